Source: an optimization exercise on an open RTL-to-GDS flow (aim: small area, a short achievable clock period and few clock cycles per item). Production flows keep margins and buffers that such runs may drop. The RTL was checked by simulation tests, not by an equivalence proof against the original design. The runs stand in the order in which they began. Some may have run side by side, so a run need not build on the results above it, and the first need not be the original design. Some runs may be left out. An edit can pass the tests and still lose a function that they never use.

File: flow/design.v
module cosine_distance_unit #(
    parameter int W     = 16,
    parameter int FRAC  = 11,
    parameter int TERMS = 4
) (
    input  logic         clk,
    input  logic         reset_n,
    input  logic         start,
    input  logic [W-1:0] x_in,
    input  logic [W-1:0] v_in,
    output logic         busy,
    output logic         done,
    output logic [W-1:0] cos_out,
    output logic [W-1:0] distance,
    output logic         sat
);
    generate
        if (TERMS < 1 || TERMS > 8) begin : g_bad_terms
            $fatal(1, "cosine_distance_unit: TERMS must be in 1..8");
        end
        if (FRAC >= W) begin : g_bad_frac
            $fatal(1, "cosine_distance_unit: FRAC must be smaller than W");
        end
    endgenerate
    typedef enum logic [2:0] {
        IDLE = 3'd0,
        LOAD = 3'd1,
        MUL1 = 3'd2,
        MUL2 = 3'd3,
        DIST = 3'd4
    } state_t;
    localparam logic [W-1:0] ONE    = {{(W-1){1'b0}}, 1'b1} << FRAC;
    localparam logic [W-1:0] MAX_W  = {1'b0, {(W-1){1'b1}}};
    localparam logic [W-1:0] MIN_W  = {1'b1, {(W-1){1'b0}}};
    localparam logic [3:0]   LAST_K = TERMS - 1;
    function automatic logic [W-1:0] recip(input int k);
        int d;
        int num;
        d     = (2 * k - 1) * (2 * k);
        num   = (1 << (FRAC + 1)) + d;
        recip = num / (2 * d);
    endfunction
    function automatic logic [W:0] sat_mul(input logic [W-1:0] a, input logic [W-1:0] b);
        logic signed [2*W-1:0] prod;
        logic signed [2*W-1:0] shr;
        prod = $signed({{W{a[W-1]}}, a}) * $signed({{W{b[W-1]}}, b});
        shr  = prod >>> FRAC;
        if (shr[2*W-1:W-1] == {(W+1){1'b0}} || shr[2*W-1:W-1] == {(W+1){1'b1}}) begin
            sat_mul = {1'b0, shr[W-1:0]};
        end else begin
            sat_mul = {1'b1, (shr[2*W-1] ? MIN_W : MAX_W)};
        end
    endfunction
    function automatic logic [W:0] sat_add(input logic [W-1:0] a, input logic [W-1:0] b);
        logic [W:0] s;
        s = {a[W-1], a} + {b[W-1], b};
        if (s[W] != s[W-1]) begin
            sat_add = {1'b1, (s[W] ? MIN_W : MAX_W)};
        end else begin
            sat_add = {1'b0, s[W-1:0]};
        end
    endfunction
    function automatic logic [W:0] sat_neg(input logic [W-1:0] a);
        if (a == MIN_W) begin
            sat_neg = {1'b1, MAX_W};
        end else begin
            sat_neg = {1'b0, (~a) + {{(W-1){1'b0}}, 1'b1}};
        end
    endfunction
    state_t       state_q, state_d;
    logic [W-1:0] x_q, x_d, v_q, v_d, x2_q, x2_d;
    logic [W-1:0] term_q, term_d, expr_q, expr_d, p_q, p_d;
    logic [W-1:0] cos_q, cos_d, dist_q, dist_d;
    logic [3:0]   k_q, k_d;
    logic         busy_q, busy_d, done_q, done_d, sat_q, sat_d;
    logic [W-1:0] r_tab [8];
    logic [W:0]   r_mul, r_neg, r_add;
    always_comb begin
        r_tab[0] = '0;
        for (int i = 1; i < 8; i++) begin
            r_tab[i] = recip(i);
        end
    end
    always_comb begin
        state_d = state_q;
        x_d     = x_q;
        v_d     = v_q;
        x2_d    = x2_q;
        term_d  = term_q;
        expr_d  = expr_q;
        p_d     = p_q;
        cos_d   = cos_q;
        dist_d  = dist_q;
        k_d     = k_q;
        busy_d  = busy_q;
        done_d  = done_q;
        sat_d   = sat_q;
        r_mul   = '0;
        r_neg   = '0;
        r_add   = '0;
        case (state_q)
            IDLE: begin
                if (start) begin
                    state_d = LOAD;
                    x_d     = x_in;
                    v_d     = v_in;
                    busy_d  = 1'b1;
                    done_d  = 1'b0;
                    sat_d   = 1'b0;
                end
            end
            LOAD: begin
                r_mul   = sat_mul(x_q, x_q);
                x2_d    = r_mul[W-1:0];
                sat_d   = sat_q | r_mul[W];
                term_d  = ONE;
                expr_d  = ONE;
                k_d     = 4'd1;
                state_d = (TERMS > 1) ? MUL1 : DIST;
            end
            MUL1: begin
                r_mul   = sat_mul(term_q, x2_q);
                p_d     = r_mul[W-1:0];
                sat_d   = sat_q | r_mul[W];
                state_d = MUL2;
            end
            MUL2: begin
                r_mul   = sat_mul(p_q, r_tab[k_q[2:0]]);
                r_neg   = sat_neg(r_mul[W-1:0]);
                r_add   = sat_add(expr_q, r_neg[W-1:0]);
                term_d  = r_neg[W-1:0];
                expr_d  = r_add[W-1:0];
                sat_d   = sat_q | r_mul[W] | r_neg[W] | r_add[W];
                k_d     = k_q + 4'd1;
                state_d = (k_q < LAST_K) ? MUL1 : DIST;
            end
            DIST: begin
                r_mul   = sat_mul(v_q, expr_q);
                dist_d  = r_mul[W-1:0];
                cos_d   = expr_q;
                sat_d   = sat_q | r_mul[W];
                done_d  = 1'b1;
                busy_d  = 1'b0;
                state_d = IDLE;
            end
            default: begin
                state_d = IDLE;
                busy_d  = 1'b0;
            end
        endcase
    end
    always_ff @(posedge clk or negedge reset_n) begin
        if (!reset_n) begin
            state_q <= IDLE;
            x_q     <= '0;
            v_q     <= '0;
            x2_q    <= '0;
            term_q  <= '0;
            expr_q  <= '0;
            p_q     <= '0;
            cos_q   <= '0;
            dist_q  <= '0;
            k_q     <= '0;
            busy_q  <= 1'b0;
            done_q  <= 1'b0;
            sat_q   <= 1'b0;
        end else begin
            state_q <= state_d;
            x_q     <= x_d;
            v_q     <= v_d;
            x2_q    <= x2_d;
            term_q  <= term_d;
            expr_q  <= expr_d;
            p_q     <= p_d;
            cos_q   <= cos_d;
            dist_q  <= dist_d;
            k_q     <= k_d;
            busy_q  <= busy_d;
            done_q  <= done_d;
            sat_q   <= sat_d;
        end
    end
    assign busy      = busy_q;
    assign done      = done_q;
    assign cos_out   = cos_q;
    assign distance  = dist_q;
    assign sat       = sat_q;
endmodule
File: flow/run.sh
#!/bin/bash
# synth_recipe.tcl (not shown) runs the flow's synth.tcl, then flattens the netlist and writes it again
# the make line also repeats each setting of config.mk as NAME=value (left out here)
make -C /OpenROAD-flow-scripts/flow DESIGN_CONFIG=/design/flow/config.mk WORK_HOME=/design/flow/orfs CLKGATE_MAP_FILE= SYNTH_SCRIPT=/design/flow/synth_recipe.tcl finish
File: flow/config.mk
export PLATFORM = sky130hd
export DESIGN_NAME = cosine_distance_unit
export DESIGN_NICKNAME = cosine_distance_unit
export VERILOG_FILES = /design/flow/design.v
export SDC_FILE = /design/flow/constraint.sdc
export NUM_CORES = 4
export LEC_CHECK = 0
export CAP_MARGIN = 20
export CORE_MARGIN = 2
export CORE_UTILIZATION = 40
export SLEW_MARGIN = 20
File: flow/constraint.sdc
create_clock -name core_clock -period 12.0 [get_ports {clk}]
set_input_delay 2.4000 -clock core_clock [delete_from_list [all_inputs] [get_ports {clk}]]
set_output_delay 2.4000 -clock core_clock [all_outputs]
set_load 0.01 [all_outputs]
==> flow_metrics.env, run 1 <==
export IMPL_synth_fa_ha_area_share_pct=53.9
export IMPL_cp_max_fo=10
export IMPL_ys_types=100
export IMPL_finalMaxSlewViolations=0
export IMPL_synth_top_area_share_pct=43.3
export IMPL_drt_iter0_markers=1365
export IMPL_drt_total_wl_um=96500
export IMPL_endpoint_kind="register"
export IMPL_crit_required_ns=12.36
export IMPL_fp_dieW_um=325
export IMPL_antenna_found_initial=1
export IMPL_synth_fp_nets=5801
export IMPL_finalCriticalPeriod_ns=11.28
export IMPL_synth_avg_cell_area_um2=9.08
export IMPL_firstDrtPassIters=8
export IMPL_synthArstFlopShare_pct=100
export IMPL_grt_pass1_vias=31300
export IMPL_area_delta_synth_final_pct=6.93
export IMPL_drv_cap=0
export IMPL_num_io_pins=70
export IMPL_ys_top_cells_by_count="1054 x inv_1, 890 x fa_1, 566 x nand2_1, 346 x ha_1, 331 x and2_1"
export IMPL_wl_per_cell_um=16.4
export IMPL_synth_area_leaders="fa_1 43%, ha_1 11%, inv_1 9.6%"
export IMPL_core_um2=102000
export IMPL_skew_ns=0.0154
export IMPL_clk_latency_ns=0.49
export IMPL_synth_area_leader_cell="fa_1"
export IMPL_synth_edf_count=0
export IMPL_cts_num_sinks=138
export IMPL_fp_dieH_um=325
export IMPL_status="timing/DRC/antenna clean"
export IMPL_cpPeakStageDelay_ns=0.53
export IMPL_io_buffer_count=69
export IMPL_ys_seq_area_share_pct=8.39
export IMPL_rsz0062_at_grt="no"
export IMPL_ys_seq_elements=138
export IMPL_synth_mux_area_share_pct=0.964
export IMPL_crit_type="register to register"
export IMPL_synth_compound_area_share_pct=7.59
export IMPL_fp_dieArea_um2=105000
export IMPL_slew_limit_headroom_pct=31.9
export IMPL_finalCritPeriodShare_pct=94.0
export IMPL_rrSetupSlack_ns=0.72
export IMPL_gp_congestion=0.865
export IMPL_cts_buffers=17
export IMPL_clk_path_buf_depth=2
export IMPL_post_dp_cell_area_um2=43300
export IMPL_drc=0
export IMPL_cts_tree="done"
export IMPL_min_path_cells=2
export IMPL_gr_total_overflow=0
export IMPL_finalHoldViolations=0
export IMPL_grt_first_pass_wirelength_um=165000
export IMPL_slowest_stage="fa_1"
export IMPL_initial_utilization_pct=40.4
export IMPL_htreeDepth=4
export IMPL_startpoint_type="register"
export IMPL_dp_hpwl_um=79300
export IMPL_synth_warnings=2
export IMPL_cpMostUsedCell="fa_1"
export IMPL_synth_xor_area_share_pct=2.47
export IMPL_grt_use_total_pct=19.3
export IMPL_synthSimpleGateAreaFrac_pct=15.4
export IMPL_cts_hold_buffers_added=0
export IMPL_viasPerCell=4.98
export IMPL_clk_pin_slew_worst_paths_ns=0.08
export IMPL_rows=117
export IMPL_grt_max_degree=73
export IMPL_layout_nets=5777
export IMPL_dr_total_vias=29300
export IMPL_ff2ff_path_depth=44
export IMPL_cts_root_buf="clkbuf_16"
export IMPL_postRouteAntennaNets=0
export IMPL_worst_pin_slew_ns=1.02
export IMPL_synth_most_common_cell="inv_1"
export IMPL_synth_comb_area_leader="adder cells"
export IMPL_fin_tns_setup_ns=0
export IMPL_final_area_um2=44000
export IMPL_worstPathArrival_ns=11.64
export IMPL_netlist_area_um2=41200
export IMPL_holdCritPathClass="register to register"
export IMPL_drive_gt1_share_pct=3.85
export IMPL_synth_flop_cell="dfrtp_1"
export IMPL_setup_violations_final=0
export IMPL_netlist_instances=4530
export IMPL_clock_fmax_mhz=88.6
==> per-stage QoR <==
stage                     worst slack, ns  util [%]  std cells  hold WS, ns
after floorplan                     0.752         -       4530        0.453
after global placement              0.399      42.5       5853        0.466
after detailed placement           0.0552      42.5       5853        0.463
after CTS                          0.0296      43.1       5885        0.489
after global routing               0.0374      43.2       5887        0.505
final                               0.718      43.2       5888        0.479
==> per-layer routing <==
metal / vias up / part of all wire (%) / track usage (%) / routed length (um)
met5: - / 0 / 0 / 0
met4: 0 / 1.9 / 4.41 / 1820
met3: 85 / 4.1 / 2.16 / 3920
met2: 545 / 49 / 32.2 / 46900
met1: 15000 / 45 / 27.0 / 43900
li1: 13700 / - / - / -
==> path summary, 6_finish.rpt <==
| kind | from | endpoint |
|---|---|---|
| hold / removal | cos_q[1]$_DFFE_PN0P_ | cos_q[1]$_DFFE_PN0P_ |
| min in group asynchronous | reset_n | x_q[15]$_DFFE_PN0P_ |
| setup reg to reg | k_q[0]$_DFFE_PN0P_ | sat_q$_DFFE_PN0P_ |
| hold reg to reg | cos_q[1]$_DFFE_PN0P_ | cos_q[1]$_DFFE_PN0P_ |
| setup / recovery | k_q[0]$_DFFE_PN0P_ | sat_q$_DFFE_PN0P_ |
| max in group asynchronous | reset_n | k_q[2]$_DFFE_PN0P_ |
==> worst max-delay path, delay by kind of cell (launching register included) <==
family	cells	cell delay, ns
adder cells (fa/ha/maj)	12	4.55
AO/OA/AOI/OAI	15	3.03
AND/OR/NAND/NOR	8	1.98
buffers and inverters	7	0.62
flip-flops	1	0.45
multiplexers	1	0.32
XOR/XNOR	1	0.17
==> cell families after synthesis <==
family	after synthesis
xor+xnor	116
mux	36
buf+inv	1227
simple gates	1301
flops	138
fa+ha+maj	1239
compound gates	473
==> state kept, by name (all words and copies together) (netlist names) <==
signal / cells
x_q: 16
x2_q: 16
busy_q: 1
sat_q: 1
k_q: 4
cos_q: 16
expr_q: 16
state_q: 3
dist_q: 16
p_q: 16
done_q: 1
term_q: 16
v_q: 16
==> timing repair <==
action,4_1_cts,5_1_grt
setup endpoints to repair,0,17
gates resized for setup,0,16
setup buffers,0,2
==> final cells by class <==
cell class                 count  area (um2)
fill                       10100       57900
inverter                    1055        3960
timing repair buffer         129        1140
clock buffer                  17         425
tap                         1368        1710
sequential                   138        3460
clock inverter                15         168
multi-input combinational   3165       33100
antenna                        1        2.50
==> cell usage in the layout, fill, tap and decap left out, types with 11 or more instances in the layout <==
| cell | n |
|---|---|
| a211oi_1 | 20 |
| a21o_1 | 45 |
| a21oi_1 | 129 |
| a31oi_1 | 14 |
| and2_1 | 331 |
| and3_1 | 11 |
| buf_4 | 60 |
| clkbuf_16 | 17 |
| clkdlybuf4s50_1 | 68 |
| dfrtp_1 | 136 |
| fa_1 | 889 |
| ha_1 | 343 |
| inv_1 | 1054 |
| mux2_2 | 28 |
| nand2_1 | 565 |
| nand2b_1 | 42 |
| nand3_1 | 21 |
| nand4_1 | 33 |
| nor2_1 | 173 |
| nor2b_1 | 35 |
| nor3_1 | 23 |
| o211ai_1 | 15 |
| o21a_1 | 19 |
| o21ai_0 | 95 |
| o21ai_1 | 16 |
| o22ai_1 | 19 |
| xnor2_1 | 81 |
| xor2_1 | 35 |
Testbench counts, summed over its fixed seeds: cycles 14,400, items 1,600.
Power of run 1 is not shown: default switching activity piles up to over one toggle a cycle in this logic, so the estimate is an artifact.
==> run 2: changes to the inputs <==
==> flow/design.v (replaced) <==
module cosine_distance_unit #(
    parameter int W     = 16,
    parameter int FRAC  = 11,
    parameter int TERMS = 4
) (
    input  logic         clk,
    input  logic         reset_n,
    input  logic         start,
    input  logic [W-1:0] x_in,
    input  logic [W-1:0] v_in,
    output logic         busy,
    output logic         done,
    output logic [W-1:0] cos_out,
    output logic [W-1:0] distance,
    output logic         sat
);
    logic s1_q, s2_q, s3_q, done_q;
    logic accept;
    logic [15:0] a_q, b_q, d_q;
    logic        sat_q;
    assign busy   = s1_q | s2_q | s3_q;
    assign accept = start & ~busy;
    logic signed [13:0] xs;
    logic        [27:0] sq;
    logic               sq_ovf;
    logic        [14:0] x2_in;
    assign xs     = x_in[13:0];
    assign sq     = xs * xs;
    assign sq_ovf = (x_in[15:13] != 3'b000 && x_in[15:13] != 3'b111) || sq[26];
    assign x2_in  = sq_ovf ? 15'h7fff : sq[25:11];
    logic signed [31:0] prod;
    assign prod = $signed(a_q) * $signed(b_q) + $signed({21'd0, {11{s1_q}}});
    logic        q_big, sat1;
    logic [11:0] term2;
    logic [23:0] t2_full;
    assign q_big   = prod[31:26] != 6'd0;
    assign sat1    = (prod[31:27] != 5'd0) || (prod[26] && prod[25:11] != 15'd0);
    assign t2_full = prod[25:11] * 9'd171 + 24'd2047;
    assign term2   = q_big ? 12'd2736 : t2_full[22:11];
    logic        sat2;
    logic [10:0] t3;
    logic [19:0] t3_full;
    logic [15:0] expr3;
    assign sat2    = prod[31:26] != 6'd0;
    assign t3_full = prod[25:11] * 5'd17;
    assign t3      = sat2 ? 11'd1087 : t3_full[19:9];
    assign expr3   = 16'd2048 - {2'b00, b_q[14:1]} + {4'b0000, a_q[11:0]} - {5'b00000, t3};
    logic        sat3;
    logic [15:0] dres;
    assign sat3 = !(prod[31:26] == 6'h00 || prod[31:26] == 6'h3f);
    assign dres = sat3 ? (prod[31] ? 16'h8000 : 16'h7fff) : prod[26:11];
    always_ff @(posedge clk or negedge reset_n) begin
        if (!reset_n) begin
            s1_q   <= 1'b0;
            s2_q   <= 1'b0;
            s3_q   <= 1'b0;
            done_q <= 1'b0;
        end else begin
            s1_q <= accept;
            s2_q <= s1_q;
            s3_q <= s2_q;
            if (accept) done_q <= 1'b0;
            else if (s3_q) done_q <= 1'b1;
        end
    end
    always_ff @(posedge clk) begin
        if (s1_q) a_q <= {4'b0000, term2};
        else if (s2_q) a_q <= d_q;
        else a_q <= {2'b00, x2_in[14:1]};
        if (accept) b_q <= {1'b0, x2_in};
        else if (s2_q) b_q <= expr3;
        if (accept) d_q <= v_in;
        else if (s3_q) d_q <= dres;
        if (accept) sat_q <= sq_ovf;
        else if (s1_q) sat_q <= sat_q | sat1;
        else if (s2_q) sat_q <= sat_q | sat2;
        else if (s3_q) sat_q <= sat_q | sat3;
    end
    assign done     = done_q;
    assign cos_out  = b_q;
    assign distance = d_q;
    assign sat      = sat_q;
endmodule
==> flow_metrics.env, run 2 <==
export IMPL_skew_ns=0.0101
export IMPL_finalMaxSlewViolations=0
export IMPL_viasPerCell=5.08
export IMPL_finish_utilization_pct=43.9
export IMPL_synth_edf_count=32
export IMPL_crit_required_ns=12.20
export IMPL_htreeDepth=2
export IMPL_synth_xor_area_share_pct=4.09
export IMPL_grt_use_total_pct=21.3
export IMPL_ys_types=72
export IMPL_dr_total_vias=16400
export IMPL_clk_pin_slew_worst_paths_ns=0.08
export IMPL_synth_warnings=1
export IMPL_cpPeakStageDelay_ns=0.76
export IMPL_endpoint_kind="register"
export IMPL_grt_first_pass_wirelength_um=96300
export IMPL_synth_flop_cell="edfxtp_1"
export IMPL_ys_seq_area_share_pct=6.22
export IMPL_clk_latency_ns=0.30
export IMPL_cpMostUsedCell="fa_1"
export IMPL_netlist_area_um2=22500
export IMPL_clk_path_buf_depth=2
export IMPL_rows=86
export IMPL_wl_per_cell_um=18.0
export IMPL_fp_dieArea_um2=58200
export IMPL_stdcell_count=3220
export IMPL_cp_depth=39
export IMPL_startpoint_type="register"
export IMPL_rsz0062_at_grt="no"
export IMPL_holdCritPathClass="register to register"
export IMPL_grt_pass1_vias=18100
export IMPL_drt_total_wl_um=57900
export IMPL_finalCritPeriodShare_pct=95.7
export IMPL_synth_most_common_cell="inv_1"
export IMPL_core_um2=55400
export IMPL_min_path_cells=1
export IMPL_final_common_cell="inv_1"
export IMPL_path_delay_family="adder cells"
export IMPL_hold_path_end="a_q[15]$_SDFF_PP0_"
export IMPL_cts_hold_buffers_added=0
export IMPL_io_buffer_count=69
export IMPL_synth_compound_area_share_pct=6.98
export IMPL_hold_start="d_q[15]$_DFFE_PP_"
export IMPL_final_area_um2=24300
export IMPL_finalCriticalPeriod_ns=11.48
export IMPL_layout_nets=3242
export IMPL_critPathBufInv=6
export IMPL_final_cell_mix="607 x inv_1, 493 x fa_1, 243 x ha_1, 211 x nand2_1, 158 x and2_1"
export IMPL_dp_hpwl_um=49200
export IMPL_antenna_found_initial=1
export IMPL_fin_tns_setup_ns=0
export IMPL_initial_utilization_pct=40.6
export IMPL_drv_cap=0
export IMPL_postRouteAntennaNets=0
export IMPL_gr_total_overflow=0
export IMPL_num_io_pins=70
export IMPL_post_dp_cell_area_um2=24100
export IMPL_status="timing/DRC/antenna clean"
export IMPL_synthSimpleGateAreaFrac_pct=13.7
export IMPL_synth_fp_nets=3206
export IMPL_synth_area_leader_cell="fa_1"
export IMPL_netlist_instances=2435
export IMPL_crit_type="register to register"
export IMPL_synth_comb_area_leader="adder cells"
export IMPL_r2r_start="b_q[10]$_DFFE_PP_"
export IMPL_rrSetupSlack_ns=0.52
export IMPL_fp_dieH_um=241
export IMPL_synth_top_area_share_pct=43.8
export IMPL_slew_limit_headroom_pct=33.5
export IMPL_dp_cells=3209
export IMPL_ys_seq_elements=53
export IMPL_cts_root_buf="clkbuf_16"
export IMPL_drc=0
export IMPL_cts_buffers=5
export IMPL_area_delta_synth_final_pct=8.03
export IMPL_diodes=0
export IMPL_drt_iter0_markers=967
export IMPL_gp_congestion=0.904
export IMPL_grt_max_degree=49
export IMPL_firstDrtPassIters=8
export IMPL_finalHoldViolations=0
export IMPL_worst_pin_slew_ns=0.978
export IMPL_r2r_end="b_q[15]$_SDFFE_PP0P_"
export IMPL_ys_top_cells_by_count="607 x inv_1, 493 x fa_1, 243 x ha_1, 211 x nand2_1, 158 x and2_1"
export IMPL_drive_gt1_share_pct=3.88
export IMPL_cp_max_fo=15
export IMPL_reg_largest_list="a_q (16), b_q (16), d_q (16)"
export IMPL_cts_tree="done"
export IMPL_setup_violations_final=0
export IMPL_slowest_stage="edfxtp_1"
export IMPL_synth_mux_area_share_pct=0.145
export IMPL_synth_fa_ha_area_share_pct=57.3
export IMPL_ff2ff_path_depth=39
export IMPL_cts_num_sinks=53
export IMPL_synth_area_leaders="fa_1 44%, ha_1 14%, inv_1 10%"
export IMPL_worstPathArrival_ns=11.68
export IMPL_fp_dieW_um=241
export IMPL_clock_fmax_mhz=87.1
export IMPL_synthArstFlopShare_pct=7.55
export IMPL_synth_avg_cell_area_um2=9.25
==> run 2: cell types whose count changed after synthesis, moves of 27 or more <==
cell      change
a21o_1       -29
nor2_1       -88
nand2_1     -355
dfrtp_1     -134
ha_1        -103
a21oi_1      -60
fa_1        -397
o21ai_0      -56
inv_1       -447
nand4_1      -27
clkbuf_1     -85
and2_1      -173
edfxtp_1     +32
==> run 2: logic make-up (layout without fill, tap and decap cells) <==
family | Yosys count | count (layout)
DFF | 53 | 53
xor gates and xnor gates | 105 | 105
buffers and inverters | 689 | 726
adders and majority gates | 736 | 736
and+or+nand+nor | 619 | 619
muxes | 3 | 3
AOI/OAI and AO/OA | 230 | 230
==> run 2: how the worst max path moves through the flow <==
stage | from | endpoint | slack (ns)
final | b_q[10]$_DFFE_PP_ | b_q[15]$_SDFFE_PP0P_ | 0.52
after CTS | b_q[1]$_DFFE_PP_ | b_q[15]$_SDFFE_PP0P_ | 0.62
after global placement | b_q[1]$_DFFE_PP_ | b_q[13]$_DFFE_PP_ | 0.92
after floorplan | b_q[7]$_DFFE_PP_ | b_q[14]$_DFFE_PP_ | 1.69
after global routing | b_q[10]$_DFFE_PP_ | b_q[15]$_SDFFE_PP0P_ | 0.05
after detailed placement | b_q[1]$_DFFE_PP_ | b_q[15]$_SDFFE_PP0P_ | 0.70
==> run 2: stage by stage <==
stage | hold slack [ns] | setup WS (ns)
after global placement | 0.559 | 0.920
after global routing | 0.609 | 0.0531
after CTS | 0.577 | 0.622
final | 0.587 | 0.520
after detailed placement | 0.558 | 0.696
after floorplan | 0.352 | 1.69
==> run 2: worst register-to-register path: cells and delay by family, from the launching register on <==
family / cells / cell delay [ns]
AO/OA/AOI/OAI: 16 / 3.89
XOR/XNOR: 1 / 0.50
adder cells (fa/ha/maj): 10 / 4.54
buffers and inverters: 6 / 0.61
flip-flops: 1 / 0.76
AND/OR/NAND/NOR: 6 / 1.09
==> run 2: final cells by class <==
cell class / count / area, um2
Clock buffer: 6 / 139
Tap cell: 748 / 936
Multi-Input combinational cell: 1693 / 18500
Clock inverter: 2 / 17.5
Fill cell: 5335 / 31100
Sequential cell: 53 / 1410
Timing Repair Buffer: 109 / 1000
Inverter: 609 / 2290
==> run 2: timing repair <==
item / in CTS / in global routing
resized for setup: 0 / 6
endpoints found under the setup margin: 0 / 3
setup buffers: 0 / 3
==> run 2: per-layer routing <==
layer	up-vias	GRT usage (%)	wire, um
li1	7487	-	-
met1	8319	29.7	26000
met2	478	35.2	27000
met3	77	3.25	3690
met4	2	4.06	1220
met5	-	0	11
Testbench counts for the RTL of run 2, summed over its fixed seeds: cycles 6,400, items 1,600.
Power of run 2 is left out for the same reason.
==> run 3: changes to the inputs <==
--- a/flow/config.mk
+++ b/flow/config.mk
@@ -9,3 +9,4 @@
 export CORE_MARGIN = 2
 export CORE_UTILIZATION = 40
+export SETUP_SLACK_MARGIN = 4
 export SLEW_MARGIN = 20
==> flow_metrics.env, run 3 <==
export IMPL_fin_tns_setup_ns=0
export IMPL_initial_utilization_pct=40.6
export IMPL_synth_area_leaders="fa_1 44%, ha_1 14%, inv_1 10%"
export IMPL_min_path_cells=1
export IMPL_grt_pass1_vias=18900
export IMPL_cts_tree="done"
export IMPL_cpPeakStageDelay_ns=0.57
export IMPL_synth_flop_cell="edfxtp_1"
export IMPL_firstDrtPassIters=5
export IMPL_slowest_stage="or4_4"
export IMPL_slew_limit_headroom_pct=37.6
export IMPL_ff2ff_path_depth=47
export IMPL_cp_max_fo=7
export IMPL_r2r_start="b_q[5]$_DFFE_PP_"
export IMPL_rrSetupSlack_ns=2.06
export IMPL_gr_total_overflow=0
export IMPL_ys_seq_elements=53
export IMPL_wl_per_cell_um=18.4
export IMPL_r2r_end="b_q[4]$_DFFE_PP_"
export IMPL_post_dp_cell_area_um2=24400
export IMPL_final_cell_mix="581 x inv_1, 481 x fa_1, 205 x nand2_1, 202 x ha_1, 147 x buf_4"
export IMPL_netlist_instances=2435
export IMPL_final_common_cell="inv_1"
export IMPL_htreeDepth=2
export IMPL_synth_fp_nets=3206
export IMPL_worstPathArrival_ns=10.06
export IMPL_dp_hpwl_um=48000
export IMPL_clk_latency_ns=0.30
export IMPL_grt_max_degree=48
export IMPL_skew_ns=0.00807
export IMPL_gp_congestion=0.918
export IMPL_rsz0062_at_grt="yes"
export IMPL_area_delta_synth_final_pct=20.9
export IMPL_finalHoldViolations=0
export IMPL_synth_avg_cell_area_um2=9.25
export IMPL_diodes=0
export IMPL_reg_largest_list="a_q (16), b_q (16), d_q (16)"
export IMPL_ys_top_cells_by_count="607 x inv_1, 493 x fa_1, 243 x ha_1, 211 x nand2_1, 158 x and2_1"
export IMPL_layout_nets=3384
export IMPL_netlist_area_um2=22500
export IMPL_postRouteAntennaNets=0
export IMPL_grt_first_pass_wirelength_um=100000
export IMPL_clock_fmax_mhz=101
export IMPL_clk_path_buf_depth=2
export IMPL_cpMostUsedCell="buf_4"
export IMPL_fp_dieW_um=241
export IMPL_synth_warnings=1
export IMPL_fp_dieArea_um2=58200
export IMPL_ys_types=72
export IMPL_crit_type="register to register"
export IMPL_core_um2=55400
export IMPL_setup_ws_ns=2.06
export IMPL_finalMaxSlewViolations=0
export IMPL_place_ws_ns=1.24
export IMPL_endpoint_kind="register"
export IMPL_finalCritPeriodShare_pct=82.8
export IMPL_drt_total_wl_um=62000
export IMPL_num_io_pins=70
export IMPL_setup_violations_final=0
export IMPL_antenna_found_initial=0
export IMPL_crit_required_ns=12.12
export IMPL_worst_pin_slew_ns=0.935
export IMPL_drc=0
export IMPL_cts_root_buf="clkbuf_16"
export IMPL_clk_pin_slew_worst_paths_ns=0.08
export IMPL_status="timing/DRC/antenna clean"
export IMPL_io_buffer_count=69
export IMPL_cts_num_sinks=53
export IMPL_drv_cap=0
export IMPL_cts_buffers=5
export IMPL_holdCritPathClass="register to register"
export IMPL_startpoint_type="register"
export IMPL_ys_seq_area_share_pct=6.22
export IMPL_dr_total_vias=17300
export IMPL_rows=86
export IMPL_synth_most_common_cell="inv_1"
export IMPL_finalCriticalPeriod_ns=9.94
export IMPL_synthArstFlopShare_pct=7.55
export IMPL_drive_gt1_share_pct=18.3
export IMPL_drt_iter0_markers=1208
export IMPL_final_area_um2=27200
export IMPL_viasPerCell=5.15
export IMPL_endpoint="b_q[4]$_DFFE_PP_"
export IMPL_synth_top_area_share_pct=43.8
export IMPL_critPathLaunch="b_q[5]$_DFFE_PP_"
export IMPL_cts_hold_buffers_added=0
export IMPL_synth_edf_count=32
export IMPL_synth_area_leader_cell="fa_1"
export IMPL_grt_use_total_pct=22.1
export IMPL_fp_dieH_um=241
export IMPL_whs_ns=0.567
[run 3: worst max-delay path, delay by kind of cell, from the launching register on]
kind                       cells  cell delay [ns]
and+or+nand+nor               12             1.59
xor gates and xnor gates       1             0.16
buffers and inverters         17             1.84
DFF                            1             0.45
adders and majority gates     11             4.61
AOI/OAI and AO/OA              6             1.08
[run 3: how the worst min path moves through the flow]
stage	start	to	slack [ns]
2_1_floorplan	s2_q$_DFF_PN0_	s3_q$_DFF_PN0_	0.35
3_3_place_gp	d_q[14]$_DFFE_PP_	a_q[14]$_SDFF_PP0_	0.51
3_5_place_dp	d_q[14]$_DFFE_PP_	a_q[14]$_SDFF_PP0_	0.48
4_1_cts	d_q[14]$_DFFE_PP_	a_q[14]$_SDFF_PP0_	0.51
5_1_grt	d_q[14]$_DFFE_PP_	a_q[14]$_SDFF_PP0_	0.59
6_report	d_q[14]$_DFFE_PP_	a_q[14]$_SDFF_PP0_	0.57
[run 3: kinds of logic after synthesis]
family,share of synthesized area (%)
AOI/OAI and AO/OA,6.98
xor gates and xnor gates,4.09
adders and majority gates,57.3
buffers and inverters,11.5
DFF,6.23
muxes,0.145
and+or+nand+nor,13.7
[run 3: area by class of cell]
type                       count  area (um2)
clock buffer                   6         129
clock inverter                 2        13.8
fill                        5071       28200
inverter                     609        2330
multi-input combinational   1693       20000
sequential                    53        1430
tap                          748         936
timing repair buffer         251        2390
[run 3: per-stage QoR]
stage	cells	util [%]
2_1_floorplan	2435	-
3_3_place_gp	3200	44.0
3_5_place_dp	3200	44.0
4_1_cts	3317	47.4
5_1_grt	3362	49.1
6_report	3362	49.1
[run 3: layer usage]
metal / global-route usage (%) / vias to the layer above / part of all wire [%]
li1: - / 7782 / -
met1: 30.0 / 8957 / 43
met2: 38.1 / 486 / 49
met3: 2.72 / 85 / 5.6
met4: 4.47 / 0 / 2.5
met5: 0 / - / 0
[run 3: what timing repair did]
item,4_1_cts,5_1_grt
endpoints found under the setup margin,31,31
cloned,3,1
gates resized for setup,238,127
setup buffers,106,44
pin swaps,89,113
Power of run 3 is left out for the same reason.
==> run 4: changes to the inputs <==
--- a/flow/design.v
+++ b/flow/design.v
@@ -17,18 +17,61 @@
     logic s1_q, s2_q, s3_q, done_q;
     logic accept;
-    logic [15:0] a_q, b_q, d_q;
+    logic [15:0] a_q, d_q;
+    logic [15:0] b_q;
     logic        sat_q;
     assign busy   = s1_q | s2_q | s3_q;
     assign accept = start & ~busy;
-    logic signed [13:0] xs;
-    logic        [27:0] sq;
-    logic               sq_ovf;
-    logic        [14:0] x2_in;
-    assign xs     = x_in[13:0];
-    assign sq     = xs * xs;
+    logic        xsg;
+    logic [12:0] u;
+    logic [27:0] sqrow [14];
+    logic [27:0] sq;
+    logic        sq_ovf;
+    logic [14:0] x2_in;
+    assign xsg = x_in[15];
+    assign u   = x_in[12:0] ^ {13{xsg}};
+    always_comb begin
+        for (int i = 0; i < 13; i++) begin
+            sqrow[i] = '0;
+            sqrow[i][2*i] = u[i];
+            for (int j = i + 1; j < 13; j++) begin
+                sqrow[i][i+j+1] = u[i] & u[j];
+            end
+        end
+        sqrow[13] = {14'd0, u & {13{xsg}}, xsg};
+    end
+    assign sq = sqrow[0] + sqrow[1] + sqrow[2] + sqrow[3] + sqrow[4] + sqrow[5] + sqrow[6]
+              + sqrow[7] + sqrow[8] + sqrow[9] + sqrow[10] + sqrow[11] + sqrow[12] + sqrow[13];
     assign sq_ovf = (x_in[15:13] != 3'b000 && x_in[15:13] != 3'b111) || sq[26];
     assign x2_in  = sq_ovf ? 15'h7fff : sq[25:11];
-    logic signed [31:0] prod;
-    assign prod = $signed(a_q) * $signed(b_q) + $signed({21'd0, {11{s1_q}}});
+    logic [16:0] ae;
+    logic [15:0] bx;
+    logic [16:0] row [8];
+    logic [31:0] rsum [8];
+    logic [31:0] negv;
+    logic [31:0] prod;
+    assign ae = {a_q[15], a_q};
+    assign bx = {b_q[14:0], 1'b0};
+    always_comb begin
+        negv = '0;
+        for (int i = 0; i < 8; i++) begin
+            logic b0, b1, b2, one, two, neg;
+            b0  = bx[2*i];
+            b1  = bx[2*i+1];
+            b2  = (i == 7) ? b_q[14] : bx[2*i+2];
+            one = b0 ^ b1;
+            two = (b2 & ~b1 & ~b0) | (~b2 & b1 & b0);
+            neg = b2;
+            for (int j = 0; j < 17; j++) begin
+                row[i][j] = ((one & ae[j]) | (two & ((j == 0) ? 1'b0 : ae[j-1]))) ^ neg;
+            end
+            negv[2*i] = neg;
+            rsum[i] = {15'd0, ~row[i][16], row[i][15:0]} << (2*i);
+        end
+    end
+    localparam logic [31:0] KSE = 32'hAAAB_0000;
+    logic [31:0] kadd;
+    assign kadd = KSE | {21'd0, {11{s1_q}}};
+    assign prod = rsum[0] + rsum[1] + rsum[2] + rsum[3] + rsum[4] + rsum[5] + rsum[6] + rsum[7]
+                + negv + kadd;
     logic        q_big, sat1;
     logic [11:0] term2;
@@ -45,5 +88,5 @@
     assign t3_full = prod[25:11] * 5'd17;
     assign t3      = sat2 ? 11'd1087 : t3_full[19:9];
-    assign expr3   = 16'd2048 - {2'b00, b_q[14:1]} + {4'b0000, a_q[11:0]} - {5'b00000, t3};
+    assign expr3   = 16'd2048 - {2'b00, a_q[14:1]} + {4'b0000, b_q[11:0]} - {5'b00000, t3};
     logic        sat3;
     logic [15:0] dres;
@@ -65,8 +108,8 @@
     end
     always_ff @(posedge clk) begin
-        if (s1_q) a_q <= {4'b0000, term2};
+        if (accept) a_q <= {1'b0, x2_in};
         else if (s2_q) a_q <= d_q;
-        else a_q <= {2'b00, x2_in[14:1]};
-        if (accept) b_q <= {1'b0, x2_in};
+        if (accept) b_q <= {2'b00, x2_in[14:1]};
+        else if (s1_q) b_q <= {4'b0000, term2};
         else if (s2_q) b_q <= expr3;
         if (accept) d_q <= v_in;
--- a/flow/config.mk
+++ b/flow/config.mk
@@ -9,4 +9,3 @@
 export CORE_MARGIN = 2
 export CORE_UTILIZATION = 40
-export SETUP_SLACK_MARGIN = 4
 export SLEW_MARGIN = 20
==> flow_metrics.env, run 4 <==
export IMPL_hold_start="done_q$_DFFE_PN0P_"
export IMPL_finalHoldViolations=0
export IMPL_endpoint="b_q[15]$_SDFFE_PP0P_"
export IMPL_worst_pin_slew_ns=1.11
export IMPL_clock_fmax_mhz=88.8
export IMPL_num_io_pins=70
export IMPL_synth_most_common_cell="inv_1"
export IMPL_area_delta_synth_final_pct=7.36
export IMPL_synthArstFlopShare_pct=7.55
export IMPL_fp_dieW_um=221
export IMPL_netlist_area_um2=18800
export IMPL_fp_dieArea_um2=48900
export IMPL_rrSetupSlack_ns=0.74
export IMPL_final_common_cell="inv_1"
export IMPL_drt_total_wl_um=59800
export IMPL_ys_types=88
export IMPL_dr_total_vias=17000
export IMPL_skew_ns=0.0250
export IMPL_reg_largest_list="a_q (16), b_q (16), d_q (16)"
export IMPL_synth_flop_cell="edfxtp_1"
export IMPL_cts_num_sinks=53
export IMPL_cts_tree="done"
export IMPL_r2r_end="b_q[15]$_SDFFE_PP0P_"
export IMPL_endpoint_kind="register"
export IMPL_cpPeakStageDelay_ns=0.73
export IMPL_clk_latency_ns=0.33
export IMPL_finalCriticalPeriod_ns=11.26
export IMPL_synth_fp_nets=2823
export IMPL_grt_first_pass_wirelength_um=95600
export IMPL_r2r_start="b_q[7]$_DFFE_PP_"
export IMPL_critPathLaunch="b_q[7]$_DFFE_PP_"
export IMPL_grt_use_total_pct=24.5
export IMPL_viasPerCell=5.85
export IMPL_fin_tns_setup_ns=0
export IMPL_ff2ff_path_depth=38
export IMPL_synth_avg_cell_area_um2=8.09
export IMPL_htreeDepth=2
export IMPL_cts_root_buf="clkbuf_16"
export IMPL_antenna_found_initial=2
export IMPL_slowest_stage="xnor2_1"
export IMPL_clk_path_buf_depth=2
export IMPL_gp_congestion=0.943
export IMPL_cpMostUsedCell="fa_1"
export IMPL_drv_cap=0
export IMPL_slew_limit_headroom_pct=25.7
export IMPL_cts_buffers=5
export IMPL_ys_seq_area_share_pct=8.18
export IMPL_dp_hpwl_um=48000
export IMPL_layout_nets=2790
export IMPL_drc=0
export IMPL_gr_total_overflow=0
export IMPL_synth_edf_count=46
export IMPL_wl_per_cell_um=20.6
export IMPL_whs_ns=0.515
export IMPL_crit_type="register to register"
export IMPL_setup_violations_final=0
export IMPL_finalCritPeriodShare_pct=93.8
export IMPL_ys_seq_elements=53
export IMPL_grt_max_degree=85
export IMPL_drive_gt1_share_pct=6.62
export IMPL_rsz0062_at_grt="no"
export IMPL_netlist_instances=2329
export IMPL_cp_max_fo=65
export IMPL_crit_required_ns=12.26
export IMPL_drt_iter0_markers=1554
export IMPL_final_cell_mix="303 x inv_1, 255 x ha_1, 204 x fa_1, 193 x nand2_1, 161 x nor2_1"
export IMPL_finish_utilization_pct=43.5
export IMPL_firstDrtPassIters=6
export IMPL_synth_area_leader_cell="fa_1"
export IMPL_core_um2=46600
export IMPL_io_buffer_count=69
export IMPL_holdCritPathClass="register to register"
export IMPL_grt_pass1_vias=16800
export IMPL_rows=79
export IMPL_finalMaxSlewViolations=0
export IMPL_worstPathArrival_ns=11.52
export IMPL_synth_area_leaders="fa_1 22%, ha_1 17%, edfxtp_1 7.3%"
export IMPL_ys_top_cells_by_count="303 x inv_1, 255 x ha_1, 204 x fa_1, 193 x nand2_1, 162 x nor2_1"
export IMPL_postRouteAntennaNets=0
export IMPL_startpoint_type="register"
export IMPL_synth_warnings=4
export IMPL_status="timing/DRC/antenna clean"
export IMPL_synth_top_area_share_pct=21.7
export IMPL_clk_pin_slew_worst_paths_ns=0.10
export IMPL_fp_dieH_um=221
export IMPL_initial_utilization_pct=40.5
export IMPL_diodes=0
-- run 4: through the flow --
| step | cell area (um2) | cells | setup WS [ns] |
|---|---|---|---|
| 2_1_floorplan | 18800 | 2329 | 2.26 |
| 3_3_place_gp | 20000 | 2895 | 0.749 |
| 3_5_place_dp | 20000 | 2895 | 0.814 |
| 4_1_cts | 20200 | 2903 | 0.732 |
| 5_1_grt | 20200 | 2904 | 0.0565 |
| 6_report | 20200 | 2904 | 0.742 |
-- run 4: worst min path at each step --
stage / slack, ns / end / cells after the start
6_report: 0.51 / done_q$_DFFE_PN0P_ / 2
5_1_grt: 0.54 / done_q$_DFFE_PN0P_ / 2
4_1_cts: 0.52 / done_q$_DFFE_PN0P_ / 2
3_5_place_dp: 0.50 / done_q$_DFFE_PN0P_ / 2
3_3_place_gp: 0.48 / done_q$_DFFE_PN0P_ / 2
2_1_floorplan: 0.45 / s3_q$_DFF_PN0_ / 0
-- run 4: final cells by class --
| class | count | area [um2] |
|---|---|---|
| multi-input cells | 1801 | 15500 |
| repair buffers | 127 | 1130 |
| inverters | 308 | 1160 |
| clock inverters | 3 | 47.5 |
| fillers | 4663 | 26300 |
| clock buffers | 5 | 125 |
| flip-flops and latches | 53 | 1540 |
| well taps | 607 | 759 |
-- run 4: cells by family (layout without fill, tap and decap cells) --
group / Yosys count / in the layout / share of synthesized area [%]
compound gates: 599 / 599 / 20.9
simple gates: 584 / 584 / 14.6
fa+ha+maj: 503 / 503 / 40.9
buf+inv: 475 / 443 / 9.81
xor+xnor: 89 / 89 / 4.18
flops: 53 / 53 / 8.18
mux: 26 / 26 / 1.39
-- run 4: per-layer routing --
layer / wire length [um] / GRT usage (%) / vias up
met5: 0 / 0 / -
met4: 1470 / 5.43 / 0
met3: 4630 / 3.55 / 74
met2: 27100 / 39.4 / 643
met1: 26500 / 34.7 / 8307
li1: - / - / 7953
-- run 4: timing repair --
action,CTS,global route
resized for setup,0,2
hold buffers,0,0
endpoints found under the setup margin,0,8
setup buffers,0,1
-- run 4: critical path: cells and delay by family (launching register included) --
kind                     cells  cell delay [ns]
XOR/XNOR                     1             0.73
buffers and inverters        5             1.13
flip-flops                   1             0.47
AO/OA/AOI/OAI               12             2.78
adder cells (fa/ha/maj)      9             3.92
AND/OR/NAND/NOR             11             2.11
Testbench counts for the RTL of run 4, summed over its fixed seeds: cycles 6,400, items 1,600.
Power of run 4 is left out for the same reason.
==> run 5: changes to the inputs <==
--- a/flow/config.mk
+++ b/flow/config.mk
@@ -6,4 +6,5 @@
 export NUM_CORES = 4
 export LEC_CHECK = 0
+export ABC_AREA = 1
 export CAP_MARGIN = 20
 export CORE_MARGIN = 2
==> flow_metrics.env, run 5 <==
export IMPL_r2r_start="b_q[7]$_DFFE_PP_"
export IMPL_ys_seq_elements=53
export IMPL_netlist_area_um2=17400
export IMPL_grt_use_met1_pct=32.5
export IMPL_grtUsageMet2_pct=39.1
export IMPL_finalCriticalPeriod_ns=11.20
export IMPL_synthArstFlopShare_pct=7.55
export IMPL_crit_required_ns=12.04
export IMPL_ff2ff_path_depth=43
export IMPL_diodes=0
export IMPL_synth_warnings=4
export IMPL_status="timing/DRC/antenna clean"
export IMPL_synth_most_common_cell="nand2_1"
export IMPL_fp_dieArea_um2=45100
export IMPL_clock_fmax_mhz=89.3
export IMPL_cp_max_fo=15
export IMPL_startpoint_type="register"
export IMPL_dp_cells=2902
export IMPL_fp_dieW_um=212
export IMPL_drc=0
export IMPL_rows=76
export IMPL_finalCritPeriodShare_pct=93.3
export IMPL_gr_total_overflow=0
export IMPL_initial_utilization_pct=40.4
export IMPL_cts_buffers=5
export IMPL_ys_seq_area_share_pct=8.88
export IMPL_final_common_cell="nand2_1"
export IMPL_dr_total_vias=15500
export IMPL_grt_use_total_pct=23.8
export IMPL_min_path_cells=2
export IMPL_dp_hpwl_um=44100
export IMPL_worst_pin_slew_ns=1.12
export IMPL_postRouteAntennaNets=0
export IMPL_firstDrtPassIters=7
export IMPL_clk_path_buf_depth=2
export IMPL_core_um2=43000
export IMPL_finish_utilization_pct=43.9
export IMPL_synth_flop_cell="edfxtp_1"
export IMPL_final_cell_mix="449 x nand2_1, 421 x inv_1, 255 x ha_1, 204 x fa_1, 157 x nor2_1"
export IMPL_slowest_stage="o21ai_1"
export IMPL_fp_dieH_um=212
export IMPL_synth_edf_count=46
export IMPL_drive_gt1_share_pct=3.57
export IMPL_r2r_end="b_q[10]$_DFFE_PP_"
export IMPL_htreeDepth=2
export IMPL_io_buffer_count=69
export IMPL_synth_area_leader_cell="fa_1"
export IMPL_rrSetupSlack_ns=0.80
export IMPL_gp_congestion=0.934
export IMPL_reg_largest_list="a_q (16), b_q (16), d_q (16)"
export IMPL_ys_types=54
export IMPL_netlist_instances=2286
export IMPL_drt_iter0_markers=1204
export IMPL_hold_path_end="done_q$_DFFE_PN0P_"
export IMPL_area_delta_synth_final_pct=8.70
export IMPL_grt_max_degree=33
export IMPL_cts_num_sinks=53
export IMPL_viasPerCell=5.31
export IMPL_hold_start="done_q$_DFFE_PN0P_"
export IMPL_grtUsageMet3_pct=2.81
export IMPL_stdcell_count=2910
export IMPL_grt_pass1_vias=15600
export IMPL_cts_setup_buffers=0
export IMPL_antenna_found_initial=0
export IMPL_wl_per_cell_um=18.1
export IMPL_synth_top_area_share_pct=23.5
export IMPL_grt_first_pass_wirelength_um=83700
export IMPL_worstPathArrival_ns=11.23
export IMPL_holdCritPathClass="register to register"
export IMPL_cts_hold_buffers_added=0
export IMPL_synth_area_leaders="fa_1 24%, ha_1 18%, nand2_1 9.7%"
export IMPL_fin_tns_setup_ns=0
export IMPL_clk_latency_ns=0.30
export IMPL_cpPeakStageDelay_ns=1.00
export IMPL_busiest_layer="met2"
export IMPL_drt_total_wl_um=52700
export IMPL_whs_ns=0.500
export IMPL_layout_nets=2818
export IMPL_synth_avg_cell_area_um2=7.59
export IMPL_ys_top_cells_by_count="449 x nand2_1, 421 x inv_1, 255 x ha_1, 204 x fa_1, 157 x nor2_1"
export IMPL_clk_pin_slew_worst_paths_ns=0.08
export IMPL_drv_cap=0
export IMPL_slew_limit_headroom_pct=24.8
export IMPL_rsz0062_at_grt="no"
export IMPL_cts_root_buf="clkbuf_16"
export IMPL_cts_resized_gates=0
export IMPL_crit_type="register to register"
export IMPL_cts_tree="done"
export IMPL_skew_ns=0.0106
export IMPL_setup_violations_final=0
export IMPL_cpMostUsedCell="nand2_1"
export IMPL_synth_fp_nets=2780
export IMPL_finalHoldViolations=0
export IMPL_endpoint_kind="register"
export IMPL_fillCellCount=4452
export IMPL_num_io_pins=70
export IMPL_finalMaxSlewViolations=0
-- run 5: cell count changes after synthesis, sizes merged, moves of 56 or more --
cell,change
clkbuf,-78
inv,+125
nand2,+268
or2,-56
xor2,+107
-- run 5: layout make-up --
class	instances	area [um2]	share of cell area (%)
inverters	439	1650	8.75
clock buffers	5	125	0.663
multi-input cells	1731	13900	73.6
well taps	585	732	3.88
clock inverters	3	50.0	0.265
flip-flops and latches	53	1540	8.17
repair buffers	94	878	4.66
-- run 5: kinds of logic after synthesis --
group	share of synthesized area, %
fa+ha+maj	41.9
buf+inv	11.1
xor+xnor	7.82
simple gates	17.2
compound gates	13.0
flops	8.88
-- run 5: routing by layer --
metal	share of wire [%]	vias to the layer above	wire length [um]
met3	6.1	93	3240
met5	0	-	0
met2	46	551	24100
met1	44	7388	23400
li1	-	7424	-
met4	3.7	0	1950
-- run 5: worst max path at each step --
stage                     start                 to  cells past startpoint
2_1_floorplan  b_q[5]$_DFFE_PP_  b_q[10]$_DFFE_PP_                     45
3_3_place_gp   b_q[7]$_DFFE_PP_  b_q[10]$_DFFE_PP_                     43
3_5_place_dp   b_q[7]$_DFFE_PP_  b_q[10]$_DFFE_PP_                     41
4_1_cts        b_q[7]$_DFFE_PP_  b_q[10]$_DFFE_PP_                     43
5_1_grt        b_q[7]$_DFFE_PP_  b_q[10]$_DFFE_PP_                     41
6_report       b_q[7]$_DFFE_PP_  b_q[10]$_DFFE_PP_                     43
-- run 5: critical path: cells and delay by family, from the launching register on --
kind / cells / cell delay (ns)
xor+xnor: 3 / 0.96
buf+inv: 7 / 1.11
compound gates: 8 / 2.35
simple gates: 16 / 1.55
fa+ha+maj: 9 / 4.22
flops: 1 / 0.72
-- run 5: per-stage QoR --
step                      area (um2)  worst slack [ns]
after floorplan                17400              2.73
after global placement         18700              1.17
after detailed placement       18700              1.02
after CTS                      18900             0.983
after global routing           18900            0.0187
final                          18900             0.805
Power of run 5 is left out for the same reason.
==> run 6: changes to the inputs <==
==> flow/design.v (replaced) <==
module cosine_distance_unit #(
    parameter int W     = 16,
    parameter int FRAC  = 11,
    parameter int TERMS = 4
) (
    input  logic         clk,
    input  logic         reset_n,
    input  logic         start,
    input  logic [W-1:0] x_in,
    input  logic [W-1:0] v_in,
    output logic         busy,
    output logic         done,
    output logic [W-1:0] cos_out,
    output logic [W-1:0] distance,
    output logic         sat
);
    logic s1_q, s2_q, s3_q, done_q;
    logic accept;
    logic [15:0] a_q, b_q, d_q;
    logic        xo_q, fl_q, ds_q;
    logic        sat_q;
    assign busy   = s1_q | s2_q | s3_q;
    assign accept = start & ~busy;
    logic [15:0] xs;
    logic [15:0] x2f;
    assign xs  = {{2{x_in[13]}}, x_in[13:0]};
    assign x2f = {a_q[15], a_q[14:0] | {15{xo_q & ~s3_q}}};
    logic [23:0] t2_full;
    logic [11:0] term2;
    assign t2_full = b_q[14:0] * 9'd171 + 24'd2047;
    assign term2   = fl_q ? 12'd2736 : t2_full[22:11];
    logic [19:0] t3_full;
    logic [10:0] t3;
    logic [15:0] expr3;
    assign t3_full = b_q[14:0] * 5'd17;
    assign t3      = fl_q ? 11'd1087 : t3_full[19:9];
    assign expr3   = d_q - {5'd0, t3};
    logic [15:0] mr, mcand;
    assign mr = busy ? x2f : xs;
    always_comb begin
        if (s1_q) mcand = {2'b00, x2f[14:1]};
        else if (s2_q) mcand = {4'd0, term2};
        else if (s3_q) mcand = expr3;
        else mcand = xs;
    end
    logic [16:0] me;
    logic [16:0] bx;
    logic [16:0] row [8];
    logic [31:0] rsum [8];
    logic [31:0] negv;
    logic [31:0] prod;
    assign me = {mcand[15], mcand};
    assign bx = {mr, 1'b0};
    always_comb begin
        negv = '0;
        for (int i = 0; i < 8; i++) begin
            logic b0, b1, b2, one, two, neg;
            b0  = bx[2*i];
            b1  = bx[2*i+1];
            b2  = bx[2*i+2];
            one = b0 ^ b1;
            two = (b2 & ~b1 & ~b0) | (~b2 & b1 & b0);
            neg = b2;
            for (int j = 0; j < 17; j++) begin
                row[i][j] = ((one & me[j]) | (two & ((j == 0) ? 1'b0 : me[j-1]))) ^ neg;
            end
            negv[2*i] = neg;
            rsum[i] = {15'd0, ~row[i][16], row[i][15:0]} << (2*i);
        end
    end
    localparam logic [31:0] KSE = 32'hAAAB_0000;
    logic [31:0] kadd;
    assign kadd = KSE | {21'd0, {11{s1_q}}};
    assign prod = rsum[0] + rsum[1] + rsum[2] + rsum[3] + rsum[4] + rsum[5] + rsum[6] + rsum[7]
                + negv + kadd;
    logic x2ovf;
    assign x2ovf = (x_in[15:13] != 3'b000 && x_in[15:13] != 3'b111) || prod[26];
    logic hi_nz, sat1;
    assign hi_nz = prod[31:26] != 6'd0;
    assign sat1  = (prod[31:27] != 5'd0) || (prod[26] && prod[25:11] != 15'd0);
    logic sat3;
    assign sat3 = !(prod[31:26] == 6'h00 || prod[31:26] == 6'h3f);
    logic [15:0] e2;
    assign e2 = 16'd2048 - {2'b00, x2f[14:1]} + {4'd0, term2};
    always_ff @(posedge clk or negedge reset_n) begin
        if (!reset_n) begin
            s1_q   <= 1'b0;
            s2_q   <= 1'b0;
            s3_q   <= 1'b0;
            done_q <= 1'b0;
        end else begin
            s1_q <= accept;
            s2_q <= s1_q;
            s3_q <= s2_q;
            if (accept) done_q <= 1'b0;
            else if (s3_q) done_q <= 1'b1;
        end
    end
    always_ff @(posedge clk) begin
        if (accept) a_q <= {1'b0, prod[25:11]};
        else if (s2_q) a_q <= d_q;
        if (accept) xo_q <= x2ovf;
        if (s1_q | s2_q) b_q <= {1'b0, prod[25:11]};
        else if (s3_q) b_q <= expr3;
        if (s1_q | s2_q) fl_q <= hi_nz;
        else if (s3_q) fl_q <= sat3;
        if (s3_q) ds_q <= prod[31];
        if (accept) d_q <= v_in;
        else if (s2_q) d_q <= e2;
        else if (s3_q) d_q <= prod[26:11];
        if (accept) sat_q <= x2ovf;
        else if (s1_q) sat_q <= sat_q | sat1;
        else if (s2_q) sat_q <= sat_q | hi_nz;
        else if (s3_q) sat_q <= sat_q | sat3;
    end
    assign done     = done_q;
    assign cos_out  = b_q;
    assign distance = fl_q ? (ds_q ? 16'h8000 : 16'h7fff) : d_q;
    assign sat      = sat_q;
endmodule
==> flow_metrics.env, run 6 <==
export IMPL_status="timing/DRC/antenna clean"
export IMPL_grt_max_degree=48
export IMPL_cts_root_buf="clkbuf_16"
export IMPL_area_delta_synth_final_pct=8.73
export IMPL_initial_utilization_pct=40.6
export IMPL_clock_fmax_mhz=92.2
export IMPL_hold_start="done_q$_DFFE_PN0P_"
export IMPL_setup_ws_ns=1.15
export IMPL_fp_dieArea_um2=39800
export IMPL_clk_path_buf_depth=2
export IMPL_cpMostUsedCell="nand2_1"
export IMPL_core_um2=37700
export IMPL_rsz0062_at_grt="no"
export IMPL_slew_limit_headroom_pct=42.0
export IMPL_clk_pin_slew_worst_paths_ns=0.08
export IMPL_synth_flop_cell="edfxtp_1"
export IMPL_viasPerCell=5.42
export IMPL_ys_seq_elements=56
export IMPL_num_io_pins=70
export IMPL_r2r_end="sat_q$_DFFE_PP_"
export IMPL_grt_first_pass_wirelength_um=78100
export IMPL_finalCriticalPeriod_ns=10.85
export IMPL_rrSetupSlack_ns=1.15
export IMPL_endpoint_kind="register"
export IMPL_cts_buffers=5
export IMPL_ys_seq_area_share_pct=10.7
export IMPL_synth_warnings=3
export IMPL_layout_nets=2479
export IMPL_cpPeakStageDelay_ns=0.54
export IMPL_gp_congestion=0.964
export IMPL_finalHoldViolations=0
export IMPL_register_area_um2=1640
export IMPL_ff2ff_path_depth=58
export IMPL_fillCellCount=3960
export IMPL_rows=71
export IMPL_htreeDepth=2
export IMPL_cts_hold_buffers_added=0
export IMPL_firstDrtPassIters=5
export IMPL_dp_hpwl_um=41200
export IMPL_fin_tns_setup_ns=0
export IMPL_worstPathArrival_ns=10.92
export IMPL_io_buffer_count=69
export IMPL_synth_area_leader_cell="fa_1"
export IMPL_ys_types=63
export IMPL_postRouteAntennaNets=0
export IMPL_synth_avg_cell_area_um2=7.36
export IMPL_diodes=0
export IMPL_multi_input_area_um2=11700
export IMPL_grt_pass1_vias=14000
export IMPL_r2r_start="b_q[2]$_DFFE_PN_"
export IMPL_drc=0
export IMPL_clk_latency_ns=0.31
export IMPL_grt_use_total_pct=25.7
export IMPL_drt_total_wl_um=50200
export IMPL_skew_ns=0.00811
export IMPL_ys_top_cells_by_count="421 x inv_1, 352 x nand2_1, 200 x ha_1, 156 x nor2_1, 142 x xor2_1"
export IMPL_drv_cap=0
export IMPL_netlist_area_um2=15300
export IMPL_netlist_instances=2077
export IMPL_antenna_found_initial=0
export IMPL_drive_gt1_share_pct=4.98
export IMPL_cts_num_sinks=56
export IMPL_finalMaxSlewViolations=0
export IMPL_gr_total_overflow=0
export IMPL_place_ws_ns=1.30
export IMPL_worst_pin_slew_ns=0.869
export IMPL_final_common_cell="inv_1"
export IMPL_synth_area_leaders="fa_1 18%, ha_1 16%, inv_1 10%"
export IMPL_hold_path_end="done_q$_DFFE_PN0P_"
export IMPL_reg_largest_list="a_q (16), b_q (16), d_q (16)"
export IMPL_fp_dieH_um=200
export IMPL_crit_type="register to register"
export IMPL_startpoint_type="register"
export IMPL_synth_most_common_cell="inv_1"
export IMPL_synth_fp_nets=2448
export IMPL_synth_edf_count=50
export IMPL_cts_setup_buffers=0
export IMPL_cp_max_fo=16
export IMPL_cts_tree="done"
export IMPL_wl_per_cell_um=19.2
export IMPL_dr_total_vias=14200
export IMPL_min_path_cells=2
export IMPL_fp_dieW_um=200
export IMPL_crit_required_ns=12.06
export IMPL_finalCritPeriodShare_pct=90.4
export IMPL_final_cell_mix="421 x inv_1, 352 x nand2_1, 200 x ha_1, 155 x nor2_1, 142 x xor2_1"
export IMPL_synthArstFlopShare_pct=7.14
export IMPL_cts_resized_gates=0
export IMPL_slowest_stage="edfxtp_1"
export IMPL_drt_iter0_markers=1325
export IMPL_synth_top_area_share_pct=17.8
export IMPL_holdCritPathClass="register to register"
export IMPL_setup_violations_final=0
run 6: cell count changes in the layout (fill, tap and decap cells not counted), sizes merged, moves of 6 or more:
cell | previous run | this run
nand2 | 461 | 371
fa | 204 | 136
ha | 255 | 200
a21oi | 126 | 99
o22ai | 104 | 84
o21ai | 114 | 125
inv | 429 | 437
buf | 25 | 18
nor3 | 8 | 15
o221ai | 1 | 8
a31oi | 3 | 9
nand4 | 18 | 12
run 6: cell families (layout without fill, tap and decap cells):
kind of cell / count (synthesis) / in the layout / share of synthesized area [%]
buf+inv: 506 / 538 / 12.8
fa+ha+maj: 336 / 336 / 34.2
xor+xnor: 152 / 152 / 8.71
flops: 56 / 56 / 10.7
simple gates: 643 / 643 / 17.9
mux: 1 / 1 / 0.0655
compound gates: 383 / 383 / 15.6
run 6: area by class of cell:
type | count | share of cell area, %
clock buffers | 5 | 0.753
clock inverters | 3 | 0.203
repair buffers | 87 | 4.97
flip-flops and latches | 56 | 9.87
multi-input cells | 1515 | 70.4
inverters | 443 | 10.0
well taps | 511 | 3.85
run 6: per-layer routing:
metal	share of wire [%]	wire length, um	track usage, %
met1	43	21700	35.2
met2	45	22700	41.6
met3	8.2	4120	3.73
met4	3.1	1570	8.12
met5	0	0	0
run 6: worst max-delay path by stage:
stage / cells after the start / end / startpoint / slack, ns
final: 58 / sat_q$_DFFE_PP_ / b_q[2]$_DFFE_PN_ / 1.15
after global routing: 58 / sat_q$_DFFE_PP_ / b_q[2]$_DFFE_PN_ / 0.29
after CTS: 58 / sat_q$_DFFE_PP_ / b_q[2]$_DFFE_PN_ / 1.25
after detailed placement: 58 / sat_q$_DFFE_PP_ / b_q[2]$_DFFE_PN_ / 1.30
after global placement: 58 / sat_q$_DFFE_PP_ / b_q[2]$_DFFE_PN_ / 1.39
after floorplan: 59 / sat_q$_DFFE_PP_ / b_q[2]$_DFFE_PN_ / 2.66
run 6: per-stage QoR:
step	hold WS [ns]	std cells	util, %	cell area [um2]
6_report	0.505	2620	44.1	16600
5_1_grt	0.541	2620	44.1	16600
4_1_cts	0.499	2620	44.1	16600
3_5_place_dp	0.480	2612	43.7	16500
3_3_place_gp	0.476	2612	43.7	16500
2_1_floorplan	0.355	2077	-	15300
run 6: worst max-delay path, delay by kind of cell (launching register included):
| family | cells | cell delay, ns |
|---|---|---|
| xor+xnor | 1 | 0.24 |
| simple gates | 26 | 2.99 |
| fa+ha+maj | 8 | 3.47 |
| compound gates | 19 | 3.07 |
| buf+inv | 4 | 0.24 |
| flops | 1 | 0.54 |
Testbench counts for the RTL of run 6, summed over its fixed seeds: cycles 6,400, items 1,600.
Power of run 6 is left out for the same reason.
==> run 7: changes to the inputs <==
--- a/flow/config.mk
+++ b/flow/config.mk
@@ -10,3 +10,4 @@
 export CORE_MARGIN = 2
 export CORE_UTILIZATION = 40
+export SETUP_SLACK_MARGIN = 3
 export SLEW_MARGIN = 20
==> flow_metrics.env, run 7 <==
export IMPL_cp_max_fo=4
export IMPL_netlist_area_um2=15300
export IMPL_grt_first_pass_wirelength_um=82800
export IMPL_ys_seq_area_share_pct=10.7
export IMPL_synth_area_leaders="fa_1 18%, ha_1 16%, inv_1 10%"
export IMPL_dp_cells=2614
export IMPL_drive_gt1_share_pct=22.4
export IMPL_area_delta_synth_final_pct=27.5
export IMPL_wl_met3_um=3260
export IMPL_synth_top_area_share_pct=17.8
export IMPL_status="timing/DRC/antenna clean"
export IMPL_cts_num_sinks=56
export IMPL_synthArstFlopShare_pct=7.14
export IMPL_finalCritPeriodShare_pct=82.8
export IMPL_critPathBufInv=11
export IMPL_finalHoldViolations=0
export IMPL_firstDrtPassIters=5
export IMPL_finalCriticalPeriod_ns=9.94
export IMPL_r2r_end="sat_q$_DFFE_PP_"
export IMPL_postRouteAntennaNets=0
export IMPL_crit_required_ns=12.07
export IMPL_gr_total_overflow=0
export IMPL_ys_top_cells_by_count="421 x inv_1, 352 x nand2_1, 200 x ha_1, 156 x nor2_1, 142 x xor2_1"
export IMPL_reg_largest_list="a_q (16), b_q (16), d_q (16)"
export IMPL_worstPathArrival_ns=10.01
export IMPL_netlist_instances=2077
export IMPL_synth_warnings=3
export IMPL_htreeDepth=2
export IMPL_fp_dieH_um=200
export IMPL_synth_flop_cell="edfxtp_1"
export IMPL_fin_tns_setup_ns=0
export IMPL_place_ws_ns=1.23
export IMPL_clk_latency_ns=0.31
export IMPL_multi_input_area_um2=13100
export IMPL_startpoint_type="register"
export IMPL_fillCellCount=3658
export IMPL_r2r_start="b_q[7]$_DFFE_PN_"
export IMPL_dr_max_layer_used="met4"
export IMPL_wl_met1_um=23300
export IMPL_clk_pin_slew_worst_paths_ns=0.09
export IMPL_cts_root_buf="clkbuf_16"
export IMPL_io_buffer_count=69
export IMPL_holdCritPathClass="register to register"
export IMPL_rsz0062_at_grt="yes"
export IMPL_min_path_cells=2
export IMPL_synth_edf_count=50
export IMPL_drt_iter0_markers=1148
export IMPL_ff2ff_path_depth=61
export IMPL_cts_tree="done"
export IMPL_worst_pin_slew_ns=1.05
export IMPL_dp_hpwl_um=40800
export IMPL_finalMaxSlewViolations=0
export IMPL_rrSetupSlack_ns=2.06
export IMPL_num_io_pins=70
export IMPL_setup_violations_final=0
export IMPL_skew_ns=0.0175
export IMPL_final_cell_mix="387 x inv_1, 301 x nand2_1, 174 x ha_1, 150 x buf_4, 132 x xor2_1"
export IMPL_slowest_stage="fa_1"
export IMPL_clock_fmax_mhz=101
export IMPL_clk_path_buf_depth=2
export IMPL_fp_dieArea_um2=39800
export IMPL_grt_pass1_vias=15100
export IMPL_setup_ws_ns=2.06
export IMPL_synth_avg_cell_area_um2=7.36
export IMPL_final_common_cell="inv_1"
export IMPL_slew_limit_headroom_pct=30.1
export IMPL_diodes=0
export IMPL_viasPerCell=5.44
export IMPL_cts_hold_buffers_added=0
export IMPL_rows=71
export IMPL_fp_dieW_um=200
export IMPL_cpPeakStageDelay_ns=0.54
export IMPL_wl_met2_um=25400
export IMPL_drv_cap=0
export IMPL_layout_nets=2643
export IMPL_hold_path_end="b_q[15]$_SDFFE_PN0P_"
export IMPL_stdcell_count=2784
export IMPL_endpoint_kind="register"
export IMPL_synth_area_leader_cell="fa_1"
export IMPL_grt_use_total_pct=27.0
export IMPL_grt_max_degree=48
export IMPL_crit_type="register to register"
export IMPL_gp_congestion=0.928
export IMPL_wl_per_cell_um=19.3
export IMPL_synth_most_common_cell="inv_1"
export IMPL_drc=0
export IMPL_initial_utilization_pct=40.6
export IMPL_antenna_found_initial=0
export IMPL_core_um2=37700
export IMPL_ys_types=63
export IMPL_dr_total_vias=15200
export IMPL_cts_buffers=5
export IMPL_synth_fp_nets=2448
export IMPL_register_area_um2=1640
export IMPL_ys_seq_elements=56
export IMPL_path_delay_family="adder cells"
export IMPL_hold_start="b_q[15]$_SDFFE_PN0P_"
export IMPL_drt_total_wl_um=53600
## run 7: worst max path at each step
stage	startpoint	endpoint	slack [ns]	depth (start not counted)
5_1_grt	b_q[2]$_DFFE_PN_	sat_q$_DFFE_PP_	1.52	63
3_5_place_dp	b_q[2]$_DFFE_PN_	sat_q$_DFFE_PP_	1.23	59
2_1_floorplan	b_q[6]$_DFFE_PN_	sat_q$_DFFE_PP_	2.88	59
3_3_place_gp	b_q[2]$_DFFE_PN_	sat_q$_DFFE_PP_	1.37	59
4_1_cts	b_q[2]$_DFFE_PN_	sat_q$_DFFE_PP_	2.37	59
6_report	b_q[7]$_DFFE_PN_	sat_q$_DFFE_PP_	2.06	61
## run 7: cells by family (layout without fill, tap and decap cells)
| kind of cell | Yosys count | after routing | synth area share, % |
|---|---|---|---|
| buffers and inverters | 506 | 701 | 12.8 |
| AO/OA/AOI/OAI | 383 | 383 | 15.6 |
| adder cells (fa/ha/maj) | 336 | 336 | 34.2 |
| AND/OR/NAND/NOR | 643 | 644 | 17.9 |
| XOR/XNOR | 152 | 152 | 8.71 |
| flip-flops | 56 | 56 | 10.7 |
| multiplexers | 1 | 1 | 0.0655 |
## run 7: layout make-up
class,instances,share of cell area [%]
Sequential cell,56,8.42
Multi-Input combinational cell,1516,67.4
Clock buffer,5,0.641
Clock inverter,3,0.115
Inverter,443,8.65
Timing Repair Buffer,250,11.5
Tap cell,511,3.28
## run 7: stage by stage
step | hold WS (ns) | instance area, um2 | util [%]
finish | 0.477 | 19500 | 51.8
floorplan | 0.355 | 15400 | -
global placement | 0.462 | 16600 | 44.1
global route | 0.530 | 19500 | 51.8
detailed placement | 0.471 | 16600 | 44.1
CTS | 0.480 | 18800 | 50.0
## run 7: timing repair
| action | in CTS | in global routing |
|---|---|---|
| hold endpoints to repair | 0 | 0 |
| setup endpoints to repair | 50 | 50 |
| pin swaps | 97 | 65 |
| gates resized for setup | 243 | 114 |
| setup buffers | 129 | 31 |
| cloned | 2 | 0 |
## run 7: worst reg2reg max path, delay by kind of cell, from the launching register on
kind | cells | cell delay (ns)
AOI/OAI and AO/OA | 13 | 1.97
adders and majority gates | 8 | 3.22
buffers and inverters | 11 | 0.98
DFF | 1 | 0.44
and+or+nand+nor | 29 | 3.13
## run 7: layer usage
| layer | vias to the layer above | global-route usage [%] |
|---|---|---|
| li1 | 7064 | - |
| met3 | 116 | 1.49 |
| met2 | 576 | 45.8 |
| met5 | - | 0 |
| met1 | 7401 | 37.2 |
| met4 | 0 | 7.63 |
Power of run 7 is left out for the same reason.
==> run 8: changes to the inputs <==
==> flow/design.v (replaced) <==
module cosine_distance_unit #(
    parameter int W     = 16,
    parameter int FRAC  = 11,
    parameter int TERMS = 4
) (
    input  logic         clk,
    input  logic         reset_n,
    input  logic         start,
    input  logic [W-1:0] x_in,
    input  logic [W-1:0] v_in,
    output logic         busy,
    output logic         done,
    output logic [W-1:0] cos_out,
    output logic [W-1:0] distance,
    output logic         sat
);
    logic s1_q, s2_q, s3_q, done_q;
    logic accept;
    logic [15:0] a_q, b_q, d_q;
    logic        xo_q, hi_q, ds_q;
    logic        sat_q;
    assign busy   = s1_q | s2_q | s3_q;
    assign accept = start & ~busy;
    logic [15:0] x2f;
    assign x2f = {a_q[15], a_q[14:0] | {15{xo_q & ~s3_q}}};
    logic [14:0] bc;
    assign bc = b_q[14:0];
    logic [22:0] cr7, cr5, cr3, cr1, cr0, crk;
    logic [22:0] ca_s, ca_c, cb_s, cb_c, cc_s, cc_c, cd_s, cd_c;
    logic [22:0] t2_full;
    logic [11:0] term2;
    assign cr7  = {1'd0, bc, 7'd0};
    assign cr5  = {3'd0, bc, 5'd0};
    assign cr3  = {5'd0, bc, 3'd0};
    assign cr1  = {7'd0, bc, 1'd0};
    assign cr0  = {8'd0, bc};
    assign crk  = 23'd2047;
    assign ca_s = cr7 ^ cr5 ^ cr3;
    assign ca_c = {(cr7[21:0] & cr5[21:0]) | (cr7[21:0] & cr3[21:0]) | (cr5[21:0] & cr3[21:0]), 1'b0};
    assign cb_s = cr1 ^ cr0 ^ crk;
    assign cb_c = {(cr1[21:0] & cr0[21:0]) | (cr1[21:0] & crk[21:0]) | (cr0[21:0] & crk[21:0]), 1'b0};
    assign cc_s = ca_s ^ ca_c ^ cb_s;
    assign cc_c = {(ca_s[21:0] & ca_c[21:0]) | (ca_s[21:0] & cb_s[21:0]) | (ca_c[21:0] & cb_s[21:0]), 1'b0};
    assign cd_s = cc_s ^ cc_c ^ cb_c;
    assign cd_c = {(cc_s[21:0] & cc_c[21:0]) | (cc_s[21:0] & cb_c[21:0]) | (cc_c[21:0] & cb_c[21:0]), 1'b0};
    assign t2_full = cd_s + cd_c;
    assign term2   = t2_full[22:11];
    logic [19:0] t3_full;
    logic [15:0] expr3;
    assign t3_full = bc * 5'd17;
    assign expr3   = d_q - {5'd0, t3_full[19:9]};
    logic [15:0] mr;
    logic [14:0] mcand;
    assign mr = busy ? x2f : {{2{x_in[13]}}, x_in[13:0]};
    always_comb begin
        if (s1_q) mcand = {1'b0, x2f[14:1]};
        else if (s2_q) mcand = {3'd0, term2};
        else if (s3_q) mcand = expr3[14:0];
        else mcand = {x_in[13], x_in[13:0]};
    end
    logic [15:0] me;
    logic [16:0] bx;
    logic [15:0] row [8];
    logic [29:0] rsum [8];
    logic [29:0] negv;
    logic [29:0] prod;
    assign me = {mcand[14], mcand};
    assign bx = {mr, 1'b0};
    always_comb begin
        negv = '0;
        for (int i = 0; i < 8; i++) begin
            logic b0, b1, b2, one, two, neg;
            b0  = bx[2*i];
            b1  = bx[2*i+1];
            b2  = bx[2*i+2];
            one = b0 ^ b1;
            two = (b2 & ~b1 & ~b0) | (~b2 & b1 & b0);
            neg = b2;
            for (int j = 0; j < 16; j++) begin
                row[i][j] = ((one & me[j]) | (two & ((j == 0) ? 1'b0 : me[j-1]))) ^ neg;
            end
            negv[2*i] = neg;
            rsum[i] = {14'd0, ~row[i][15], row[i][14:0]} << (2*i);
        end
    end
    localparam logic [29:0] KSE = 30'h1555_8000;
    logic [29:0] kadd;
    assign kadd = KSE | {19'd0, {11{s1_q}}};
    assign prod = rsum[0] + rsum[1] + rsum[2] + rsum[3] + rsum[4] + rsum[5] + rsum[6] + rsum[7]
                + negv + kadd;
    logic x2ovf;
    assign x2ovf = (x_in[15:13] != 3'b000 && x_in[15:13] != 3'b111) || prod[26];
    logic hi, sat1, sat3;
    assign hi   = prod[29:26] != 4'd0;
    assign sat1 = (prod[29:27] != 3'd0) || (prod[26] && prod[25:11] != 15'd0);
    assign sat3 = hi_q | (d_q[15] ^ ds_q);
    logic [15:0] e2;
    assign e2 = 16'd2048 - {2'b00, x2f[14:1]} + {4'd0, term2};
    always_ff @(posedge clk or negedge reset_n) begin
        if (!reset_n) begin
            s1_q   <= 1'b0;
            s2_q   <= 1'b0;
            s3_q   <= 1'b0;
            done_q <= 1'b0;
        end else begin
            s1_q <= accept;
            s2_q <= s1_q;
            s3_q <= s2_q;
            if (accept) done_q <= 1'b0;
            else if (s3_q) done_q <= 1'b1;
        end
    end
    always_ff @(posedge clk) begin
        if (accept) a_q <= {1'b0, prod[25:11]};
        else if (s2_q) a_q <= d_q;
        if (accept) xo_q <= x2ovf;
        if (s1_q | s2_q) b_q <= {1'b0, prod[25:11] | {15{hi}}};
        else if (s3_q) b_q <= expr3;
        if (busy) begin
            hi_q <= (s3_q ? ((prod[29:27] != 3'b000) && (prod[29:27] != 3'b111))
                          : (prod[29:27] != 3'b000));
            ds_q <= prod[29];
        end
        if (accept) d_q <= v_in;
        else if (s2_q) d_q <= e2;
        else if (s3_q) d_q <= prod[26:11];
        if (accept) sat_q <= x2ovf;
        else if (s1_q) sat_q <= sat_q | sat1;
        else if (s2_q) sat_q <= sat_q | hi;
    end
    assign done     = done_q;
    assign cos_out  = b_q;
    assign distance = sat3 ? (ds_q ? 16'h8000 : 16'h7fff) : d_q;
    assign sat      = sat_q | sat3;
endmodule
--- a/flow/config.mk
+++ b/flow/config.mk
@@ -10,4 +10,3 @@
 export CORE_MARGIN = 2
 export CORE_UTILIZATION = 40
-export SETUP_SLACK_MARGIN = 3
 export SLEW_MARGIN = 20
==> flow_metrics.env, run 8 <==
export IMPL_multi_input_area_um2=11100
export IMPL_cp_max_fo=14
export IMPL_ys_seq_area_share_pct=11.4
export IMPL_synth_fp_nets=2360
export IMPL_io_buffer_count=69
export IMPL_rows=69
export IMPL_synthArstFlopShare_pct=7.14
export IMPL_final_common_cell="nand2_1"
export IMPL_fp_dieArea_um2=37400
export IMPL_grt_max_degree=42
export IMPL_netlist_area_um2=14300
export IMPL_synth_area_leaders="fa_1 17%, ha_1 15%, nand2_1 13%"
export IMPL_drv_cap=0
export IMPL_clk_pin_slew_worst_paths_ns=0.07
export IMPL_initial_utilization_pct=40.5
export IMPL_postRouteAntennaNets=0
export IMPL_diodes=0
export IMPL_clk_latency_ns=0.31
export IMPL_clock_fmax_mhz=90.2
export IMPL_cts_tree="done"
export IMPL_rsz0062_at_grt="no"
export IMPL_crit_type="register to register"
export IMPL_synth_area_leader_cell="fa_1"
export IMPL_dp_cells=2531
export IMPL_viasPerCell=5.43
export IMPL_skew_ns=0.00447
export IMPL_crit_required_ns=12.02
export IMPL_cpPeakStageDelay_ns=0.56
export IMPL_cpMostUsedCell="nand2_1"
export IMPL_worstPathArrival_ns=11.11
export IMPL_antenna_found_initial=0
export IMPL_critPathBufInv=9
export IMPL_firstDrtPassIters=5
export IMPL_htreeDepth=2
export IMPL_layout_nets=2405
export IMPL_cts_hold_buffers_added=0
export IMPL_finalCriticalPeriod_ns=11.09
export IMPL_synth_edf_count=50
export IMPL_synth_warnings=3
export IMPL_drc=0
export IMPL_cts_buffers=5
export IMPL_slowest_stage="inv_1"
export IMPL_endpoint_kind="register"
export IMPL_grt_first_pass_wirelength_um=78200
export IMPL_area_delta_synth_final_pct=9.66
export IMPL_num_io_pins=70
export IMPL_status="timing/DRC/antenna clean"
export IMPL_drt_total_wl_um=50400
export IMPL_final_cell_mix="484 x nand2_1, 359 x inv_1, 170 x ha_1, 137 x nor2_1, 132 x xor2_1"
export IMPL_finalHoldViolations=0
export IMPL_drive_gt1_share_pct=3.99
export IMPL_dr_total_vias=13800
export IMPL_grt_pass1_vias=13600
export IMPL_ys_top_cells_by_count="484 x nand2_1, 359 x inv_1, 170 x ha_1, 137 x nor2_1, 132 x xor2_1"
export IMPL_finalCritPeriodShare_pct=92.4
export IMPL_setup_violations_final=0
export IMPL_startpoint_type="register"
export IMPL_reg_largest_list="a_q (16), b_q (16), d_q (16)"
export IMPL_fp_dieH_um=193
export IMPL_cts_root_buf="clkbuf_16"
export IMPL_finish_utilization_pct=44.4
export IMPL_grt_use_total_pct=26.7
export IMPL_path_delay_family="adder cells"
export IMPL_worst_pin_slew_ns=1.01
export IMPL_fp_dieW_um=193
export IMPL_synth_flop_cell="edfxtp_1"
export IMPL_finalMaxSlewViolations=0
export IMPL_synth_top_area_share_pct=17.2
export IMPL_synth_avg_cell_area_um2=7.06
export IMPL_clk_path_buf_depth=2
export IMPL_gp_congestion=1.01
export IMPL_dp_hpwl_um=41600
export IMPL_cts_num_sinks=56
export IMPL_slew_limit_headroom_pct=32.6
export IMPL_ys_seq_elements=56
export IMPL_wl_per_cell_um=19.8
export IMPL_synth_most_common_cell="nand2_1"
export IMPL_fillCellCount=3708
export IMPL_stdcell_count=2539
export IMPL_holdCritPathClass="register to register"
export IMPL_core_um2=35400
export IMPL_netlist_instances=2032
export IMPL_cts_setup_buffers=0
export IMPL_gr_total_overflow=0
export IMPL_register_area_um2=1640
export IMPL_cts_resized_gates=0
export IMPL_drt_iter0_markers=1174
export IMPL_ys_types=60
export IMPL_fin_tns_setup_ns=0
==> run 8: cell types whose count changed after synthesis, sizes merged, moves of 13 or more <==
cell / previous run / this run
a21oi: 99 / 121
fa: 136 / 123
ha: 200 / 170
inv: 436 / 371
nand2: 371 / 489
nand3: 64 / 78
nor2: 162 / 146
o22ai: 84 / 35
==> run 8: stage by stage <==
stage / hold WS, ns / area [um2] / setup slack (ns)
finish: 0.515 / 15700 / 0.915
CTS: 0.520 / 15700 / 1.15
global route: 0.559 / 15700 / 0.219
floorplan: 0.522 / 14300 / 3.19
detailed placement: 0.499 / 15500 / 1.23
global placement: 0.478 / 15500 / 1.41
==> run 8: per-layer routing <==
layer | global-route usage (%) | wire (um) | vias to the layer above
met5 | 0 | 0 | -
met4 | 7.63 | 1540 | 0
met3 | 2.06 | 2820 | 99
met2 | 44.5 | 23500 | 495
met1 | 37.3 | 22500 | 6585
li1 | - | - | 6612
==> run 8: path summary, 6_finish.rpt <==
path | startpoint | to | slack (ns) | cells after the start
min in group asynchronous | reset_n | s1_q$_DFF_PN0_ | 2.33 | 1
worst min register to register | done_q$_DFFE_PN0P_ | done_q$_DFFE_PN0P_ | 0.52 | 2
max in group asynchronous | reset_n | done_q$_DFFE_PN0P_ | 9.46 | 1
worst min-delay path | done_q$_DFFE_PN0P_ | done_q$_DFFE_PN0P_ | 0.52 | 2
worst max register to register | b_q[2]$_DFFE_PN_ | b_q[0]$_DFFE_PN_ | 0.91 | 53
worst max-delay path | b_q[2]$_DFFE_PN_ | b_q[0]$_DFFE_PN_ | 0.91 | 53
==> run 8: cell type report <==
class                   count  area share (%)
clock buffers               8            1.14
well taps                 461            3.67
multi-input cells        1549            70.3
repair buffers             91            5.44
flip-flops and latches     56            10.4
inverters                 374            8.99
==> run 8: worst min-delay path, cell delays in order (launching register included) <==
cell and delay (ns):
dfrtp_1 0.36, o21ai_0 0.08, inv_1 0.05
==> run 8: cell families (layout without fill, tap and decap cells) <==
| group | after synthesis | count (layout) | share of synthesized area, % |
|---|---|---|---|
| AO/OA/AOI/OAI | 355 | 355 | 14.4 |
| flip-flops | 56 | 56 | 11.4 |
| adder cells (fa/ha/maj) | 293 | 293 | 32.0 |
| XOR/XNOR | 144 | 144 | 8.79 |
| buffers and inverters | 427 | 473 | 11.4 |
| AND/OR/NAND/NOR | 757 | 757 | 21.9 |
Testbench counts for the RTL of run 8, summed over its fixed seeds: cycles 6,400, items 1,600.
Power of run 8 is left out for the same reason.
==> run 9: changes to the inputs <==
--- a/flow/design.v
+++ b/flow/design.v
@@ -25,5 +25,7 @@
     assign x2f = {a_q[15], a_q[14:0] | {15{xo_q & ~s3_q}}};
     logic [14:0] bc;
-    assign bc = b_q[14:0];
+    logic        big;
+    assign bc  = b_q[14:0];
+    assign big = hi_q | b_q[15];
     logic [22:0] cr7, cr5, cr3, cr1, cr0, crk;
     logic [22:0] ca_s, ca_c, cb_s, cb_c, cc_s, cc_c, cd_s, cd_c;
@@ -45,9 +47,9 @@
     assign cd_c = {(cc_s[21:0] & cc_c[21:0]) | (cc_s[21:0] & cb_c[21:0]) | (cc_c[21:0] & cb_c[21:0]), 1'b0};
     assign t2_full = cd_s + cd_c;
-    assign term2   = t2_full[22:11];
+    assign term2   = big ? 12'd2736 : t2_full[22:11];
     logic [19:0] t3_full;
     logic [15:0] expr3;
     assign t3_full = bc * 5'd17;
-    assign expr3   = d_q - {5'd0, t3_full[19:9]};
+    assign expr3   = d_q - {5'd0, (big ? 11'd1087 : t3_full[19:9])};
     logic [15:0] mr;
     logic [14:0] mcand;
@@ -62,5 +64,4 @@
     logic [16:0] bx;
     logic [15:0] row [8];
-    logic [29:0] rsum [8];
     logic [29:0] negv;
     logic [29:0] prod;
@@ -81,17 +82,247 @@
             end
             negv[2*i] = neg;
-            rsum[i] = {14'd0, ~row[i][15], row[i][14:0]} << (2*i);
         end
     end
-    localparam logic [29:0] KSE = 30'h1555_8000;
-    logic [29:0] kadd;
-    assign kadd = KSE | {19'd0, {11{s1_q}}};
-    assign prod = rsum[0] + rsum[1] + rsum[2] + rsum[3] + rsum[4] + rsum[5] + rsum[6] + rsum[7]
-                + negv + kadd;
+    logic tw1, tw2, tw3, tw4, tw5, tw6, tw7, tw8, tw9, tw10, tw11, tw12, tw13, tw14, tw15, tw16, tw17, tw18, tw19, tw20, tw21, tw22, tw23, tw24, tw25, tw26, tw27, tw28, tw29, tw30, tw31, tw32, tw33, tw34, tw35, tw36, tw37, tw38, tw39, tw40, tw41, tw42, tw43, tw44, tw45, tw46, tw47, tw48, tw49, tw50, tw51, tw52, tw53, tw54, tw55, tw56, tw57, tw58, tw59, tw60, tw61, tw62, tw63, tw64, tw65, tw66, tw67, tw68, tw69, tw70, tw71, tw72, tw73, tw74, tw75, tw76, tw77, tw78, tw79, tw80, tw81, tw82, tw83, tw84, tw85, tw86, tw87, tw88, tw89, tw90, tw91, tw92, tw93, tw94, tw95, tw96, tw97, tw98, tw99, tw100, tw101, tw102, tw103, tw104, tw105, tw106, tw107, tw108, tw109, tw110, tw111, tw112, tw113, tw114, tw115, tw116, tw117, tw118, tw119, tw120, tw121, tw122, tw123, tw124, tw125, tw126, tw127, tw128, tw129, tw130, tw131, tw132, tw133, tw134, tw135, tw136, tw137, tw138, tw139, tw140, tw141, tw142, tw143, tw144, tw145, tw146, tw147, tw148, tw149, tw150, tw151, tw152, tw153, tw154, tw155, tw156, tw157, tw158, tw159, tw160, tw161, tw162, tw163, tw164, tw165, tw166, tw167, tw168, tw169, tw170, tw171, tw172, tw173, tw174, tw175, tw176, tw177, tw178, tw179, tw180, tw181, tw182, tw183, tw184, tw185, tw186, tw187, tw188, tw189, tw190, tw191, tw192, tw193, tw194, tw195, tw196, tw197, tw198, tw199, tw200, tw201, tw202, tw203, tw204, tw205, tw206, tw207, tw208, tw209, tw210, tw211, tw212, tw213, tw214, tw215, tw216, tw217, tw218, tw219, tw220, tw221, tw222, tw223, tw224, tw225, tw226, tw227, tw228, tw229, tw230, tw231, tw232;
+    assign tw1 = row[0][8] ^ row[1][6];
+    assign tw2 = row[0][8] & row[1][6];
+    assign tw3 = row[0][9] ^ row[1][7];
+    assign tw4 = row[0][9] & row[1][7];
+    assign tw5 = row[0][10] ^ row[1][8] ^ row[2][6];
+    assign tw6 = (row[0][10] & row[1][8]) | (row[0][10] & row[2][6]) | (row[1][8] & row[2][6]);
+    assign tw7 = row[3][4] ^ row[4][2];
+    assign tw8 = row[3][4] & row[4][2];
+    assign tw9 = row[0][11] ^ row[1][9] ^ row[2][7];
+    assign tw10 = (row[0][11] & row[1][9]) | (row[0][11] & row[2][7]) | (row[1][9] & row[2][7]);
+    assign tw11 = row[0][12] ^ row[1][10] ^ row[2][8];
+    assign tw12 = (row[0][12] & row[1][10]) | (row[0][12] & row[2][8]) | (row[1][10] & row[2][8]);
+    assign tw13 = row[3][6] ^ row[4][4];
+    assign tw14 = row[3][6] & row[4][4];
+    assign tw15 = row[0][13] ^ row[1][11] ^ row[2][9];
+    assign tw16 = (row[0][13] & row[1][11]) | (row[0][13] & row[2][9]) | (row[1][11] & row[2][9]);
+    assign tw17 = row[3][7] ^ row[4][5];
+    assign tw18 = row[3][7] & row[4][5];
+    assign tw19 = row[0][14] ^ row[1][12] ^ row[2][10];
+    assign tw20 = (row[0][14] & row[1][12]) | (row[0][14] & row[2][10]) | (row[1][12] & row[2][10]);
+    assign tw21 = row[3][8] ^ row[4][6] ^ row[5][4];
+    assign tw22 = (row[3][8] & row[4][6]) | (row[3][8] & row[5][4]) | (row[4][6] & row[5][4]);
+    assign tw23 = row[6][2] ^ row[7][0];
+    assign tw24 = row[6][2] & row[7][0];
+    assign tw25 = ~row[0][15] ^ row[1][13] ^ row[2][11];
+    assign tw26 = (~row[0][15] & row[1][13]) | (~row[0][15] & row[2][11]) | (row[1][13] & row[2][11]);
+    assign tw27 = row[3][9] ^ row[4][7] ^ row[5][5];
+    assign tw28 = (row[3][9] & row[4][7]) | (row[3][9] & row[5][5]) | (row[4][7] & row[5][5]);
+    assign tw29 = row[6][3] ^ row[7][1] ^ 1'b1;
+    assign tw30 = (row[6][3] & row[7][1]) | (row[6][3] & 1'b1) | (row[7][1] & 1'b1);
+    assign tw31 = row[1][14] ^ row[2][12] ^ row[3][10];
+    assign tw32 = (row[1][14] & row[2][12]) | (row[1][14] & row[3][10]) | (row[2][12] & row[3][10]);
+    assign tw33 = row[4][8] ^ row[5][6] ^ row[6][4];
+    assign tw34 = (row[4][8] & row[5][6]) | (row[4][8] & row[6][4]) | (row[5][6] & row[6][4]);
+    assign tw35 = row[7][2] ^ 1'b1;
+    assign tw36 = row[7][2] & 1'b1;
+    assign tw37 = ~row[1][15] ^ row[2][13] ^ row[3][11];
+    assign tw38 = (~row[1][15] & row[2][13]) | (~row[1][15] & row[3][11]) | (row[2][13] & row[3][11]);
+    assign tw39 = row[4][9] ^ row[5][7] ^ row[6][5];
+    assign tw40 = (row[4][9] & row[5][7]) | (row[4][9] & row[6][5]) | (row[5][7] & row[6][5]);
+    assign tw41 = row[2][14] ^ row[3][12] ^ row[4][10];
+    assign tw42 = (row[2][14] & row[3][12]) | (row[2][14] & row[4][10]) | (row[3][12] & row[4][10]);
+    assign tw43 = row[5][8] ^ row[6][6];
+    assign tw44 = row[5][8] & row[6][6];
+    assign tw45 = ~row[2][15] ^ row[3][13] ^ row[4][11];
+    assign tw46 = (~row[2][15] & row[3][13]) | (~row[2][15] & row[4][11]) | (row[3][13] & row[4][11]);
+    assign tw47 = row[3][14] ^ row[4][12];
+    assign tw48 = row[3][14] & row[4][12];
+    assign tw49 = row[0][4] ^ row[1][2];
+    assign tw50 = row[0][4] & row[1][2];
+    assign tw51 = row[0][5] ^ row[1][3];
+    assign tw52 = row[0][5] & row[1][3];
+    assign tw53 = row[0][6] ^ row[1][4] ^ row[2][2];
+    assign tw54 = (row[0][6] & row[1][4]) | (row[0][6] & row[2][2]) | (row[1][4] & row[2][2]);
+    assign tw55 = row[3][0] ^ negv[6];
+    assign tw56 = row[3][0] & negv[6];
+    assign tw57 = row[0][7] ^ row[1][5] ^ row[2][3];
+    assign tw58 = (row[0][7] & row[1][5]) | (row[0][7] & row[2][3]) | (row[1][5] & row[2][3]);
+    assign tw59 = row[3][1] ^ s1_q;
+    assign tw60 = row[3][1] & s1_q;
+    assign tw61 = row[2][4] ^ row[3][2] ^ row[4][0];
+    assign tw62 = (row[2][4] & row[3][2]) | (row[2][4] & row[4][0]) | (row[3][2] & row[4][0]);
+    assign tw63 = negv[8] ^ s1_q ^ tw1;
+    assign tw64 = (negv[8] & s1_q) | (negv[8] & tw1) | (s1_q & tw1);
+    assign tw65 = row[2][5] ^ row[3][3] ^ row[4][1];
+    assign tw66 = (row[2][5] & row[3][3]) | (row[2][5] & row[4][1]) | (row[3][3] & row[4][1]);
+    assign tw67 = s1_q ^ tw2 ^ tw3;
+    assign tw68 = (s1_q & tw2) | (s1_q & tw3) | (tw2 & tw3);
+    assign tw69 = row[5][0] ^ negv[10] ^ s1_q;
+    assign tw70 = (row[5][0] & negv[10]) | (row[5][0] & s1_q) | (negv[10] & s1_q);
+    assign tw71 = tw4 ^ tw5 ^ tw7;
+    assign tw72 = (tw4 & tw5) | (tw4 & tw7) | (tw5 & tw7);
+    assign tw73 = row[3][5] ^ row[4][3] ^ row[5][1];
+    assign tw74 = (row[3][5] & row[4][3]) | (row[3][5] & row[5][1]) | (row[4][3] & row[5][1]);
+    assign tw75 = tw6 ^ tw8 ^ tw9;
+    assign tw76 = (tw6 & tw8) | (tw6 & tw9) | (tw8 & tw9);
+    assign tw77 = row[5][2] ^ row[6][0] ^ negv[12];
+    assign tw78 = (row[5][2] & row[6][0]) | (row[5][2] & negv[12]) | (row[6][0] & negv[12]);
+    assign tw79 = tw10 ^ tw11 ^ tw13;
+    assign tw80 = (tw10 & tw11) | (tw10 & tw13) | (tw11 & tw13);
+    assign tw81 = row[5][3] ^ row[6][1] ^ tw12;
+    assign tw82 = (row[5][3] & row[6][1]) | (row[5][3] & tw12) | (row[6][1] & tw12);
+    assign tw83 = tw14 ^ tw15 ^ tw17;
+    assign tw84 = (tw14 & tw15) | (tw14 & tw17) | (tw15 & tw17);
+    assign tw85 = negv[14] ^ tw16 ^ tw18;
+    assign tw86 = (negv[14] & tw16) | (negv[14] & tw18) | (tw16 & tw18);
+    assign tw87 = tw19 ^ tw21 ^ tw23;
+    assign tw88 = (tw19 & tw21) | (tw19 & tw23) | (tw21 & tw23);
+    assign tw89 = tw20 ^ tw22 ^ tw24;
+    assign tw90 = (tw20 & tw22) | (tw20 & tw24) | (tw22 & tw24);
+    assign tw91 = tw25 ^ tw27 ^ tw29;
+    assign tw92 = (tw25 & tw27) | (tw25 & tw29) | (tw27 & tw29);
+    assign tw93 = tw26 ^ tw28 ^ tw30;
+    assign tw94 = (tw26 & tw28) | (tw26 & tw30) | (tw28 & tw30);
+    assign tw95 = tw31 ^ tw33 ^ tw35;
+    assign tw96 = (tw31 & tw33) | (tw31 & tw35) | (tw33 & tw35);
+    assign tw97 = row[7][3] ^ tw32 ^ tw34;
+    assign tw98 = (row[7][3] & tw32) | (row[7][3] & tw34) | (tw32 & tw34);
+    assign tw99 = tw36 ^ tw37 ^ tw39;
+    assign tw100 = (tw36 & tw37) | (tw36 & tw39) | (tw37 & tw39);
+    assign tw101 = row[7][4] ^ 1'b1 ^ tw38;
+    assign tw102 = (row[7][4] & 1'b1) | (row[7][4] & tw38) | (1'b1 & tw38);
+    assign tw103 = tw40 ^ tw41 ^ tw43;
+    assign tw104 = (tw40 & tw41) | (tw40 & tw43) | (tw41 & tw43);
+    assign tw105 = row[5][9] ^ row[6][7] ^ row[7][5];
+    assign tw106 = (row[5][9] & row[6][7]) | (row[5][9] & row[7][5]) | (row[6][7] & row[7][5]);
+    assign tw107 = tw42 ^ tw44 ^ tw45;
+    assign tw108 = (tw42 & tw44) | (tw42 & tw45) | (tw44 & tw45);
+    assign tw109 = row[5][10] ^ row[6][8] ^ row[7][6];
+    assign tw110 = (row[5][10] & row[6][8]) | (row[5][10] & row[7][6]) | (row[6][8] & row[7][6]);
+    assign tw111 = 1'b1 ^ tw46 ^ tw47;
+    assign tw112 = (1'b1 & tw46) | (1'b1 & tw47) | (tw46 & tw47);
+    assign tw113 = ~row[3][15] ^ row[4][13] ^ row[5][11];
+    assign tw114 = (~row[3][15] & row[4][13]) | (~row[3][15] & row[5][11]) | (row[4][13] & row[5][11]);
+    assign tw115 = row[6][9] ^ row[7][7] ^ tw48;
+    assign tw116 = (row[6][9] & row[7][7]) | (row[6][9] & tw48) | (row[7][7] & tw48);
+    assign tw117 = row[4][14] ^ row[5][12] ^ row[6][10];
+    assign tw118 = (row[4][14] & row[5][12]) | (row[4][14] & row[6][10]) | (row[5][12] & row[6][10]);
+    assign tw119 = row[7][8] ^ 1'b1;
+    assign tw120 = row[7][8] & 1'b1;
+    assign tw121 = ~row[4][15] ^ row[5][13] ^ row[6][11];
+    assign tw122 = (~row[4][15] & row[5][13]) | (~row[4][15] & row[6][11]) | (row[5][13] & row[6][11]);
+    assign tw123 = row[5][14] ^ row[6][12];
+    assign tw124 = row[5][14] & row[6][12];
+    assign tw125 = row[0][2] ^ row[1][0];
+    assign tw126 = row[0][2] & row[1][0];
+    assign tw127 = row[0][3] ^ row[1][1];
+    assign tw128 = row[0][3] & row[1][1];
+    assign tw129 = row[2][0] ^ negv[4] ^ s1_q;
+    assign tw130 = (row[2][0] & negv[4]) | (row[2][0] & s1_q) | (negv[4] & s1_q);
+    assign tw131 = row[2][1] ^ s1_q ^ tw50;
+    assign tw132 = (row[2][1] & s1_q) | (row[2][1] & tw50) | (s1_q & tw50);
+    assign tw133 = s1_q ^ tw52 ^ tw53;
+    assign tw134 = (s1_q & tw52) | (s1_q & tw53) | (tw52 & tw53);
+    assign tw135 = tw54 ^ tw56 ^ tw57;
+    assign tw136 = (tw54 & tw56) | (tw54 & tw57) | (tw56 & tw57);
+    assign tw137 = tw58 ^ tw60 ^ tw61;
+    assign tw138 = (tw58 & tw60) | (tw58 & tw61) | (tw60 & tw61);
+    assign tw139 = tw62 ^ tw64 ^ tw65;
+    assign tw140 = (tw62 & tw64) | (tw62 & tw65) | (tw64 & tw65);
+    assign tw141 = tw66 ^ tw68 ^ tw69;
+    assign tw142 = (tw66 & tw68) | (tw66 & tw69) | (tw68 & tw69);
+    assign tw143 = tw70 ^ tw72 ^ tw73;
+    assign tw144 = (tw70 & tw72) | (tw70 & tw73) | (tw72 & tw73);
+    assign tw145 = tw74 ^ tw76 ^ tw77;
+    assign tw146 = (tw74 & tw76) | (tw74 & tw77) | (tw76 & tw77);
+    assign tw147 = tw78 ^ tw80 ^ tw81;
+    assign tw148 = (tw78 & tw80) | (tw78 & tw81) | (tw80 & tw81);
+    assign tw149 = tw82 ^ tw84 ^ tw85;
+    assign tw150 = (tw82 & tw84) | (tw82 & tw85) | (tw84 & tw85);
+    assign tw151 = tw86 ^ tw88 ^ tw89;
+    assign tw152 = (tw86 & tw88) | (tw86 & tw89) | (tw88 & tw89);
+    assign tw153 = tw90 ^ tw92 ^ tw93;
+    assign tw154 = (tw90 & tw92) | (tw90 & tw93) | (tw92 & tw93);
+    assign tw155 = tw94 ^ tw96 ^ tw97;
+    assign tw156 = (tw94 & tw96) | (tw94 & tw97) | (tw96 & tw97);
+    assign tw157 = tw98 ^ tw100 ^ tw101;
+    assign tw158 = (tw98 & tw100) | (tw98 & tw101) | (tw100 & tw101);
+    assign tw159 = tw102 ^ tw104 ^ tw105;
+    assign tw160 = (tw102 & tw104) | (tw102 & tw105) | (tw104 & tw105);
+    assign tw161 = tw106 ^ tw108 ^ tw109;
+    assign tw162 = (tw106 & tw108) | (tw106 & tw109) | (tw108 & tw109);
+    assign tw163 = tw110 ^ tw112 ^ tw113;
+    assign tw164 = (tw110 & tw112) | (tw110 & tw113) | (tw112 & tw113);
+    assign tw165 = tw114 ^ tw116 ^ tw117;
+    assign tw166 = (tw114 & tw116) | (tw114 & tw117) | (tw116 & tw117);
+    assign tw167 = row[7][9] ^ tw118 ^ tw120;
+    assign tw168 = (row[7][9] & tw118) | (row[7][9] & tw120) | (tw118 & tw120);
+    assign tw169 = row[7][10] ^ 1'b1 ^ tw122;
+    assign tw170 = (row[7][10] & 1'b1) | (row[7][10] & tw122) | (1'b1 & tw122);
+    assign tw171 = ~row[5][15] ^ row[6][13] ^ row[7][11];
+    assign tw172 = (~row[5][15] & row[6][13]) | (~row[5][15] & row[7][11]) | (row[6][13] & row[7][11]);
+    assign tw173 = row[6][14] ^ row[7][12];
+    assign tw174 = row[6][14] & row[7][12];
+    assign tw175 = row[0][0] ^ negv[0];
+    assign tw176 = row[0][0] & negv[0];
+    assign tw177 = row[0][1] ^ s1_q;
+    assign tw178 = row[0][1] & s1_q;
+    assign tw179 = negv[2] ^ s1_q ^ tw125;
+    assign tw180 = (negv[2] & s1_q) | (negv[2] & tw125) | (s1_q & tw125);
+    assign tw181 = s1_q ^ tw126 ^ tw127;
+    assign tw182 = (s1_q & tw126) | (s1_q & tw127) | (tw126 & tw127);
+    assign tw183 = tw49 ^ tw128 ^ tw129;
+    assign tw184 = (tw49 & tw128) | (tw49 & tw129) | (tw128 & tw129);
+    assign tw185 = tw51 ^ tw130 ^ tw131;
+    assign tw186 = (tw51 & tw130) | (tw51 & tw131) | (tw130 & tw131);
+    assign tw187 = tw55 ^ tw132 ^ tw133;
+    assign tw188 = (tw55 & tw132) | (tw55 & tw133) | (tw132 & tw133);
+    assign tw189 = tw59 ^ tw134 ^ tw135;
+    assign tw190 = (tw59 & tw134) | (tw59 & tw135) | (tw134 & tw135);
+    assign tw191 = tw63 ^ tw136 ^ tw137;
+    assign tw192 = (tw63 & tw136) | (tw63 & tw137) | (tw136 & tw137);
+    assign tw193 = tw67 ^ tw138 ^ tw139;
+    assign tw194 = (tw67 & tw138) | (tw67 & tw139) | (tw138 & tw139);
+    assign tw195 = tw71 ^ tw140 ^ tw141;
+    assign tw196 = (tw71 & tw140) | (tw71 & tw141) | (tw140 & tw141);
+    assign tw197 = tw75 ^ tw142 ^ tw143;
+    assign tw198 = (tw75 & tw142) | (tw75 & tw143) | (tw142 & tw143);
+    assign tw199 = tw79 ^ tw144 ^ tw145;
+    assign tw200 = (tw79 & tw144) | (tw79 & tw145) | (tw144 & tw145);
+    assign tw201 = tw83 ^ tw146 ^ tw147;
+    assign tw202 = (tw83 & tw146) | (tw83 & tw147) | (tw146 & tw147);
+    assign tw203 = tw87 ^ tw148 ^ tw149;
+    assign tw204 = (tw87 & tw148) | (tw87 & tw149) | (tw148 & tw149);
+    assign tw205 = tw91 ^ tw150 ^ tw151;
+    assign tw206 = (tw91 & tw150) | (tw91 & tw151) | (tw150 & tw151);
+    assign tw207 = tw95 ^ tw152 ^ tw153;
+    assign tw208 = (tw95 & tw152) | (tw95 & tw153) | (tw152 & tw153);
+    assign tw209 = tw99 ^ tw154 ^ tw155;
+    assign tw210 = (tw99 & tw154) | (tw99 & tw155) | (tw154 & tw155);
+    assign tw211 = tw103 ^ tw156 ^ tw157;
+    assign tw212 = (tw103 & tw156) | (tw103 & tw157) | (tw156 & tw157);
+    assign tw213 = tw107 ^ tw158 ^ tw159;
+    assign tw214 = (tw107 & tw158) | (tw107 & tw159) | (tw158 & tw159);
+    assign tw215 = tw111 ^ tw160 ^ tw161;
+    assign tw216 = (tw111 & tw160) | (tw111 & tw161) | (tw160 & tw161);
+    assign tw217 = tw115 ^ tw162 ^ tw163;
+    assign tw218 = (tw115 & tw162) | (tw115 & tw163) | (tw162 & tw163);
+    assign tw219 = tw119 ^ tw164 ^ tw165;
+    assign tw220 = (tw119 & tw164) | (tw119 & tw165) | (tw164 & tw165);
+    assign tw221 = tw121 ^ tw166 ^ tw167;
+    assign tw222 = (tw121 & tw166) | (tw121 & tw167) | (tw166 & tw167);
+    assign tw223 = tw123 ^ tw168 ^ tw169;
+    assign tw224 = (tw123 & tw168) | (tw123 & tw169) | (tw168 & tw169);
+    assign tw225 = tw124 ^ tw170 ^ tw171;
+    assign tw226 = (tw124 & tw170) | (tw124 & tw171) | (tw170 & tw171);
+    assign tw227 = 1'b1 ^ tw172 ^ tw173;
+    assign tw228 = (1'b1 & tw172) | (1'b1 & tw173) | (tw172 & tw173);
+    assign tw229 = ~row[6][15] ^ row[7][13] ^ tw174;
+    assign tw230 = (~row[6][15] & row[7][13]) | (~row[6][15] & tw174) | (row[7][13] & tw174);
+    assign tw231 = row[7][14] ^ 1'b1;
+    assign tw232 = row[7][14] & 1'b1;
+    logic [29:0] tva, tvb;
+    assign tva = {~row[7][15], tw230, tw228, tw226, tw224, tw222, tw220, tw218, tw216, tw214, tw212, tw210, tw208, tw206, tw204, tw202, tw200, tw198, tw196, tw194, tw192, tw190, tw188, tw186, tw184, tw182, tw180, tw178, tw176, s1_q};
+    assign tvb = {tw232, tw231, tw229, tw227, tw225, tw223, tw221, tw219, tw217, tw215, tw213, tw211, tw209, tw207, tw205, tw203, tw201, tw199, tw197, tw195, tw193, tw191, tw189, tw187, tw185, tw183, tw181, tw179, tw177, tw175};
+    assign prod = tva + tvb;
     logic x2ovf;
     assign x2ovf = (x_in[15:13] != 3'b000 && x_in[15:13] != 3'b111) || prod[26];
-    logic hi, sat1, sat3;
-    assign hi   = prod[29:26] != 4'd0;
-    assign sat1 = (prod[29:27] != 3'd0) || (prod[26] && prod[25:11] != 15'd0);
+    logic sat1, sat3;
+    assign sat1 = hi_q | (b_q[15] & (b_q[14:0] != 15'd0));
     assign sat3 = hi_q | (d_q[15] ^ ds_q);
     logic [15:0] e2;
@@ -115,5 +346,5 @@
         else if (s2_q) a_q <= d_q;
         if (accept) xo_q <= x2ovf;
-        if (s1_q | s2_q) b_q <= {1'b0, prod[25:11] | {15{hi}}};
+        if (s1_q | s2_q) b_q <= prod[26:11];
         else if (s3_q) b_q <= expr3;
         if (busy) begin
@@ -126,6 +357,6 @@
         else if (s3_q) d_q <= prod[26:11];
         if (accept) sat_q <= x2ovf;
-        else if (s1_q) sat_q <= sat_q | sat1;
-        else if (s2_q) sat_q <= sat_q | hi;
+        else if (s2_q) sat_q <= sat_q | sat1;
+        else if (s3_q) sat_q <= sat_q | big;
     end
     assign done     = done_q;
==> flow_metrics.env, run 9 <==
export IMPL_rows=72
export IMPL_crit_type="register to register"
export IMPL_dp_cells=2952
export IMPL_finalHoldViolations=0
export IMPL_cts_root_buf="clkbuf_16"
export IMPL_cts_resized_gates=0
export IMPL_finish_utilization_pct=43.7
export IMPL_drv_cap=0
export IMPL_drt_iter0_markers=1743
export IMPL_synth_edf_count=51
export IMPL_slew_limit_headroom_pct=7.99
export IMPL_synthArstFlopShare_pct=7.14
export IMPL_io_buffer_count=69
export IMPL_area_delta_synth_final_pct=7.85
export IMPL_synth_area_leaders="nand2_1 18%, fa_1 16%, ha_1 12%"
export IMPL_synth_avg_cell_area_um2=6.46
export IMPL_wl_per_cell_um=19.6
export IMPL_gp_congestion=0.949
export IMPL_clk_path_buf_depth=2
export IMPL_viasPerCell=5.49
export IMPL_initial_utilization_pct=40.5
export IMPL_status="timing/DRC/antenna clean"
export IMPL_critPathLaunch="b_q[13]$_DFFE_PN_"
export IMPL_clk_pin_slew_worst_paths_ns=0.07
export IMPL_skew_ns=0.00621
export IMPL_ys_top_cells_by_count="761 x nand2_1, 374 x inv_1, 255 x nand3_1, 153 x ha_1, 131 x nor2_1"
export IMPL_cts_tree="done"
export IMPL_cp_max_fo=16
export IMPL_worst_pin_slew_ns=1.37
export IMPL_dr_total_vias=16300
export IMPL_setup_ws_ns=1.70
export IMPL_fp_dieH_um=202
export IMPL_firstDrtPassIters=9
export IMPL_fin_tns_setup_ns=0
export IMPL_num_io_pins=70
export IMPL_synth_area_leader_cell="nand2_1"
export IMPL_cpMostUsedCell="nand2_1"
export IMPL_critPathBufInv=2
export IMPL_dp_hpwl_um=47000
export IMPL_ff2ff_path_depth=38
export IMPL_core_um2=38600
export IMPL_slowest_stage="edfxtp_1"
export IMPL_layout_nets=2751
export IMPL_r2r_end="b_q[12]$_DFFE_PN_"
export IMPL_postRouteAntennaNets=0
export IMPL_clock_fmax_mhz=97.1
export IMPL_synth_warnings=2
export IMPL_cpPeakStageDelay_ns=0.70
export IMPL_drc=0
export IMPL_ys_seq_elements=56
export IMPL_r2r_start="b_q[13]$_DFFE_PN_"
export IMPL_rrSetupSlack_ns=1.70
export IMPL_final_cell_mix="760 x nand2_1, 374 x inv_1, 255 x nand3_1, 153 x ha_1, 130 x nor2_1"
export IMPL_grt_first_pass_wirelength_um=89800
export IMPL_ys_seq_area_share_pct=10.6
export IMPL_cts_setup_buffers=0
export IMPL_rsz0062_at_grt="no"
export IMPL_startpoint_type="register"
export IMPL_grt_max_degree=32
export IMPL_endpoint="b_q[12]$_DFFE_PN_"
export IMPL_fp_dieW_um=202
export IMPL_clk_latency_ns=0.30
export IMPL_diodes=0
export IMPL_grt_pass1_vias=15500
export IMPL_final_common_cell="nand2_1"
export IMPL_synth_fp_nets=2731
export IMPL_crit_required_ns=11.95
export IMPL_worstPathArrival_ns=10.25
export IMPL_synth_most_common_cell="nand2_1"
export IMPL_cts_buffers=5
export IMPL_place_ws_ns=2.08
export IMPL_antenna_found_initial=1
export IMPL_cts_num_sinks=56
export IMPL_gr_total_overflow=0
export IMPL_synth_flop_cell="edfxtp_1"
export IMPL_grt_use_total_pct=28.5
export IMPL_drt_total_wl_um=58100
export IMPL_reg_largest_list="a_q (16), b_q (16), d_q (16)"
export IMPL_netlist_instances=2421
export IMPL_finalCriticalPeriod_ns=10.30
export IMPL_fp_dieArea_um2=40700
export IMPL_stdcell_count=2960
export IMPL_holdCritPathClass="register to register"
export IMPL_setup_violations_final=0
export IMPL_endpoint_kind="register"
export IMPL_netlist_area_um2=15600
export IMPL_path_delay_family="adder cells"
export IMPL_cp_depth=38
export IMPL_finalCritPeriodShare_pct=85.8
export IMPL_synth_top_area_share_pct=18.3
export IMPL_drive_gt1_share_pct=4.14
export IMPL_ys_types=63
export IMPL_cts_hold_buffers_added=0
export IMPL_finalMaxSlewViolations=0
export IMPL_htreeDepth=2
run 9: layout make-up:
class                           instances  area, um2
Timing Repair Buffer                   83        796
Sequential cell                        56       1650
Fill cell                            4099      21800
Multi-Input combinational cell       1897      12100
Tap cell                              518        648
Clock buffer                            7        143
Clock inverter                          1       7.51
Inverter                              398       1500
run 9: worst reg2reg max path: cells and delay by family, from the launching register on:
kind / cells / cell delay, ns
DFF: 1 / 0.70
adders and majority gates: 8 / 3.39
buffers and inverters: 2 / 0.11
and+or+nand+nor: 16 / 2.78
AOI/OAI and AO/OA: 12 / 2.97
run 9: layer usage:
metal / part of all wire [%] / track usage (%)
met1: 44 / 41.0
met2: 45 / 45.4
met3: 7.7 / 2.83
met4: 3.2 / 8.38
met5: 0 / 0
run 9: stage by stage:
stage	hold slack, ns	cell area (um2)
floorplan	0.459	15600
global placement	0.476	16700
detailed placement	0.481	16700
CTS	0.508	16900
global route	0.549	16900
finish	0.504	16900
run 9: worst min-delay path by stage:
stage                             startpoint            endpoint  slack (ns)  cells after the start
after floorplan               s2_q$_DFF_PN0_      s3_q$_DFF_PN0_        0.46                      0
after global placement    done_q$_DFFE_PN0P_  done_q$_DFFE_PN0P_        0.48                      2
after detailed placement  done_q$_DFFE_PN0P_  done_q$_DFFE_PN0P_        0.48                      2
after CTS                 done_q$_DFFE_PN0P_  done_q$_DFFE_PN0P_        0.51                      2
after global routing      done_q$_DFFE_PN0P_  done_q$_DFFE_PN0P_        0.55                      2
final                     done_q$_DFFE_PN0P_  done_q$_DFFE_PN0P_        0.50                      2
run 9: cell families (layout without fill, tap and decap cells):
| family | Yosys count | in the layout | synth area share [%] |
|---|---|---|---|
| xor+xnor | 58 | 58 | 3.25 |
| compound gates | 317 | 317 | 12.0 |
| buf+inv | 468 | 489 | 12.0 |
| fa+ha+maj | 275 | 275 | 27.9 |
| flops | 56 | 56 | 10.6 |
| simple gates | 1243 | 1243 | 34.1 |
| mux | 4 | 4 | 0.256 |
Testbench counts for the RTL of run 9, summed over its fixed seeds: cycles 6,400, items 1,600.
Power of run 9 is left out for the same reason.
==> run 10: changes to the inputs <==
--- a/flow/config.mk
+++ b/flow/config.mk
@@ -9,4 +9,5 @@
 export CAP_MARGIN = 20
 export CORE_MARGIN = 2
-export CORE_UTILIZATION = 40
+export CORE_UTILIZATION = 70
+export PLACE_DENSITY = 0.8
 export SLEW_MARGIN = 20
==> flow_metrics.env, run 10 <==
export IMPL_setup_violations_final=0
export IMPL_finalMaxSlewViolations=0
export IMPL_synth_flop_cell="edfxtp_1"
export IMPL_rrSetupSlack_ns=2.20
export IMPL_holdCritPathClass="register to register"
export IMPL_endpoint_kind="register"
export IMPL_finalHoldViolations=0
export IMPL_synth_avg_cell_area_um2=6.46
export IMPL_synth_most_common_cell="nand2_1"
export IMPL_viasPerCell=6.44
export IMPL_clk_path_buf_depth=2
export IMPL_reg_largest_list="a_q (16), b_q (16), d_q (16)"
export IMPL_grt_use_total_pct=47.1
export IMPL_final_cell_mix="760 x nand2_1, 374 x inv_1, 255 x nand3_1, 153 x ha_1, 131 x nor2_1"
export IMPL_slowest_stage="edfxtp_1"
export IMPL_synth_warnings=2
export IMPL_antenna_found_initial=0
export IMPL_finish_utilization_pct=75.4
export IMPL_clk_pin_slew_worst_paths_ns=0.08
export IMPL_netlist_instances=2421
export IMPL_crit_type="register to register"
export IMPL_post_dp_cell_area_um2=16400
export IMPL_dr_total_vias=17500
export IMPL_firstDrtPassIters=10
export IMPL_r2r_start="b_q[12]$_DFFE_PN_"
export IMPL_synth_area_leader_cell="nand2_1"
export IMPL_final_common_cell="nand2_1"
export IMPL_startpoint_type="register"
export IMPL_fp_dieH_um=153
export IMPL_synth_edf_count=51
export IMPL_grt_pass1_vias=17000
export IMPL_cpMostUsedCell="nand2_1"
export IMPL_finalCritPeriodShare_pct=81.7
export IMPL_drt_iter0_markers=2097
export IMPL_cts_tree="done"
export IMPL_area_delta_synth_final_pct=5.54
export IMPL_netlist_area_um2=15600
export IMPL_drt_total_wl_um=56600
export IMPL_cts_num_sinks=56
export IMPL_critPathLaunch="b_q[12]$_DFFE_PN_"
export IMPL_layout_nets=2744
export IMPL_cts_setup_buffers=0
export IMPL_num_io_pins=70
export IMPL_synth_fp_nets=2731
export IMPL_cp_max_fo=12
export IMPL_ys_seq_elements=56
export IMPL_fp_dieW_um=153
export IMPL_grt_first_pass_wirelength_um=88000
export IMPL_status="timing/DRC/antenna clean"
export IMPL_fin_tns_setup_ns=0
export IMPL_ff2ff_path_depth=37
export IMPL_min_path_cells=2
export IMPL_crit_required_ns=12.12
export IMPL_io_buffer_count=69
export IMPL_cts_hold_buffers_added=0
export IMPL_register_area_um2=1650
export IMPL_dp_hpwl_um=44800
export IMPL_ys_types=63
export IMPL_r2r_end="b_q[9]$_DFFE_PN_"
export IMPL_cts_root_buf="clkbuf_16"
export IMPL_core_um2=21900
export IMPL_cts_buffers=5
export IMPL_hold_path_end="done_q$_DFFE_PN0P_"
export IMPL_synth_area_leaders="nand2_1 18%, fa_1 16%, ha_1 12%"
export IMPL_final_area_um2=16500
export IMPL_gr_total_overflow=0
export IMPL_worst_pin_slew_ns=1.04
export IMPL_rsz0062_at_grt="no"
export IMPL_htreeDepth=2
export IMPL_worstPathArrival_ns=9.92
export IMPL_grt_max_degree=34
export IMPL_ys_seq_area_share_pct=10.6
export IMPL_fillCellCount=1738
export IMPL_wl_per_cell_um=20.8
export IMPL_diodes=0
export IMPL_multi_input_area_um2=12100
export IMPL_finalCriticalPeriod_ns=9.80
export IMPL_postRouteAntennaNets=0
export IMPL_slew_limit_headroom_pct=30.7
export IMPL_synthArstFlopShare_pct=7.14
export IMPL_drive_gt1_share_pct=3.82
export IMPL_drc=0
export IMPL_ys_top_cells_by_count="761 x nand2_1, 374 x inv_1, 255 x nand3_1, 153 x ha_1, 131 x nor2_1"
export IMPL_hold_start="done_q$_DFFE_PN0P_"
export IMPL_drv_cap=0
export IMPL_fp_dieArea_um2=23600
export IMPL_synth_top_area_share_pct=18.3
export IMPL_cts_resized_gates=0
export IMPL_rows=54
export IMPL_whs_ns=0.507
export IMPL_cpPeakStageDelay_ns=0.68
export IMPL_initial_utilization_pct=71.5
export IMPL_skew_ns=0.0106
export IMPL_clk_latency_ns=0.30
export IMPL_clock_fmax_mhz=102
export IMPL_gp_congestion=1.11
==> run 10: cell counts after synthesis <==
No cell type changed its count.
==> run 10: routing by layer <==
metal / share of wire [%] / global-route usage [%] / up-vias
met5: 0 / 0 / -
li1: - / - / 7787
met2: 45 / 77.1 / 1433
met4: 8.6 / 32.9 / 0
met1: 33 / 54.3 / 7896
met3: 13 / 11.3 / 369
==> run 10: cell type report <==
| class | instances | share of cell area (%) |
|---|---|---|
| Inverter | 398 | 9.11 |
| Sequential cell | 56 | 10.0 |
| Clock inverter | 3 | 0.106 |
| Multi-Input combinational cell | 1897 | 73.4 |
| Timing Repair Buffer | 76 | 4.50 |
| Clock buffer | 5 | 0.758 |
| Tap cell | 280 | 2.12 |
==> run 10: how the worst max path moves through the flow <==
stage               depth (start not counted)               end
floorplan                                  42    hi_q$_DFFE_PN_
global placement                           27  b_q[9]$_DFFE_PN_
detailed placement                         38  b_q[9]$_DFFE_PN_
CTS                                        38  b_q[9]$_DFFE_PN_
global route                               40   sat_q$_DFFE_PP_
finish                                     37  b_q[9]$_DFFE_PN_
==> run 10: stage by stage <==
stage	setup slack, ns	cells
2_1_floorplan	4.42	2421
3_5_place_dp	2.77	2707
6_report	2.20	2715
3_3_place_gp	2.78	2707
5_1_grt	1.87	2715
4_1_cts	2.72	2715
==> run 10: kinds of logic (layout without fill, tap and decap cells) <==
kind of cell | after synthesis | after routing | synth area share [%]
muxes | 4 | 4 | 0.256
xor gates and xnor gates | 58 | 58 | 3.25
DFF | 56 | 56 | 10.6
AOI/OAI and AO/OA | 317 | 317 | 12.0
buffers and inverters | 468 | 482 | 12.0
and+or+nand+nor | 1243 | 1243 | 34.1
adders and majority gates | 275 | 275 | 27.9
==> run 10: critical path, delay by kind of cell (launching register included) <==
family                     cells  cell delay (ns)
adders and majority gates      8             3.46
and+or+nand+nor               13             2.25
buffers and inverters          5             0.86
DFF                            1             0.68
xor gates and xnor gates       2             0.65
AOI/OAI and AO/OA              9             1.69
Power of run 10 is left out for the same reason.
==> run 11: changes to the inputs <==
--- a/flow/config.mk
+++ b/flow/config.mk
@@ -11,3 +11,5 @@
 export CORE_UTILIZATION = 70
 export PLACE_DENSITY = 0.8
+export SETUP_SLACK_MARGIN = 2
 export SLEW_MARGIN = 20
+export TNS_END_PERCENT = 5
==> flow_metrics.env, run 11 <==
export IMPL_finalCriticalPeriod_ns=9.61
export IMPL_gp_congestion=1.11
export IMPL_synthArstFlopShare_pct=7.14
export IMPL_diodes=0
export IMPL_synth_edf_count=51
export IMPL_startpoint_type="register"
export IMPL_core_um2=21900
export IMPL_netlist_instances=2421
export IMPL_synth_most_common_cell="nand2_1"
export IMPL_drt_total_wl_um=56500
export IMPL_finalHoldViolations=0
export IMPL_antenna_found_initial=0
export IMPL_holdCritPathClass="register to register"
export IMPL_worst_pin_slew_ns=1.00
export IMPL_grt_pass1_vias=17000
export IMPL_final_common_cell="nand2_1"
export IMPL_dp_hpwl_um=44800
export IMPL_synth_avg_cell_area_um2=6.46
export IMPL_ys_seq_area_share_pct=10.6
export IMPL_fp_dieH_um=153
export IMPL_htreeDepth=2
export IMPL_status="timing/DRC/antenna clean"
export IMPL_synth_area_leader_cell="nand2_1"
export IMPL_setup_violations_final=0
export IMPL_io_buffer_count=69
export IMPL_layout_nets=2744
export IMPL_cpPeakStageDelay_ns=0.55
export IMPL_fp_dieArea_um2=23600
export IMPL_firstDrtPassIters=8
export IMPL_crit_required_ns=12.12
export IMPL_drive_gt1_share_pct=3.90
export IMPL_cp_max_fo=16
export IMPL_worstPathArrival_ns=9.73
export IMPL_slew_limit_headroom_pct=33.0
export IMPL_viasPerCell=6.40
export IMPL_grt_max_degree=34
export IMPL_drc=0
export IMPL_cts_buffers=5
export IMPL_grt_use_total_pct=47.1
export IMPL_wl_per_cell_um=20.8
export IMPL_num_io_pins=70
export IMPL_finalCritPeriodShare_pct=80.1
export IMPL_ys_types=63
export IMPL_clk_pin_slew_worst_paths_ns=0.08
export IMPL_gr_total_overflow=0
export IMPL_finalMaxSlewViolations=0
export IMPL_clk_path_buf_depth=2
export IMPL_clk_latency_ns=0.30
export IMPL_synth_area_leaders="nand2_1 18%, fa_1 16%, ha_1 12%"
export IMPL_reg_largest_list="a_q (16), b_q (16), d_q (16)"
export IMPL_fp_dieW_um=153
export IMPL_rows=54
export IMPL_whs_ns=0.504
export IMPL_postRouteAntennaNets=0
export IMPL_netlist_area_um2=15600
export IMPL_cts_tree="done"
export IMPL_ys_seq_elements=56
export IMPL_synth_fp_nets=2731
export IMPL_fillCellCount=1737
export IMPL_drt_iter0_markers=2118
export IMPL_final_cell_mix="759 x nand2_1, 373 x inv_1, 255 x nand3_1, 153 x ha_1, 131 x nor2_1"
export IMPL_endpoint_kind="register"
export IMPL_skew_ns=0.00780
export IMPL_dr_total_vias=17400
export IMPL_fin_tns_setup_ns=0
export IMPL_initial_utilization_pct=71.5
export IMPL_cts_num_sinks=56
export IMPL_cpMostUsedCell="nand2_1"
export IMPL_synth_top_area_share_pct=18.3
export IMPL_grt_first_pass_wirelength_um=88000
export IMPL_cts_setup_buffers=0
export IMPL_cts_hold_buffers_added=0
export IMPL_area_delta_synth_final_pct=5.58
export IMPL_cts_root_buf="clkbuf_16"
export IMPL_rsz0062_at_grt="yes"
export IMPL_drv_cap=0
export IMPL_ys_top_cells_by_count="761 x nand2_1, 374 x inv_1, 255 x nand3_1, 153 x ha_1, 131 x nor2_1"
export IMPL_clock_fmax_mhz=104
export IMPL_crit_type="register to register"
export IMPL_synth_flop_cell="edfxtp_1"
export IMPL_slowest_stage="nand2_1"
export IMPL_synth_warnings=2
## run 11: timing repair
action,4_1_cts,5_1_grt
resized for setup,0,2
hold endpoints to repair,0,0
setup endpoints to repair,0,15
## run 11: path summary, 6_finish.rpt
check / start / endpoint / slack, ns / cells past startpoint
setup / recovery: b_q[7]$_DFFE_PN_ / b_q[9]$_DFFE_PN_ / 2.39 / 43
hold / removal: done_q$_DFFE_PN0P_ / done_q$_DFFE_PN0P_ / 0.50 / 2
setup reg to reg: b_q[7]$_DFFE_PN_ / b_q[9]$_DFFE_PN_ / 2.39 / 43
hold reg to reg: done_q$_DFFE_PN0P_ / done_q$_DFFE_PN0P_ / 0.50 / 2
max in group asynchronous: reset_n / s3_q$_DFF_PN0_ / 9.54 / 1
min in group asynchronous: reset_n / s2_q$_DFF_PN0_ / 2.29 / 1
## run 11: cell families after synthesis
group,count (synthesis),share of synthesized area (%)
compound gates,317,12.0
xor+xnor,58,3.25
fa+ha+maj,275,27.9
buf+inv,468,12.0
flops,56,10.6
mux,4,0.256
simple gates,1243,34.1
## run 11: per-stage QoR
step	area [um2]	utilization (%)	instances	setup slack, ns
3_3_place_gp	16400	74.8	2707	2.78
3_5_place_dp	16400	74.8	2707	2.77
5_1_grt	16500	75.4	2715	1.96
6_report	16500	75.4	2715	2.39
4_1_cts	16500	75.4	2715	2.72
2_1_floorplan	15600	-	2421	4.42
## run 11: routing by layer
metal	global-route usage (%)	vias up	wire length, um
li1	-	7787	-
met1	54.3	7890	19000
met2	77.1	1350	25400
met3	11.3	341	7280
met4	32.9	0	4800
met5	0	-	0
## run 11: area by class of cell
class | count | area (um2) | area share (%)
Inverter | 398 | 1510 | 9.13
Clock inverter | 3 | 17.5 | 0.106
Multi-Input combinational cell | 1897 | 12100 | 73.4
Tap cell | 280 | 350 | 2.12
Clock buffer | 5 | 125 | 0.758
Sequential cell | 56 | 1650 | 10.0
Timing Repair Buffer | 76 | 743 | 4.50
## run 11: worst max-delay path, delay by kind of cell (launching register included)
| family | cells | cell delay (ns) |
|---|---|---|
| AO/OA/AOI/OAI | 12 | 1.97 |
| XOR/XNOR | 2 | 0.90 |
| adder cells (fa/ha/maj) | 8 | 3.31 |
| buffers and inverters | 6 | 0.45 |
| flip-flops | 1 | 0.53 |
| AND/OR/NAND/NOR | 15 | 2.27 |
Power of run 11 is left out for the same reason.
==> run 12: changes to the inputs <==
--- a/flow/design.v
+++ b/flow/design.v
@@ -28,23 +28,271 @@
     assign bc  = b_q[14:0];
     assign big = hi_q | b_q[15];
-    logic [22:0] cr7, cr5, cr3, cr1, cr0, crk;
-    logic [22:0] ca_s, ca_c, cb_s, cb_c, cc_s, cc_c, cd_s, cd_c;
     logic [22:0] t2_full;
     logic [11:0] term2;
-    assign cr7  = {1'd0, bc, 7'd0};
-    assign cr5  = {3'd0, bc, 5'd0};
-    assign cr3  = {5'd0, bc, 3'd0};
-    assign cr1  = {7'd0, bc, 1'd0};
-    assign cr0  = {8'd0, bc};
-    assign crk  = 23'd2047;
-    assign ca_s = cr7 ^ cr5 ^ cr3;
-    assign ca_c = {(cr7[21:0] & cr5[21:0]) | (cr7[21:0] & cr3[21:0]) | (cr5[21:0] & cr3[21:0]), 1'b0};
-    assign cb_s = cr1 ^ cr0 ^ crk;
-    assign cb_c = {(cr1[21:0] & cr0[21:0]) | (cr1[21:0] & crk[21:0]) | (cr0[21:0] & crk[21:0]), 1'b0};
-    assign cc_s = ca_s ^ ca_c ^ cb_s;
-    assign cc_c = {(ca_s[21:0] & ca_c[21:0]) | (ca_s[21:0] & cb_s[21:0]) | (ca_c[21:0] & cb_s[21:0]), 1'b0};
-    assign cd_s = cc_s ^ cc_c ^ cb_c;
-    assign cd_c = {(cc_s[21:0] & cc_c[21:0]) | (cc_s[21:0] & cb_c[21:0]) | (cc_c[21:0] & cb_c[21:0]), 1'b0};
-    assign t2_full = cd_s + cd_c;
+    logic cw464, cw465, cw466, cw467, cw468, cw469, cw470, cw471, cw472, cw473, cw474, cw475, cw476, cw477, cw478, cw479, cw480, cw481, cw482, cw483, cw484, cw485, cw486, cw487, cw488, cw489, cw490, cw491, cw492, cw493, cw494, cw495, cw496, cw497, cw498, cw499, cw500, cw501, cw502, cw503, cw504, cw505, cw506, cw507, cw508, cw509, cw510, cw511, cw512, cw513, cw514, cw515, cw516, cw517, cw518, cw519, cw520, cw521, cw522, cw523, cw524, cw525, cw526, cw527, cw528, cw529, cw530, cw531, cw532, cw533, cw534, cw535, cw536, cw537, cw538, cw539, cw540, cw541, cw542, cw543, cw544, cw545, cw546, cw547, cw548, cw549, cw550, cw551, cw552, cw553, cw554, cw555, cw556, cw557, cw558, cw559, cw560, cw561, cw562, cw563, cw564, cw565, cw566, cw567, cw568, cw569, cw570, cw571, cw572, cw573, cw574, cw575, cw576, cw577, cw578, cw579, cw580, cw581, cw582, cw583, cw584, cw585, cw586, cw587, cw588, cw589, cw590, cw591, cw592, cw593, cw594, cw595, cw596, cw597, cw598, cw599, cw600, cw601, cw602, cw603, cw604, cw605, cw606, cw607, cw608, cw609, cw610, cw611, cw612, cw613, cw614, cw615, cw616, cw617, cw618, cw619, cw620, cw621, cw622, cw623, cw624, cw625, cw626, cw627, cw628, cw629, cw630, cw631, cw632, cw633, cw634, cw635, cw636, cw637, cw638, cw639, cw640, cw641, cw642, cw643, cw644, cw645, cw646, cw647, cw648, cw649, cw650, cw651, cw652, cw653, cw654, cw655, cw656, cw657, cw658, cw659, cw660, cw661, cw662, cw663, cw664, cw665, cw666, cw667, cw668, cw669, cw670, cw671, cw672, cw673, cw674, cw675, cw676, cw677, cw678, cw679, cw680, cw681, cw682, cw683, cw684, cw685, cw686, cw687, cw688, cw689, cw690, cw691, cw692, cw693, cw694, cw695, cw696, cw697, cw698, cw699, cw700, cw701, cw702, cw703, cw704, cw705, cw706, cw707, cw708, cw709, cw710, cw711, cw712, cw713, cw714, cw715, cw716, cw717, cw718, cw719, cw720, cw721, cw722, cw723, cw724, cw725, cw726;
+    assign cw464 = bc[5] ^ bc[4];
+    assign cw465 = bc[5] & bc[4];
+    assign cw466 = bc[6] ^ bc[5] ^ bc[3];
+    assign cw467 = (bc[6] & bc[5]) | (bc[6] & bc[3]) | (bc[5] & bc[3]);
+    assign cw468 = bc[7] ^ bc[6] ^ bc[4];
+    assign cw469 = (bc[7] & bc[6]) | (bc[7] & bc[4]) | (bc[6] & bc[4]);
+    assign cw470 = bc[2] ^ bc[0];
+    assign cw471 = bc[2] & bc[0];
+    assign cw472 = bc[8] ^ bc[7] ^ bc[5];
+    assign cw473 = (bc[8] & bc[7]) | (bc[8] & bc[5]) | (bc[7] & bc[5]);
+    assign cw474 = bc[3] ^ bc[1] ^ 1'b1;
+    assign cw475 = (bc[3] & bc[1]) | (bc[3] & 1'b1) | (bc[1] & 1'b1);
+    assign cw476 = bc[9] ^ bc[8] ^ bc[6];
+    assign cw477 = (bc[9] & bc[8]) | (bc[9] & bc[6]) | (bc[8] & bc[6]);
+    assign cw478 = bc[4] ^ bc[2] ^ 1'b1;
+    assign cw479 = (bc[4] & bc[2]) | (bc[4] & 1'b1) | (bc[2] & 1'b1);
+    assign cw480 = bc[10] ^ bc[9] ^ bc[7];
+    assign cw481 = (bc[10] & bc[9]) | (bc[10] & bc[7]) | (bc[9] & bc[7]);
+    assign cw482 = bc[5] ^ bc[3] ^ 1'b1;
+    assign cw483 = (bc[5] & bc[3]) | (bc[5] & 1'b1) | (bc[3] & 1'b1);
+    assign cw484 = bc[11] ^ bc[10] ^ bc[8];
+    assign cw485 = (bc[11] & bc[10]) | (bc[11] & bc[8]) | (bc[10] & bc[8]);
+    assign cw486 = bc[6] ^ bc[4];
+    assign cw487 = bc[6] & bc[4];
+    assign cw488 = bc[12] ^ bc[11] ^ bc[9];
+    assign cw489 = (bc[12] & bc[11]) | (bc[12] & bc[9]) | (bc[11] & bc[9]);
+    assign cw490 = bc[7] ^ bc[5];
+    assign cw491 = bc[7] & bc[5];
+    assign cw492 = bc[13] ^ bc[12] ^ bc[10];
+    assign cw493 = (bc[13] & bc[12]) | (bc[13] & bc[10]) | (bc[12] & bc[10]);
+    assign cw494 = bc[8] ^ bc[6];
+    assign cw495 = bc[8] & bc[6];
+    assign cw496 = bc[14] ^ bc[13] ^ bc[11];
+    assign cw497 = (bc[14] & bc[13]) | (bc[14] & bc[11]) | (bc[13] & bc[11]);
+    assign cw498 = bc[9] ^ bc[7];
+    assign cw499 = bc[9] & bc[7];
+    assign cw500 = bc[14] ^ bc[12] ^ bc[10];
+    assign cw501 = (bc[14] & bc[12]) | (bc[14] & bc[10]) | (bc[12] & bc[10]);
+    assign cw502 = bc[3] ^ bc[2];
+    assign cw503 = bc[3] & bc[2];
+    assign cw504 = bc[4] ^ bc[3] ^ bc[1];
+    assign cw505 = (bc[4] & bc[3]) | (bc[4] & bc[1]) | (bc[3] & bc[1]);
+    assign cw506 = bc[2] ^ bc[0] ^ 1'b1;
+    assign cw507 = (bc[2] & bc[0]) | (bc[2] & 1'b1) | (bc[0] & 1'b1);
+    assign cw508 = bc[1] ^ 1'b1 ^ cw465;
+    assign cw509 = (bc[1] & 1'b1) | (bc[1] & cw465) | (1'b1 & cw465);
+    assign cw510 = 1'b1 ^ cw467 ^ cw468;
+    assign cw511 = (1'b1 & cw467) | (1'b1 & cw468) | (cw467 & cw468);
+    assign cw512 = cw469 ^ cw471 ^ cw472;
+    assign cw513 = (cw469 & cw471) | (cw469 & cw472) | (cw471 & cw472);
+    assign cw514 = cw473 ^ cw475 ^ cw476;
+    assign cw515 = (cw473 & cw475) | (cw473 & cw476) | (cw475 & cw476);
+    assign cw516 = cw477 ^ cw479 ^ cw480;
+    assign cw517 = (cw477 & cw479) | (cw477 & cw480) | (cw479 & cw480);
+    assign cw518 = cw481 ^ cw483 ^ cw484;
+    assign cw519 = (cw481 & cw483) | (cw481 & cw484) | (cw483 & cw484);
+    assign cw520 = cw485 ^ cw487 ^ cw488;
+    assign cw521 = (cw485 & cw487) | (cw485 & cw488) | (cw487 & cw488);
+    assign cw522 = cw489 ^ cw491 ^ cw492;
+    assign cw523 = (cw489 & cw491) | (cw489 & cw492) | (cw491 & cw492);
+    assign cw524 = cw493 ^ cw495 ^ cw496;
+    assign cw525 = (cw493 & cw495) | (cw493 & cw496) | (cw495 & cw496);
+    assign cw526 = bc[8] ^ cw497 ^ cw499;
+    assign cw527 = (bc[8] & cw497) | (bc[8] & cw499) | (cw497 & cw499);
+    assign cw528 = bc[13] ^ bc[11] ^ bc[9];
+    assign cw529 = (bc[13] & bc[11]) | (bc[13] & bc[9]) | (bc[11] & bc[9]);
+    assign cw530 = bc[14] ^ bc[12];
+    assign cw531 = bc[14] & bc[12];
+    assign cw532 = bc[1] ^ bc[0];
+    assign cw533 = bc[1] & bc[0];
+    assign cw534 = bc[2] ^ bc[1] ^ 1'b1;
+    assign cw535 = (bc[2] & bc[1]) | (bc[2] & 1'b1) | (bc[1] & 1'b1);
+    assign cw536 = bc[0] ^ 1'b1 ^ cw502;
+    assign cw537 = (bc[0] & 1'b1) | (bc[0] & cw502) | (1'b1 & cw502);
+    assign cw538 = 1'b1 ^ cw503 ^ cw504;
+    assign cw539 = (1'b1 & cw503) | (1'b1 & cw504) | (cw503 & cw504);
+    assign cw540 = cw464 ^ cw505 ^ cw506;
+    assign cw541 = (cw464 & cw505) | (cw464 & cw506) | (cw505 & cw506);
+    assign cw542 = cw466 ^ cw507 ^ cw508;
+    assign cw543 = (cw466 & cw507) | (cw466 & cw508) | (cw507 & cw508);
+    assign cw544 = cw470 ^ cw509 ^ cw510;
+    assign cw545 = (cw470 & cw509) | (cw470 & cw510) | (cw509 & cw510);
+    assign cw546 = cw474 ^ cw511 ^ cw512;
+    assign cw547 = (cw474 & cw511) | (cw474 & cw512) | (cw511 & cw512);
+    assign cw548 = cw478 ^ cw513 ^ cw514;
+    assign cw549 = (cw478 & cw513) | (cw478 & cw514) | (cw513 & cw514);
+    assign cw550 = cw482 ^ cw515 ^ cw516;
+    assign cw551 = (cw482 & cw515) | (cw482 & cw516) | (cw515 & cw516);
+    assign cw552 = cw486 ^ cw517 ^ cw518;
+    assign cw553 = (cw486 & cw517) | (cw486 & cw518) | (cw517 & cw518);
+    assign cw554 = cw490 ^ cw519 ^ cw520;
+    assign cw555 = (cw490 & cw519) | (cw490 & cw520) | (cw519 & cw520);
+    assign cw556 = cw494 ^ cw521 ^ cw522;
+    assign cw557 = (cw494 & cw521) | (cw494 & cw522) | (cw521 & cw522);
+    assign cw558 = cw498 ^ cw523 ^ cw524;
+    assign cw559 = (cw498 & cw523) | (cw498 & cw524) | (cw523 & cw524);
+    assign cw560 = cw500 ^ cw525 ^ cw526;
+    assign cw561 = (cw500 & cw525) | (cw500 & cw526) | (cw525 & cw526);
+    assign cw562 = cw501 ^ cw527 ^ cw528;
+    assign cw563 = (cw501 & cw527) | (cw501 & cw528) | (cw527 & cw528);
+    assign cw564 = bc[10] ^ cw529 ^ cw530;
+    assign cw565 = (bc[10] & cw529) | (bc[10] & cw530) | (cw529 & cw530);
+    assign cw566 = bc[13] ^ bc[11] ^ cw531;
+    assign cw567 = (bc[13] & bc[11]) | (bc[13] & cw531) | (bc[11] & cw531);
+    assign cw568 = bc[14] ^ bc[12];
+    assign cw569 = bc[14] & bc[12];
+    assign cw570 = bc[0] & 1'b1;
+    assign cw571 = bc[0] ^ 1'b1;
+    assign cw572 = 1'b1 & cw532;
+    assign cw573 = 1'b1 ^ cw532;
+    assign cw574 = cw533 & cw534;
+    assign cw575 = cw533 ^ cw534;
+    assign cw576 = cw535 & cw536;
+    assign cw577 = cw535 ^ cw536;
+    assign cw578 = cw537 & cw538;
+    assign cw579 = cw537 ^ cw538;
+    assign cw580 = cw539 & cw540;
+    assign cw581 = cw539 ^ cw540;
+    assign cw582 = cw541 & cw542;
+    assign cw583 = cw541 ^ cw542;
+    assign cw584 = cw543 & cw544;
+    assign cw585 = cw543 ^ cw544;
+    assign cw586 = cw545 & cw546;
+    assign cw587 = cw545 ^ cw546;
+    assign cw588 = cw547 & cw548;
+    assign cw589 = cw547 ^ cw548;
+    assign cw590 = cw549 & cw550;
+    assign cw591 = cw549 ^ cw550;
+    assign cw592 = cw551 & cw552;
+    assign cw593 = cw551 ^ cw552;
+    assign cw594 = cw553 & cw554;
+    assign cw595 = cw553 ^ cw554;
+    assign cw596 = cw555 & cw556;
+    assign cw597 = cw555 ^ cw556;
+    assign cw598 = cw557 & cw558;
+    assign cw599 = cw557 ^ cw558;
+    assign cw600 = cw559 & cw560;
+    assign cw601 = cw559 ^ cw560;
+    assign cw602 = cw561 & cw562;
+    assign cw603 = cw561 ^ cw562;
+    assign cw604 = cw563 & cw564;
+    assign cw605 = cw563 ^ cw564;
+    assign cw606 = cw565 & cw566;
+    assign cw607 = cw565 ^ cw566;
+    assign cw608 = cw567 & cw568;
+    assign cw609 = cw567 ^ cw568;
+    assign cw610 = bc[13] & cw569;
+    assign cw611 = bc[13] ^ cw569;
+    assign cw612 = cw572 | (cw573 & cw570);
+    assign cw613 = cw573 & cw571;
+    assign cw614 = cw576 | (cw577 & cw574);
+    assign cw615 = cw577 & cw575;
+    assign cw616 = cw580 | (cw581 & cw578);
+    assign cw617 = cw581 & cw579;
+    assign cw618 = cw584 | (cw585 & cw582);
+    assign cw619 = cw585 & cw583;
+    assign cw620 = cw588 | (cw589 & cw586);
+    assign cw621 = cw589 & cw587;
+    assign cw622 = cw592 | (cw593 & cw590);
+    assign cw623 = cw593 & cw591;
+    assign cw624 = cw596 | (cw597 & cw594);
+    assign cw625 = cw597 & cw595;
+    assign cw626 = cw600 | (cw601 & cw598);
+    assign cw627 = cw601 & cw599;
+    assign cw628 = cw604 | (cw605 & cw602);
+    assign cw629 = cw605 & cw603;
+    assign cw630 = cw608 | (cw609 & cw606);
+    assign cw631 = cw609 & cw607;
+    assign cw632 = 1'b0 | (bc[14] & cw610);
+    assign cw633 = bc[14] & cw611;
+    assign cw634 = cw574 | (cw575 & cw612);
+    assign cw635 = cw575 & cw613;
+    assign cw636 = cw614 | (cw615 & cw612);
+    assign cw637 = cw615 & cw613;
+    assign cw638 = cw582 | (cw583 & cw616);
+    assign cw639 = cw583 & cw617;
+    assign cw640 = cw618 | (cw619 & cw616);
+    assign cw641 = cw619 & cw617;
+    assign cw642 = cw590 | (cw591 & cw620);
+    assign cw643 = cw591 & cw621;
+    assign cw644 = cw622 | (cw623 & cw620);
+    assign cw645 = cw623 & cw621;
+    assign cw646 = cw598 | (cw599 & cw624);
+    assign cw647 = cw599 & cw625;
+    assign cw648 = cw626 | (cw627 & cw624);
+    assign cw649 = cw627 & cw625;
+    assign cw650 = cw606 | (cw607 & cw628);
+    assign cw651 = cw607 & cw629;
+    assign cw652 = cw630 | (cw631 & cw628);
+    assign cw653 = cw631 & cw629;
+    assign cw654 = 1'b0;
+    assign cw655 = cw578 | (cw579 & cw636);
+    assign cw656 = cw579 & cw637;
+    assign cw657 = cw616 | (cw617 & cw636);
+    assign cw658 = cw617 & cw637;
+    assign cw659 = cw638 | (cw639 & cw636);
+    assign cw660 = cw639 & cw637;
+    assign cw661 = cw640 | (cw641 & cw636);
+    assign cw662 = cw641 & cw637;
+    assign cw663 = cw594 | (cw595 & cw644);
+    assign cw664 = cw595 & cw645;
+    assign cw665 = cw624 | (cw625 & cw644);
+    assign cw666 = cw625 & cw645;
+    assign cw667 = cw646 | (cw647 & cw644);
+    assign cw668 = cw647 & cw645;
+    assign cw669 = cw648 | (cw649 & cw644);
+    assign cw670 = cw649 & cw645;
+    assign cw671 = cw610 | (cw611 & cw652);
+    assign cw672 = cw611 & cw653;
+    assign cw673 = cw632 | (cw633 & cw652);
+    assign cw674 = cw633 & cw653;
+    assign cw675 = cw654;
+    assign cw676 = cw586 | (cw587 & cw661);
+    assign cw677 = cw587 & cw662;
+    assign cw678 = cw620 | (cw621 & cw661);
+    assign cw679 = cw621 & cw662;
+    assign cw680 = cw642 | (cw643 & cw661);
+    assign cw681 = cw643 & cw662;
+    assign cw682 = cw644 | (cw645 & cw661);
+    assign cw683 = cw645 & cw662;
+    assign cw684 = cw663 | (cw664 & cw661);
+    assign cw685 = cw664 & cw662;
+    assign cw686 = cw665 | (cw666 & cw661);
+    assign cw687 = cw666 & cw662;
+    assign cw688 = cw667 | (cw668 & cw661);
+    assign cw689 = cw668 & cw662;
+    assign cw690 = cw669 | (cw670 & cw661);
+    assign cw691 = cw670 & cw662;
+    assign cw692 = cw602 | (cw603 & cw690);
+    assign cw693 = cw603 & cw691;
+    assign cw694 = cw628 | (cw629 & cw690);
+    assign cw695 = cw629 & cw691;
+    assign cw696 = cw650 | (cw651 & cw690);
+    assign cw697 = cw651 & cw691;
+    assign cw698 = cw652 | (cw653 & cw690);
+    assign cw699 = cw653 & cw691;
+    assign cw700 = cw671 | (cw672 & cw690);
+    assign cw701 = cw672 & cw691;
+    assign cw702 = cw673 | (cw674 & cw690);
+    assign cw703 = cw674 & cw691;
+    assign cw704 = cw675;
+    assign cw705 = cw573 ^ cw570;
+    assign cw706 = cw575 ^ cw612;
+    assign cw707 = cw577 ^ cw634;
+    assign cw708 = cw579 ^ cw636;
+    assign cw709 = cw581 ^ cw655;
+    assign cw710 = cw583 ^ cw657;
+    assign cw711 = cw585 ^ cw659;
+    assign cw712 = cw587 ^ cw661;
+    assign cw713 = cw589 ^ cw676;
+    assign cw714 = cw591 ^ cw678;
+    assign cw715 = cw593 ^ cw680;
+    assign cw716 = cw595 ^ cw682;
+    assign cw717 = cw597 ^ cw684;
+    assign cw718 = cw599 ^ cw686;
+    assign cw719 = cw601 ^ cw688;
+    assign cw720 = cw603 ^ cw690;
+    assign cw721 = cw605 ^ cw692;
+    assign cw722 = cw607 ^ cw694;
+    assign cw723 = cw609 ^ cw696;
+    assign cw724 = cw611 ^ cw698;
+    assign cw725 = bc[14] ^ cw700;
+    assign cw726 = 1'b0 ^ cw702;
+    assign t2_full = {cw726, cw725, cw724, cw723, cw722, cw721, cw720, cw719, cw718, cw717, cw716, cw715, cw714, cw713, cw712, cw711, cw710, cw709, cw708, cw707, cw706, cw705, cw571};
     assign term2   = big ? 12'd2736 : t2_full[22:11];
     logic [19:0] t3_full;
@@ -84,5 +332,5 @@
         end
     end
-    logic tw1, tw2, tw3, tw4, tw5, tw6, tw7, tw8, tw9, tw10, tw11, tw12, tw13, tw14, tw15, tw16, tw17, tw18, tw19, tw20, tw21, tw22, tw23, tw24, tw25, tw26, tw27, tw28, tw29, tw30, tw31, tw32, tw33, tw34, tw35, tw36, tw37, tw38, tw39, tw40, tw41, tw42, tw43, tw44, tw45, tw46, tw47, tw48, tw49, tw50, tw51, tw52, tw53, tw54, tw55, tw56, tw57, tw58, tw59, tw60, tw61, tw62, tw63, tw64, tw65, tw66, tw67, tw68, tw69, tw70, tw71, tw72, tw73, tw74, tw75, tw76, tw77, tw78, tw79, tw80, tw81, tw82, tw83, tw84, tw85, tw86, tw87, tw88, tw89, tw90, tw91, tw92, tw93, tw94, tw95, tw96, tw97, tw98, tw99, tw100, tw101, tw102, tw103, tw104, tw105, tw106, tw107, tw108, tw109, tw110, tw111, tw112, tw113, tw114, tw115, tw116, tw117, tw118, tw119, tw120, tw121, tw122, tw123, tw124, tw125, tw126, tw127, tw128, tw129, tw130, tw131, tw132, tw133, tw134, tw135, tw136, tw137, tw138, tw139, tw140, tw141, tw142, tw143, tw144, tw145, tw146, tw147, tw148, tw149, tw150, tw151, tw152, tw153, tw154, tw155, tw156, tw157, tw158, tw159, tw160, tw161, tw162, tw163, tw164, tw165, tw166, tw167, tw168, tw169, tw170, tw171, tw172, tw173, tw174, tw175, tw176, tw177, tw178, tw179, tw180, tw181, tw182, tw183, tw184, tw185, tw186, tw187, tw188, tw189, tw190, tw191, tw192, tw193, tw194, tw195, tw196, tw197, tw198, tw199, tw200, tw201, tw202, tw203, tw204, tw205, tw206, tw207, tw208, tw209, tw210, tw211, tw212, tw213, tw214, tw215, tw216, tw217, tw218, tw219, tw220, tw221, tw222, tw223, tw224, tw225, tw226, tw227, tw228, tw229, tw230, tw231, tw232;
+    logic tw1, tw2, tw3, tw4, tw5, tw6, tw7, tw8, tw9, tw10, tw11, tw12, tw13, tw14, tw15, tw16, tw17, tw18, tw19, tw20, tw21, tw22, tw23, tw24, tw25, tw26, tw27, tw28, tw29, tw30, tw31, tw32, tw33, tw34, tw35, tw36, tw37, tw38, tw39, tw40, tw41, tw42, tw43, tw44, tw45, tw46, tw47, tw48, tw49, tw50, tw51, tw52, tw53, tw54, tw55, tw56, tw57, tw58, tw59, tw60, tw61, tw62, tw63, tw64, tw65, tw66, tw67, tw68, tw69, tw70, tw71, tw72, tw73, tw74, tw75, tw76, tw77, tw78, tw79, tw80, tw81, tw82, tw83, tw84, tw85, tw86, tw87, tw88, tw89, tw90, tw91, tw92, tw93, tw94, tw95, tw96, tw97, tw98, tw99, tw100, tw101, tw102, tw103, tw104, tw105, tw106, tw107, tw108, tw109, tw110, tw111, tw112, tw113, tw114, tw115, tw116, tw117, tw118, tw119, tw120, tw121, tw122, tw123, tw124, tw125, tw126, tw127, tw128, tw129, tw130, tw131, tw132, tw133, tw134, tw135, tw136, tw137, tw138, tw139, tw140, tw141, tw142, tw143, tw144, tw145, tw146, tw147, tw148, tw149, tw150, tw151, tw152, tw153, tw154, tw155, tw156, tw157, tw158, tw159, tw160, tw161, tw162, tw163, tw164, tw165, tw166, tw167, tw168, tw169, tw170, tw171, tw172, tw173, tw174, tw175, tw176, tw177, tw178, tw179, tw180, tw181, tw182, tw183, tw184, tw185, tw186, tw187, tw188, tw189, tw190, tw191, tw192, tw193, tw194, tw195, tw196, tw197, tw198, tw199, tw200, tw201, tw202, tw203, tw204, tw205, tw206, tw207, tw208, tw209, tw210, tw211, tw212, tw213, tw214, tw215, tw216, tw217, tw218, tw219, tw220, tw221, tw222, tw223, tw224, tw225, tw226, tw227, tw228, tw229, tw230, tw231, tw232, tw233, tw234, tw235, tw236, tw237, tw238, tw239, tw240, tw241, tw242, tw243, tw244, tw245, tw246, tw247, tw248, tw249, tw250, tw251, tw252, tw253, tw254, tw255, tw256, tw257, tw258, tw259, tw260, tw261, tw262, tw263, tw264, tw265, tw266, tw267, tw268, tw269, tw270, tw271, tw272, tw273, tw274, tw275, tw276, tw277, tw278, tw279, tw280, tw281, tw282, tw283, tw284, tw285, tw286, tw287, tw288, tw289, tw290, tw291, tw292, tw293, tw294, tw295, tw296, tw297, tw298, tw299, tw300, tw301, tw302, tw303, tw304, tw305, tw306, tw307, tw308, tw309, tw310, tw311, tw312, tw313, tw314, tw315, tw316, tw317, tw318, tw319, tw320, tw321, tw322, tw323, tw324, tw325, tw326, tw327, tw328, tw329, tw330, tw331, tw332, tw333, tw334, tw335, tw336, tw337, tw338, tw339, tw340, tw341, tw342, tw343, tw344, tw345, tw346, tw347, tw348, tw349, tw350, tw351, tw352, tw353, tw354, tw355, tw356, tw357, tw358, tw359, tw360, tw361, tw362, tw363, tw364, tw365, tw366, tw367, tw368, tw369, tw370, tw371, tw372, tw373, tw374, tw375, tw376, tw377, tw378, tw379, tw380, tw381, tw382, tw383, tw384, tw385, tw386, tw387, tw388, tw389, tw390, tw391, tw392, tw393, tw394, tw395, tw396, tw397, tw398, tw399, tw400, tw401, tw402, tw403, tw404, tw405, tw406, tw407, tw408, tw409, tw410, tw411, tw412, tw413, tw414, tw415, tw416, tw417, tw418, tw419, tw420, tw421, tw422, tw423, tw424, tw425, tw426, tw427, tw428, tw429, tw430, tw431, tw432, tw433, tw434, tw435, tw436, tw437, tw438, tw439, tw440, tw441, tw442, tw443, tw444, tw445, tw446, tw447, tw448, tw449, tw450, tw451, tw452, tw453, tw454, tw455, tw456, tw457, tw458, tw459, tw460, tw461, tw462, tw463;
     assign tw1 = row[0][8] ^ row[1][6];
     assign tw2 = row[0][8] & row[1][6];
@@ -317,8 +565,236 @@
     assign tw231 = row[7][14] ^ 1'b1;
     assign tw232 = row[7][14] & 1'b1;
-    logic [29:0] tva, tvb;
-    assign tva = {~row[7][15], tw230, tw228, tw226, tw224, tw222, tw220, tw218, tw216, tw214, tw212, tw210, tw208, tw206, tw204, tw202, tw200, tw198, tw196, tw194, tw192, tw190, tw188, tw186, tw184, tw182, tw180, tw178, tw176, s1_q};
-    assign tvb = {tw232, tw231, tw229, tw227, tw225, tw223, tw221, tw219, tw217, tw215, tw213, tw211, tw209, tw207, tw205, tw203, tw201, tw199, tw197, tw195, tw193, tw191, tw189, tw187, tw185, tw183, tw181, tw179, tw177, tw175};
-    assign prod = tva + tvb;
+    assign tw233 = s1_q & tw175;
+    assign tw234 = s1_q ^ tw175;
+    assign tw235 = tw176 & tw177;
+    assign tw236 = tw176 ^ tw177;
+    assign tw237 = tw178 & tw179;
+    assign tw238 = tw178 ^ tw179;
+    assign tw239 = tw180 & tw181;
+    assign tw240 = tw180 ^ tw181;
+    assign tw241 = tw182 & tw183;
+    assign tw242 = tw182 ^ tw183;
+    assign tw243 = tw184 & tw185;
+    assign tw244 = tw184 ^ tw185;
+    assign tw245 = tw186 & tw187;
+    assign tw246 = tw186 ^ tw187;
+    assign tw247 = tw188 & tw189;
+    assign tw248 = tw188 ^ tw189;
+    assign tw249 = tw190 & tw191;
+    assign tw250 = tw190 ^ tw191;
+    assign tw251 = tw192 & tw193;
+    assign tw252 = tw192 ^ tw193;
+    assign tw253 = tw194 & tw195;
+    assign tw254 = tw194 ^ tw195;
+    assign tw255 = tw196 & tw197;
+    assign tw256 = tw196 ^ tw197;
+    assign tw257 = tw198 & tw199;
+    assign tw258 = tw198 ^ tw199;
+    assign tw259 = tw200 & tw201;
+    assign tw260 = tw200 ^ tw201;
+    assign tw261 = tw202 & tw203;
+    assign tw262 = tw202 ^ tw203;
+    assign tw263 = tw204 & tw205;
+    assign tw264 = tw204 ^ tw205;
+    assign tw265 = tw206 & tw207;
+    assign tw266 = tw206 ^ tw207;
+    assign tw267 = tw208 & tw209;
+    assign tw268 = tw208 ^ tw209;
+    assign tw269 = tw210 & tw211;
+    assign tw270 = tw210 ^ tw211;
+    assign tw271 = tw212 & tw213;
+    assign tw272 = tw212 ^ tw213;
+    assign tw273 = tw214 & tw215;
+    assign tw274 = tw214 ^ tw215;
+    assign tw275 = tw216 & tw217;
+    assign tw276 = tw216 ^ tw217;
+    assign tw277 = tw218 & tw219;
+    assign tw278 = tw218 ^ tw219;
+    assign tw279 = tw220 & tw221;
+    assign tw280 = tw220 ^ tw221;
+    assign tw281 = tw222 & tw223;
+    assign tw282 = tw222 ^ tw223;
+    assign tw283 = tw224 & tw225;
+    assign tw284 = tw224 ^ tw225;
+    assign tw285 = tw226 & tw227;
+    assign tw286 = tw226 ^ tw227;
+    assign tw287 = tw228 & tw229;
+    assign tw288 = tw228 ^ tw229;
+    assign tw289 = tw230 & tw231;
+    assign tw290 = tw230 ^ tw231;
+    assign tw291 = ~row[7][15] & tw232;
+    assign tw292 = ~row[7][15] ^ tw232;
+    assign tw293 = tw235 | (tw236 & tw233);
+    assign tw294 = tw236 & tw234;
+    assign tw295 = tw239 | (tw240 & tw237);
+    assign tw296 = tw240 & tw238;
+    assign tw297 = tw243 | (tw244 & tw241);
+    assign tw298 = tw244 & tw242;
+    assign tw299 = tw247 | (tw248 & tw245);
+    assign tw300 = tw248 & tw246;
+    assign tw301 = tw251 | (tw252 & tw249);
+    assign tw302 = tw252 & tw250;
+    assign tw303 = tw255 | (tw256 & tw253);
+    assign tw304 = tw256 & tw254;
+    assign tw305 = tw259 | (tw260 & tw257);
+    assign tw306 = tw260 & tw258;
+    assign tw307 = tw263 | (tw264 & tw261);
+    assign tw308 = tw264 & tw262;
+    assign tw309 = tw267 | (tw268 & tw265);
+    assign tw310 = tw268 & tw266;
+    assign tw311 = tw271 | (tw272 & tw269);
+    assign tw312 = tw272 & tw270;
+    assign tw313 = tw275 | (tw276 & tw273);
+    assign tw314 = tw276 & tw274;
+    assign tw315 = tw279 | (tw280 & tw277);
+    assign tw316 = tw280 & tw278;
+    assign tw317 = tw283 | (tw284 & tw281);
+    assign tw318 = tw284 & tw282;
+    assign tw319 = tw287 | (tw288 & tw285);
+    assign tw320 = tw288 & tw286;
+    assign tw321 = tw291 | (tw292 & tw289);
+    assign tw322 = tw292 & tw290;
+    assign tw323 = tw237 | (tw238 & tw293);
+    assign tw324 = tw238 & tw294;
+    assign tw325 = tw295 | (tw296 & tw293);
+    assign tw326 = tw296 & tw294;
+    assign tw327 = tw245 | (tw246 & tw297);
+    assign tw328 = tw246 & tw298;
+    assign tw329 = tw299 | (tw300 & tw297);
+    assign tw330 = tw300 & tw298;
+    assign tw331 = tw253 | (tw254 & tw301);
+    assign tw332 = tw254 & tw302;
+    assign tw333 = tw303 | (tw304 & tw301);
+    assign tw334 = tw304 & tw302;
+    assign tw335 = tw261 | (tw262 & tw305);
+    assign tw336 = tw262 & tw306;
+    assign tw337 = tw307 | (tw308 & tw305);
+    assign tw338 = tw308 & tw306;
+    assign tw339 = tw269 | (tw270 & tw309);
+    assign tw340 = tw270 & tw310;
+    assign tw341 = tw311 | (tw312 & tw309);
+    assign tw342 = tw312 & tw310;
+    assign tw343 = tw277 | (tw278 & tw313);
+    assign tw344 = tw278 & tw314;
+    assign tw345 = tw315 | (tw316 & tw313);
+    assign tw346 = tw316 & tw314;
+    assign tw347 = tw285 | (tw286 & tw317);
+    assign tw348 = tw286 & tw318;
+    assign tw349 = tw319 | (tw320 & tw317);
+    assign tw350 = tw320 & tw318;
+    assign tw351 = tw241 | (tw242 & tw325);
+    assign tw352 = tw242 & tw326;
+    assign tw353 = tw297 | (tw298 & tw325);
+    assign tw354 = tw298 & tw326;
+    assign tw355 = tw327 | (tw328 & tw325);
+    assign tw356 = tw328 & tw326;
+    assign tw357 = tw329 | (tw330 & tw325);
+    assign tw358 = tw330 & tw326;
+    assign tw359 = tw257 | (tw258 & tw333);
+    assign tw360 = tw258 & tw334;
+    assign tw361 = tw305 | (tw306 & tw333);
+    assign tw362 = tw306 & tw334;
+    assign tw363 = tw335 | (tw336 & tw333);
+    assign tw364 = tw336 & tw334;
+    assign tw365 = tw337 | (tw338 & tw333);
+    assign tw366 = tw338 & tw334;
+    assign tw367 = tw273 | (tw274 & tw341);
+    assign tw368 = tw274 & tw342;
+    assign tw369 = tw313 | (tw314 & tw341);
+    assign tw370 = tw314 & tw342;
+    assign tw371 = tw343 | (tw344 & tw341);
+    assign tw372 = tw344 & tw342;
+    assign tw373 = tw345 | (tw346 & tw341);
+    assign tw374 = tw346 & tw342;
+    assign tw375 = tw289 | (tw290 & tw349);
+    assign tw376 = tw290 & tw350;
+    assign tw377 = tw321 | (tw322 & tw349);
+    assign tw378 = tw322 & tw350;
+    assign tw379 = tw249 | (tw250 & tw357);
+    assign tw380 = tw250 & tw358;
+    assign tw381 = tw301 | (tw302 & tw357);
+    assign tw382 = tw302 & tw358;
+    assign tw383 = tw331 | (tw332 & tw357);
+    assign tw384 = tw332 & tw358;
+    assign tw385 = tw333 | (tw334 & tw357);
+    assign tw386 = tw334 & tw358;
+    assign tw387 = tw359 | (tw360 & tw357);
+    assign tw388 = tw360 & tw358;
+    assign tw389 = tw361 | (tw362 & tw357);
+    assign tw390 = tw362 & tw358;
+    assign tw391 = tw363 | (tw364 & tw357);
+    assign tw392 = tw364 & tw358;
+    assign tw393 = tw365 | (tw366 & tw357);
+    assign tw394 = tw366 & tw358;
+    assign tw395 = tw281 | (tw282 & tw373);
+    assign tw396 = tw282 & tw374;
+    assign tw397 = tw317 | (tw318 & tw373);
+    assign tw398 = tw318 & tw374;
+    assign tw399 = tw347 | (tw348 & tw373);
+    assign tw400 = tw348 & tw374;
+    assign tw401 = tw349 | (tw350 & tw373);
+    assign tw402 = tw350 & tw374;
+    assign tw403 = tw375 | (tw376 & tw373);
+    assign tw404 = tw376 & tw374;
+    assign tw405 = tw377 | (tw378 & tw373);
+    assign tw406 = tw378 & tw374;
+    assign tw407 = tw265 | (tw266 & tw393);
+    assign tw408 = tw266 & tw394;
+    assign tw409 = tw309 | (tw310 & tw393);
+    assign tw410 = tw310 & tw394;
+    assign tw411 = tw339 | (tw340 & tw393);
+    assign tw412 = tw340 & tw394;
+    assign tw413 = tw341 | (tw342 & tw393);
+    assign tw414 = tw342 & tw394;
+    assign tw415 = tw367 | (tw368 & tw393);
+    assign tw416 = tw368 & tw394;
+    assign tw417 = tw369 | (tw370 & tw393);
+    assign tw418 = tw370 & tw394;
+    assign tw419 = tw371 | (tw372 & tw393);
+    assign tw420 = tw372 & tw394;
+    assign tw421 = tw373 | (tw374 & tw393);
+    assign tw422 = tw374 & tw394;
+    assign tw423 = tw395 | (tw396 & tw393);
+    assign tw424 = tw396 & tw394;
+    assign tw425 = tw397 | (tw398 & tw393);
+    assign tw426 = tw398 & tw394;
+    assign tw427 = tw399 | (tw400 & tw393);
+    assign tw428 = tw400 & tw394;
+    assign tw429 = tw401 | (tw402 & tw393);
+    assign tw430 = tw402 & tw394;
+    assign tw431 = tw403 | (tw404 & tw393);
+    assign tw432 = tw404 & tw394;
+    assign tw433 = tw405 | (tw406 & tw393);
+    assign tw434 = tw406 & tw394;
+    assign tw435 = tw236 ^ tw233;
+    assign tw436 = tw238 ^ tw293;
+    assign tw437 = tw240 ^ tw323;
+    assign tw438 = tw242 ^ tw325;
+    assign tw439 = tw244 ^ tw351;
+    assign tw440 = tw246 ^ tw353;
+    assign tw441 = tw248 ^ tw355;
+    assign tw442 = tw250 ^ tw357;
+    assign tw443 = tw252 ^ tw379;
+    assign tw444 = tw254 ^ tw381;
+    assign tw445 = tw256 ^ tw383;
+    assign tw446 = tw258 ^ tw385;
+    assign tw447 = tw260 ^ tw387;
+    assign tw448 = tw262 ^ tw389;
+    assign tw449 = tw264 ^ tw391;
+    assign tw450 = tw266 ^ tw393;
+    assign tw451 = tw268 ^ tw407;
+    assign tw452 = tw270 ^ tw409;
+    assign tw453 = tw272 ^ tw411;
+    assign tw454 = tw274 ^ tw413;
+    assign tw455 = tw276 ^ tw415;
+    assign tw456 = tw278 ^ tw417;
+    assign tw457 = tw280 ^ tw419;
+    assign tw458 = tw282 ^ tw421;
+    assign tw459 = tw284 ^ tw423;
+    assign tw460 = tw286 ^ tw425;
+    assign tw461 = tw288 ^ tw427;
+    assign tw462 = tw290 ^ tw429;
+    assign tw463 = tw292 ^ tw431;
+    assign prod = {tw463, tw462, tw461, tw460, tw459, tw458, tw457, tw456, tw455, tw454, tw453, tw452, tw451, tw450, tw449, tw448, tw447, tw446, tw445, tw444, tw443, tw442, tw441, tw440, tw439, tw438, tw437, tw436, tw435, tw234};
     logic x2ovf;
     assign x2ovf = (x_in[15:13] != 3'b000 && x_in[15:13] != 3'b111) || prod[26];
--- a/flow/config.mk
+++ b/flow/config.mk
@@ -11,5 +11,5 @@
 export CORE_UTILIZATION = 70
 export PLACE_DENSITY = 0.8
-export SETUP_SLACK_MARGIN = 2
+export SETUP_SLACK_MARGIN = 5
 export SLEW_MARGIN = 20
 export TNS_END_PERCENT = 5
==> flow_metrics.env, run 12 <==
export IMPL_finalCritPeriodShare_pct=75.4
export IMPL_cpPeakStageDelay_ns=0.59
export IMPL_dr_total_vias=16000
export IMPL_clk_latency_ns=0.31
export IMPL_postRouteAntennaNets=0
export IMPL_clk_pin_slew_worst_paths_ns=0.08
export IMPL_synth_avg_cell_area_um2=6.83
export IMPL_netlist_instances=2064
export IMPL_htreeDepth=2
export IMPL_synth_most_common_cell="nand2_1"
export IMPL_layout_nets=2488
export IMPL_synth_flop_cell="edfxtp_1"
export IMPL_grt_max_degree=36
export IMPL_synth_area_leaders="fa_1 18%, nand2_1 16%, ha_1 12%"
export IMPL_netlist_area_um2=14100
export IMPL_hold_start="done_q$_DFFE_PN0P_"
export IMPL_crit_type="register to register"
export IMPL_synth_edf_count=51
export IMPL_gr_total_overflow=0
export IMPL_fin_tns_setup_ns=0
export IMPL_grt_first_pass_wirelength_um=76900
export IMPL_worstPathArrival_ns=9.09
export IMPL_finalCriticalPeriod_ns=9.04
export IMPL_slowest_stage="xor2_1"
export IMPL_critPathLaunch="b_q[3]$_DFFE_PN_"
export IMPL_synthArstFlopShare_pct=7.14
export IMPL_cts_num_sinks=56
export IMPL_ys_seq_area_share_pct=11.7
export IMPL_num_io_pins=70
export IMPL_finalHoldViolations=0
export IMPL_fp_dieW_um=146
export IMPL_final_common_cell="nand2_1"
export IMPL_drive_gt1_share_pct=15.5
export IMPL_fillCellCount=1206
export IMPL_clk_path_buf_depth=2
export IMPL_synth_top_area_share_pct=17.7
export IMPL_viasPerCell=6.54
export IMPL_rsz0062_at_grt="yes"
export IMPL_finalMaxSlewViolations=0
export IMPL_slew_limit_headroom_pct=32.2
export IMPL_cp_max_fo=15
export IMPL_firstDrtPassIters=11
export IMPL_synth_area_leader_cell="fa_1"
export IMPL_wl_per_cell_um=21.7
export IMPL_fp_dieArea_um2=21300
export IMPL_initial_utilization_pct=72.0
export IMPL_register_area_um2=1650
export IMPL_ys_types=61
export IMPL_ys_seq_elements=56
export IMPL_status="timing/DRC/antenna clean"
export IMPL_r2r_start="b_q[3]$_DFFE_PN_"
export IMPL_fp_dieH_um=146
export IMPL_holdCritPathClass="register to register"
export IMPL_rows=51
export IMPL_crit_required_ns=12.05
export IMPL_io_buffer_count=69
export IMPL_cpMostUsedCell="nand2_1"
export IMPL_synth_fp_nets=2364
export IMPL_ys_top_cells_by_count="606 x nand2_1, 338 x inv_1, 191 x nand3_1, 140 x ha_1, 125 x fa_1"
export IMPL_setup_violations_final=0
export IMPL_drc=0
export IMPL_core_um2=19600
export IMPL_cts_root_buf="clkbuf_16"
export IMPL_cts_buffers=5
export IMPL_synth_warnings=2
export IMPL_final_cell_mix="588 x nand2_1, 314 x inv_1, 181 x nand3_1, 119 x ha_1, 109 x fa_1"
export IMPL_endpoint_kind="register"
export IMPL_worst_pin_slew_ns=1.02
export IMPL_gp_congestion=1.05
export IMPL_drt_iter0_markers=2523
export IMPL_cts_tree="done"
export IMPL_multi_input_area_um2=11500
export IMPL_reg_largest_list="a_q (16), b_q (16), d_q (16)"
export IMPL_drt_total_wl_um=53200
export IMPL_diodes=0
export IMPL_area_delta_synth_final_pct=18.0
export IMPL_dp_hpwl_um=36800
export IMPL_drv_cap=0
export IMPL_grt_use_total_pct=45.9
export IMPL_grt_pass1_vias=15000
export IMPL_cts_hold_buffers_added=0
export IMPL_startpoint_type="register"
export IMPL_clock_fmax_mhz=111
export IMPL_skew_ns=0.00799
export IMPL_antenna_found_initial=1
-- run 12: cell types whose count changed after synthesis, sizes merged, moves of 7 or more --
cell,change
nand2,-148
nand3,-67
nor2,-53
inv,-39
a21oi,-28
xor2,+25
ha,-13
nand3b,-7
nand4,-7
-- run 12: metrics by stage --
step	setup slack, ns	util, %	instance area (um2)	hold WS (ns)	cells
finish	2.96	85.0	16600	0.515	2454
global route	2.72	85.0	16600	0.551	2454
CTS	3.60	82.2	16100	0.512	2421
detailed placement	2.76	76.5	15000	0.492	2347
global placement	2.98	76.5	15000	0.492	2347
floorplan	3.99	-	14200	0.374	2064
-- run 12: logic make-up after synthesis --
logic type	share of synthesized area, %
simple gates	29.1
buf+inv	12.0
fa+ha+maj	30.2
xor+xnor	5.40
compound gates	11.7
flops	11.7
-- run 12: cell type report --
cell class              count  area share, %
flip-flops and latches     56           9.92
well taps                 265           1.99
multi-input cells        1588           69.0
repair buffers            178           9.65
clock inverters             3          0.413
clock buffers               5          0.751
inverters                 359           8.23
-- run 12: path summary, 6_finish.rpt --
| kind | end | slack, ns | depth (start not counted) |
|---|---|---|---|
| setup / recovery | b_q[5]$_DFFE_PN_ | 2.96 | 36 |
| hold / removal | done_q$_DFFE_PN0P_ | 0.51 | 2 |
| setup reg to reg | b_q[5]$_DFFE_PN_ | 2.96 | 36 |
| hold reg to reg | done_q$_DFFE_PN0P_ | 0.51 | 2 |
| max in group asynchronous | done_q$_DFFE_PN0P_ | 9.49 | 1 |
| min in group asynchronous | s1_q$_DFF_PN0_ | 2.31 | 1 |
-- run 12: layer usage --
layer / share of wire, % / track usage [%] / up-vias
li1: - / - / 6824
met1: 33 / 58.2 / 7237
met2: 43 / 72.1 / 1502
met3: 15 / 10.9 / 482
met4: 8.7 / 26.0 / 0
met5: 0 / 0 / -
-- run 12: critical path: cells and delay by family (launching register included) --
family,cells,cell delay (ns)
AO/OA/AOI/OAI,8,1.17
XOR/XNOR,1,0.59
adder cells (fa/ha/maj),9,3.76
buffers and inverters,5,0.49
flip-flops,1,0.57
AND/OR/NAND/NOR,13,2.19
-- run 12: what timing repair did --
action | in CTS | in global routing
resized for setup | 94 | 59
cloned | 1 | 0
endpoints found under the setup margin | 51 | 51
pin swaps | 61 | 64
setup buffers | 65 | 33
Testbench counts for the RTL of run 12, summed over its fixed seeds: cycles 6,400, items 1,600.
Power of run 12 is left out for the same reason.
==> run 13: changes to the inputs <==
--- a/flow/config.mk
+++ b/flow/config.mk
@@ -9,6 +9,6 @@
 export CAP_MARGIN = 20
 export CORE_MARGIN = 2
-export CORE_UTILIZATION = 70
-export PLACE_DENSITY = 0.8
+export CORE_UTILIZATION = 60
+export PLACE_DENSITY = 0.7
 export SETUP_SLACK_MARGIN = 5
 export SLEW_MARGIN = 20
==> flow_metrics.env, run 13 <==
export IMPL_critPathLaunch="b_q[8]$_DFFE_PN_"
export IMPL_finalHoldViolations=0
export IMPL_drv_cap=0
export IMPL_rrSetupSlack_ns=3.45
export IMPL_reg_largest_list="a_q (16), b_q (16), d_q (16)"
export IMPL_holdCritPathClass="register to register"
export IMPL_fp_dieArea_um2=24800
export IMPL_netlist_area_um2=14100
export IMPL_gr_total_overflow=0
export IMPL_wl_per_cell_um=19.9
export IMPL_drc=0
export IMPL_drt_iter0_markers=1672
export IMPL_synth_avg_cell_area_um2=6.83
export IMPL_cts_num_sinks=56
export IMPL_area_delta_synth_final_pct=18.7
export IMPL_drt_total_wl_um=49800
export IMPL_r2r_start="b_q[8]$_DFFE_PN_"
export IMPL_cts_tree="done"
export IMPL_synth_top_area_share_pct=17.7
export IMPL_num_io_pins=70
export IMPL_grt_pass1_vias=14000
export IMPL_crit_type="register to register"
export IMPL_endpoint="a_q[10]$_DFFE_PP_"
export IMPL_synth_warnings=2
export IMPL_grt_use_total_pct=39.4
export IMPL_worst_pin_slew_ns=1.14
export IMPL_cpMostUsedCell="fa_2"
export IMPL_ys_seq_area_share_pct=11.7
export IMPL_grt_first_pass_wirelength_um=74600
export IMPL_core_um2=23300
export IMPL_fp_dieW_um=157
export IMPL_dp_hpwl_um=36700
export IMPL_setup_violations_final=0
export IMPL_rsz0062_at_grt="yes"
export IMPL_io_buffer_count=69
export IMPL_cts_root_buf="clkbuf_16"
export IMPL_cpPeakStageDelay_ns=0.61
export IMPL_synth_most_common_cell="nand2_1"
export IMPL_slew_limit_headroom_pct=24.0
export IMPL_r2r_end="a_q[10]$_DFFE_PP_"
export IMPL_drive_gt1_share_pct=16.0
export IMPL_postRouteAntennaNets=0
export IMPL_clk_pin_slew_worst_paths_ns=0.08
export IMPL_antenna_found_initial=1
export IMPL_gp_congestion=0.992
export IMPL_ys_top_cells_by_count="606 x nand2_1, 338 x inv_1, 191 x nand3_1, 140 x ha_1, 125 x fa_1"
export IMPL_finalCritPeriodShare_pct=71.2
export IMPL_status="timing/DRC/antenna clean"
export IMPL_final_common_cell="nand2_1"
export IMPL_synthArstFlopShare_pct=7.14
export IMPL_initial_utilization_pct=60.6
export IMPL_synth_edf_count=51
export IMPL_clk_path_buf_depth=2
export IMPL_synth_flop_cell="edfxtp_1"
export IMPL_synth_fp_nets=2364
export IMPL_ff2ff_path_depth=40
export IMPL_worstPathArrival_ns=8.56
export IMPL_final_cell_mix="585 x nand2_1, 314 x inv_1, 183 x nand3_1, 119 x ha_1, 104 x fa_1"
export IMPL_cp_max_fo=8
export IMPL_diodes=0
export IMPL_synth_area_leader_cell="fa_1"
export IMPL_grt_max_degree=36
export IMPL_netlist_instances=2064
export IMPL_skew_ns=0.00712
export IMPL_crit_required_ns=12.01
export IMPL_finalCriticalPeriod_ns=8.55
export IMPL_finalMaxSlewViolations=0
export IMPL_synth_area_leaders="fa_1 18%, nand2_1 16%, ha_1 12%"
export IMPL_endpoint_kind="register"
export IMPL_rows=56
export IMPL_fp_dieH_um=157
export IMPL_fillCellCount=1952
export IMPL_layout_nets=2488
export IMPL_clk_latency_ns=0.31
export IMPL_ys_types=61
export IMPL_slowest_stage="fa_1"
export IMPL_dr_total_vias=14800
export IMPL_clock_fmax_mhz=117
export IMPL_firstDrtPassIters=8
export IMPL_cts_buffers=5
export IMPL_viasPerCell=5.92
export IMPL_htreeDepth=2
export IMPL_startpoint_type="register"
export IMPL_ys_seq_elements=56
export IMPL_fin_tns_setup_ns=0
==> run 13: cell families after synthesis <==
family / synth area share (%)
buffers and inverters: 12.0
AO/OA/AOI/OAI: 11.7
XOR/XNOR: 5.40
AND/OR/NAND/NOR: 29.1
flip-flops: 11.7
adder cells (fa/ha/maj): 30.2
==> run 13: how the worst min path moves through the flow <==
| stage | start | endpoint | slack, ns | cells past startpoint |
|---|---|---|---|---|
| 6_report | done_q$_DFFE_PN0P_ | done_q$_DFFE_PN0P_ | 0.51 | 2 |
| 5_1_grt | done_q$_DFFE_PN0P_ | done_q$_DFFE_PN0P_ | 0.54 | 2 |
| 4_1_cts | done_q$_DFFE_PN0P_ | done_q$_DFFE_PN0P_ | 0.51 | 2 |
| 3_5_place_dp | done_q$_DFFE_PN0P_ | done_q$_DFFE_PN0P_ | 0.49 | 2 |
| 3_3_place_gp | done_q$_DFFE_PN0P_ | done_q$_DFFE_PN0P_ | 0.48 | 2 |
| 2_1_floorplan | s2_q$_DFF_PN0_ | s3_q$_DFF_PN0_ | 0.37 | 0 |
==> run 13: metrics by stage <==
stage | hold slack, ns | cell area, um2 | utilization [%] | std cells | worst slack (ns)
2_1_floorplan | 0.374 | 14200 | - | 2064 | 3.99
6_report | 0.506 | 16700 | 72.0 | 2508 | 3.45
3_3_place_gp | 0.480 | 15000 | 64.7 | 2400 | 2.77
5_1_grt | 0.538 | 16700 | 72.0 | 2508 | 3.07
3_5_place_dp | 0.486 | 15000 | 64.7 | 2400 | 2.72
4_1_cts | 0.508 | 16100 | 69.2 | 2477 | 3.67
==> run 13: routing by layer <==
metal | track usage (%) | up-vias | part of all wire, %
li1 | - | 6834 | -
met1 | 53.0 | 6895 | 38
met2 | 62.9 | 946 | 46
met3 | 7.08 | 166 | 12
met4 | 15.5 | 2 | 4.3
met5 | 0 | - | 0.022
==> run 13: what timing repair did <==
action                     in CTS  in global routing
hold buffers                    0                  0
pin swaps                      54                 97
gates cloned                    0                  1
setup buffers                  69                 30
resized for setup              90                 88
setup endpoints to repair      51                 51
==> run 13: layout make-up <==
class	count	area [um2]	area share [%]
Multi-Input combinational cell	1588	11600	69.0
Sequential cell	56	1650	9.86
Timing Repair Buffer	178	1620	9.64
Inverter	359	1370	8.19
Tap cell	319	399	2.38
Clock buffer	5	125	0.747
Clock inverter	3	22.5	0.134
==> run 13: critical path: cells and delay by family (launching register included) <==
family,cells,cell delay [ns]
adder cells (fa/ha/maj),10,4.15
AND/OR/NAND/NOR,14,1.47
AO/OA/AOI/OAI,7,1.13
buffers and inverters,7,0.71
flip-flops,1,0.44
XOR/XNOR,2,0.34
Power of run 13 is left out for the same reason.
==> run 14: changes to the inputs <==
--- a/flow/config.mk
+++ b/flow/config.mk
@@ -7,9 +7,9 @@
 export LEC_CHECK = 0
 export ABC_AREA = 1
-export CAP_MARGIN = 20
+export CAP_MARGIN = 0
 export CORE_MARGIN = 2
-export CORE_UTILIZATION = 60
-export PLACE_DENSITY = 0.7
+export CORE_UTILIZATION = 55
+export PLACE_DENSITY = 0.65
 export SETUP_SLACK_MARGIN = 5
-export SLEW_MARGIN = 20
+export SLEW_MARGIN = 0
 export TNS_END_PERCENT = 5
==> flow_metrics.env, run 14 <==
export IMPL_synth_area_leaders="fa_1 18%, nand2_1 16%, ha_1 12%"
export IMPL_clk_pin_slew_worst_paths_ns=0.09
export IMPL_cts_num_sinks=56
export IMPL_cts_tree="done"
export IMPL_fp_dieH_um=164
export IMPL_status="timing/DRC/antenna clean"
export IMPL_cts_hold_buffers_added=0
export IMPL_hold_start="done_q$_DFFE_PN0P_"
export IMPL_worst_pin_slew_ns=1.06
export IMPL_htreeDepth=2
export IMPL_core_um2=25200
export IMPL_synth_top_area_share_pct=17.7
export IMPL_grt_use_total_pct=36.3
export IMPL_netlist_instances=2064
export IMPL_drv_cap=0
export IMPL_slowest_stage="fa_1"
export IMPL_synth_comb_area_leader="adder cells"
export IMPL_cp_max_fo=8
export IMPL_initial_utilization_pct=56.0
export IMPL_drt_total_wl_um=49100
export IMPL_finalMaxSlewViolations=0
export IMPL_synth_avg_cell_area_um2=6.83
export IMPL_ys_top_cells_by_count="606 x nand2_1, 338 x inv_1, 191 x nand3_1, 140 x ha_1, 125 x fa_1"
export IMPL_reg_largest_list="a_q (16), b_q (16), d_q (16)"
export IMPL_rsz0062_at_grt="yes"
export IMPL_crit_type="register to register"
export IMPL_ys_seq_elements=56
export IMPL_fin_tns_setup_ns=0
export IMPL_crit_required_ns=12.03
export IMPL_cts_root_buf="clkbuf_16"
export IMPL_area_delta_synth_final_pct=17.8
export IMPL_clk_path_buf_depth=2
export IMPL_netlist_area_um2=14100
export IMPL_grt_max_degree=36
export IMPL_synthArstFlopShare_pct=7.14
export IMPL_dr_total_vias=14500
export IMPL_num_io_pins=70
export IMPL_viasPerCell=5.82
export IMPL_grt_first_pass_wirelength_um=74600
export IMPL_cpPeakStageDelay_ns=0.55
export IMPL_skew_ns=0.0156
export IMPL_holdCritPathClass="register to register"
export IMPL_synth_flop_cell="edfxtp_1"
export IMPL_ys_types=61
export IMPL_antenna_found_initial=0
export IMPL_synth_xor_area_share_pct=5.40
export IMPL_final_area_um2=16600
export IMPL_synth_compound_area_share_pct=11.7
export IMPL_clock_fmax_mhz=116
export IMPL_synth_edf_count=51
export IMPL_layout_nets=2466
export IMPL_drc=0
export IMPL_worstPathArrival_ns=8.62
export IMPL_firstDrtPassIters=6
export IMPL_ys_seq_area_share_pct=11.7
export IMPL_synth_most_common_cell="nand2_1"
export IMPL_synth_area_leader_cell="fa_1"
export IMPL_synthSimpleGateAreaFrac_pct=29.1
export IMPL_final_common_cell="nand2_1"
export IMPL_io_buffer_count=69
export IMPL_finalHoldViolations=0
export IMPL_post_dp_cell_area_um2=15100
export IMPL_synth_fp_nets=2364
export IMPL_synth_warnings=2
export IMPL_critPathLaunch="b_q[7]$_DFFE_PN_"
export IMPL_slew_limit_headroom_pct=29.2
export IMPL_dp_hpwl_um=37400
export IMPL_gr_total_overflow=0
export IMPL_endpoint_kind="register"
export IMPL_wl_per_cell_um=19.7
export IMPL_rows=58
export IMPL_synth_fa_ha_area_share_pct=30.2
export IMPL_dp_cells=2411
export IMPL_fp_dieArea_um2=26900
export IMPL_cpMostUsedCell="fa_1"
export IMPL_grt_pass1_vias=13700
export IMPL_finalCritPeriodShare_pct=71.5
export IMPL_final_cell_mix="581 x nand2_1, 314 x inv_1, 179 x nand3_1, 111 x ha_1, 108 x fa_1"
export IMPL_finalCriticalPeriod_ns=8.59
export IMPL_startpoint_type="register"
export IMPL_stdcell_count=2497
export IMPL_drt_iter0_markers=1469
export IMPL_postRouteAntennaNets=0
export IMPL_r2r_start="b_q[7]$_DFFE_PN_"
export IMPL_cts_buffers=5
export IMPL_fp_dieW_um=164
export IMPL_diodes=0
export IMPL_clk_latency_ns=0.31
export IMPL_gp_congestion=0.940
export IMPL_drive_gt1_share_pct=15.1
export IMPL_synth_mux_area_share_pct=0
export IMPL_setup_violations_final=0
run 14: changes by cell type in the layout (fill, tap and decap cells not counted), sizes merged:
cell / delta
clkinv: -3
inv: +3
buf: -22
run 14: kinds of logic after synthesis:
group | after synthesis
flops | 56
xor+xnor | 87
fa+ha+maj | 265
buf+inv | 421
compound gates | 276
simple gates | 959
run 14: metrics by stage:
step / utilization (%) / worst slack (ns) / hold slack, ns
after floorplan: - / 3.99 / 0.374
after global placement: 59.8 / 2.76 / 0.476
after detailed placement: 59.8 / 2.66 / 0.477
after CTS: 63.6 / 3.74 / 0.503
after global routing: 66.0 / 3.14 / 0.552
final: 66.0 / 3.41 / 0.502
run 14: path summary, 6_finish.rpt:
path / endpoint / slack (ns) / cells after the start
setup / recovery: a_q[10]$_DFFE_PP_ / 3.41 / 45
hold / removal: done_q$_DFFE_PN0P_ / 0.50 / 2
setup reg to reg: a_q[10]$_DFFE_PP_ / 3.41 / 45
hold reg to reg: done_q$_DFFE_PN0P_ / 0.50 / 2
max in group asynchronous: s1_q$_DFF_PN0_ / 9.57 / 1
min in group asynchronous: done_q$_DFFE_PN0P_ / 2.28 / 1
run 14: repair_timing:
| item | 4_1_cts | 5_1_grt |
|---|---|---|
| endpoints found under the setup margin | 51 | 51 |
| setup buffers | 54 | 23 |
| resized for setup | 81 | 86 |
| pin swaps | 35 | 72 |
| gates cloned | 1 | 0 |
run 14: metal layers:
layer | vias to the layer above | wire, um | share of wire, % | global-route usage [%]
li1 | 6781 | - | - | -
met1 | 6838 | 20400 | 42 | 51.1
met2 | 789 | 22500 | 46 | 59.4
met3 | 137 | 4490 | 9.1 | 3.38
met4 | 0 | 1720 | 3.5 | 10.3
met5 | - | 0 | 0 | 0
run 14: critical path: cells and delay by family, from the launching register on:
family	cells	cell delay, ns
AND/OR/NAND/NOR	15	1.54
XOR/XNOR	2	0.31
flip-flops	1	0.36
AO/OA/AOI/OAI	7	1.13
adder cells (fa/ha/maj)	10	3.95
buffers and inverters	11	1.00
run 14: final cells by class:
cell class | instances | area (um2)
Timing Repair Buffer | 156 | 1440
Tap cell | 330 | 413
Inverter | 359 | 1370
Multi-Input combinational cell | 1588 | 11600
Sequential cell | 56 | 1650
Clock inverter | 3 | 21.3
Fill cell | 2316 | 8570
Clock buffer | 5 | 125
Power of run 14 is left out for the same reason.
==> run 15: changes to the inputs <==
--- a/flow/design.v
+++ b/flow/design.v
@@ -18,10 +18,10 @@
     logic accept;
     logic [15:0] a_q, b_q, d_q;
-    logic        xo_q, hi_q, ds_q;
+    logic        hi_q, ds_q;
     logic        sat_q;
     assign busy   = s1_q | s2_q | s3_q;
     assign accept = start & ~busy;
     logic [15:0] x2f;
-    assign x2f = {a_q[15], a_q[14:0] | {15{xo_q & ~s3_q}}};
+    assign x2f = a_q;
     logic [14:0] bc;
     logic        big;
@@ -819,7 +819,6 @@
     end
     always_ff @(posedge clk) begin
-        if (accept) a_q <= {1'b0, prod[25:11]};
+        if (accept) a_q <= {1'b0, prod[25:11] | {15{x2ovf}}};
         else if (s2_q) a_q <= d_q;
-        if (accept) xo_q <= x2ovf;
         if (s1_q | s2_q) b_q <= prod[26:11];
         else if (s3_q) b_q <= expr3;
==> flow_metrics.env, run 15 <==
export IMPL_cts_buffers=5
export IMPL_synth_top_area_share_pct=19.0
export IMPL_startpoint_type="register"
export IMPL_multi_input_area_um2=11400
export IMPL_grt_pass1_vias=13700
export IMPL_ys_types=56
export IMPL_synthArstFlopShare_pct=7.27
export IMPL_diodes=0
export IMPL_grt_use_total_pct=37.0
export IMPL_drive_gt1_share_pct=14.1
export IMPL_rsz0062_at_grt="yes"
export IMPL_cts_root_buf="clkbuf_16"
export IMPL_worst_pin_slew_ns=0.911
export IMPL_fp_dieW_um=164
export IMPL_gr_total_overflow=0
export IMPL_reg_largest_list="a_q (16), b_q (16), d_q (16)"
export IMPL_grt_max_degree=51
export IMPL_finalHoldViolations=0
export IMPL_rows=58
export IMPL_postRouteAntennaNets=0
export IMPL_finalMaxSlewViolations=0
export IMPL_layout_nets=2503
export IMPL_drt_total_wl_um=50000
export IMPL_endpoint_kind="register"
export IMPL_fillCellCount=2333
export IMPL_ys_top_cells_by_count="709 x nand2_1, 316 x inv_1, 161 x nand3_1, 140 x ha_1, 123 x fa_1"
export IMPL_initial_utilization_pct=55.9
export IMPL_clk_pin_slew_worst_paths_ns=0.08
export IMPL_synth_most_common_cell="nand2_1"
export IMPL_register_area_um2=1620
export IMPL_worstPathArrival_ns=8.64
export IMPL_core_um2=25100
export IMPL_synth_flop_cell="edfxtp_1"
export IMPL_skew_ns=0.00749
export IMPL_setup_violations_final=0
export IMPL_dp_hpwl_um=36900
export IMPL_status="timing/DRC/antenna clean"
export IMPL_dr_total_vias=14700
export IMPL_drv_cap=0
export IMPL_ys_seq_elements=55
export IMPL_cpMostUsedCell="fa_1"
export IMPL_cp_max_fo=5
export IMPL_final_area_um2=16500
export IMPL_slew_limit_headroom_pct=39.1
export IMPL_synth_avg_cell_area_um2=6.73
export IMPL_finalCritPeriodShare_pct=71.5
export IMPL_synth_area_leaders="nand2_1 19%, fa_1 18%, ha_1 12%"
export IMPL_cpPeakStageDelay_ns=0.56
export IMPL_ys_seq_area_share_pct=11.6
export IMPL_finish_utilization_pct=65.6
export IMPL_whs_ns=0.508
export IMPL_gp_congestion=0.975
export IMPL_fp_dieArea_um2=26800
export IMPL_final_cell_mix="693 x nand2_1, 299 x inv_1, 154 x nand3_1, 130 x ha_1, 112 x fa_1"
export IMPL_io_buffer_count=69
export IMPL_drt_iter0_markers=1485
export IMPL_post_dp_cell_area_um2=14900
export IMPL_num_io_pins=70
export IMPL_cts_hold_buffers_added=0
export IMPL_synth_fp_nets=2384
export IMPL_synth_edf_count=50
export IMPL_netlist_area_um2=14000
export IMPL_cts_tree="done"
export IMPL_viasPerCell=5.78
export IMPL_fin_tns_setup_ns=0
export IMPL_finalCriticalPeriod_ns=8.58
export IMPL_grt_first_pass_wirelength_um=75700
export IMPL_final_common_cell="nand2_1"
export IMPL_crit_required_ns=12.06
export IMPL_crit_type="register to register"
export IMPL_clock_fmax_mhz=117
export IMPL_htreeDepth=2
export IMPL_cts_num_sinks=55
export IMPL_netlist_instances=2086
export IMPL_firstDrtPassIters=6
export IMPL_holdCritPathClass="register to register"
export IMPL_synth_area_leader_cell="nand2_1"
export IMPL_fp_dieH_um=164
export IMPL_clk_latency_ns=0.30
export IMPL_area_delta_synth_final_pct=17.3
export IMPL_wl_per_cell_um=19.7
export IMPL_drc=0
export IMPL_clk_path_buf_depth=2
export IMPL_slowest_stage="fa_2"
export IMPL_synth_warnings=2
export IMPL_antenna_found_initial=1
-- run 15: routing by layer --
layer	vias up	share of wire [%]	wire (um)	global-route usage, %
met5	-	0.020	10	0
met4	2	3.5	1770	11.6
met3	128	8.8	4410	3.81
met2	771	46	22800	59.1
met1	6904	42	20900	53.0
li1	6861	-	-	-
-- run 15: timing repair --
item | 4_1_cts | 5_1_grt
setup endpoints to repair | 50 | 50
setup buffers | 78 | 16
pin swaps | 37 | 54
resized for setup | 74 | 66
gates cloned | 2 | 0
-- run 15: path summary, 6_finish.rpt --
kind,to,start,cells past startpoint,slack (ns)
worst max-delay path,a_q[5]$_DFFE_PP_,b_q[7]$_DFFE_PN_,37,3.42
worst min-delay path,done_q$_DFFE_PN0P_,done_q$_DFFE_PN0P_,2,0.51
worst max register to register,a_q[5]$_DFFE_PP_,b_q[7]$_DFFE_PN_,37,3.42
worst min register to register,done_q$_DFFE_PN0P_,done_q$_DFFE_PN0P_,2,0.51
max in group asynchronous,s3_q$_DFF_PN0_,reset_n,1,9.55
min in group asynchronous,s2_q$_DFF_PN0_,reset_n,1,2.29
-- run 15: cell families (layout without fill, tap and decap cells) --
kind of cell,count (synthesis),after routing,share of synthesized area (%)
simple gates,1021,1023,30.3
fa+ha+maj,263,263,30.0
mux,1,1,0.0713
buf+inv,407,525,12.0
flops,55,55,11.6
xor+xnor,76,76,4.74
compound gates,263,263,11.3
-- run 15: worst max-delay path: cells and delay by family (launching register included) --
| family | cells | cell delay [ns] |
|---|---|---|
| adders and majority gates | 11 | 4.75 |
| and+or+nand+nor | 13 | 1.83 |
| buffers and inverters | 9 | 0.78 |
| DFF | 1 | 0.52 |
| AOI/OAI and AO/OA | 3 | 0.29 |
| xor gates and xnor gates | 1 | 0.15 |
-- run 15: stage by stage --
stage	setup WS [ns]	cells
detailed placement	2.68	2432
global route	3.05	2536
floorplan	3.90	2086
CTS	3.58	2520
finish	3.42	2536
global placement	2.66	2432
-- run 15: layout make-up --
class	instances	share of cell area [%]
clock inverter	3	0.0912
sequential	55	9.85
timing repair buffer	175	9.49
tap	330	2.51
clock buffer	5	0.760
multi-input combinational	1626	69.4
inverter	342	7.93
Testbench counts for the RTL of run 15, summed over its fixed seeds: cycles 6,400, items 1,600.
Power of run 15 is left out for the same reason.
==> run 16: changes to the inputs <==
--- a/flow/config.mk
+++ b/flow/config.mk
@@ -13,3 +13,3 @@
 export SETUP_SLACK_MARGIN = 5
 export SLEW_MARGIN = 0
-export TNS_END_PERCENT = 5
+export TNS_END_PERCENT = 1
==> flow_metrics.env, run 16 <==
export IMPL_clk_pin_slew_worst_paths_ns=0.08
export IMPL_fin_tns_setup_ns=0
export IMPL_drc=0
export IMPL_endpoint_kind="register"
export IMPL_ys_top_cells_by_count="709 x nand2_1, 316 x inv_1, 161 x nand3_1, 140 x ha_1, 123 x fa_1"
export IMPL_cts_tree="done"
export IMPL_initial_utilization_pct=55.9
export IMPL_holdCritPathClass="register to register"
export IMPL_synth_top_area_share_pct=19.0
export IMPL_synth_compound_area_share_pct=11.3
export IMPL_synth_fa_ha_area_share_pct=30.0
export IMPL_htreeDepth=2
export IMPL_synth_xor_area_share_pct=4.74
export IMPL_synthArstFlopShare_pct=7.27
export IMPL_startpoint_type="register"
export IMPL_gp_congestion=0.974
export IMPL_synth_flop_cell="edfxtp_1"
export IMPL_drt_iter0_markers=1557
export IMPL_synth_mux_area_share_pct=0.0713
export IMPL_finalCritPeriodShare_pct=71.2
export IMPL_wl_met3_um=4090
export IMPL_synth_avg_cell_area_um2=6.73
export IMPL_skew_ns=0.0108
export IMPL_dp_cells=2428
export IMPL_synth_area_leader_cell="nand2_1"
export IMPL_drv_cap=0
export IMPL_setup_violations_final=0
export IMPL_dp_hpwl_um=37100
export IMPL_whs_ns=0.496
export IMPL_slew_limit_headroom_pct=27.3
export IMPL_status="timing/DRC/antenna clean"
export IMPL_fillCellCount=2329
export IMPL_clk_latency_ns=0.31
export IMPL_postRouteAntennaNets=0
export IMPL_viasPerCell=5.81
export IMPL_synth_most_common_cell="nand2_1"
export IMPL_rsz0062_at_grt="yes"
export IMPL_crit_type="register to register"
export IMPL_grt_pass1_vias=13700
export IMPL_wl_met1_um=20400
export IMPL_rows=58
export IMPL_fp_dieH_um=164
export IMPL_finalCriticalPeriod_ns=8.55
export IMPL_grt_max_degree=52
export IMPL_cts_buffers=5
export IMPL_synthSimpleGateAreaFrac_pct=30.3
export IMPL_synth_fp_nets=2384
export IMPL_stdcell_count=2519
export IMPL_synth_area_leaders="nand2_1 19%, fa_1 18%, ha_1 12%"
export IMPL_cpPeakStageDelay_ns=0.54
export IMPL_antenna_found_initial=0
export IMPL_grt_first_pass_wirelength_um=74600
export IMPL_dr_total_vias=14600
export IMPL_synth_edf_count=50
export IMPL_finalHoldViolations=0
export IMPL_core_um2=25100
export IMPL_grt_use_total_pct=36.5
export IMPL_final_common_cell="nand2_1"
export IMPL_reg_largest_list="a_q (16), b_q (16), d_q (16)"
export IMPL_io_buffer_count=69
export IMPL_ys_seq_elements=55
export IMPL_slowest_stage="fa_1"
export IMPL_wl_met2_um=22300
export IMPL_drive_gt1_share_pct=14.0
export IMPL_cts_num_sinks=55
export IMPL_ys_types=56
export IMPL_gr_total_overflow=0
export IMPL_synth_comb_area_leader="simple AND/OR/NAND/NOR gates"
export IMPL_drt_total_wl_um=48800
export IMPL_clk_path_buf_depth=2
export IMPL_final_cell_mix="691 x nand2_1, 297 x inv_1, 155 x nand3_1, 126 x ha_1, 107 x fa_1"
export IMPL_cp_max_fo=6
export IMPL_netlist_area_um2=14000
export IMPL_diodes=0
export IMPL_area_delta_synth_final_pct=17.4
export IMPL_worstPathArrival_ns=8.61
export IMPL_cts_hold_buffers_added=0
export IMPL_crit_required_ns=12.07
export IMPL_wl_per_cell_um=19.4
export IMPL_dr_max_layer_used="met4"
export IMPL_layout_nets=2486
export IMPL_ys_seq_area_share_pct=11.6
export IMPL_worst_pin_slew_ns=1.09
export IMPL_num_io_pins=70
export IMPL_firstDrtPassIters=5
export IMPL_fp_dieW_um=164
export IMPL_cts_root_buf="clkbuf_16"
export IMPL_synth_warnings=2
export IMPL_fp_dieArea_um2=26800
export IMPL_netlist_instances=2086
export IMPL_clock_fmax_mhz=117
export IMPL_finalMaxSlewViolations=0
[run 16: cell counts after synthesis]
No cell type changed its count.
[run 16: worst max-delay path: cells and delay by family (launching register included)]
kind,cells,cell delay (ns)
AOI/OAI and AO/OA,6,0.84
adders and majority gates,10,4.13
buffers and inverters,13,1.46
and+or+nand+nor,15,1.36
xor gates and xnor gates,1,0.10
DFF,1,0.42
[run 16: path summary, 6_finish.rpt]
path / from / end / slack, ns / depth (start not counted)
max: b_q[6]$_DFFE_PN_ / a_q[8]$_DFFE_PP_ / 3.45 / 45
min: done_q$_DFFE_PN0P_ / done_q$_DFFE_PN0P_ / 0.50 / 2
max reg2reg: b_q[6]$_DFFE_PN_ / a_q[8]$_DFFE_PP_ / 3.45 / 45
min reg2reg: done_q$_DFFE_PN0P_ / done_q$_DFFE_PN0P_ / 0.50 / 2
max in group asynchronous: reset_n / s1_q$_DFF_PN0_ / 9.55 / 1
min in group asynchronous: reset_n / done_q$_DFFE_PN0P_ / 2.29 / 1
[run 16: area by class of cell]
class	count	area (um2)	area share, %
clock buffer	6	139	0.843
clock inverter	2	38.8	0.235
inverter	342	1300	7.89
multi-input combinational	1627	11500	69.8
sequential	55	1620	9.84
tap	330	413	2.51
timing repair buffer	157	1460	8.88
[run 16: logic make-up after synthesis]
kind of cell	after synthesis
AOI/OAI and AO/OA	263
xor gates and xnor gates	76
adders and majority gates	263
buffers and inverters	407
DFF	55
muxes	1
and+or+nand+nor	1021
[run 16: metal layers]
layer / GRT usage [%] / vias to the layer above
met5: 0 / -
met4: 12.5 / 0
met3: 4.09 / 130
met2: 58.6 / 712
met1: 51.2 / 6941
li1: - / 6840
[run 16: timing repair]
action	CTS	global route
setup buffers	52	28
pin swaps	38	67
gates resized for setup	77	84
endpoints found under the setup margin	50	50
cloned	3	0
[run 16: metrics by stage]
stage / area (um2) / utilization (%) / setup slack (ns)
6_report: 16500 / 65.6 / 3.45
5_1_grt: 16500 / 65.6 / 3.09
4_1_cts: 15900 / 63.2 / 3.52
3_5_place_dp: 14900 / 59.2 / 2.49
3_3_place_gp: 14900 / 59.2 / 2.49
2_1_floorplan: 14100 / - / 3.90
Power of run 16 is left out for the same reason.
==> run 17: changes to the inputs <==
--- a/flow/config.mk
+++ b/flow/config.mk
@@ -9,7 +9,7 @@
 export CAP_MARGIN = 0
 export CORE_MARGIN = 2
-export CORE_UTILIZATION = 55
-export PLACE_DENSITY = 0.65
+export CORE_UTILIZATION = 50
+export PLACE_DENSITY = 0.6
 export SETUP_SLACK_MARGIN = 5
 export SLEW_MARGIN = 0
-export TNS_END_PERCENT = 1
+export TNS_END_PERCENT = 5
==> flow_metrics.env, run 17 <==
export IMPL_status="timing/DRC/antenna clean"
export IMPL_cpPeakStageDelay_ns=0.58
export IMPL_postRouteAntennaNets=0
export IMPL_synth_area_leader_cell="nand2_1"
export IMPL_synth_mux_area_share_pct=0.0713
export IMPL_rsz0062_at_grt="yes"
export IMPL_cts_root_buf="clkbuf_16"
export IMPL_min_path_cells=2
export IMPL_clock_fmax_mhz=117
export IMPL_grt_max_degree=51
export IMPL_fin_tns_setup_ns=0
export IMPL_wl_per_cell_um=19.7
export IMPL_rows=61
export IMPL_synth_xor_area_share_pct=4.74
export IMPL_finalCritPeriodShare_pct=71.5
export IMPL_finalHoldViolations=0
export IMPL_synth_edf_count=50
export IMPL_initial_utilization_pct=50.7
export IMPL_viasPerCell=5.64
export IMPL_setup_ws_ns=3.42
export IMPL_synthArstFlopShare_pct=7.27
export IMPL_ys_seq_area_share_pct=11.6
export IMPL_fp_dieH_um=172
export IMPL_setup_violations_final=0
export IMPL_io_buffer_count=69
export IMPL_ys_seq_elements=55
export IMPL_slew_limit_headroom_pct=33.8
export IMPL_drive_gt1_share_pct=17.7
export IMPL_startpoint_type="register"
export IMPL_synth_flop_cell="edfxtp_1"
export IMPL_finalCriticalPeriod_ns=8.58
export IMPL_gr_total_overflow=0
export IMPL_area_delta_synth_final_pct=22.0
export IMPL_synth_area_leaders="nand2_1 19%, fa_1 18%, ha_1 12%"
export IMPL_dr_total_vias=14800
export IMPL_firstDrtPassIters=7
export IMPL_ys_types=56
export IMPL_grt_use_total_pct=34.6
export IMPL_cp_max_fo=6
export IMPL_final_common_cell="nand2_1"
export IMPL_hold_path_end="done_q$_DFFE_PN0P_"
export IMPL_hold_start="done_q$_DFFE_PN0P_"
export IMPL_fp_dieW_um=172
export IMPL_gp_congestion=0.939
export IMPL_synth_comb_area_leader="simple AND/OR/NAND/NOR gates"
export IMPL_fp_dieArea_um2=29400
export IMPL_drv_cap=0
export IMPL_cts_buffers=5
export IMPL_ys_top_cells_by_count="709 x nand2_1, 316 x inv_1, 161 x nand3_1, 140 x ha_1, 123 x fa_1"
export IMPL_r2r_start="b_q[12]$_DFFE_PN_"
export IMPL_endpoint_kind="register"
export IMPL_rrSetupSlack_ns=3.42
export IMPL_synth_avg_cell_area_um2=6.73
export IMPL_drt_iter0_markers=1476
export IMPL_synth_most_common_cell="nand2_1"
export IMPL_clk_latency_ns=0.31
export IMPL_drt_total_wl_um=51500
export IMPL_skew_ns=0.00885
export IMPL_cpMostUsedCell="fa_2"
export IMPL_synth_fa_ha_area_share_pct=30.0
export IMPL_antenna_found_initial=1
export IMPL_crit_required_ns=12.06
export IMPL_crit_type="register to register"
export IMPL_grt_first_pass_wirelength_um=77100
export IMPL_core_um2=27700
export IMPL_synthSimpleGateAreaFrac_pct=30.3
export IMPL_slowest_stage="fa_1"
export IMPL_diodes=0
export IMPL_synth_fp_nets=2384
export IMPL_clk_pin_slew_worst_paths_ns=0.08
export IMPL_place_ws_ns=2.32
export IMPL_final_cell_mix="686 x nand2_1, 288 x inv_1, 149 x nand3_1, 124 x buf_4, 121 x ha_1"
export IMPL_worst_pin_slew_ns=0.991
export IMPL_synth_warnings=2
export IMPL_finalMaxSlewViolations=0
export IMPL_synth_compound_area_share_pct=11.3
export IMPL_layout_nets=2539
export IMPL_cts_num_sinks=55
export IMPL_num_io_pins=70
export IMPL_synth_top_area_share_pct=19.0
export IMPL_holdCritPathClass="register to register"
export IMPL_dp_hpwl_um=38200
export IMPL_htreeDepth=2
export IMPL_cts_hold_buffers_added=0
export IMPL_whs_ns=0.501
export IMPL_clk_path_buf_depth=2
export IMPL_worstPathArrival_ns=8.64
export IMPL_cts_tree="done"
export IMPL_netlist_instances=2086
export IMPL_r2r_end="a_q[5]$_DFFE_PP_"
export IMPL_grt_pass1_vias=13800
export IMPL_reg_largest_list="a_q (16), b_q (16), d_q (16)"
export IMPL_drc=0
export IMPL_ff2ff_path_depth=37
export IMPL_netlist_area_um2=14000
-- run 17: changes by cell type in the layout (fill, tap and decap cells not counted), moves of 5 or more --
cell	previous run	this run
nand2_2	23	29
o21ai_1	23	29
ha_1	126	121
nand3_1	155	149
a21oi_2	10	17
fa_1	107	101
nand2_1	691	686
buf_4	73	124
fa_2	16	22
nand3_2	7	13
inv_1	297	288
o21ai_0	71	64
-- run 17: cell families (layout without fill, tap and decap cells) --
| logic type | Yosys count | count (layout) |
|---|---|---|
| multiplexers | 1 | 1 |
| AND/OR/NAND/NOR | 1021 | 1023 |
| adder cells (fa/ha/maj) | 263 | 263 |
| flip-flops | 55 | 55 |
| XOR/XNOR | 76 | 76 |
| buffers and inverters | 407 | 561 |
| AO/OA/AOI/OAI | 263 | 263 |
-- run 17: through the flow --
step / std cells / instance area [um2] / util, %
floorplan: 2086 / 14100 / -
finish: 2620 / 17100 / 61.8
detailed placement: 2482 / 15000 / 54.1
global route: 2620 / 17100 / 61.8
CTS: 2583 / 16500 / 59.7
global placement: 2482 / 15000 / 54.1
-- run 17: area by class of cell --
cell class	count	area (um2)
multi-input combinational	1626	11600
fill	2656	10600
timing repair buffer	211	1910
sequential	55	1620
inverter	342	1320
tap	378	473
clock buffer	7	143
clock inverter	1	5.00
-- run 17: worst max-delay path, delay by kind of cell, from the launching register on --
| family | cells | cell delay [ns] |
|---|---|---|
| adders and majority gates | 11 | 4.79 |
| xor gates and xnor gates | 1 | 0.18 |
| AOI/OAI and AO/OA | 5 | 0.88 |
| buffers and inverters | 6 | 0.60 |
| and+or+nand+nor | 14 | 1.35 |
| DFF | 1 | 0.52 |
-- run 17: per-layer routing --
| layer | track usage [%] | vias to the layer above | part of all wire [%] |
|---|---|---|---|
| met5 | 0 | - | 0 |
| met4 | 10.3 | 0 | 3.3 |
| met3 | 3.31 | 112 | 7.8 |
| met2 | 56.1 | 688 | 46 |
| met1 | 49.0 | 7035 | 43 |
| li1 | - | 6931 | - |
-- run 17: worst max path at each step --
stage                       from                end  slack [ns]  depth (start not counted)
4_1_cts        b_q[12]$_DFFE_PN_   a_q[5]$_DFFE_PP_        3.70                         42
5_1_grt        b_q[12]$_DFFE_PN_  b_q[14]$_DFFE_PN_        3.07                         44
6_report       b_q[12]$_DFFE_PN_   a_q[5]$_DFFE_PP_        3.42                         37
2_1_floorplan   b_q[8]$_DFFE_PN_   a_q[5]$_DFFE_PP_        3.90                         44
3_3_place_gp    b_q[7]$_DFFE_PN_   b_q[6]$_DFFE_PN_        2.44                         46
3_5_place_dp    b_q[7]$_DFFE_PN_   b_q[6]$_DFFE_PN_        2.32                         46
-- run 17: timing repair --
action / 4_1_cts / 5_1_grt
setup buffers: 92 / 36
gates cloned: 1 / 1
resized for setup: 150 / 68
setup endpoints to repair: 50 / 50
pin swaps: 83 / 81
Power of run 17 is left out for the same reason.
==> run 18: changes to the inputs <==
--- a/flow/config.mk
+++ b/flow/config.mk
@@ -9,7 +9,7 @@
 export CAP_MARGIN = 0
 export CORE_MARGIN = 2
-export CORE_UTILIZATION = 50
-export PLACE_DENSITY = 0.6
+export CORE_UTILIZATION = 60
+export PLACE_DENSITY = 0.7
 export SETUP_SLACK_MARGIN = 5
 export SLEW_MARGIN = 0
-export TNS_END_PERCENT = 5
+export TNS_END_PERCENT = 1
==> flow_metrics.env, run 18 <==
export IMPL_clk_path_buf_depth=2
export IMPL_gp_congestion=0.956
export IMPL_num_io_pins=70
export IMPL_critPathLaunch="b_q[10]$_DFFE_PN_"
export IMPL_clock_fmax_mhz=118
export IMPL_drive_gt1_share_pct=14.8
export IMPL_synth_most_common_cell="nand2_1"
export IMPL_setup_violations_final=0
export IMPL_holdCritPathClass="register to register"
export IMPL_worstPathArrival_ns=8.55
export IMPL_setup_ws_ns=3.50
export IMPL_grt_first_pass_wirelength_um=74200
export IMPL_drt_total_wl_um=48800
export IMPL_crit_type="register to register"
export IMPL_drc=0
export IMPL_drt_iter0_markers=1687
export IMPL_firstDrtPassIters=6
export IMPL_rows=55
export IMPL_htreeDepth=2
export IMPL_finalMaxSlewViolations=0
export IMPL_synth_fp_nets=2384
export IMPL_antenna_found_initial=0
export IMPL_ys_seq_area_share_pct=11.6
export IMPL_final_cell_mix="686 x nand2_1, 289 x inv_1, 157 x nand3_1, 120 x ha_1, 109 x fa_1"
export IMPL_slew_limit_headroom_pct=28.9
export IMPL_dp_hpwl_um=35500
export IMPL_synth_flop_cell="edfxtp_1"
export IMPL_rrSetupSlack_ns=3.50
export IMPL_fp_dieArea_um2=24600
export IMPL_core_um2=22800
export IMPL_hold_start="done_q$_DFFE_PN0P_"
export IMPL_cts_hold_buffers_added=0
export IMPL_r2r_start="b_q[10]$_DFFE_PN_"
export IMPL_synth_top_area_share_pct=19.0
export IMPL_io_buffer_count=69
export IMPL_synth_avg_cell_area_um2=6.73
export IMPL_layout_nets=2493
export IMPL_synth_edf_count=50
export IMPL_startpoint_type="register"
export IMPL_finalHoldViolations=0
export IMPL_ys_top_cells_by_count="709 x nand2_1, 316 x inv_1, 161 x nand3_1, 140 x ha_1, 123 x fa_1"
export IMPL_synth_area_leader_cell="nand2_1"
export IMPL_finalCritPeriodShare_pct=70.8
export IMPL_endpoint="a_q[13]$_DFFE_PP_"
export IMPL_ys_seq_elements=55
export IMPL_cts_root_buf="clkbuf_16"
export IMPL_ff2ff_path_depth=39
export IMPL_finalCriticalPeriod_ns=8.50
export IMPL_multi_input_area_um2=11500
export IMPL_reg_largest_list="a_q (16), b_q (16), d_q (16)"
export IMPL_fp_dieW_um=157
export IMPL_gr_total_overflow=0
export IMPL_worst_pin_slew_ns=1.06
export IMPL_cts_buffers=5
export IMPL_cpPeakStageDelay_ns=0.56
export IMPL_rsz0062_at_grt="yes"
export IMPL_fillCellCount=1941
export IMPL_wl_per_cell_um=19.4
export IMPL_final_common_cell="nand2_1"
export IMPL_slowest_stage="fa_1"
export IMPL_netlist_area_um2=14000
export IMPL_fin_tns_setup_ns=0
export IMPL_ys_types=56
export IMPL_clk_pin_slew_worst_paths_ns=0.07
export IMPL_postRouteAntennaNets=0
export IMPL_grt_pass1_vias=13800
export IMPL_drv_cap=0
export IMPL_synth_warnings=2
export IMPL_r2r_end="a_q[13]$_DFFE_PP_"
export IMPL_synthArstFlopShare_pct=7.27
export IMPL_grt_use_total_pct=39.2
export IMPL_skew_ns=0.00969
export IMPL_initial_utilization_pct=61.6
export IMPL_area_delta_synth_final_pct=17.1
export IMPL_diodes=0
export IMPL_viasPerCell=5.91
export IMPL_fp_dieH_um=157
export IMPL_grt_max_degree=51
export IMPL_register_area_um2=1620
export IMPL_place_ws_ns=2.80
export IMPL_clk_latency_ns=0.30
export IMPL_dr_total_vias=14800
export IMPL_netlist_instances=2086
export IMPL_cts_tree="done"
export IMPL_cpMostUsedCell="fa_1"
export IMPL_endpoint_kind="register"
export IMPL_cts_num_sinks=55
export IMPL_status="timing/DRC/antenna clean"
export IMPL_cp_max_fo=8
export IMPL_synth_area_leaders="nand2_1 19%, fa_1 18%, ha_1 12%"
export IMPL_crit_required_ns=12.05
[run 18: changes by cell type in the layout (fill, tap and decap cells not counted), moves of 6 or more]
cell and delta:
buf_4 -34, nand3_2 -7, fa_2 -8, fa_1 +8, nand3_1 +8, a21oi_1 +6
buf_12 -7
[run 18: worst min-delay path by stage]
| stage | cells after the start | endpoint | slack (ns) |
|---|---|---|---|
| after floorplan | 0 | s2_q$_DFF_PN0_ | 0.42 |
| after global placement | 2 | done_q$_DFFE_PN0P_ | 0.48 |
| after detailed placement | 2 | done_q$_DFFE_PN0P_ | 0.50 |
| after CTS | 2 | done_q$_DFFE_PN0P_ | 0.52 |
| after global routing | 2 | done_q$_DFFE_PN0P_ | 0.56 |
| final | 2 | done_q$_DFFE_PN0P_ | 0.51 |
[run 18: cell families after synthesis]
family                   count (synthesis)  share of synthesized area, %
AO/OA/AOI/OAI                          263                          11.3
XOR/XNOR                                76                          4.74
buffers and inverters                  407                          12.0
adder cells (fa/ha/maj)                263                          30.0
multiplexers                             1                        0.0713
flip-flops                              55                          11.6
AND/OR/NAND/NOR                       1021                          30.3
[run 18: layer usage]
metal / GRT usage (%) / part of all wire [%]
met2: 61.9 / 45
met1: 53.7 / 40
met4: 14.9 / 4.0
met5: 0 / 0
met3: 6.94 / 11
[run 18: final cells by class]
cell class / count / area share [%]
clock inverters: 1 / 0.0457
flip-flops and latches: 55 / 9.87
well taps: 313 / 2.38
repair buffers: 165 / 8.83
clock buffers: 7 / 0.807
inverters: 342 / 8.01
multi-input cells: 1626 / 70.1
[run 18: per-stage QoR]
stage / utilization [%] / cells / instance area [um2] / hold WS (ns)
floorplan: - / 2086 / 14100 / 0.424
global placement: 65.2 / 2411 / 14800 / 0.479
detailed placement: 65.2 / 2411 / 14800 / 0.495
CTS: 70.2 / 2489 / 16000 / 0.519
global route: 72.1 / 2509 / 16400 / 0.559
finish: 72.1 / 2509 / 16400 / 0.514
[run 18: critical path: cells and delay by family, from the launching register on]
kind	cells	cell delay, ns
flip-flops	1	0.54
buffers and inverters	6	0.70
adder cells (fa/ha/maj)	10	4.11
AND/OR/NAND/NOR	17	1.83
AO/OA/AOI/OAI	5	0.91
XOR/XNOR	1	0.10
[run 18: timing repair]
| action | in CTS | in global routing |
|---|---|---|
| setup buffers | 68 | 20 |
| cloned | 2 | 0 |
| pin swaps | 59 | 70 |
| endpoints found under the setup margin | 50 | 50 |
| gates resized for setup | 96 | 70 |
Power of run 18 is left out for the same reason.
==> run 19: changes to the inputs <==
--- a/flow/config.mk
+++ b/flow/config.mk
@@ -9,6 +9,6 @@
 export CAP_MARGIN = 0
 export CORE_MARGIN = 2
-export CORE_UTILIZATION = 60
-export PLACE_DENSITY = 0.7
+export CORE_UTILIZATION = 65
+export PLACE_DENSITY = 0.72
 export SETUP_SLACK_MARGIN = 5
 export SLEW_MARGIN = 0
==> flow_metrics.env, run 19 <==
export IMPL_initial_utilization_pct=66.6
export IMPL_final_common_cell="nand2_1"
export IMPL_worstPathArrival_ns=8.79
export IMPL_synth_edf_count=50
export IMPL_viasPerCell=6.03
export IMPL_synthSimpleGateAreaFrac_pct=30.3
export IMPL_finalCritPeriodShare_pct=72.7
export IMPL_cts_tree="done"
export IMPL_synth_fp_nets=2384
export IMPL_critPathLaunch="b_q[9]$_DFFE_PN_"
export IMPL_ys_seq_area_share_pct=11.6
export IMPL_finalMaxSlewViolations=0
export IMPL_synth_avg_cell_area_um2=6.73
export IMPL_skew_ns=0.00874
export IMPL_synth_top_area_share_pct=19.0
export IMPL_dr_total_vias=14800
export IMPL_drive_gt1_share_pct=12.1
export IMPL_status="timing/DRC/antenna clean"
export IMPL_drt_total_wl_um=46900
export IMPL_crit_type="register to register"
export IMPL_place_ws_ns=2.57
export IMPL_gp_congestion=1.04
export IMPL_final_cell_mix="697 x nand2_1, 298 x inv_1, 158 x nand3_1, 129 x ha_1, 112 x fa_1"
export IMPL_num_io_pins=70
export IMPL_cts_num_sinks=55
export IMPL_antenna_found_initial=1
export IMPL_drt_iter0_markers=1438
export IMPL_clk_path_buf_depth=2
export IMPL_worst_pin_slew_ns=1.15
export IMPL_rsz0062_at_grt="yes"
export IMPL_drc=0
export IMPL_synth_most_common_cell="nand2_1"
export IMPL_finalHoldViolations=0
export IMPL_grt_pass1_vias=13600
export IMPL_synth_area_leader_cell="nand2_1"
export IMPL_synth_xor_area_share_pct=4.74
export IMPL_setup_ws_ns=3.27
export IMPL_netlist_area_um2=14000
export IMPL_clk_latency_ns=0.30
export IMPL_cts_root_buf="clkbuf_16"
export IMPL_endpoint_kind="register"
export IMPL_synth_warnings=2
export IMPL_grt_use_total_pct=40.7
export IMPL_htreeDepth=2
export IMPL_startpoint_type="register"
export IMPL_r2r_start="b_q[9]$_DFFE_PN_"
export IMPL_fp_dieArea_um2=22800
export IMPL_ys_seq_elements=55
export IMPL_synthArstFlopShare_pct=7.27
export IMPL_holdCritPathClass="register to register"
export IMPL_dp_cells=2372
export IMPL_area_delta_synth_final_pct=14.0
export IMPL_postRouteAntennaNets=0
export IMPL_reg_largest_list="a_q (16), b_q (16), d_q (16)"
export IMPL_hold_start="done_q$_DFFE_PN0P_"
export IMPL_core_um2=21100
export IMPL_cpPeakStageDelay_ns=0.60
export IMPL_wl_per_cell_um=19.1
export IMPL_synth_mux_area_share_pct=0.0713
export IMPL_layout_nets=2473
export IMPL_clk_pin_slew_worst_paths_ns=0.07
export IMPL_crit_required_ns=12.06
export IMPL_io_buffer_count=69
export IMPL_netlist_instances=2086
export IMPL_cts_buffers=5
export IMPL_cts_hold_buffers_added=0
export IMPL_synth_fa_ha_area_share_pct=30.0
export IMPL_rows=53
export IMPL_slowest_stage="fa_1"
export IMPL_cp_max_fo=7
export IMPL_slew_limit_headroom_pct=23.2
export IMPL_synth_flop_cell="edfxtp_1"
export IMPL_ys_top_cells_by_count="709 x nand2_1, 316 x inv_1, 161 x nand3_1, 140 x ha_1, 123 x fa_1"
export IMPL_finalCriticalPeriod_ns=8.73
export IMPL_synth_compound_area_share_pct=11.3
export IMPL_synth_area_leaders="nand2_1 19%, fa_1 18%, ha_1 12%"
export IMPL_clock_fmax_mhz=115
export IMPL_firstDrtPassIters=8
export IMPL_stdcell_count=2452
export IMPL_cpMostUsedCell="nand2_1"
export IMPL_fp_dieH_um=151
export IMPL_ys_types=56
export IMPL_grt_max_degree=51
export IMPL_synth_comb_area_leader="simple AND/OR/NAND/NOR gates"
export IMPL_grt_first_pass_wirelength_um=71000
export IMPL_gr_total_overflow=0
export IMPL_dp_hpwl_um=35000
export IMPL_fp_dieW_um=151
export IMPL_drv_cap=0
export IMPL_setup_violations_final=0
export IMPL_fin_tns_setup_ns=0
[run 19: changes by cell type in the layout (fill, tap and decap cells not counted), sizes merged]
cell      delta
inv          +3
buf         -20
diode        +1
clkbuf       +1
clkinvlp     -4
[run 19: metal layers]
metal | GRT usage [%] | wire length, um | up-vias | part of all wire, %
met5 | 0 | 19 | - | 0.040
met4 | 15.8 | 2040 | 2 | 4.3
met3 | 8.04 | 5430 | 172 | 12
met2 | 65.0 | 21200 | 929 | 45
met1 | 54.8 | 18200 | 6868 | 39
li1 | - | - | 6811 | -
[run 19: repair_timing]
item	CTS	global route
cloned	1	1
setup buffers	50	19
endpoints found under the setup margin	50	50
pin swaps	33	40
hold endpoints to repair	0	0
gates resized for setup	64	47
[run 19: logic make-up after synthesis]
logic type	count (synthesis)
compound gates	263
buf+inv	407
fa+ha+maj	263
flops	55
mux	1
xor+xnor	76
simple gates	1021
[run 19: final timing paths]
path,to,cells after the start,slack [ns]
worst min-delay path,done_q$_DFFE_PN0P_,2,0.51
worst max-delay path,a_q[5]$_DFFE_PP_,44,3.27
max in group asynchronous,s3_q$_DFF_PN0_,1,9.52
worst min register to register,done_q$_DFFE_PN0P_,2,0.51
worst max register to register,a_q[5]$_DFFE_PP_,44,3.27
min in group asynchronous,s2_q$_DFF_PN0_,1,2.30
[run 19: final cells by class]
cell class,instances,area [um2]
Sequential cell,55,1620
Clock buffer,8,156
Fill cell,1737,5090
Multi-Input combinational cell,1626,11200
Timing Repair Buffer,145,1330
Tap cell,275,344
Antenna cell,1,2.50
Inverter,342,1310
[run 19: worst max-delay path, delay by kind of cell, from the launching register on]
kind / cells / cell delay (ns)
buffers and inverters: 10 / 0.76
AO/OA/AOI/OAI: 5 / 0.76
AND/OR/NAND/NOR: 18 / 1.73
flip-flops: 1 / 0.39
adder cells (fa/ha/maj): 11 / 4.82
[run 19: stage by stage]
step	utilization, %	hold WS, ns	instance area (um2)
5_1_grt	75.8	0.555	16000
3_3_place_gp	70.1	0.478	14800
6_report	75.8	0.506	16000
4_1_cts	74.3	0.514	15700
2_1_floorplan	-	0.424	14100
3_5_place_dp	70.1	0.492	14800
Power of run 19 is left out for the same reason.
==> run 20: changes to the inputs <==
--- a/flow/config.mk
+++ b/flow/config.mk
@@ -9,6 +9,7 @@
 export CAP_MARGIN = 0
 export CORE_MARGIN = 2
-export CORE_UTILIZATION = 65
-export PLACE_DENSITY = 0.72
+export CORE_UTILIZATION = 60
+export GPL_ROUTABILITY_DRIVEN = 0
+export PLACE_DENSITY = 0.7
 export SETUP_SLACK_MARGIN = 5
 export SLEW_MARGIN = 0
==> flow_metrics.env, run 20 <==
export IMPL_clk_path_buf_depth=2
export IMPL_clk_latency_ns=0.31
export IMPL_crit_required_ns=12.06
export IMPL_synth_fp_nets=2384
export IMPL_antenna_found_initial=0
export IMPL_setup_violations_final=0
export IMPL_worst_pin_slew_ns=1.05
export IMPL_startpoint_type="register"
export IMPL_synth_area_leaders="nand2_1 19%, fa_1 18%, ha_1 12%"
export IMPL_drt_iter0_markers=1755
export IMPL_area_delta_synth_final_pct=15.7
export IMPL_cts_root_buf="clkbuf_16"
export IMPL_netlist_area_um2=14000
export IMPL_ys_seq_area_share_pct=11.6
export IMPL_drt_total_wl_um=47600
export IMPL_endpoint_kind="register"
export IMPL_cts_num_sinks=55
export IMPL_rows=55
export IMPL_worstPathArrival_ns=8.79
export IMPL_cts_tree="done"
export IMPL_clk_pin_slew_worst_paths_ns=0.08
export IMPL_drv_cap=0
export IMPL_ys_types=56
export IMPL_synth_avg_cell_area_um2=6.73
export IMPL_clock_fmax_mhz=115
export IMPL_synth_most_common_cell="nand2_1"
export IMPL_slew_limit_headroom_pct=30.0
export IMPL_wl_per_cell_um=19.0
export IMPL_finalCritPeriodShare_pct=72.8
export IMPL_cp_max_fo=6
export IMPL_final_common_cell="nand2_1"
export IMPL_initial_utilization_pct=61.6
export IMPL_stdcell_count=2506
export IMPL_ys_top_cells_by_count="709 x nand2_1, 316 x inv_1, 161 x nand3_1, 140 x ha_1, 123 x fa_1"
export IMPL_diodes=0
export IMPL_synth_warnings=2
export IMPL_final_cell_mix="689 x nand2_1, 297 x inv_1, 157 x nand3_1, 131 x ha_1, 109 x fa_1"
export IMPL_dp_cells=2409
export IMPL_cts_buffers=5
export IMPL_firstDrtPassIters=6
export IMPL_grt_pass1_vias=13700
export IMPL_dr_total_vias=14700
export IMPL_core_um2=22800
export IMPL_netlist_instances=2086
export IMPL_grt_first_pass_wirelength_um=72600
export IMPL_drc=0
export IMPL_finalHoldViolations=0
export IMPL_gr_total_overflow=0
export IMPL_grt_max_degree=52
export IMPL_finalCriticalPeriod_ns=8.73
export IMPL_ys_seq_elements=55
export IMPL_fin_tns_setup_ns=0
export IMPL_fp_dieW_um=157
export IMPL_status="timing/DRC/antenna clean"
export IMPL_cpPeakStageDelay_ns=0.61
export IMPL_drive_gt1_share_pct=13.5
export IMPL_slowest_stage="fa_1"
export IMPL_reg_largest_list="a_q (16), b_q (16), d_q (16)"
export IMPL_synth_top_area_share_pct=19.0
export IMPL_holdCritPathClass="register to register"
export IMPL_dp_hpwl_um=35400
export IMPL_layout_nets=2490
export IMPL_synthArstFlopShare_pct=7.27
export IMPL_skew_ns=0.0133
export IMPL_fp_dieArea_um2=24600
export IMPL_io_buffer_count=69
export IMPL_finalMaxSlewViolations=0
export IMPL_synth_edf_count=50
export IMPL_cts_hold_buffers_added=0
export IMPL_rsz0062_at_grt="yes"
export IMPL_synth_area_leader_cell="nand2_1"
export IMPL_viasPerCell=5.86
export IMPL_num_io_pins=70
export IMPL_synth_flop_cell="edfxtp_1"
export IMPL_crit_type="register to register"
export IMPL_cpMostUsedCell="nand2_1"
export IMPL_htreeDepth=2
export IMPL_fp_dieH_um=157
export IMPL_postRouteAntennaNets=0
export IMPL_grt_use_total_pct=38.3
[run 20: path summary, 6_finish.rpt]
| kind | cells after the start | from | end | slack, ns |
|---|---|---|---|---|
| worst max-delay path | 46 | b_q[5]$_DFFE_PN_ | a_q[8]$_DFFE_PP_ | 3.27 |
| worst min-delay path | 2 | done_q$_DFFE_PN0P_ | done_q$_DFFE_PN0P_ | 0.52 |
| worst max register to register | 46 | b_q[5]$_DFFE_PN_ | a_q[8]$_DFFE_PP_ | 3.27 |
| worst min register to register | 2 | done_q$_DFFE_PN0P_ | done_q$_DFFE_PN0P_ | 0.52 |
| max in group asynchronous | 1 | reset_n | done_q$_DFFE_PN0P_ | 9.51 |
| min in group asynchronous | 1 | reset_n | s1_q$_DFF_PN0_ | 2.31 |
[run 20: final cells by class]
class	count	area, um2
sequential	55	1620
inverter	342	1310
clock buffer	7	143
tap	313	392
multi-input combinational	1627	11300
clock inverter	1	8.76
timing repair buffer	161	1430
fill	1962	6540
[run 20: what timing repair did]
action | in CTS | in global routing
hold endpoints to repair | 0 | 0
setup buffers | 59 | 27
pin swaps | 33 | 59
gates resized for setup | 51 | 80
gates cloned | 2 | 1
setup endpoints to repair | 50 | 50
[run 20: cells by family after synthesis]
| logic type | share of synthesized area (%) |
|---|---|
| mux | 0.0713 |
| flops | 11.6 |
| buf+inv | 12.0 |
| compound gates | 11.3 |
| fa+ha+maj | 30.0 |
| xor+xnor | 4.74 |
| simple gates | 30.3 |
[run 20: layer usage]
layer  share of wire (%)  wire length (um)  global-route usage [%]  vias up
met4                 4.6              2210                    14.5        0
met1                  40             19100                    53.0     6834
met5                   0                 0                       0        -
met2                  45             21300                    61.5      847
li1                    -                 -                       -     6846
met3                  10              4960                    4.93      165
[run 20: worst max-delay path, delay by kind of cell (launching register included)]
family          cells  cell delay [ns]
fa+ha+maj          10             3.98
simple gates       17             1.78
compound gates      7             1.14
buf+inv            11             0.98
flops               1             0.48
xor+xnor            1             0.09
[run 20: through the flow]
step / instance area, um2 / setup WS, ns / utilization, % / hold slack, ns
2_1_floorplan: 14100 / 3.90 / - / 0.424
4_1_cts: 15700 / 3.53 / 68.9 / 0.522
3_3_place_gp: 14800 / 2.60 / 65.1 / 0.479
5_1_grt: 16200 / 2.95 / 71.3 / 0.546
3_5_place_dp: 14800 / 2.58 / 65.1 / 0.501
6_report: 16200 / 3.27 / 71.3 / 0.518
Power of run 20 is left out for the same reason.
==> run 21: changes to the inputs <==
--- a/flow/config.mk
+++ b/flow/config.mk
@@ -10,7 +10,6 @@
 export CORE_MARGIN = 2
 export CORE_UTILIZATION = 60
-export GPL_ROUTABILITY_DRIVEN = 0
 export PLACE_DENSITY = 0.7
 export SETUP_SLACK_MARGIN = 5
 export SLEW_MARGIN = 0
-export TNS_END_PERCENT = 1
+export TNS_END_PERCENT = 0
==> flow_metrics.env, run 21 <==
export IMPL_status="timing/DRC/antenna clean"
export IMPL_grt_use_total_pct=39.2
export IMPL_firstDrtPassIters=6
export IMPL_synth_area_leaders="nand2_1 19%, fa_1 18%, ha_1 12%"
export IMPL_grt_max_degree=51
export IMPL_cp_max_fo=8
export IMPL_finalMaxSlewViolations=0
export IMPL_wl_per_cell_um=19.4
export IMPL_finalCriticalPeriod_ns=8.50
export IMPL_io_buffer_count=69
export IMPL_antenna_found_initial=0
export IMPL_finalCritPeriodShare_pct=70.8
export IMPL_ys_seq_elements=55
export IMPL_synth_mux_area_share_pct=0.0713
export IMPL_synth_warnings=2
export IMPL_final_cell_mix="686 x nand2_1, 289 x inv_1, 157 x nand3_1, 120 x ha_1, 109 x fa_1"
export IMPL_diodes=0
export IMPL_finalHoldViolations=0
export IMPL_synth_fa_ha_area_share_pct=30.0
export IMPL_ys_top_cells_by_count="709 x nand2_1, 316 x inv_1, 161 x nand3_1, 140 x ha_1, 123 x fa_1"
export IMPL_viasPerCell=5.91
export IMPL_drt_total_wl_um=48800
export IMPL_whs_ns=0.514
export IMPL_reg_largest_list="a_q (16), b_q (16), d_q (16)"
export IMPL_final_common_cell="nand2_1"
export IMPL_fp_dieH_um=157
export IMPL_slew_limit_headroom_pct=28.9
export IMPL_synth_edf_count=50
export IMPL_critPathBufInv=6
export IMPL_cts_root_buf="clkbuf_16"
export IMPL_dr_total_vias=14800
export IMPL_cts_buffers=5
export IMPL_holdCritPathClass="register to register"
export IMPL_slowest_stage="fa_1"
export IMPL_multi_input_area_um2=11500
export IMPL_endpoint_kind="register"
export IMPL_register_area_um2=1620
export IMPL_rows=55
export IMPL_synth_area_leader_cell="nand2_1"
export IMPL_cts_num_sinks=55
export IMPL_postRouteAntennaNets=0
export IMPL_fp_dieArea_um2=24600
export IMPL_ys_seq_area_share_pct=11.6
export IMPL_synth_flop_cell="edfxtp_1"
export IMPL_num_io_pins=70
export IMPL_synthSimpleGateAreaFrac_pct=30.3
export IMPL_clk_pin_slew_worst_paths_ns=0.07
export IMPL_synth_fp_nets=2384
export IMPL_drc=0
export IMPL_area_delta_synth_final_pct=17.1
export IMPL_synthArstFlopShare_pct=7.27
export IMPL_worst_pin_slew_ns=1.06
export IMPL_drv_cap=0
export IMPL_layout_nets=2493
export IMPL_htreeDepth=2
export IMPL_worstPathArrival_ns=8.55
export IMPL_cts_hold_buffers_added=0
export IMPL_cpMostUsedCell="fa_1"
export IMPL_skew_ns=0.00969
export IMPL_synth_xor_area_share_pct=4.74
export IMPL_cpPeakStageDelay_ns=0.56
export IMPL_fillCellCount=1941
export IMPL_setup_violations_final=0
export IMPL_clk_latency_ns=0.30
export IMPL_netlist_area_um2=14000
export IMPL_cts_tree="done"
export IMPL_netlist_instances=2086
export IMPL_rsz0062_at_grt="yes"
export IMPL_drive_gt1_share_pct=14.8
export IMPL_initial_utilization_pct=61.6
export IMPL_crit_required_ns=12.05
export IMPL_clk_path_buf_depth=2
export IMPL_ys_types=56
export IMPL_synth_most_common_cell="nand2_1"
export IMPL_path_delay_family="adder cells"
export IMPL_dp_hpwl_um=35500
export IMPL_synth_top_area_share_pct=19.0
export IMPL_gr_total_overflow=0
export IMPL_drt_iter0_markers=1687
export IMPL_finish_utilization_pct=72.1
export IMPL_clock_fmax_mhz=118
export IMPL_crit_type="register to register"
export IMPL_grt_first_pass_wirelength_um=74200
export IMPL_core_um2=22800
export IMPL_fp_dieW_um=157
export IMPL_fin_tns_setup_ns=0
export IMPL_synth_compound_area_share_pct=11.3
export IMPL_synth_avg_cell_area_um2=6.73
export IMPL_startpoint_type="register"
export IMPL_synth_comb_area_leader="simple AND/OR/NAND/NOR gates"
export IMPL_gp_congestion=0.956
export IMPL_grt_pass1_vias=13800
[run 21: layer usage]
layer,GRT usage (%),vias up,routed length (um)
li1,-,6849,-
met3,6.94,148,5150
met1,53.7,6949,19600
met5,0,-,0
met4,14.9,0,1950
met2,61.9,874,22100
[run 21: repair_timing]
item                                    CTS  global route
endpoints found under the hold margin     0             0
pin swaps                                59            70
gates cloned                              2             0
setup buffers                            68            20
resized for setup                        96            70
endpoints found under the setup margin   50            50
[run 21: worst min-delay path, delay by kind of cell (launching register included)]
kind | cells | cell delay, ns
AO/OA/AOI/OAI | 1 | 0.08
buffers and inverters | 1 | 0.05
flip-flops | 1 | 0.35
[run 21: cells by family (layout without fill, tap and decap cells)]
kind of cell	count (synthesis)	after routing
AOI/OAI and AO/OA	263	263
xor gates and xnor gates	76	76
buffers and inverters	407	515
adders and majority gates	263	263
muxes	1	1
DFF	55	55
and+or+nand+nor	1021	1023
[run 21: metrics by stage]
step | cell area, um2 | setup WS (ns) | std cells
3_3_place_gp | 14800 | 2.88 | 2411
2_1_floorplan | 14100 | 3.90 | 2086
5_1_grt | 16400 | 3.18 | 2509
6_report | 16400 | 3.50 | 2509
3_5_place_dp | 14800 | 2.80 | 2411
4_1_cts | 16000 | 3.69 | 2489
[run 21: final cells by class]
| class | instances | area share, % |
|---|---|---|
| clock buffer | 7 | 0.807 |
| sequential | 55 | 9.87 |
| tap | 313 | 2.38 |
| clock inverter | 1 | 0.0457 |
| inverter | 342 | 8.01 |
| multi-input combinational | 1626 | 70.1 |
| timing repair buffer | 165 | 8.83 |
[run 21: path summary, 6_finish.rpt]
check	start	slack [ns]	depth (start not counted)	endpoint
setup / recovery	b_q[10]$_DFFE_PN_	3.50	39	a_q[13]$_DFFE_PP_
hold / removal	done_q$_DFFE_PN0P_	0.51	2	done_q$_DFFE_PN0P_
setup reg to reg	b_q[10]$_DFFE_PN_	3.50	39	a_q[13]$_DFFE_PP_
hold reg to reg	done_q$_DFFE_PN0P_	0.51	2	done_q$_DFFE_PN0P_
max in group asynchronous	reset_n	9.52	1	s1_q$_DFF_PN0_
min in group asynchronous	reset_n	2.30	1	s3_q$_DFF_PN0_
Power of run 21 is left out for the same reason.

afterwards: timing with drivers on the ports:
How much do the figures lean on ideal ports? The routed layouts below were timed once more, with nothing changed but the port constraints. Step 1 assumes that a clkbuf_16 drives the clock port and a buf_2 every other input. Step 2 also shifts input and output timing later by t, the mid clock arrival at the registers, as if the neighbouring blocks saw the same clock. Slacks: ideal ports / drivers / drivers and shift; pairs: ideal ports / drivers.
run | shift t [ns] | setup WS [ns] | hold slack, ns
run 1 | 0.548 | 0.718 / 0.718 / 0.718 | 0.479 / 0.479 / 0.479
run 2 | 0.337 | 0.520 / 0.520 / 0.520 | 0.587 / 0.587 / 0.587
run 3 | 0.337 | 2.065 / 2.065 / 2.065 | 0.567 / 0.567 / 0.567
run 4 | 0.363 | 0.742 / 0.742 / 0.742 | 0.515 / 0.515 / 0.515
run 5 | 0.332 | 0.805 / 0.805 / 0.805 | 0.500 / 0.500 / 0.500
run 6 | 0.341 | 1.149 / 1.149 / 1.149 | 0.505 / 0.505 / 0.505
run 7 | 0.339 | 2.061 / 2.061 / 1.853 | 0.477 / 0.477 / 0.477
run 8 | 0.340 | 0.915 / 0.915 / 0.915 | 0.515 / 0.515 / 0.515
run 9 | 0.334 | 1.700 / 1.700 / 1.700 | 0.504 / 0.504 / 0.504
run 10 | 0.333 | 2.200 / 2.200 / 2.200 | 0.507 / 0.507 / 0.507
run 11 | 0.332 | 2.390 / 2.390 / 2.390 | 0.504 / 0.504 / 0.504
run 12 | 0.343 | 2.956 / 2.956 / 2.956 | 0.515 / 0.515 / 0.515
run 13 | 0.349 | 3.450 / 3.450 / 3.277 | 0.506 / 0.506 / 0.506
run 14 | 0.349 | 3.414 / 3.414 / 3.283 | 0.502 / 0.502 / 0.502
run 15 | 0.340 | 3.422 / 3.422 / 3.111 | 0.508 / 0.508 / 0.508
run 16 | 0.341 | 3.454 / 3.454 / 3.189 | 0.496 / 0.496 / 0.496
run 17 | 0.342 | 3.421 / 3.421 / 3.188 | 0.501 / 0.501 / 0.501
run 18 | 0.337 | 3.499 / 3.499 / 3.351 | 0.514 / 0.514 / 0.514
run 19 | 0.339 | 3.272 / 3.272 / 3.134 | 0.506 / 0.506 / 0.506
run 20 | 0.342 | 3.270 / 3.270 / 2.995 | 0.518 / 0.518 / 0.518
run 21 | 0.337 | 3.499 / 3.499 / 3.351 | 0.514 / 0.514 / 0.514
After both steps every run listed still meets setup and hold. For run 15, which loses most, drivers alone change the setup slack by 0.000 ns; drivers and shift together by -0.311 ns.
